This design comes from an exercise in tuning for small area and few clock cycles per item on the open sky130 flow, not from production work. The RTL was checked by simulation tests, not by an equivalence proof against the original design. Runs are listed by start time; runs that overlapped did not see each other's results, and the first one shown may already differ from the original design. Not every run is shown, and edits may drop behaviour that the tests do not exercise.

File: design/flow/constraint.sdc
create_clock -name core_clock -period 10.0 [get_ports {clk}]
set_input_delay 2.0000 -clock core_clock [delete_from_list [all_inputs] [get_ports {clk}]]
set_output_delay 2.0000 -clock core_clock [all_outputs]
set_load 0.01 [all_outputs]
File: design/flow/design.v
package slu_pkg;
  localparam int QUEUE_DEPTH = 8;
  localparam int MAX_TOKENS  = 3;
  localparam int QW          = $clog2(QUEUE_DEPTH);
  localparam logic [5:0] K_DOT        = 6'd5;
  localparam logic [5:0] K_BANG       = 6'd10;
  localparam logic [5:0] K_EQUAL      = 6'd12;
  localparam logic [5:0] K_LESS       = 6'd14;
  localparam logic [5:0] K_GREATER    = 6'd16;
  localparam logic [5:0] K_SLASH      = 6'd18;
  localparam logic [5:0] K_IDENT      = 6'd19;
  localparam logic [5:0] K_STRING     = 6'd20;
  localparam logic [5:0] K_NUMBER     = 6'd21;
  localparam logic [5:0] K_KEYWORD0   = 6'd22;
  localparam logic [5:0] K_END        = 6'd38;
  localparam logic [5:0] K_ERR_CHAR   = 6'd39;
  localparam logic [5:0] K_ERR_STRING = 6'd40;
  localparam logic [3:0] KEYWORD_MAX_LEN = 4'd8;
  typedef enum logic [3:0] {
    M_IDLE, M_BANG, M_EQUAL, M_LESS, M_GREATER, M_SLASH, M_COMMENT,
    M_STRING, M_NUMBER, M_NUM_DOT, M_FRACTION, M_WORD
  } mode_t;
  localparam int TOKW = 55;
  function automatic logic [63:0] kw_text(input logic [3:0] k);
    case (k)
      4'd0:    kw_text = 64'(24'h646e61);
      4'd1:    kw_text = 64'(40'h7373616c63);
      4'd2:    kw_text = 64'(32'h65736c65);
      4'd3:    kw_text = 64'(40'h65736c6166);
      4'd4:    kw_text = 64'(24'h726f66);
      4'd5:    kw_text = 64'h6e6f6974636e7566;
      4'd6:    kw_text = 64'(16'h6669);
      4'd7:    kw_text = 64'(32'h6c6c756e);
      4'd8:    kw_text = 64'(16'h726f);
      4'd9:    kw_text = 64'(40'h746e697270);
      4'd10:   kw_text = 64'(48'h6e7275746572);
      4'd11:   kw_text = 64'(40'h7265707573);
      4'd12:   kw_text = 64'(32'h73696874);
      4'd13:   kw_text = 64'(32'h65757274);
      4'd14:   kw_text = 64'(24'h726176);
      default: kw_text = 64'(40'h656c696877);
    endcase
  endfunction
  function automatic logic [3:0] kw_len(input logic [3:0] k);
    case (k)
      4'd0, 4'd4, 4'd14:                     kw_len = 4'd3;
      4'd2, 4'd7, 4'd12, 4'd13:              kw_len = 4'd4;
      4'd1, 4'd3, 4'd9, 4'd11, 4'd15:        kw_len = 4'd5;
      4'd10:                                 kw_len = 4'd6;
      4'd5:                                  kw_len = 4'd8;
      default:                               kw_len = 4'd2;
    endcase
  endfunction
endpackage
import slu_pkg::*;
module slu_scan #(
  parameter int OFFSET_WIDTH = 16
) (
  input  logic              clk,
  input  logic              rst_n,
  input  logic              accept,
  input  logic [7:0]        char_in,
  input  logic              eot_in,
  output logic [1:0]        push_cnt,
  output logic [3*TOKW-1:0] push_toks
);
  localparam int W = OFFSET_WIDTH;
  logic          valid_r;
  logic [7:0]    char_r;
  logic          eot_r;
  logic [3:0]    mode_r, mode_nxt;
  logic [W-1:0]  pos_r, pos_nxt;
  logic [W-1:0]  begin_r, begin_nxt;
  logic [15:0]   line_r, line_nxt;
  logic [63:0]   prefix_r, prefix_nxt;
  logic [3:0]    wlen_r, wlen_nxt;
  logic [5:0]    wkind;
  logic [1:0]    fl_cnt;
  logic [TOKW-1:0] fl_a, fl_b;
  logic [W-1:0]  pm1;
  logic          rescan;
  logic [1:0]    n;
  logic [2:0][TOKW-1:0] toks;
  function automatic logic [15:0] sat16(input logic [W:0] v);
    sat16 = (33'(v) > 33'h0FFFF) ? 16'hFFFF : 16'(v);
  endfunction
  function automatic logic [W-1:0] clamp_sub(input logic [W-1:0] a, input logic [W-1:0] b);
    clamp_sub = (a > b) ? a - b : '0;
  endfunction
  function automatic logic [54:0] mk(input logic [5:0] kind, input logic [W-1:0] start,
                                     input logic [W:0] len, input logic [15:0] line);
    mk = {kind, sat16({1'b0, start}), sat16(len), line, 1'b0};
  endfunction
  function automatic logic digit_char(input logic [7:0] c);
    digit_char = (c >= "0") && (c <= "9");
  endfunction
  function automatic logic alpha_char(input logic [7:0] c);
    alpha_char = ((c >= "a") && (c <= "z")) || ((c >= "A") && (c <= "Z")) || (c == "_");
  endfunction
  always_ff @(posedge clk) begin
    if (!rst_n) begin
      valid_r  <= 1'b0;
      mode_r   <= M_IDLE;
      pos_r    <= '0;
      begin_r  <= '0;
      line_r   <= 16'd1;
      prefix_r <= '0;
      wlen_r   <= '0;
    end else begin
      valid_r  <= accept;
      mode_r   <= mode_nxt;
      pos_r    <= pos_nxt;
      begin_r  <= begin_nxt;
      line_r   <= line_nxt;
      prefix_r <= prefix_nxt;
      wlen_r   <= wlen_nxt;
    end
  end
  always_ff @(posedge clk) begin
    if (accept) begin
      char_r <= char_in;
      eot_r  <= eot_in;
    end
  end
  always_comb begin
    wkind = K_IDENT;
    for (int k = 0; k < 16; k++) begin
      if (wlen_r == slu_pkg::kw_len(4'(k)) && prefix_r == slu_pkg::kw_text(4'(k))) begin
        wkind = K_KEYWORD0 + 6'(k);
      end
    end
    if (wlen_r > KEYWORD_MAX_LEN) begin
      wkind = K_IDENT;
    end
  end
  always_comb begin
    pm1    = clamp_sub(pos_r, W'(1));
    fl_cnt = 2'd0;
    fl_a   = '0;
    fl_b   = '0;
    case (mode_r)
      M_BANG: begin
        fl_cnt = 2'd1; fl_a = mk(K_BANG, begin_r, (W+1)'(1), line_r);
      end
      M_EQUAL: begin
        fl_cnt = 2'd1; fl_a = mk(K_EQUAL, begin_r, (W+1)'(1), line_r);
      end
      M_LESS: begin
        fl_cnt = 2'd1; fl_a = mk(K_LESS, begin_r, (W+1)'(1), line_r);
      end
      M_GREATER: begin
        fl_cnt = 2'd1; fl_a = mk(K_GREATER, begin_r, (W+1)'(1), line_r);
      end
      M_SLASH: begin
        fl_cnt = 2'd1; fl_a = mk(K_SLASH, begin_r, (W+1)'(1), line_r);
      end
      M_NUMBER, M_FRACTION: begin
        fl_cnt = 2'd1;
        fl_a   = mk(K_NUMBER, begin_r, {1'b0, clamp_sub(pos_r, begin_r)}, line_r);
      end
      M_NUM_DOT: begin
        fl_cnt = 2'd2;
        fl_a   = mk(K_NUMBER, begin_r, {1'b0, clamp_sub(pm1, begin_r)}, line_r);
        fl_b   = mk(K_DOT, pm1, (W+1)'(1), line_r);
      end
      M_WORD: begin
        fl_cnt = 2'd1;
        fl_a   = mk(wkind, begin_r, {1'b0, clamp_sub(pos_r, begin_r)}, line_r);
      end
      M_STRING: begin
        fl_cnt = 2'd1;
        fl_a   = mk(K_ERR_STRING, begin_r, {1'b0, clamp_sub(pos_r, begin_r)}, line_r);
      end
      default: begin
        fl_cnt = 2'd0;
      end
    endcase
  end
  always_comb begin
    mode_nxt   = mode_r;
    pos_nxt    = pos_r;
    begin_nxt  = begin_r;
    line_nxt   = line_r;
    prefix_nxt = prefix_r;
    wlen_nxt   = wlen_r;
    rescan     = 1'b0;
    n          = 2'd0;
    toks       = '0;
    if (valid_r) begin
      if (eot_r) begin
        toks[0]    = fl_a;
        toks[1]    = fl_b;
        n          = fl_cnt;
        toks[n]    = mk(K_END, pos_r, '0, line_r);
        n          = n + 2'd1;
        mode_nxt   = M_IDLE;
        pos_nxt    = '0;
        begin_nxt  = '0;
        line_nxt   = 16'd1;
        prefix_nxt = '0;
        wlen_nxt   = '0;
      end else begin
        case (mode_r)
          M_BANG, M_EQUAL, M_LESS, M_GREATER: begin
            if (char_r == "=") begin
              toks[0]  = mk(fl_a[54:49] + 6'd1, begin_r, (W+1)'(2), line_r);
              n        = 2'd1;
              mode_nxt = M_IDLE;
            end else begin
              rescan = 1'b1;
            end
          end
          M_SLASH: begin
            if (char_r == "/") mode_nxt = M_COMMENT;
            else rescan = 1'b1;
          end
          M_COMMENT: begin
            if (char_r == "\n") rescan = 1'b1;
          end
          M_STRING: begin
            if (char_r == "\n" && line_r != 16'hFFFF) line_nxt = line_r + 16'd1;
            if (char_r == "\"") begin
              toks[0]  = mk(K_STRING, begin_r, {1'b0, clamp_sub(pos_r, begin_r)} + (W+1)'(1),
                            line_r);
              n        = 2'd1;
              mode_nxt = M_IDLE;
            end
          end
          M_NUMBER: begin
            if (char_r == ".") mode_nxt = M_NUM_DOT;
            else if (!digit_char(char_r)) rescan = 1'b1;
          end
          M_NUM_DOT: begin
            if (digit_char(char_r)) mode_nxt = M_FRACTION;
            else rescan = 1'b1;
          end
          M_FRACTION: begin
            if (!digit_char(char_r)) rescan = 1'b1;
          end
          M_WORD: begin
            if (alpha_char(char_r) || digit_char(char_r)) begin
              for (int i = 0; i < 8; i++) begin
                if (wlen_r == 4'(i)) prefix_nxt[8*i +: 8] = char_r;
              end
              if (wlen_r != 4'd15) wlen_nxt = wlen_r + 4'd1;
            end else begin
              rescan = 1'b1;
            end
          end
          default: begin
            rescan = 1'b1;
          end
        endcase
        if (rescan) begin
          toks[0]   = fl_a;
          toks[1]   = fl_b;
          n         = fl_cnt;
          mode_nxt  = M_IDLE;
          begin_nxt = pos_r;
          case (char_r)
            "(", ")", "{", "}", ",", ".", "-", "+", ";", "*": begin
              toks[n] = mk((char_r == "(") ? 6'd0 : (char_r == ")") ? 6'd1 :
                           (char_r == "{") ? 6'd2 : (char_r == "}") ? 6'd3 :
                           (char_r == ",") ? 6'd4 : (char_r == ".") ? 6'd5 :
                           (char_r == "-") ? 6'd6 : (char_r == "+") ? 6'd7 :
                           (char_r == ";") ? 6'd8 : 6'd9,
                           pos_r, (W+1)'(1), line_r);
              n = n + 2'd1;
            end
            "!":  mode_nxt = M_BANG;
            "=":  mode_nxt = M_EQUAL;
            "<":  mode_nxt = M_LESS;
            ">":  mode_nxt = M_GREATER;
            "/":  mode_nxt = M_SLASH;
            " ", 8'h0d, "\t": mode_nxt = M_IDLE;
            "\n": begin
              if (line_r != 16'hFFFF) line_nxt = line_r + 16'd1;
            end
            "\"": mode_nxt = M_STRING;
            default: begin
              if (digit_char(char_r)) begin
                mode_nxt = M_NUMBER;
              end else if (alpha_char(char_r)) begin
                mode_nxt   = M_WORD;
                prefix_nxt = 64'(char_r);
                wlen_nxt   = 4'd1;
              end else begin
                toks[n] = mk(K_ERR_CHAR, pos_r, (W+1)'(1), line_r);
                n       = n + 2'd1;
              end
            end
          endcase
        end
        if (pos_r != {W{1'b1}}) pos_nxt = pos_r + W'(1);
      end
    end
    for (int i = 0; i < 3; i++) begin
      if (n != 2'd0 && 2'(i) == n - 2'd1) toks[i][0] = 1'b1;
    end
    push_cnt  = n;
    push_toks = toks;
  end
endmodule
import slu_pkg::*;
module slu_tok_queue (
  input  logic              clk,
  input  logic              rst_n,
  input  logic [1:0]        push_cnt,
  input  logic [3*TOKW-1:0] push_toks,
  input  logic              pop,
  output logic [QW:0]       count,
  output logic              valid,
  output logic [TOKW-1:0]   head
);
  logic [QUEUE_DEPTH-1:0][TOKW-1:0] mem;
  logic [QW-1:0] head_r, head_nxt;
  logic [QW-1:0] tail_r, tail_nxt;
  logic [QW:0]   count_r, count_nxt;
  logic          do_pop;
  assign do_pop    = pop && (count_r != '0);
  assign head_nxt  = do_pop ? head_r + QW'(1) : head_r;
  assign tail_nxt  = tail_r + QW'(push_cnt);
  assign count_nxt = count_r + (QW+1)'(push_cnt) - (QW+1)'(do_pop);
  always_ff @(posedge clk) begin
    if (!rst_n) begin
      head_r  <= '0;
      tail_r  <= '0;
      count_r <= '0;
    end else begin
      head_r  <= head_nxt;
      tail_r  <= tail_nxt;
      count_r <= count_nxt;
    end
  end
  always_ff @(posedge clk) begin
    for (int j = 0; j < QUEUE_DEPTH; j++) begin
      for (int i = 0; i < MAX_TOKENS; i++) begin
        if (2'(i) < push_cnt && QW'(j) == tail_r + QW'(i))
          mem[j] <= push_toks[TOKW*i +: TOKW];
      end
    end
  end
  assign count = count_r;
  assign valid = (count_r != '0);
  assign head  = mem[head_r];
endmodule
import slu_pkg::*;
module source_code_lexer_unit #(
  parameter int OFFSET_WIDTH = 16
) (
  input  logic        clk,
  input  logic        rst_n,
  input  logic        in_tvalid,
  output logic        in_tready,
  input  logic [7:0]  in_tdata,    
  input  logic        in_tlast,    
  output logic        out_tvalid,
  input  logic        out_tready,
  output logic [55:0] out_tdata,   
  output logic        out_tlast    
);
  logic [1:0]            push_cnt;
  logic [3*TOKW-1:0]     push_toks;
  logic [QW:0]           count;
  logic [TOKW-1:0]       head;
  logic                  accept;
  assign in_tready = rst_n && (({1'b0, count} + (QW+2)'(push_cnt))
                     <= (QW+2)'(QUEUE_DEPTH - 2 * MAX_TOKENS + 1));
  assign accept    = in_tvalid && in_tready;
  slu_scan #(.OFFSET_WIDTH(OFFSET_WIDTH)) u_scan (
    .clk       (clk),
    .rst_n     (rst_n),
    .accept    (accept),
    .char_in   (in_tdata),
    .eot_in    (in_tlast),
    .push_cnt  (push_cnt),
    .push_toks (push_toks)
  );
  slu_tok_queue u_queue (
    .clk       (clk),
    .rst_n     (rst_n),
    .push_cnt  (push_cnt),
    .push_toks (push_toks),
    .pop       (out_tready),
    .count     (count),
    .valid     (out_tvalid),
    .head      (head)
  );
  assign out_tdata = {2'b00, head[16:1], head[32:17], head[48:33], head[54:49]};
  assign out_tlast = head[0];
endmodule
File: design/flow/run.sh
#!/bin/bash
# synth_recipe.tcl (not shown) runs the flow's synth.tcl, then flattens the netlist and writes it again
# the make line also repeats each setting of config.mk as NAME=value (left out here)
make -C /OpenROAD-flow-scripts/flow DESIGN_CONFIG=/design/flow/config.mk WORK_HOME=/design/flow/orfs CLKGATE_MAP_FILE= SYNTH_SCRIPT=/design/flow/synth_recipe.tcl finish
File: design/flow/config.mk
export PLATFORM = sky130hd
export DESIGN_NAME = source_code_lexer_unit
export DESIGN_NICKNAME = source_code_lexer_unit
export VERILOG_FILES = /design/flow/design.v
export SDC_FILE = /design/flow/constraint.sdc
export NUM_CORES = 4
export LEC_CHECK = 0
export CAP_MARGIN = 20
export CORE_MARGIN = 2
export CORE_UTILIZATION = 40
export SLEW_MARGIN = 20
==> results.py, run 1 <==
metrics = {
    "synth": {
        "synthSimpleGateAreaFrac": 0.190,
        "synth_fa_ha_area_frac": 0.0254,
        "async_flop_share": 0,
        "synth-seq-cells": 580,
        "synth_comb_area_leader": "simple AND/OR/NAND/NOR gates",
        "yosysUniqueCellTypes": 101,
        "synth_compound_gate_area_share": 0.150,
        "avgSynthCellArea_um2": 10.4,
        "ys_seq_area_frac": 0.483,
        "syn-cell-area_um2": 33300,
        "muxShareOfSynthArea": 0.0938,
        "synthFlopType": "edfxtp_1",
        "yosys_warnings": 2,
        "synth_xor_area_frac": 0.0197,
        "synth_enable_flop_cells": 449,
        "syn_inst": 3191,
    },
    "final_layout": {
        "final_cell_mix": "449 x edfxtp_1, 439 x nor2_1, 324 x nand2_1, 151 x o221ai_1, 127 x dfxtp_1",
        "n_antenna_cell": 0,
        "nNetsFinal": 3254,
        "drive_above_1_share": 0.129,
        "final_area_um2": 37500,
        "area_growth_pct": 12.4,
        "nFillCells": 7630,
        "utilization": 0.456,
        "final_common_cell": "edfxtp_1",
    },
    "grt": {
        "grt_max_degree": 68,
        "overflow": 0,
        "track_usage": 0.270,
        "antenna_found_initial": 3,
        "grt_pass1_wl_um": 174000,
        "grt_pass1_vias": 26500,
    },
    "placement": {
        "hpwl_um": 77100,
        "postPlaceCellArea_um2": 35200,
        "port-buffer-count": 69,
        "place_ws_ns": 2.48,
        "gp_congestion": 0.983,
    },
    "drt": {
        "drtIter0Drc": 3629,
        "antenna_left": 0,
        "top_layer_used": "met5",
        "first_pass_iters": 8,
        "viasPerCell": 6.41,
        "wl_per_cell_um": 27.4,
        "met1_length_um": 46200,
        "wirelength_um": 118000,
        "met2WireLength_um": 54300,
        "num_vias": 27600,
        "met3_length_um": 11000,
        "drc": 0,
    },
    "clock_network": {
        "clk_pin_slew_ns": 0.06,
        "cts_tree": "done",
        "cts_root_buf": "clkbuf_16",
        "h-tree-depth": 3,
        "cts_sinks": 580,
        "cts_hold_buffers": 0,
        "ctsResizeCount": 0,
        "cts_inserted_buffers": 67,
        "clock_latency_ns": 0.64,
        "cts_setup_buffers": 0,
        "clk_path_buf_depth": 3,
    },
    "min_path": {
        "hold_end": "u_scan.prefix_r[55]",
        "min_path_type": "reg2reg",
        "hold_start": "u_scan.prefix_r[55]",
        "holdPathStages": 1,
    },
    "critical_path": {
        "r2r-start": "u_scan.pos_r[0]",
        "cp-start-kind": "flop",
        "r2r_end": "u_queue.mem[355]",
        "crit_start": "u_scan.char_r[2]",
        "crit_path_max_fanout": 28,
        "path_class": "reg2out",
        "r2r_setup_slack_ns": 2.97,
        "critPathArrivalTime_ns": 6.21,
        "cp.required_ns": 8.00,
        "r2r.worst_path.cells": 21,
        "cp-end-kind": "primary output",
    },
    "timing": {
        "fin_worst_skew_ns": 0.0482,
        "finalHoldViolations": 0,
        "tightestPinTransition_ns": 1.14,
        "fin_setup_tns_ns": 0,
        "setup-violations-final": 0,
        "fmax_mhz": 122,
        "slew_viol_final": 0,
        "slew_headroom": 0.235,
        "finalCritPeriodShare": 0.821,
        "fin_ws_ns": 1.79,
        "rsz0062_at_grt": "no",
        "final.min_clock_period_ns": 8.21,
    },
    "floorplanning": {
        "core-area_um2": 82200,
        "fp.dieH_um": 293,
        "rows": 105,
        "die_x_um": 293,
        "pin_count": 72,
        "dieArea_um2": 85700,
        "initial_core_util": 0.405,
    },
    "status": {
        "status": "complete, no violations",
    },
    "job": {
        "drv_cap": 0,
    },
}
## worst max-delay path by stage
stage | end | slack [ns] | cells past startpoint
floorplan | u_queue.mem[110] | 2.70 | 14
global placement | in_tready | 2.59 | 13
detailed placement | in_tready | 2.48 | 13
CTS | in_tready | 1.80 | 13
global route | in_tready | 1.31 | 13
finish | in_tready | 1.79 | 13
## layer usage
metal / vias to the layer above / track usage
met4: 4 / 0.130
li1: 12100 / -
met5: - / 0
met2: 1593 / 0.436
met1: 13500 / 0.352
met3: 364 / 0.0486
## registers in the layout, summed over array words and instances, names as in the netlist
signal and count:
u_queue.mem 440, u_queue.count_r 4, u_scan.begin_r 16, u_scan.line_r 16, u_scan.mode_r 4, u_scan.char_r 8, u_scan.valid_r 1, u_scan.prefix_r 64
u_scan.eot_r 1, u_scan.pos_r 16, u_scan.wlen_r 4, u_queue.tail_r 3, u_queue.head_r 3
## critical path: stages (launching register included)
cell and delay [ns]:
edfxtp_1 0.79, or3_4 0.55, o311ai_4 0.28, o21ai_2 0.19, nor4_4 0.81, xnor2_1 0.22
a211o_1 0.44, nand2_1 0.23, clkinv_1 0.34, ha_1 0.35, fa_1 0.43, nor3_1 0.19
o21a_1 0.18, clkdlybuf4s50_1 0.55
## per-stage QoR
step	instances	hold WS [ns]
floorplan	3192	0.453
global placement	4176	0.480
detailed placement	4176	0.482
CTS	4299	0.491
global route	4301	0.510
finish	4301	0.493
## cells by family (layout without fill, tap and decap cells)
| logic type | Yosys count | after routing |
|---|---|---|
| AO/OA/AOI/OAI | 685 | 685 |
| XOR/XNOR | 74 | 74 |
| adder cells (fa/ha/maj) | 65 | 65 |
| buffers and inverters | 314 | 353 |
| flip-flops | 580 | 580 |
| multiplexers | 168 | 168 |
| other | 1 | 2 |
| AND/OR/NAND/NOR | 1304 | 1304 |
## cells in the mapped netlist (59+ instances only)
library cell / number / area, um^2
nand2_1: 326 / 1220
o21ai_0: 99 / 495
mux4_2: 110 / 2480
nand3_1: 65 / 325
nor2b_1: 103 / 644
inv_1: 66 / 248
ha_1: 59 / 738
a21oi_1: 105 / 526
o221ai_1: 151 / 1320
dfxtp_1: 131 / 2620
edfxtp_1: 449 / 13500
clkbuf_1: 186 / 698
a22oi_1: 97 / 728
nor2_1: 439 / 1650
nor3_1: 65 / 325
## cell type report
cell class | instances | area (um^2) | share of cell area
Inverter | 69 | 259 | 0.00691
Multi-Input combinational cell | 2298 | 16100 | 0.430
Sequential cell | 580 | 16100 | 0.430
Timing Repair Buffer | 161 | 1380 | 0.0368
Tap cell | 1070 | 1340 | 0.0357
Clock buffer | 86 | 1810 | 0.0483
Clock inverter | 37 | 448 | 0.0120
Testbench counts, summed over its fixed seeds: cycles 33,819, bytes 33,802.
Power of run 1 is not shown: the default activity estimate is doubtful for this run.
==> run 2: changes to the inputs <==
==> design/flow/design.v (replaced) <==
package slu_pkg;
  localparam logic [3:0] S_IDLE     = 4'd0;
  localparam logic [3:0] S_BANG     = 4'd1;
  localparam logic [3:0] S_EQUAL    = 4'd2;
  localparam logic [3:0] S_LESS     = 4'd3;
  localparam logic [3:0] S_GREATER  = 4'd4;
  localparam logic [3:0] S_SLASH    = 4'd5;
  localparam logic [3:0] S_COMMENT  = 4'd6;
  localparam logic [3:0] S_STRING   = 4'd7;
  localparam logic [3:0] S_NUMBER   = 4'd8;
  localparam logic [3:0] S_NUM_DOT  = 4'd9;
  localparam logic [3:0] S_FRACTION = 4'd10;
  localparam logic [3:0] S_DOTP     = 4'd11;    
  localparam logic [3:0] S_WORD     = 4'd12;    
  localparam logic [3:0] S_IDENT    = 4'd13;    
  function automatic logic [4:0] kw_first(input logic [7:0] c);
    case (c)
      "a": kw_first = 5'd0;
      "c": kw_first = 5'd1;
      "e": kw_first = 5'd2;
      "f": kw_first = 5'd3;
      "i": kw_first = 5'd6;
      "n": kw_first = 5'd7;
      "o": kw_first = 5'd8;
      "p": kw_first = 5'd9;
      "r": kw_first = 5'd10;
      "s": kw_first = 5'd11;
      "t": kw_first = 5'd12;
      "v": kw_first = 5'd14;
      "w": kw_first = 5'd15;
      default: kw_first = 5'd16;
    endcase
  endfunction
  function automatic logic [4:0] kw_char(input logic [3:0] k, input logic [2:0] i);
    logic [63:0] t;
    t = '0;
    if (k == 4'd0) t = 64'(24'h646e61);
    if (k == 4'd1) t = 64'(40'h7373616c63);
    if (k == 4'd2) t = 64'(32'h65736c65);
    if (k == 4'd3) t = 64'(40'h65736c6166);
    if (k == 4'd4) t = 64'(24'h726f66);
    if (k == 4'd5) t = 64'h6e6f6974636e7566;
    if (k == 4'd6) t = 64'(16'h6669);
    if (k == 4'd7) t = 64'(32'h6c6c756e);
    if (k == 4'd8) t = 64'(16'h726f);
    if (k == 4'd9) t = 64'(40'h746e697270);
    if (k == 4'd10) t = 64'(48'h6e7275746572);
    if (k == 4'd11) t = 64'(40'h7265707573);
    if (k == 4'd12) t = 64'(32'h73696874);
    if (k == 4'd13) t = 64'(32'h65757274);
    if (k == 4'd14) t = 64'(24'h726176);
    if (k == 4'd15) t = 64'(40'h656c696877);
    kw_char = 5'd0;
    for (int j = 0; j < 7; j++)
      if (i == 3'(j)) kw_char = t[8*(j+1) +: 5];
  endfunction
  function automatic logic kw_end(input logic [3:0] k, input logic [2:0] i);
    case (k)
      4'd0, 4'd4, 4'd14:              kw_end = (i == 3'd2);
      4'd2, 4'd7, 4'd12, 4'd13:       kw_end = (i == 3'd3);
      4'd1, 4'd3, 4'd9, 4'd11, 4'd15: kw_end = (i == 3'd4);
      4'd10:                          kw_end = (i == 3'd5);
      4'd5:                           kw_end = (i == 3'd7);
      default:                        kw_end = (i == 3'd1);
    endcase
  endfunction
endpackage
import slu_pkg::*;
module source_code_lexer_unit (
  input  logic        clk,
  input  logic        rst_n,
  input  logic        in_tvalid,
  output logic        in_tready,
  input  logic [7:0]  in_tdata,    
  input  logic        in_tlast,    
  output logic        out_tvalid,
  input  logic        out_tready,
  output logic [55:0] out_tdata,   
  output logic        out_tlast    
);
  logic        valid_r;
  logic [7:0]  char_r;
  logic        eot_r;
  logic [3:0]  st_r;
  logic [3:0]  kw_r;
  logic [2:0]  ki_r;
  logic [15:0] pos_r, begin_r, line_r;
  logic        tok;        
  logic        fin;        
  logic [5:0]  kind;
  logic [1:0]  ssel;       
  logic [2:0]  lsel;       
  logic [3:0]  st_nxt;
  logic [3:0]  kw_nxt;
  logic [2:0]  ki_nxt;
  logic        line_inc, set_begin, restart;
  logic        f_tok;
  logic [5:0]  f_kind;
  logic [3:0]  f_st;
  logic [4:0]  f_kw;
  logic        f_nl;
  logic        p_tok;
  logic [5:0]  p_kind;
  logic [1:0]  p_ssel;
  logic [2:0]  p_lsel;
  logic        is_digit, is_alpha;
  logic        step;
  assign is_digit = (char_r >= "0") && (char_r <= "9");
  assign is_alpha = ((char_r >= "a") && (char_r <= "z")) || ((char_r >= "A") && (char_r <= "Z"))
                    || (char_r == "_");
  assign f_kw     = slu_pkg::kw_first(char_r);
  always_comb begin
    f_tok  = 1'b0;
    f_kind = 6'd39;
    f_st   = S_IDLE;
    f_nl   = 1'b0;
    case (char_r)
      "(": begin f_tok = 1'b1; f_kind = 6'd0; end
      ")": begin f_tok = 1'b1; f_kind = 6'd1; end
      "{": begin f_tok = 1'b1; f_kind = 6'd2; end
      "}": begin f_tok = 1'b1; f_kind = 6'd3; end
      ",": begin f_tok = 1'b1; f_kind = 6'd4; end
      ".": begin f_tok = 1'b1; f_kind = 6'd5; end
      "-": begin f_tok = 1'b1; f_kind = 6'd6; end
      "+": begin f_tok = 1'b1; f_kind = 6'd7; end
      ";": begin f_tok = 1'b1; f_kind = 6'd8; end
      "*": begin f_tok = 1'b1; f_kind = 6'd9; end
      "!": f_st = S_BANG;
      "=": f_st = S_EQUAL;
      "<": f_st = S_LESS;
      ">": f_st = S_GREATER;
      "/": f_st = S_SLASH;
      " ", 8'h0d, 8'h09: ;
      8'h0a: f_nl = 1'b1;
      "\"": f_st = S_STRING;
      default: begin
        if (is_digit)      f_st = S_NUMBER;
        else if (is_alpha) f_st = f_kw[4] ? S_IDENT : S_WORD;
        else               f_tok = 1'b1;
      end
    endcase
  end
  always_comb begin
    p_tok  = 1'b1;
    p_kind = 6'd21;
    p_ssel = 2'd0;
    p_lsel = 3'd0;
    case (st_r)
      S_IDLE, S_COMMENT: p_tok = 1'b0;
      S_BANG:    begin p_kind = 6'd10; p_lsel = 3'd1; end
      S_EQUAL:   begin p_kind = 6'd12; p_lsel = 3'd1; end
      S_LESS:    begin p_kind = 6'd14; p_lsel = 3'd1; end
      S_GREATER: begin p_kind = 6'd16; p_lsel = 3'd1; end
      S_SLASH:   begin p_kind = 6'd18; p_lsel = 3'd1; end
      S_STRING:  p_kind = 6'd40;
      S_NUMBER, S_FRACTION: ;
      S_NUM_DOT: p_lsel = 3'd4;
      S_DOTP:    begin p_kind = 6'd5; p_ssel = 2'd2; p_lsel = 3'd1; end
      S_WORD:    p_kind = slu_pkg::kw_end(kw_r, ki_r) ? 6'd22 + 6'(kw_r) : 6'd19;
      default:   p_kind = 6'd19;
    endcase
  end
  always_comb begin
    logic rescan;
    tok       = 1'b0;
    fin       = 1'b1;
    kind      = p_kind;
    ssel      = p_ssel;
    lsel      = p_lsel;
    st_nxt    = st_r;
    kw_nxt    = kw_r;
    ki_nxt    = ki_r + 3'd1;
    line_inc  = 1'b0;
    set_begin = 1'b0;
    restart   = 1'b0;
    rescan    = 1'b0;
    if (eot_r) begin
      if (p_tok) begin
        tok    = 1'b1;
        fin    = 1'b0;
        st_nxt = (st_r == S_NUM_DOT) ? S_DOTP : S_IDLE;
      end else begin
        tok     = 1'b1;
        kind    = 6'd38;
        ssel    = 2'd1;
        lsel    = 3'd3;
        restart = 1'b1;
        st_nxt  = S_IDLE;
      end
    end else begin
      case (st_r)
        S_BANG, S_EQUAL, S_LESS, S_GREATER: begin
          if (char_r == "=") begin
            tok    = 1'b1;
            kind   = p_kind + 6'd1;
            lsel   = 3'd2;
            st_nxt = S_IDLE;
          end else rescan = 1'b1;
        end
        S_SLASH: begin
          if (char_r == "/") st_nxt = S_COMMENT;
          else rescan = 1'b1;
        end
        S_COMMENT: begin
          if (char_r == 8'h0a) begin
            line_inc = 1'b1;
            st_nxt   = S_IDLE;
          end
        end
        S_STRING: begin
          if (char_r == 8'h0a) line_inc = 1'b1;
          if (char_r == "\"") begin
            tok    = 1'b1;
            kind   = 6'd20;
            lsel   = 3'd5;
            st_nxt = S_IDLE;
          end
        end
        S_NUMBER: begin
          if (char_r == ".") st_nxt = S_NUM_DOT;
          else if (!is_digit) rescan = 1'b1;
        end
        S_NUM_DOT: begin
          if (is_digit) st_nxt = S_FRACTION;
          else rescan = 1'b1;
        end
        S_FRACTION: begin
          if (!is_digit) rescan = 1'b1;
        end
        S_IDLE, S_DOTP: rescan = 1'b1;
        S_WORD: begin
          if (is_alpha || is_digit) begin
            if (ki_r == 3'd0 && kw_r == 4'd3 && (char_r == "o" || char_r == "u"))
              kw_nxt = (char_r == "o") ? 4'd4 : 4'd5;
            else if (ki_r == 3'd0 && kw_r == 4'd12 && char_r == "r")
              kw_nxt = 4'd13;
            else if (char_r[7:5] != 3'b011 || char_r[4:0] != slu_pkg::kw_char(kw_r, ki_r))
              st_nxt = S_IDENT;
          end else rescan = 1'b1;
        end
        default: begin
          if (!(is_alpha || is_digit)) rescan = 1'b1;
        end
      endcase
      if (rescan) begin
        if (p_tok && (f_tok || st_r == S_NUM_DOT)) begin
          tok    = 1'b1;
          fin    = 1'b0;
          st_nxt = (st_r == S_NUM_DOT) ? S_DOTP : S_IDLE;
        end else begin
          tok       = p_tok | f_tok;
          if (!p_tok) begin
            kind = f_kind;
            ssel = 2'd1;
            lsel = 3'd1;
          end
          st_nxt    = f_st;
          kw_nxt    = f_kw[3:0];
          ki_nxt    = 3'd0;
          line_inc  = f_nl;
          set_begin = 1'b1;
        end
      end
    end
  end
  logic [15:0] start, len;
  logic [16:0] pos_inc, sub_a;
  logic [15:0] sub_b;
  logic        sub_c;
  logic [17:0] diff;
  assign pos_inc = {1'b0, pos_r} + 17'd1;
  assign sub_a   = (lsel == 3'd5) ? pos_inc : {1'b0, pos_r};
  assign sub_b   = (ssel == 2'd2) ? 16'd0 : begin_r;
  assign sub_c   = !(lsel == 3'd4 || ssel == 2'd2);
  assign diff    = {1'b0, sub_a} + {2'b11, ~sub_b} + 18'(sub_c);
  always_comb begin
    case (ssel)
      2'd0:    start = begin_r;
      2'd1:    start = pos_r;
      default: start = diff[15:0];
    endcase
    case (lsel)
      3'd1:    len = 16'd1;
      3'd2:    len = 16'd2;
      3'd3:    len = 16'd0;
      default: len = diff[17] ? 16'd0 : diff[16] ? 16'hFFFF : diff[15:0];
    endcase
  end
  assign step       = valid_r && (!tok || out_tready);
  assign in_tready  = !valid_r || (fin && (!tok || out_tready));
  assign out_tvalid = valid_r && tok;
  assign out_tdata  = {2'b00, line_r, len, start, kind};
  assign out_tlast  = fin;
  always_ff @(posedge clk) begin
    if (!rst_n) begin
      valid_r <= 1'b0;
      st_r    <= S_IDLE;
      pos_r   <= 16'd0;
      begin_r <= 16'd0;
      line_r  <= 16'd1;
    end else begin
      if (in_tready) valid_r <= in_tvalid;
      if (step) begin
        st_r <= st_nxt;
        if (fin) begin
          kw_r <= kw_nxt;
          ki_r <= ki_nxt;
          if (restart) begin
            pos_r   <= 16'd0;
            begin_r <= 16'd0;
            line_r  <= 16'd1;
          end else begin
            if (!pos_inc[16]) pos_r <= pos_inc[15:0];
            if (set_begin) begin_r <= pos_r;
            if (line_inc && line_r != 16'hFFFF) line_r <= line_r + 16'd1;
          end
        end
      end
    end
  end
  always_ff @(posedge clk) begin
    if (in_tready) begin
      char_r <= in_tdata;
      eot_r  <= in_tlast;
    end
  end
endmodule
==> results.py, run 2 <==
metrics = {
    "drt": {
        "top_layer_used": "met4",
        "num_vias": 7319,
        "first_pass_iters": 6,
        "wirelength_um": 21200,
        "met1_length_um": 9860,
        "met3_length_um": 1480,
        "drtIter0Drc": 675,
        "antenna_left": 0,
        "drc": 0,
        "viasPerCell": 6.06,
        "met2WireLength_um": 9370,
        "wl_per_cell_um": 17.5,
    },
    "clock_network": {
        "cts_sinks": 69,
        "clk_pin_slew_ns": 0.05,
        "clock_latency_ns": 0.34,
        "clk_path_buf_depth": 2,
        "cts_root_buf": "clkbuf_16",
        "ctsResizeCount": 0,
        "cts_inserted_buffers": 9,
        "cts_hold_buffers": 0,
        "h-tree-depth": 3,
        "cts_setup_buffers": 0,
        "cts_tree": "done",
    },
    "timing": {
        "slew_headroom": 0.306,
        "slew_viol_final": 0,
        "setup-violations-final": 0,
        "fin_worst_skew_ns": 0.00614,
        "final.min_clock_period_ns": 8.58,
        "tightestPinTransition_ns": 1.01,
        "rsz0062_at_grt": "no",
        "finalHoldViolations": 0,
        "fin_setup_tns_ns": 0,
        "finalCritPeriodShare": 0.858,
        "fmax_mhz": 116,
    },
    "critical_path": {
        "r2r_setup_slack_ns": 5.87,
        "critPathArrivalTime_ns": 6.58,
        "cpMaxStageDelayCell": "nor4_2",
        "crit_top_cell": "fa_1",
        "critPathMaxStageDelay_ns": 0.87,
        "r2r_end": "pos_r[3]",
        "r2r.worst_path.cells": 9,
        "crit_buf_inv": 1,
        "cp.required_ns": 8.00,
        "path_class": "reg2out",
        "crit_chain": "or4b_1 -> nor4_2 -> xnor2_1 -> fa_1 -> fa_1 -> nor2b_1 -> o21ai_0 -> a21boi_0 -> o22ai_1 -> o2111ai_1 -> a31o_2 -> a21oi_1 -> xor2_2 -> a21o_1 -> o41ai_1 -> clkdlybuf4s50_1",
        "critical-path-top-delay-family": "simple AND/OR/NAND/NOR gates",
        "cp-start-kind": "flop",
        "r2r-start": "char_r[4]",
        "cp-end-kind": "primary output",
        "crit_path_max_fanout": 19,
    },
    "placement": {
        "hpwl_um": 14900,
        "port-buffer-count": 69,
        "gp_congestion": 0.968,
    },
    "final_layout": {
        "final_cell_mix": "100 x nand2_1, 92 x nor2_1, 81 x a21oi_1, 69 x clkdlybuf4s50_1, 68 x o21ai_0",
        "nNetsFinal": 1023,
        "area_growth_pct": 15.9,
        "reg_top3": "begin_r: 16 flops, line_r: 16 flops, pos_r: 16 flops",
        "final_common_cell": "nand2_1",
        "drive_above_1_share": 0.0557,
        "n_antenna_cell": 0,
        "nFillCells": 1701,
    },
    "synth": {
        "synthFlopType": "dfxtp_1",
        "syn-cell-area_um2": 6830,
        "synth_enable_flop_cells": 16,
        "synth_common_cells": "100 x nand2_1, 92 x nor2_1, 81 x a21oi_1",
        "netlist_top_cells_area": "dfxtp_1 16%, edfxtp_1 7.0%, a21oi_1 5.9%",
        "synth-seq-cells": 69,
        "ys_seq_area_frac": 0.226,
        "synth_most_common_cell": "nand2_1",
        "synth_top_area_frac": 0.155,
        "syn_inst": 963,
        "yosys_warnings": 1,
        "avgSynthCellArea_um2": 7.09,
        "synth_top_cell_by_area": "dfxtp_1",
        "async_flop_share": 0,
        "yosysUniqueCellTypes": 80,
    },
    "status": {
        "status": "complete, no violations",
    },
    "min_path": {
        "holdPathStages": 2,
        "hold_start": "begin_r[11]",
        "min_path_type": "reg2reg",
        "hold_end": "begin_r[11]",
    },
    "floorplanning": {
        "die_x_um": 135,
        "pin_count": 72,
        "fp.dieH_um": 135,
        "rows": 47,
        "core-area_um2": 16600,
        "initial_core_util": 0.410,
        "dieArea_um2": 18100,
    },
    "job": {
        "drv_cap": 0,
    },
    "grt": {
        "antenna_found_initial": 0,
        "grt_pass1_wl_um": 34400,
        "track_usage": 0.233,
        "overflow": 0,
        "grt_pass1_vias": 6628,
        "grt_max_degree": 46,
    },
}
## run 2: cell count changes after synthesis, sizes merged, moves of 40 or more
| cell | previous run | this run |
|---|---|---|
| edfxtp | 449 | 16 |
| nor2 | 448 | 92 |
| nand2 | 329 | 101 |
| o221ai | 154 | 2 |
| clkbuf | 186 | 62 |
| mux4 | 110 | 0 |
| nor2b | 103 | 18 |
| a22oi | 97 | 18 |
| dfxtp | 131 | 53 |
| mux2 | 55 | 2 |
| buf | 59 | 14 |
| inv | 67 | 23 |
| nor3 | 66 | 26 |
## run 2: worst min-delay path: stages, from the launching register on
cell and delay, ns:
dfxtp_1 0.32, nand3_1 0.06, o21ai_1 0.05
## run 2: how the worst max path moves through the flow
stage / from / to / slack, ns / cells past startpoint
after floorplan: char_r[4] / out_tdata[26] / 3.03 / 19
after global placement: char_r[4] / out_tdata[22] / 1.53 / 16
after detailed placement: char_r[4] / out_tdata[22] / 1.85 / 16
after CTS: char_r[4] / out_tdata[22] / 1.43 / 16
after global routing: char_r[4] / out_tdata[22] / 0.91 / 16
final: char_r[4] / out_tdata[22] / 1.42 / 16
## run 2: logic make-up (layout without fill, tap and decap cells)
group,after synthesis,count (layout),share of synthesized area
compound gates,304,304,0.286
xor+xnor,52,52,0.0667
fa+ha+maj,28,28,0.0535
buf+inv,100,123,0.0594
flops,69,69,0.226
mux,8,8,0.0121
other cells,1,2,0.000549
simple gates,401,401,0.296
## run 2: routing by layer
metal | track usage | up-vias
met5 | 0 | -
met4 | 0.0830 | 0
met3 | 0.0420 | 34
met2 | 0.345 | 286
met1 | 0.337 | 3423
li1 | - | 3576
## run 2: area by class of cell
cell class / count / area, um^2 / area share
clock buffers: 12 / 236 / 0.0299
clock inverters: 4 / 71.3 / 0.00901
inverters: 24 / 91.3 / 0.0115
multi-input cells: 795 / 4900 / 0.619
flip-flops and latches: 69 / 1540 / 0.195
well taps: 220 / 275 / 0.0348
repair buffers: 83 / 796 / 0.101
## run 2: metrics by stage
| step | area [um^2] | worst slack [ns] | hold WS (ns) | std cells | util |
|---|---|---|---|---|---|
| after floorplan | 6830 | 3.03 | 0.445 | 964 | - |
| after global placement | 7590 | 1.53 | 0.462 | 1191 | 0.456 |
| after detailed placement | 7600 | 1.85 | 0.467 | 1191 | 0.457 |
| after CTS | 7910 | 1.43 | 0.475 | 1207 | 0.475 |
| after global routing | 7910 | 0.911 | 0.500 | 1207 | 0.475 |
| final | 7910 | 1.42 | 0.476 | 1207 | 0.475 |
Testbench counts for the RTL of run 2, summed over its fixed seeds: cycles 34,367, bytes 33,802.
Power of run 2 is not shown: the default activity estimate is doubtful for this run.
==> run 3: changes to the inputs <==
--- a/design/flow/config.mk
+++ b/design/flow/config.mk
@@ -7,5 +7,7 @@
 export LEC_CHECK = 0
+export ABC_AREA = 1
 export CAP_MARGIN = 20
 export CORE_MARGIN = 2
-export CORE_UTILIZATION = 40
+export CORE_UTILIZATION = 70
+export GPL_TIMING_DRIVEN = 0
 export SLEW_MARGIN = 20
==> results.py, run 3 <==
metrics = {
    "status": {
        "status": "complete, no violations",
    },
    "floorplanning": {
        "dieArea_um2": 11100,
        "die_x_um": 105,
        "initial_core_util": 0.726,
        "fp.dieH_um": 105,
        "core-area_um2": 9860,
        "rows": 36,
        "pin_count": 72,
    },
    "placement": {
        "dp.cells": 1353,
        "port-buffer-count": 69,
        "gp_congestion": 1.04,
        "hpwl_um": 17500,
    },
    "critical_path": {
        "crit_start": "char_r[6]",
        "critPathArrivalTime_ns": 6.18,
        "crit_path_max_fanout": 10,
        "cp.required_ns": 8.00,
        "path_class": "reg2out",
        "cpMaxStageDelayCell": "clkdlybuf4s50_1",
        "crit_top_cell": "nand2_1",
        "cp-end-kind": "primary output",
        "r2r-start": "char_r[6]",
        "cp-start-kind": "flop",
        "r2r_setup_slack_ns": 6.88,
        "critPathMaxStageDelay_ns": 0.54,
    },
    "timing": {
        "setup-violations-final": 0,
        "slew_viol_final": 0,
        "fmax_mhz": 122,
        "finalHoldViolations": 0,
        "slew_headroom": 0.473,
        "fin_setup_tns_ns": 0,
        "fin_worst_skew_ns": 0.0138,
        "hold_ws_ns": 0.511,
        "final.min_clock_period_ns": 8.18,
        "tightestPinTransition_ns": 0.791,
        "rsz0062_at_grt": "no",
        "finalCritPeriodShare": 0.818,
    },
    "drt": {
        "wl_per_cell_um": 16.9,
        "first_pass_iters": 7,
        "wirelength_um": 23200,
        "drtIter0Drc": 1307,
        "viasPerCell": 6.20,
        "num_vias": 8488,
        "antenna_left": 0,
        "drc": 0,
    },
    "synth": {
        "yosysUniqueCellTypes": 62,
        "avgSynthCellArea_um2": 6.23,
        "synth_common_cells": "297 x nand2_1, 123 x nor2_1, 100 x inv_1",
        "synthFlopType": "dfxtp_1",
        "syn_inst": 1150,
        "ys_seq_area_frac": 0.215,
        "synth_enable_flop_cells": 16,
        "synth_top_area_frac": 0.156,
        "synth_most_common_cell": "nand2_1",
        "netlist_top_cells_area": "nand2_1 16%, dfxtp_1 15%, edfxtp_1 6.7%",
        "synth-seq-cells": 69,
        "synth_top_cell_by_area": "nand2_1",
        "yosys_warnings": 1,
        "async_flop_share": 0,
        "syn-cell-area_um2": 7160,
    },
    "clock_network": {
        "clk_path_buf_depth": 2,
        "clock_latency_ns": 0.37,
        "cts_hold_buffers": 0,
        "ctsResizeCount": 0,
        "h-tree-depth": 3,
        "clk_pin_slew_ns": 0.08,
        "cts_setup_buffers": 0,
        "cts_root_buf": "clkbuf_8",
        "cts_tree": "done",
        "cts_sinks": 69,
        "cts_inserted_buffers": 9,
    },
    "final_layout": {
        "final_cell_mix": "297 x nand2_1, 123 x nor2_1, 100 x inv_1, 93 x nand3_1, 76 x a21oi_1",
        "area_growth_pct": 14.7,
        "reg_top3": "begin_r: 16 flops, line_r: 16 flops, pos_r: 16 flops",
        "stdcell_count": 1369,
        "drive_above_1_share": 0.135,
        "nFillCells": 673,
        "n_antenna_cell": 0,
        "nNetsFinal": 1272,
        "final_common_cell": "nand2_1",
    },
    "grt": {
        "track_usage": 0.422,
        "overflow": 0,
        "grt_pass1_vias": 7816,
        "grt_pass1_wl_um": 37600,
        "antenna_found_initial": 0,
        "grt_max_degree": 14,
    },
    "min_path": {
        "hold_start": "line_r[9]",
        "min_path_type": "reg2reg",
    },
    "job": {
        "drv_cap": 0,
    },
}
==> run 3: path summary, 6_finish.rpt <==
path	end	cells after the start
max	out_tdata[32]	33
min	line_r[9]	2
max reg2reg	kw_r[2]	15
min reg2reg	line_r[9]	2
==> run 3: layout make-up <==
cell class / instances / area (um^2) / area share
plain buffers: 45 / 262 / 0.0318
clock buffers: 10 / 149 / 0.0181
clock inverters: 6 / 45.0 / 0.00548
inverters: 131 / 507 / 0.0617
multi-input cells: 906 / 4860 / 0.591
flip-flops and latches: 69 / 1540 / 0.188
well taps: 133 / 166 / 0.0202
repair buffers: 69 / 691 / 0.0840
==> run 3: cells by family after synthesis <==
| logic type | synth area share |
|---|---|
| adders and majority gates | 0.0510 |
| xor gates and xnor gates | 0.0489 |
| AOI/OAI and AO/OA | 0.178 |
| and+or+nand+nor | 0.399 |
| other | 0.000524 |
| buffers and inverters | 0.107 |
| DFF | 0.215 |
==> run 3: critical path: cells and delay by family, from the launching register on <==
family / cells / cell delay [ns]
AND/OR/NAND/NOR: 18 / 2.33
adder cells (fa/ha/maj): 1 / 0.47
flip-flops: 1 / 0.46
buffers and inverters: 7 / 1.33
AO/OA/AOI/OAI: 7 / 1.24
==> run 3: routing by layer <==
| layer | vias to the layer above | part of all wire | GRT usage |
|---|---|---|---|
| li1 | 3950 | - | - |
| met1 | 3752 | 0.39 | 0.549 |
| met2 | 688 | 0.44 | 0.668 |
| met3 | 98 | 0.13 | 0.101 |
| met4 | 0 | 0.038 | 0.178 |
| met5 | - | 0 | 0 |
==> run 3: through the flow <==
| step | utilization | worst slack [ns] | area (um^2) |
|---|---|---|---|
| CTS | 0.833 | 1.94 | 8220 |
| finish | 0.833 | 1.82 | 8220 |
| global placement | 0.813 | 2.55 | 8020 |
| global route | 0.833 | 1.36 | 8220 |
| detailed placement | 0.813 | 2.35 | 8020 |
| floorplan | - | 3.71 | 7170 |
Power of run 3 is not shown: the default activity estimate is doubtful for this run.
==> run 4: changes to the inputs <==
--- a/design/flow/design.v
+++ b/design/flow/design.v
@@ -2,11 +2,11 @@
   localparam logic [3:0] S_IDLE     = 4'd0;
-  localparam logic [3:0] S_BANG     = 4'd1;
-  localparam logic [3:0] S_EQUAL    = 4'd2;
-  localparam logic [3:0] S_LESS     = 4'd3;
-  localparam logic [3:0] S_GREATER  = 4'd4;
-  localparam logic [3:0] S_SLASH    = 4'd5;
-  localparam logic [3:0] S_COMMENT  = 4'd6;
-  localparam logic [3:0] S_STRING   = 4'd7;
-  localparam logic [3:0] S_NUMBER   = 4'd8;
-  localparam logic [3:0] S_NUM_DOT  = 4'd9;
+  localparam logic [3:0] S_BANG     = 4'd5;
+  localparam logic [3:0] S_EQUAL    = 4'd6;
+  localparam logic [3:0] S_LESS     = 4'd7;
+  localparam logic [3:0] S_GREATER  = 4'd8;
+  localparam logic [3:0] S_SLASH    = 4'd9;
+  localparam logic [3:0] S_COMMENT  = 4'd1;
+  localparam logic [3:0] S_STRING   = 4'd2;
+  localparam logic [3:0] S_NUMBER   = 4'd3;
+  localparam logic [3:0] S_NUM_DOT  = 4'd4;
   localparam logic [3:0] S_FRACTION = 4'd10;
@@ -149,7 +149,5 @@
       S_IDLE, S_COMMENT: p_tok = 1'b0;
-      S_BANG:    begin p_kind = 6'd10; p_lsel = 3'd1; end
-      S_EQUAL:   begin p_kind = 6'd12; p_lsel = 3'd1; end
-      S_LESS:    begin p_kind = 6'd14; p_lsel = 3'd1; end
-      S_GREATER: begin p_kind = 6'd16; p_lsel = 3'd1; end
-      S_SLASH:   begin p_kind = 6'd18; p_lsel = 3'd1; end
+      S_BANG, S_EQUAL, S_LESS, S_GREATER, S_SLASH: begin
+        p_kind = {1'b0, st_r, 1'b0}; p_lsel = 3'd1;
+      end
       S_STRING:  p_kind = 6'd40;
--- a/design/flow/config.mk
+++ b/design/flow/config.mk
@@ -7,7 +7,5 @@
 export LEC_CHECK = 0
-export ABC_AREA = 1
 export CAP_MARGIN = 20
 export CORE_MARGIN = 2
-export CORE_UTILIZATION = 70
-export GPL_TIMING_DRIVEN = 0
+export CORE_UTILIZATION = 65
 export SLEW_MARGIN = 20
==> results.py, run 4 <==
metrics = {
    "critical_path": {
        "path_class": "reg2out",
        "r2r_setup_slack_ns": 5.35,
        "cp-start-kind": "flop",
        "cp.required_ns": 8.00,
        "critPathMaxStageDelay_ns": 0.71,
        "crit_buf_inv": 1,
        "crit_chain": "nor4b_1 -> nand3_1 -> or3_1 -> xor2_1 -> fa_1 -> fa_1 -> nor2b_1 -> o31ai_1 -> a211oi_1 -> nor4b_1 -> o31ai_1 -> a2111o_1 -> nand3_1 -> a22oi_1 -> clkdlybuf4s50_1",
        "cp-end-kind": "primary output",
        "cpMaxStageDelayCell": "or3_1",
        "critPathArrivalTime_ns": 6.61,
        "crit_path_max_fanout": 19,
        "critical-path-top-delay-family": "simple AND/OR/NAND/NOR gates",
    },
    "timing": {
        "slew_viol_final": 0,
        "finalCritPeriodShare": 0.861,
        "tightestPinTransition_ns": 0.929,
        "fin_worst_skew_ns": 0.0178,
        "setup-violations-final": 0,
        "final.min_clock_period_ns": 8.61,
        "rsz0062_at_grt": "no",
        "fin_setup_tns_ns": 0,
        "slew_headroom": 0.377,
        "fmax_mhz": 116,
        "finalHoldViolations": 0,
    },
    "clock_network": {
        "cts_hold_buffers": 0,
        "cts_setup_buffers": 0,
        "clk_path_buf_depth": 2,
        "cts_sinks": 69,
        "cts_root_buf": "clkbuf_8",
        "ctsResizeCount": 0,
        "clk_pin_slew_ns": 0.09,
        "clock_latency_ns": 0.37,
        "cts_tree": "done",
        "cts_inserted_buffers": 9,
        "h-tree-depth": 3,
    },
    "synth": {
        "synth_top_cell_by_area": "dfxtp_1",
        "syn-cell-area_um2": 7230,
        "async_flop_share": 0,
        "avgSynthCellArea_um2": 7.25,
        "ys_seq_area_frac": 0.213,
        "yosys_warnings": 1,
        "synth_most_common_cell": "nand2_1",
        "netlist_top_cells_area": "dfxtp_1 15%, edfxtp_1 6.6%, nand2_1 5.6%",
        "yosysUniqueCellTypes": 89,
        "synth-seq-cells": 69,
        "synth_top_area_frac": 0.147,
        "synthFlopType": "dfxtp_1",
        "synth_enable_flop_cells": 16,
        "synth_common_cells": "107 x nand2_1, 74 x a21oi_1, 71 x clkbuf_1",
        "syn_inst": 998,
    },
    "drt": {
        "drc": 0,
        "num_vias": 8010,
        "wl_per_cell_um": 19.5,
        "first_pass_iters": 6,
        "drtIter0Drc": 1181,
        "antenna_left": 0,
        "viasPerCell": 7.03,
        "wirelength_um": 22200,
    },
    "placement": {
        "gp_congestion": 1.03,
        "port-buffer-count": 69,
        "hpwl_um": 15900,
    },
    "floorplanning": {
        "pin_count": 72,
        "initial_core_util": 0.667,
        "die_x_um": 109,
        "dieArea_um2": 12000,
        "core-area_um2": 10800,
        "rows": 38,
        "fp.dieH_um": 109,
    },
    "status": {
        "status": "complete, no violations",
    },
    "grt": {
        "track_usage": 0.369,
        "antenna_found_initial": 0,
        "grt_max_degree": 37,
        "grt_pass1_vias": 7248,
        "overflow": 0,
        "grt_pass1_wl_um": 35600,
    },
    "final_layout": {
        "nNetsFinal": 1035,
        "final_common_cell": "nand2_1",
        "nFillCells": 862,
        "area_growth_pct": 9.67,
        "n_antenna_cell": 0,
        "reg_top3": "begin_r: 16 flops, line_r: 16 flops, pos_r: 16 flops",
        "final_cell_mix": "107 x nand2_1, 74 x a21oi_1, 69 x clkdlybuf4s50_1, 61 x nor2_1, 56 x nand3_1",
        "drive_above_1_share": 0.0480,
    },
    "min_path": {
        "min_path_type": "reg2reg",
    },
    "job": {
        "drv_cap": 0,
    },
}
==> run 4: cell types whose count changed after synthesis, moves of 25 or more <==
| cell | change |
|---|---|
| nand2_1 | -190 |
| nand2_2 | -25 |
| inv_1 | -75 |
| nor2_1 | -62 |
| nand3_1 | -37 |
| nand2b_1 | +31 |
| nor2_2 | -29 |
| inv_2 | -26 |
| clkbuf_1 | +51 |
==> run 4: stage by stage <==
stage,setup slack [ns],instances,hold WS [ns],utilization,cell area (um^2)
floorplan,3.39,999,0.432,-,7230
global placement,1.92,1123,0.443,0.715,7750
detailed placement,1.79,1123,0.452,0.715,7750
CTS,1.33,1139,0.465,0.731,7930
global route,1.01,1139,0.495,0.732,7930
finish,1.39,1139,0.467,0.732,7930
==> run 4: layout make-up <==
cell class	instances	area (um^2)	share of cell area
clock inverters	7	55.1	0.00694
repair buffers	73	721	0.0909
flip-flops and latches	69	1540	0.194
clock buffers	9	124	0.0156
multi-input cells	815	5220	0.658
well taps	140	175	0.0221
inverters	26	97.6	0.0123
==> run 4: routing by layer <==
layer | vias up | share of wire | track usage
li1 | 3718 | - | -
met1 | 3722 | 0.40 | 0.483
met2 | 488 | 0.47 | 0.600
met3 | 82 | 0.091 | 0.0575
met4 | 0 | 0.037 | 0.166
met5 | - | 0 | 0
==> run 4: logic make-up (layout without fill, tap and decap cells) <==
kind of cell | after synthesis | count (layout) | synth area share
and+or+nand+nor | 416 | 416 | 0.303
muxes | 13 | 13 | 0.0185
adders and majority gates | 28 | 28 | 0.0505
DFF | 69 | 69 | 0.213
buffers and inverters | 115 | 115 | 0.0664
AOI/OAI and AO/OA | 314 | 314 | 0.297
other | 1 | 2 | 0.000519
xor gates and xnor gates | 42 | 42 | 0.0509
==> run 4: path summary, 6_finish.rpt <==
kind	startpoint	end	cells past startpoint
worst max-delay path	char_r[4]	out_tdata[22]	15
worst min-delay path	begin_r[1]	begin_r[1]	2
worst max register to register	char_r[3]	pos_r[7]	8
worst min register to register	begin_r[1]	begin_r[1]	2
==> run 4: worst register-to-register path, cell delays in order (launching register included) <==
cell      delay, ns
edfxtp_1       0.93
nand2_1        0.38
nor4_2         0.54
o21ai_2        0.15
o32a_1         0.54
o211ai_2       0.60
nand4_1        0.83
o21ai_0        0.46
a21o_1         0.16
Testbench counts for the RTL of run 4, summed over its fixed seeds: cycles 34,367, bytes 33,802.
Power of run 4 is not shown: the default activity estimate is doubtful for this run.
==> run 5: changes to the inputs <==
==> design/flow/flow/run.sh (new file) <==
#!/bin/bash
# The standard layout, except that the port buffers use the smallest buffer cell
# (sky130_fd_sc_hd__buf_1) instead of the one the resizer picks by default.
set -e
export BUFFER_PORTS_ARGS="-buffer_cell sky130_fd_sc_hd__buf_1"
bash standard.sh > standard.log 2>&1
==> design/flow/standard.sh (new file) <==
#!/bin/bash
# synth_recipe.tcl (not shown) runs the flow's synth.tcl, then flattens the netlist and writes it again
# the make line also repeats each setting of config.mk as NAME=value (left out here)
make -C /OpenROAD-flow-scripts/flow DESIGN_CONFIG=/design/flow/config.mk WORK_HOME=/design/flow/orfs CLKGATE_MAP_FILE= SYNTH_SCRIPT=/design/flow/synth_recipe.tcl "${@:-finish}"
--- a/design/flow/config.mk
+++ b/design/flow/config.mk
@@ -9,3 +9,3 @@
 export CORE_MARGIN = 2
-export CORE_UTILIZATION = 65
+export CORE_UTILIZATION = 50
 export SLEW_MARGIN = 20
removed: design/flow/run.sh
==> results.py, run 5 <==
metrics = {
    "timing": {
        "fin_worst_skew_ns": 0.00842,
        "setup-violations-final": 0,
        "fmax_mhz": 122,
        "final.min_clock_period_ns": 8.21,
        "finalHoldViolations": 0,
        "finalCritPeriodShare": 0.821,
        "slew_viol_final": 0,
        "tightestPinTransition_ns": 0.973,
        "rsz0062_at_grt": "no",
        "slew_headroom": 0.347,
        "fin_setup_tns_ns": 0,
        "hold_ws_ns": 0.463,
    },
    "placement": {
        "hpwl_um": 16900,
        "port-buffer-count": 69,
        "gp_congestion": 0.974,
        "postPlaceCellArea_um2": 7380,
    },
    "grt": {
        "use_met1": 0.404,
        "overflow": 0,
        "track_usage": 0.295,
        "use_met2": 0.479,
        "grt_pass1_wl_um": 38100,
        "antenna_found_initial": 0,
        "grt.busiest_layer": "met2",
        "grt_max_degree": 37,
        "grtUsageMet3": 0.0348,
        "grt_pass1_vias": 7463,
    },
    "clock_network": {
        "cts_root_buf": "clkbuf_16",
        "cts_tree": "done",
        "cts_hold_buffers": 0,
        "clk_path_buf_depth": 2,
        "clock_latency_ns": 0.35,
        "clk_pin_slew_ns": 0.06,
        "cts_inserted_buffers": 9,
        "cts_sinks": 69,
        "cts_setup_buffers": 0,
        "ctsResizeCount": 0,
        "h-tree-depth": 3,
    },
    "drt": {
        "drtIter0Drc": 1125,
        "wirelength_um": 23800,
        "drc": 0,
        "antenna_left": 0,
        "wl_per_cell_um": 20.2,
        "num_vias": 7945,
        "first_pass_iters": 6,
        "viasPerCell": 6.73,
    },
    "critical_path": {
        "cp-start-kind": "flop",
        "critPathArrivalTime_ns": 6.21,
        "cp-end-kind": "primary output",
        "crit_chain": "nor4b_1 -> nand3_1 -> or3_1 -> xor2_1 -> fa_1 -> fa_1 -> nor2b_1 -> o31ai_1 -> a211oi_1 -> nor4b_1 -> o31ai_1 -> a2111o_1 -> nand3_1 -> a22oi_1 -> buf_1",
        "cp.required_ns": 8.00,
        "crit_path_max_fanout": 19,
        "critical-path-top-delay-family": "simple AND/OR/NAND/NOR gates",
        "path_class": "reg2out",
        "cpMaxStageDelayCell": "or3_1",
        "crit_buf_inv": 1,
        "critPathMaxStageDelay_ns": 0.69,
    },
    "final_layout": {
        "nFillCells": 1390,
        "seq_area_um2": 1540,
        "drive_above_1_share": 0.0490,
        "n_antenna_cell": 0,
        "utilization": 0.550,
        "area_growth_pct": 6.32,
        "multi_input_area_um2": 5220,
        "final_common_cell": "nand2_1",
        "nNetsFinal": 1037,
        "final_cell_mix": "107 x nand2_1, 74 x a21oi_1, 69 x buf_1, 61 x nor2_1, 56 x nand3_1",
        "final_area_um2": 7690,
        "reg_top3": "begin_r: 16 flops, line_r: 16 flops, pos_r: 16 flops",
    },
    "floorplanning": {
        "fp.dieH_um": 124,
        "dieArea_um2": 15400,
        "rows": 43,
        "pin_count": 72,
        "initial_core_util": 0.517,
        "die_x_um": 124,
        "core-area_um2": 14000,
    },
    "synth": {
        "syn-cell-area_um2": 7230,
        "syn_inst": 998,
        "yosysUniqueCellTypes": 89,
        "yosys_warnings": 1,
        "async_flop_share": 0,
        "synthFlopType": "dfxtp_1",
        "synth_most_common_cell": "nand2_1",
        "synth-seq-cells": 69,
        "ys_seq_area_frac": 0.213,
        "synth_common_cells": "107 x nand2_1, 74 x a21oi_1, 71 x clkbuf_1",
        "synth_enable_flop_cells": 16,
        "netlist_top_cells_area": "dfxtp_1 15%, edfxtp_1 6.6%, nand2_1 5.6%",
        "synth_top_area_frac": 0.147,
        "avgSynthCellArea_um2": 7.25,
        "synth_top_cell_by_area": "dfxtp_1",
    },
    "job": {
        "drv_cap": 0,
    },
    "min_path": {
        "min_path_type": "reg2reg",
    },
    "status": {
        "status": "complete, no violations",
    },
}
[run 5: cell count changes in the layout (fill, tap and decap cells not counted), moves of 2 or more]
cell / delta
buf_1: +69
buf_4: +2
clkbuf_16: +10
clkbuf_8: -8
clkdlybuf4s50_1: -69
clkinv_2: -2
[run 5: per-stage QoR]
step / worst slack, ns / instances
floorplan: 3.39 / 999
global placement: 2.36 / 1165
detailed placement: 2.20 / 1165
CTS: 1.80 / 1181
global route: 1.30 / 1181
finish: 1.79 / 1181
[run 5: worst reg2reg max path: stages, from the launching register on]
cell      delay (ns)
edfxtp_1        0.95
nand2_1         0.38
nor4_2          0.57
o21ai_2         0.14
o32a_1          0.55
o211ai_2        0.61
nand4_1         0.80
o21ai_0         0.44
a21o_1          0.16
[run 5: final cells by class]
type                            instances  area share
Clock buffer                           12      0.0348
Clock inverter                          4     0.00456
Inverter                               26      0.0127
Multi-Input combinational cell        815       0.679
Sequential cell                        69       0.201
Tap cell                              180      0.0293
Timing Repair Buffer                   75      0.0396
[run 5: kinds of logic (layout without fill, tap and decap cells)]
kind of cell / after synthesis / count (layout) / synth area share
simple gates: 416 / 416 / 0.303
compound gates: 314 / 314 / 0.297
buf+inv: 115 / 117 / 0.0664
flops: 69 / 69 / 0.213
xor+xnor: 42 / 42 / 0.0509
fa+ha+maj: 28 / 28 / 0.0505
mux: 13 / 13 / 0.0185
other cells: 1 / 2 / 0.000519
[run 5: final timing paths]
check / startpoint / to / slack, ns / cells after the start
max reg2reg: char_r[3] / pos_r[6] / 5.35 / 8
max: char_r[4] / out_tdata[22] / 1.79 / 15
min: begin_r[1] / begin_r[1] / 0.46 / 2
min reg2reg: begin_r[1] / begin_r[1] / 0.46 / 2
[run 5: routing by layer]
metal,vias up,share of wire
li1,3725,-
met1,3788,0.43
met2,373,0.47
met3,59,0.070
met4,0,0.031
met5,-,0
Power of run 5 is not shown: the default activity estimate is doubtful for this run.
==> run 6: changes to the inputs <==
==> design/flow/flow/run.sh (replaced) <==
#!/bin/bash
# The standard layout (standard.sh), with two changes:
#  - synthesis maps the logic with flow/abc_area.script (ABC_AREA is 1 in config.mk), an
#    area-oriented ABC script built on &deepsyn, instead of ORFS's own abc_area.script;
#    everything else in synthesis (registers, flattening, renaming) is the standard one.
#  - the port buffers use sky130_fd_sc_hd__buf_1 instead of the resizer's default choice.
# Each tool's full output stays in the ORFS logs under orfs/logs; standard.sh's own output
# goes to standard.log.
set -euo pipefail
here=$(pwd)
rm -rf "$here/orfs_scripts"
cp -r "$FLOW_HOME/scripts" "$here/orfs_scripts"
cp "$here/flow/abc_area.script" "$here/orfs_scripts/abc_area.script"
export SCRIPTS_DIR="$here/orfs_scripts"
export BUFFER_PORTS_ARGS="-buffer_cell sky130_fd_sc_hd__buf_1"
bash standard.sh > standard.log 2>&1
==> design/flow/flow/abc_area.script (new file) <==
strash
&get -n
&deepsyn -T 240
&put
strash
&get -n
&nf -R 1000
&put
topo
stime -c
--- a/design/flow/config.mk
+++ b/design/flow/config.mk
@@ -7,2 +7,3 @@
 export LEC_CHECK = 0
+export ABC_AREA = 1
 export CAP_MARGIN = 20
==> results.py, run 6 <==
metrics = {
    "status": {
        "status": "complete, no violations",
    },
    "critical_path": {
        "critPathMaxStageDelay_ns": 0.65,
        "cpMaxStageDelayCell": "edfxtp_1",
        "critical-path-top-delay-family": "compound AO/OA/AOI/OAI gates",
        "cp.required_ns": 8.00,
        "cp-start-kind": "flop",
        "crit_buf_inv": 1,
        "critPathArrivalTime_ns": 6.97,
        "path_class": "reg2out",
        "r2r_end": "line_r[13]",
        "r2r.worst_path.cells": 21,
        "crit_path_max_fanout": 16,
        "r2r-start": "char_r[0]",
        "r2r_setup_slack_ns": 3.98,
        "cp-end-kind": "primary output",
        "crit_top_cell": "o21ai_0",
    },
    "drt": {
        "wl_per_cell_um": 17.0,
        "first_pass_iters": 6,
        "num_vias": 5613,
        "drtIter0Drc": 566,
        "viasPerCell": 6.06,
        "drc": 0,
        "wirelength_um": 15800,
        "antenna_left": 0,
    },
    "synth": {
        "synth_enable_flop_cells": 16,
        "yosysUniqueCellTypes": 55,
        "netlist_top_cells_area": "dfxtp_1 20%, edfxtp_1 9.1%, nand2_1 7.0%",
        "synth_top_area_frac": 0.201,
        "synth-seq-cells": 69,
        "async_flop_share": 0,
        "avgSynthCellArea_um2": 7.51,
        "synthFlopType": "dfxtp_1",
        "synth_most_common_cell": "nand2_1",
        "yosys_warnings": 1,
        "synth_top_cell_by_area": "dfxtp_1",
        "synth_common_cells": "99 x nand2_1, 74 x a21oi_1, 61 x nor2_1",
        "syn_inst": 702,
        "syn-cell-area_um2": 5270,
        "ys_seq_area_frac": 0.292,
    },
    "timing": {
        "setup-violations-final": 0,
        "fin_ws_ns": 1.03,
        "finalCritPeriodShare": 0.897,
        "finalHoldViolations": 0,
        "slew_headroom": 0.384,
        "final.min_clock_period_ns": 8.97,
        "fin_setup_tns_ns": 0,
        "slew_viol_final": 0,
        "tightestPinTransition_ns": 0.917,
        "fin_worst_skew_ns": 0.0277,
        "fmax_mhz": 112,
        "rsz0062_at_grt": "no",
    },
    "final_layout": {
        "area_growth_pct": 12.9,
        "final_common_cell": "nand2_1",
        "seq_area_um2": 1540,
        "nNetsFinal": 827,
        "final_cell_mix": "99 x nand2_1, 74 x a21oi_1, 69 x buf_1, 61 x nor2_1, 53 x dfxtp_1",
        "n_antenna_cell": 0,
        "reg_top3": "begin_r: 16 flops, line_r: 16 flops, pos_r: 16 flops",
        "multi_input_area_um2": 3590,
        "drive_above_1_share": 0.0303,
        "nFillCells": 1006,
    },
    "clock_network": {
        "h-tree-depth": 3,
        "cts_tree": "done",
        "clk_path_buf_depth": 2,
        "ctsResizeCount": 0,
        "cts_root_buf": "clkbuf_8",
        "cts_setup_buffers": 0,
        "cts_sinks": 69,
        "cts_hold_buffers": 0,
        "clock_latency_ns": 0.40,
        "clk_pin_slew_ns": 0.09,
        "cts_inserted_buffers": 9,
    },
    "min_path": {
        "hold_end": "begin_r[15]",
        "hold_start": "begin_r[15]",
        "min_path_type": "reg2reg",
        "holdPathStages": 1,
    },
    "placement": {
        "gp_congestion": 0.976,
        "port-buffer-count": 69,
        "hpwl_um": 11700,
        "place_ws_ns": 1.64,
    },
    "grt": {
        "grtUsageMet3": 0.0638,
        "track_usage": 0.284,
        "use_met1": 0.398,
        "antenna_found_initial": 0,
        "grt.busiest_layer": "met2",
        "grt_pass1_wl_um": 25800,
        "use_met2": 0.427,
        "grt_max_degree": 32,
        "grt_pass1_vias": 5196,
        "overflow": 0,
    },
    "floorplanning": {
        "core-area_um2": 10300,
        "pin_count": 72,
        "die_x_um": 107,
        "fp.dieH_um": 107,
        "rows": 37,
        "initial_core_util": 0.513,
        "dieArea_um2": 11400,
    },
    "job": {
        "drv_cap": 0,
    },
}
-- run 6: cell types whose count changed after synthesis, moves of 10 or more --
cell / before / now
a21o_1: 20 / 8
a22o_1: 2 / 16
a22oi_1: 18 / 1
clkbuf_1: 71 / 0
clkinv_1: 0 / 38
inv_1: 25 / 0
mux2i_1: 10 / 0
nand2b_1: 31 / 19
nand3_1: 56 / 31
nor4_1: 12 / 1
o221ai_1: 3 / 14
o31ai_1: 21 / 1
xor2_1: 20 / 10
-- run 6: metrics by stage --
stage / cell area, um^2 / hold slack [ns] / util / instances
4_1_cts: 5950 / 0.483 / 0.579 / 927
5_1_grt: 5950 / 0.493 / 0.579 / 927
3_5_place_dp: 5740 / 0.457 / 0.559 / 911
6_report: 5950 / 0.481 / 0.579 / 927
3_3_place_gp: 5740 / 0.456 / 0.558 / 911
2_1_floorplan: 5280 / 0.442 / - / 703
-- run 6: per-layer routing --
| metal | up-vias | part of all wire |
|---|---|---|
| met3 | 43 | 0.083 |
| met2 | 246 | 0.43 |
| met1 | 2545 | 0.46 |
| li1 | 2779 | - |
| met5 | - | 0 |
| met4 | 0 | 0.026 |
-- run 6: worst max-delay path by stage --
stage / cells after the start / slack (ns) / startpoint / to
final: 28 / 1.03 / char_r[3] / out_tdata[23]
after global routing: 28 / 0.43 / char_r[3] / out_tdata[23]
after CTS: 28 / 1.13 / char_r[3] / out_tdata[23]
after detailed placement: 28 / 1.64 / char_r[3] / out_tdata[23]
after global placement: 28 / 1.76 / char_r[3] / out_tdata[23]
after floorplan: 27 / 2.67 / char_r[3] / out_tdata[23]
-- run 6: cell families (layout without fill, tap and decap cells) --
family / after synthesis / in the layout / synth area share
xor+xnor: 31 / 31 / 0.0515
compound gates: 224 / 224 / 0.274
simple gates: 308 / 308 / 0.280
flops: 69 / 69 / 0.292
fa+ha+maj: 28 / 28 / 0.0693
mux: 1 / 1 / 0.00214
buf+inv: 40 / 128 / 0.0299
other cells: 1 / 2 / 0.000711
-- run 6: layout make-up --
| type | instances | area share |
|---|---|---|
| Clock buffer | 9 | 0.0208 |
| Clock inverter | 7 | 0.0145 |
| Inverter | 38 | 0.0240 |
| Multi-Input combinational cell | 594 | 0.603 |
| Sequential cell | 69 | 0.259 |
| Tap cell | 136 | 0.0286 |
| Timing Repair Buffer | 74 | 0.0498 |
-- run 6: worst register-to-register path, delay by kind of cell, from the launching register on --
kind,cells,cell delay (ns)
buffers and inverters,2,0.44
DFF,1,0.50
and+or+nand+nor,12,3.20
AOI/OAI and AO/OA,7,1.81
Power of run 6 is not shown: the default activity estimate is doubtful for this run.
==> run 7: changes to the inputs <==
--- a/design/flow/flow/run.sh
+++ b/design/flow/flow/run.sh
@@ -15,2 +15,3 @@
 export BUFFER_PORTS_ARGS="-buffer_cell sky130_fd_sc_hd__buf_1"
+export CTS_ARGS="-sink_clustering_enable -repair_clock_nets -buf_list sky130_fd_sc_hd__clkbuf_4 -sink_clustering_size 24 -dont_use_dummy_load"
 bash standard.sh > standard.log 2>&1
==> design/flow/flow/abc_area.script (replaced) <==
strash
&get -n
&deepsyn -T 60
&put
strash
&get -n
&nf -R 1000
&put
topo
stime -c
==> results.py, run 7 <==
metrics = {
    "status": {
        "status": "complete, no violations",
    },
    "clock_network": {
        "clk_path_buf_depth": 2,
        "cts_sinks": 69,
        "clk_pin_slew_ns": 0.11,
        "cts_tree": "done",
        "cts_hold_buffers": 0,
        "h-tree-depth": 3,
        "cts_inserted_buffers": 9,
        "clock_latency_ns": 0.43,
        "cts_setup_buffers": 0,
        "cts_root_buf": "clkbuf_4",
        "ctsResizeCount": 0,
    },
    "synth": {
        "synth-seq-cells": 69,
        "syn_inst": 700,
        "netlist_top_cells_area": "dfxtp_1 20%, edfxtp_1 9.2%, a21oi_1 7.0%",
        "synth_top_area_frac": 0.202,
        "yosys_warnings": 1,
        "ys_seq_area_frac": 0.294,
        "synth_most_common_cell": "nand2_1",
        "synth_enable_flop_cells": 16,
        "synthFlopType": "dfxtp_1",
        "synth_top_cell_by_area": "dfxtp_1",
        "async_flop_share": 0,
        "synth_common_cells": "97 x nand2_1, 73 x a21oi_1, 73 x nor2_1",
        "avgSynthCellArea_um2": 7.49,
        "syn-cell-area_um2": 5240,
        "yosysUniqueCellTypes": 58,
    },
    "critical_path": {
        "r2r.worst_path.cells": 25,
        "crit_path_max_fanout": 13,
        "cp.required_ns": 8.00,
        "cpMaxStageDelayCell": "xnor2_1",
        "critPathArrivalTime_ns": 6.41,
        "cp-end-kind": "primary output",
        "crit_top_cell": "o21ai_0",
        "r2r_setup_slack_ns": 3.47,
        "cp-start-kind": "flop",
        "critPathMaxStageDelay_ns": 0.61,
        "path_class": "reg2out",
    },
    "placement": {
        "hpwl_um": 11500,
        "gp_congestion": 0.982,
        "port-buffer-count": 69,
        "postPlaceCellArea_um2": 5700,
    },
    "timing": {
        "tightestPinTransition_ns": 0.957,
        "slew_viol_final": 0,
        "slew_headroom": 0.359,
        "final.min_clock_period_ns": 8.41,
        "finalHoldViolations": 0,
        "fin_worst_skew_ns": 0.0410,
        "fmax_mhz": 119,
        "rsz0062_at_grt": "no",
        "finalCritPeriodShare": 0.841,
        "fin_setup_tns_ns": 0,
        "setup-violations-final": 0,
    },
    "final_layout": {
        "n_antenna_cell": 0,
        "final_area_um2": 5770,
        "final_cell_mix": "97 x nand2_1, 73 x nor2_1, 73 x a21oi_1, 69 x buf_1, 53 x dfxtp_1",
        "reg_top3": "begin_r: 16 flops, line_r: 16 flops, pos_r: 16 flops",
        "drive_above_1_share": 0.0192,
        "final_common_cell": "nand2_1",
        "nNetsFinal": 826,
        "area_growth_pct": 10.1,
    },
    "floorplanning": {
        "dieArea_um2": 11300,
        "die_x_um": 106,
        "initial_core_util": 0.512,
        "rows": 37,
        "core-area_um2": 10200,
        "pin_count": 72,
        "fp.dieH_um": 106,
    },
    "grt": {
        "track_usage": 0.278,
        "grt_pass1_vias": 5372,
        "overflow": 0,
        "grt_pass1_wl_um": 25500,
        "grt_max_degree": 36,
        "antenna_found_initial": 0,
    },
    "drt": {
        "first_pass_iters": 5,
        "wl_per_cell_um": 16.8,
        "num_vias": 5610,
        "wirelength_um": 15400,
        "drtIter0Drc": 453,
        "viasPerCell": 6.10,
        "antenna_left": 0,
        "drc": 0,
    },
    "job": {
        "drv_cap": 0,
    },
    "min_path": {
        "min_path_type": "reg2reg",
        "holdPathStages": 1,
    },
}
-- run 7: changes by cell type in the layout (fill, tap and decap cells not counted), moves of 5 or more --
| cell | previous run | this run |
|---|---|---|
| nand3_1 | 31 | 24 |
| clkbuf_8 | 9 | 0 |
| o21ai_0 | 45 | 51 |
| clkbuf_4 | 0 | 9 |
| nor2b_1 | 18 | 9 |
| o221ai_1 | 14 | 19 |
| and2_0 | 6 | 12 |
| nor2_1 | 61 | 73 |
| nand2b_1 | 19 | 13 |
| a221o_1 | 5 | 0 |
-- run 7: kinds of logic (layout without fill, tap and decap cells) --
group / count (synthesis) / count (layout) / synth area share
flops: 69 / 69 / 0.294
mux: 2 / 2 / 0.00406
other cells: 1 / 2 / 0.000715
buf+inv: 42 / 124 / 0.0315
simple gates: 298 / 298 / 0.268
compound gates: 230 / 230 / 0.282
xor+xnor: 30 / 30 / 0.0501
fa+ha+maj: 28 / 28 / 0.0697
-- run 7: per-layer routing --
metal | global-route usage | vias up | wire length [um]
met4 | 0.127 | 0 | 473
met3 | 0.0386 | 42 | 863
met1 | 0.360 | 2607 | 6830
met2 | 0.457 | 208 | 7260
met5 | 0 | - | 0
li1 | - | 2753 | -
-- run 7: path summary, 6_finish.rpt --
check	startpoint	end
max	char_r[2]	out_tdata[23]
min	begin_r[4]	begin_r[4]
max reg2reg	char_r[0]	line_r[14]
min reg2reg	begin_r[4]	begin_r[4]
-- run 7: final cells by class --
| type | instances | area, um^2 |
|---|---|---|
| well taps | 136 | 170 |
| flip-flops and latches | 69 | 1540 |
| clock buffers | 9 | 67.6 |
| fillers | 1025 | 4460 |
| repair buffers | 75 | 304 |
| inverters | 40 | 150 |
| multi-input cells | 590 | 3540 |
-- run 7: worst max-delay path, delay by kind of cell, from the launching register on --
family	cells	cell delay (ns)
AND/OR/NAND/NOR	9	1.24
adder cells (fa/ha/maj)	2	0.89
buffers and inverters	4	0.86
flip-flops	1	0.58
AO/OA/AOI/OAI	13	1.71
XOR/XNOR	2	0.72
-- run 7: metrics by stage --
stage | utilization | setup WS (ns) | std cells | hold slack (ns)
after floorplan | - | 2.53 | 701 | 0.442
after global placement | 0.558 | 2.23 | 910 | 0.456
after detailed placement | 0.558 | 2.11 | 910 | 0.456
after CTS | 0.564 | 1.59 | 919 | 0.481
after global routing | 0.564 | 0.943 | 919 | 0.501
final | 0.564 | 1.59 | 919 | 0.481
Power of run 7 is not shown: the default activity estimate is doubtful for this run.
==> run 8: changes to the inputs <==
--- a/design/flow/flow/run.sh
+++ b/design/flow/flow/run.sh
@@ -6,2 +6,3 @@
 #  - the port buffers use sky130_fd_sc_hd__buf_1 instead of the resizer's default choice.
+#  - clock tree synthesis adds no dummy load cells (-dont_use_dummy_load).
 # Each tool's full output stays in the ORFS logs under orfs/logs; standard.sh's own output
@@ -15,3 +16,3 @@
 export BUFFER_PORTS_ARGS="-buffer_cell sky130_fd_sc_hd__buf_1"
-export CTS_ARGS="-sink_clustering_enable -repair_clock_nets -buf_list sky130_fd_sc_hd__clkbuf_4 -sink_clustering_size 24 -dont_use_dummy_load"
+export CTS_ARGS="-sink_clustering_enable -repair_clock_nets -dont_use_dummy_load"
 bash standard.sh > standard.log 2>&1
==> design/flow/flow/abc_area.script (replaced) <==
strash
&get -n
&deepsyn -T 240
&put
strash
&get -n
&nf -R 1000
&put
topo
stime -c
--- a/design/flow/config.mk
+++ b/design/flow/config.mk
@@ -10,3 +10,3 @@
 export CORE_MARGIN = 2
-export CORE_UTILIZATION = 50
+export CORE_UTILIZATION = 60
 export SLEW_MARGIN = 20
==> results.py, run 8 <==
metrics = {
    "final_layout": {
        "area_growth_pct": 10.8,
        "final_cell_mix": "99 x nand2_1, 74 x a21oi_1, 69 x buf_1, 61 x nor2_1, 53 x dfxtp_1",
        "n_antenna_cell": 0,
        "final_area_um2": 5840,
        "nNetsFinal": 828,
        "final_common_cell": "nand2_1",
        "reg_top3": "begin_r: 16 flops, line_r: 16 flops, pos_r: 16 flops",
        "drive_above_1_share": 0.0229,
    },
    "synth": {
        "avgSynthCellArea_um2": 7.51,
        "netlist_top_cells_area": "dfxtp_1 20%, edfxtp_1 9.1%, nand2_1 7.0%",
        "synth_enable_flop_cells": 16,
        "syn-cell-area_um2": 5270,
        "yosys_warnings": 1,
        "async_flop_share": 0,
        "yosysUniqueCellTypes": 55,
        "synth_top_area_frac": 0.201,
        "syn_inst": 702,
        "synth_top_cell_by_area": "dfxtp_1",
        "synth-seq-cells": 69,
        "synth_common_cells": "99 x nand2_1, 74 x a21oi_1, 61 x nor2_1",
        "ys_seq_area_frac": 0.292,
        "synth_most_common_cell": "nand2_1",
        "synthFlopType": "dfxtp_1",
    },
    "clock_network": {
        "cts_tree": "done",
        "cts_root_buf": "clkbuf_8",
        "clock_latency_ns": 0.34,
        "cts_inserted_buffers": 9,
        "clk_pin_slew_ns": 0.08,
        "cts_hold_buffers": 0,
        "h-tree-depth": 3,
        "cts_setup_buffers": 0,
        "ctsResizeCount": 0,
        "clk_path_buf_depth": 2,
        "cts_sinks": 69,
    },
    "timing": {
        "tightestPinTransition_ns": 0.889,
        "fmax_mhz": 113,
        "final.min_clock_period_ns": 8.83,
        "slew_headroom": 0.392,
        "slew_viol_final": 0,
        "setup-violations-final": 0,
        "fin_setup_tns_ns": 0,
        "rsz0062_at_grt": "no",
        "fin_worst_skew_ns": 0.0311,
        "finalHoldViolations": 0,
        "finalCritPeriodShare": 0.883,
    },
    "critical_path": {
        "cp.required_ns": 8.00,
        "path_class": "reg2out",
        "r2r.worst_path.cells": 21,
        "crit_path_max_fanout": 16,
        "cp-start-kind": "flop",
        "crit_top_cell": "o21ai_0",
        "critPathArrivalTime_ns": 6.83,
        "cpMaxStageDelayCell": "edfxtp_1",
        "cp-end-kind": "primary output",
        "critPathMaxStageDelay_ns": 0.67,
    },
    "min_path": {
        "holdPathStages": 1,
        "min_path_type": "reg2reg",
    },
    "floorplanning": {
        "rows": 34,
        "dieArea_um2": 9550,
        "fp.dieH_um": 97.7,
        "core-area_um2": 8640,
        "die_x_um": 97.7,
        "pin_count": 72,
        "initial_core_util": 0.611,
    },
    "drt": {
        "num_vias": 5690,
        "viasPerCell": 6.37,
        "first_pass_iters": 5,
        "wirelength_um": 15100,
        "drtIter0Drc": 502,
        "drc": 0,
        "wl_per_cell_um": 17.0,
        "antenna_left": 0,
    },
    "grt": {
        "overflow": 0,
        "use_met1": 0.456,
        "use_met2": 0.516,
        "antenna_found_initial": 0,
        "grt.busiest_layer": "met2",
        "grt_pass1_vias": 5336,
        "grt_max_degree": 35,
        "grt_pass1_wl_um": 25600,
        "track_usage": 0.322,
        "grtUsageMet3": 0.0451,
    },
    "job": {
        "drv_cap": 0,
    },
    "placement": {
        "hpwl_um": 11300,
        "postPlaceCellArea_um2": 5710,
        "port-buffer-count": 69,
        "gp_congestion": 0.987,
    },
    "status": {
        "status": "complete, no violations",
    },
}
[run 8: cell count changes in the layout (fill, tap and decap cells not counted), sizes merged, moves of 6 or more]
| cell | before | now |
|---|---|---|
| and2 | 14 | 6 |
| nand2b | 13 | 19 |
| nand3 | 24 | 31 |
| nor2 | 73 | 61 |
| nor2b | 9 | 18 |
[run 8: metal layers]
| layer | vias to the layer above | wire [um] |
|---|---|---|
| li1 | 2770 | - |
| met1 | 2636 | 6710 |
| met2 | 258 | 6990 |
| met3 | 26 | 1180 |
| met4 | 0 | 271 |
| met5 | - | 0 |
[run 8: path summary, 6_finish.rpt]
check	from	to	slack, ns
max	char_r[3]	out_tdata[23]	1.17
min	begin_r[15]	begin_r[15]	0.48
max reg2reg	char_r[0]	line_r[13]	4.00
min reg2reg	begin_r[15]	begin_r[15]	0.48
[run 8: final cells by class]
class | instances | area [um^2]
timing repair buffer | 75 | 304
fill | 755 | 2800
clock buffer | 9 | 124
inverter | 38 | 143
tap | 108 | 135
multi-input combinational | 594 | 3590
sequential | 69 | 1540
[run 8: logic make-up after synthesis]
kind of cell               after synthesis  share of synthesized area
AOI/OAI and AO/OA                      224                      0.274
xor gates and xnor gates                31                     0.0515
adders and majority gates               28                     0.0693
buffers and inverters                   40                     0.0299
DFF                                     69                      0.292
muxes                                    1                    0.00214
other                                    1                   0.000711
and+or+nand+nor                        308                      0.280
[run 8: critical path, delay by kind of cell, from the launching register on]
family | cells | cell delay, ns
buf+inv | 1 | 0.13
mux | 1 | 0.40
simple gates | 10 | 2.23
compound gates | 15 | 2.74
fa+ha+maj | 1 | 0.29
flops | 1 | 0.67
[run 8: stage by stage]
stage                     utilization  worst slack (ns)  hold WS, ns  cells
after global placement          0.661              1.81        0.457    884
after CTS                       0.675              1.10        0.477    893
after detailed placement        0.661              1.52        0.454    884
after global routing            0.676             0.463        0.495    893
final                           0.676              1.17        0.475    893
after floorplan                     -              2.67        0.442    703
Power of run 8 is not shown: the default activity estimate is doubtful for this run.
==> run 9: changes to the inputs <==
--- a/design/flow/flow/run.sh
+++ b/design/flow/flow/run.sh
@@ -16,3 +16,3 @@
 export BUFFER_PORTS_ARGS="-buffer_cell sky130_fd_sc_hd__buf_1"
-export CTS_ARGS="-sink_clustering_enable -repair_clock_nets -dont_use_dummy_load"
+export CTS_ARGS="-sink_clustering_enable -repair_clock_nets -dont_use_dummy_load -buf_list sky130_fd_sc_hd__clkbuf_8 -sink_clustering_size 30"
 bash standard.sh > standard.log 2>&1
==> design/flow/flow/abc_area.script (replaced) <==
strash
&get -n
&deepsyn -T 60
&put
strash
&get -n
&nf -R 1000
&put
topo
stime -c
==> results.py, run 9 <==
metrics = {
    "clock_network": {
        "cts_setup_buffers": 0,
        "h-tree-depth": 3,
        "clk_path_buf_depth": 2,
        "cts_hold_buffers": 0,
        "clock_latency_ns": 0.36,
        "clk_pin_slew_ns": 0.08,
        "cts_root_buf": "clkbuf_8",
        "cts_sinks": 69,
        "ctsResizeCount": 0,
        "cts_inserted_buffers": 9,
        "cts_tree": "done",
    },
    "timing": {
        "rsz0062_at_grt": "no",
        "fin_worst_skew_ns": 0.0329,
        "tightestPinTransition_ns": 0.873,
        "slew_headroom": 0.416,
        "fin_setup_tns_ns": 0,
        "fmax_mhz": 120,
        "finalHoldViolations": 0,
        "setup-violations-final": 0,
        "finalCritPeriodShare": 0.832,
        "slew_viol_final": 0,
        "final.min_clock_period_ns": 8.32,
    },
    "synth": {
        "muxShareOfSynthArea": 0.00406,
        "synth_top_area_frac": 0.202,
        "ys_seq_area_frac": 0.294,
        "synth_enable_flop_cells": 16,
        "synthFlopType": "dfxtp_1",
        "avgSynthCellArea_um2": 7.49,
        "synth_xor_area_frac": 0.0501,
        "syn-cell-area_um2": 5240,
        "yosysUniqueCellTypes": 58,
        "synth_most_common_cell": "nand2_1",
        "async_flop_share": 0,
        "syn_inst": 700,
        "synthSimpleGateAreaFrac": 0.268,
        "synth-seq-cells": 69,
        "synth_common_cells": "97 x nand2_1, 73 x a21oi_1, 73 x nor2_1",
        "synth_fa_ha_area_frac": 0.0697,
        "yosys_warnings": 1,
        "synth_comb_area_leader": "compound AO/OA/AOI/OAI gates",
        "synth_compound_gate_area_share": 0.282,
        "netlist_top_cells_area": "dfxtp_1 20%, edfxtp_1 9.2%, a21oi_1 7.0%",
        "synth_top_cell_by_area": "dfxtp_1",
    },
    "final_layout": {
        "area_growth_pct": 10.7,
        "stdcell_count": 892,
        "nNetsFinal": 827,
        "reg_top3": "begin_r: 16 flops, line_r: 16 flops, pos_r: 16 flops",
        "final_common_cell": "nand2_1",
        "n_antenna_cell": 0,
        "nFillCells": 755,
        "drive_above_1_share": 0.0204,
        "utilization": 0.675,
        "final_cell_mix": "97 x nand2_1, 73 x nor2_1, 73 x a21oi_1, 69 x buf_1, 53 x dfxtp_1",
    },
    "critical_path": {
        "crit_start": "char_r[5]",
        "r2r-start": "char_r[0]",
        "cpMaxStageDelayCell": "nor3_1",
        "cp.required_ns": 8.00,
        "path_class": "reg2out",
        "cp-end-kind": "primary output",
        "critPathMaxStageDelay_ns": 0.49,
        "crit_path_max_fanout": 15,
        "r2r.worst_path.cells": 25,
        "critPathArrivalTime_ns": 6.32,
        "crit_end": "out_tdata[23]",
        "r2r_setup_slack_ns": 3.50,
        "cp-start-kind": "flop",
        "r2r_end": "line_r[14]",
    },
    "drt": {
        "viasPerCell": 6.53,
        "antenna_left": 0,
        "num_vias": 5825,
        "drc": 0,
        "wirelength_um": 15400,
        "first_pass_iters": 5,
        "wl_per_cell_um": 17.3,
        "drtIter0Drc": 493,
    },
    "placement": {
        "port-buffer-count": 69,
        "dp.cells": 883,
        "gp_congestion": 0.960,
        "hpwl_um": 11300,
    },
    "min_path": {
        "holdPathStages": 1,
        "min_path_type": "reg2reg",
    },
    "floorplanning": {
        "dieArea_um2": 9500,
        "initial_core_util": 0.610,
        "fp.dieH_um": 97.5,
        "pin_count": 72,
        "core-area_um2": 8590,
        "die_x_um": 97.5,
        "rows": 34,
    },
    "grt": {
        "grt_pass1_wl_um": 25800,
        "grt_max_degree": 36,
        "track_usage": 0.328,
        "antenna_found_initial": 0,
        "grt_pass1_vias": 5421,
        "overflow": 0,
    },
    "status": {
        "status": "complete, no violations",
    },
    "job": {
        "drv_cap": 0,
    },
}
run 9: changes by cell type in the layout (fill, tap and decap cells not counted), moves of 5 or more:
cell	change
a221o_1	-5
nor2b_1	-9
nand3_1	-7
and2_0	+7
o21ai_0	+6
nor2_1	+12
o221ai_1	+5
nand2b_1	-6
run 9: cell type report:
type                    count  area [um^2]  share of cell area
inverters                  40          150              0.0259
well taps                 108          135              0.0233
clock buffers               9          124              0.0214
multi-input cells         590         3540               0.610
flip-flops and latches     69         1540               0.266
repair buffers             76          312              0.0537
run 9: how the worst min path moves through the flow:
stage / from / end / slack, ns
final: begin_r[13] / begin_r[13] / 0.48
after global placement: begin_r[15] / begin_r[15] / 0.46
after detailed placement: begin_r[10] / begin_r[10] / 0.46
after global routing: begin_r[10] / begin_r[10] / 0.50
after floorplan: begin_r[0] / begin_r[0] / 0.44
after CTS: begin_r[10] / begin_r[10] / 0.48
run 9: routing by layer:
layer	GRT usage	up-vias	routed length, um
met5	0	-	0
met4	0.165	0	555
met3	0.0597	49	1340
met2	0.540	333	7230
met1	0.413	2678	6310
li1	-	2765	-
run 9: worst max-delay path: cells and delay by family (launching register included):
family                     cells  cell delay [ns]
and+or+nand+nor                8             1.80
AOI/OAI and AO/OA             14             2.59
DFF                            1             0.39
adders and majority gates      1             0.29
muxes                          1             0.36
buffers and inverters          3             0.50
run 9: through the flow:
step                setup slack, ns  hold slack, ns  instance area [um^2]
floorplan                      2.53           0.442                  5250
global placement               2.30           0.455                  5680
detailed placement             2.07           0.456                  5680
CTS                            1.67           0.481                  5800
global route                   1.08           0.495                  5800
finish                         1.68           0.479                  5800
run 9: kinds of logic after synthesis:
| logic type | count (synthesis) |
|---|---|
| compound gates | 230 |
| buf+inv | 42 |
| fa+ha+maj | 28 |
| mux | 2 |
| flops | 69 |
| simple gates | 298 |
| other cells | 1 |
| xor+xnor | 30 |
Power of run 9 is not shown: the default activity estimate is doubtful for this run.
==> run 10: changes to the inputs <==
--- a/design/flow/design.v
+++ b/design/flow/design.v
@@ -15,2 +15,3 @@
   localparam logic [3:0] S_IDENT    = 4'd13;    
+  localparam logic [3:0] S_PUNCT    = 4'd14;    
   function automatic logic [4:0] kw_first(input logic [7:0] c);
@@ -88,2 +89,3 @@
   logic        tok;        
+  logic        last;       
   logic        fin;        
@@ -98,2 +100,3 @@
   logic [5:0]  f_kind;
+  logic [3:0]  f_code;     
   logic [3:0]  f_st;
@@ -111,2 +114,3 @@
   assign f_kw     = slu_pkg::kw_first(char_r);
+  assign f_code = f_kind[5] ? 4'd15 : f_kind[3:0];
   always_comb begin
@@ -157,2 +161,3 @@
       S_WORD:    p_kind = slu_pkg::kw_end(kw_r, ki_r) ? 6'd22 + 6'(kw_r) : 6'd19;
+      S_PUNCT:   begin p_kind = (kw_r == 4'd15) ? 6'd39 : {2'b00, kw_r}; p_lsel = 3'd1; end
       default:   p_kind = 6'd19;
@@ -163,2 +168,3 @@
     tok       = 1'b0;
+    last      = 1'b1;
     fin       = 1'b1;
@@ -174,5 +180,9 @@
     rescan    = 1'b0;
-    if (eot_r) begin
+    if (!valid_r) begin
+      tok    = (st_r == S_PUNCT);
+      st_nxt = S_IDLE;
+    end else if (eot_r) begin
       if (p_tok) begin
         tok    = 1'b1;
+        last   = (st_r == S_PUNCT);    
         fin    = 1'b0;
@@ -227,3 +237,3 @@
         end
-        S_IDLE, S_DOTP: rescan = 1'b1;
+        S_IDLE, S_DOTP, S_PUNCT: rescan = 1'b1;
         S_WORD: begin
@@ -243,15 +253,12 @@
       if (rescan) begin
-        if (p_tok && (f_tok || st_r == S_NUM_DOT)) begin
+        if (st_r == S_NUM_DOT) begin
           tok    = 1'b1;
+          last   = 1'b0;
           fin    = 1'b0;
-          st_nxt = (st_r == S_NUM_DOT) ? S_DOTP : S_IDLE;
+          st_nxt = S_DOTP;
         end else begin
-          tok       = p_tok | f_tok;
-          if (!p_tok) begin
-            kind = f_kind;
-            ssel = 2'd1;
-            lsel = 3'd1;
-          end
-          st_nxt    = f_st;
-          kw_nxt    = f_kw[3:0];
+          tok       = p_tok;
+          last      = (st_r == S_PUNCT) || !f_tok;
+          st_nxt    = f_tok ? S_PUNCT : f_st;
+          kw_nxt    = f_tok ? f_code : f_kw[3:0];
           ki_nxt    = 3'd0;
@@ -286,7 +293,7 @@
   end
-  assign step       = valid_r && (!tok || out_tready);
+  assign step       = (valid_r || st_r == S_PUNCT) && (!tok || out_tready);
   assign in_tready  = !valid_r || (fin && (!tok || out_tready));
-  assign out_tvalid = valid_r && tok;
+  assign out_tvalid = tok;
   assign out_tdata  = {2'b00, line_r, len, start, kind};
-  assign out_tlast  = fin;
+  assign out_tlast  = last;
   always_ff @(posedge clk) begin
@@ -302,3 +309,3 @@
         st_r <= st_nxt;
-        if (fin) begin
+        if (valid_r && fin) begin
           kw_r <= kw_nxt;
--- a/design/flow/flow/run.sh
+++ b/design/flow/flow/run.sh
@@ -1,3 +1,3 @@
 #!/bin/bash
-# The standard layout (standard.sh), with two changes:
+# The standard layout (standard.sh), with these changes:
 #  - synthesis maps the logic with flow/abc_area.script (ABC_AREA is 1 in config.mk), an
@@ -16,3 +16,3 @@
 export BUFFER_PORTS_ARGS="-buffer_cell sky130_fd_sc_hd__buf_1"
-export CTS_ARGS="-sink_clustering_enable -repair_clock_nets -dont_use_dummy_load -buf_list sky130_fd_sc_hd__clkbuf_8 -sink_clustering_size 30"
+export CTS_ARGS="-sink_clustering_enable -repair_clock_nets -dont_use_dummy_load"
 bash standard.sh > standard.log 2>&1
==> design/flow/flow/abc_area.script (replaced) <==
strash
&get -n
&deepsyn -T 240
&put
strash
&get -n
&nf -R 1000
&put
topo
stime -c
==> results.py, run 10 <==
metrics = {
    "status": {
        "status": "complete, no violations",
    },
    "clock_network": {
        "cts_root_buf": "clkbuf_8",
        "clk_path_buf_depth": 2,
        "cts_inserted_buffers": 9,
        "cts_sinks": 69,
        "cts_hold_buffers": 0,
        "clock_latency_ns": 0.35,
        "cts_tree": "done",
        "clk_pin_slew_ns": 0.07,
        "h-tree-depth": 3,
    },
    "grt": {
        "grt_pass1_vias": 5342,
        "antenna_found_initial": 0,
        "grt_max_degree": 34,
        "track_usage": 0.321,
        "overflow": 0,
        "grt_pass1_wl_um": 25600,
    },
    "critical_path": {
        "path_class": "reg2out",
        "cp-end-kind": "primary output",
        "crit_top_cell": "a21oi_2",
        "critPathArrivalTime_ns": 7.50,
        "cp-start-kind": "flop",
        "cp.required_ns": 8.00,
        "critPathMaxStageDelay_ns": 0.45,
        "cpMaxStageDelayCell": "or4_1",
        "crit_path_max_fanout": 11,
    },
    "timing": {
        "finalCritPeriodShare": 0.950,
        "finalHoldViolations": 0,
        "fmax_mhz": 105,
        "fin_worst_skew_ns": 0.0298,
        "slew_headroom": 0.468,
        "tightestPinTransition_ns": 0.798,
        "rsz0062_at_grt": "yes",
        "slew_viol_final": 0,
        "final.min_clock_period_ns": 9.50,
        "setup-violations-final": 0,
    },
    "final_layout": {
        "drive_above_1_share": 0.0517,
        "final_cell_mix": "83 x nand2_1, 70 x a21oi_1, 69 x buf_1, 65 x nor2_1, 53 x dfxtp_1",
        "final_common_cell": "nand2_1",
        "area_growth_pct": 13.6,
        "nNetsFinal": 836,
        "utilization": 0.696,
        "reg_top3": "begin_r: 16 flops, line_r: 16 flops, pos_r: 16 flops",
        "n_antenna_cell": 0,
    },
    "drt": {
        "drtIter0Drc": 569,
        "drc": 0,
        "wl_per_cell_um": 17.5,
        "antenna_left": 0,
        "wirelength_um": 15700,
        "num_vias": 5915,
        "viasPerCell": 6.56,
        "first_pass_iters": 6,
    },
    "floorplanning": {
        "initial_core_util": 0.613,
        "rows": 34,
        "fp.dieH_um": 97.9,
        "dieArea_um2": 9590,
        "pin_count": 72,
        "die_x_um": 97.9,
        "core-area_um2": 8640,
    },
    "synth": {
        "syn-cell-area_um2": 5290,
        "synth_most_common_cell": "nand2_1",
        "synthFlopType": "dfxtp_1",
        "yosys_warnings": 1,
        "async_flop_share": 0,
        "synth-seq-cells": 69,
        "syn_inst": 695,
        "avgSynthCellArea_um2": 7.61,
        "synth_enable_flop_cells": 16,
        "synth_top_cell_by_area": "dfxtp_1",
        "synth_top_area_frac": 0.201,
        "ys_seq_area_frac": 0.291,
        "yosysUniqueCellTypes": 60,
        "synth_common_cells": "83 x nand2_1, 75 x a21oi_1, 67 x nor2_1",
        "netlist_top_cells_area": "dfxtp_1 20%, edfxtp_1 9.1%, a21oi_1 7.1%",
    },
    "placement": {
        "port-buffer-count": 69,
        "gp_congestion": 0.961,
        "hpwl_um": 11400,
    },
    "min_path": {
        "min_path_type": "reg2reg",
    },
    "job": {
        "drv_cap": 0,
    },
}
-- run 10: what timing repair did --
item,4_1_cts,5_1_grt
setup buffers,1,11
gates resized for setup,1,10
endpoints found under the setup margin,16,18
pin swaps,0,3
-- run 10: cell type report --
class | count | area [um^2]
multi-input cells | 589 | 3660
clock buffers | 9 | 124
well taps | 108 | 135
repair buffers | 90 | 420
fillers | 740 | 2620
inverters | 36 | 135
flip-flops and latches | 69 | 1540
-- run 10: metal layers --
layer | global-route usage | up-vias | share of wire
met5 | 0 | - | 0
met4 | 0.100 | 0 | 0.021
met3 | 0.0580 | 44 | 0.086
met2 | 0.511 | 325 | 0.46
met1 | 0.445 | 2753 | 0.43
li1 | - | 2793 | -
-- run 10: path summary, 6_finish.rpt --
| kind | from | to | slack [ns] | cells after the start |
|---|---|---|---|---|
| hold reg to reg | begin_r[11] | begin_r[11] | 0.48 | 1 |
| setup reg to reg | char_r[4] | pos_r[15] | 4.00 | 29 |
| hold / removal | begin_r[11] | begin_r[11] | 0.48 | 1 |
| setup / recovery | char_r[4] | out_tdata[22] | 0.50 | 40 |
-- run 10: logic make-up (layout without fill, tap and decap cells) --
| logic type | count (synthesis) | in the layout | synth area share |
|---|---|---|---|
| AO/OA/AOI/OAI | 219 | 219 | 0.269 |
| XOR/XNOR | 35 | 35 | 0.0579 |
| adder cells (fa/ha/maj) | 28 | 28 | 0.0690 |
| other | 1 | 2 | 0.000709 |
| flip-flops | 69 | 69 | 0.291 |
| multiplexers | 4 | 4 | 0.00804 |
| buffers and inverters | 38 | 135 | 0.0284 |
| AND/OR/NAND/NOR | 301 | 301 | 0.275 |
-- run 10: worst max-delay path: cells and delay by family, from the launching register on --
family	cells	cell delay, ns
buf+inv	6	0.85
mux	1	0.28
flops	1	0.35
simple gates	12	1.90
fa+ha+maj	2	0.65
compound gates	17	2.76
xor+xnor	2	0.36
-- run 10: stage by stage --
step / instance area, um^2 / cells / setup TNS (ns) / worst slack [ns] / hold WS [ns]
CTS: 5890 / 890 / 0 / 0.0143 / 0.479
detailed placement: 5750 / 880 / 0 / 0.337 / 0.455
global route: 6010 / 901 / -0.0707 / -0.0480 / 0.489
finish: 6010 / 901 / 0 / 0.501 / 0.479
global placement: 5750 / 880 / 0 / 0.579 / 0.455
floorplan: 5300 / 696 / 0 / 0.956 / 0.442
Testbench counts for the RTL of run 10, summed over its fixed seeds: cycles 33,898, bytes 33,802.
Power of run 10 is not shown: the default activity estimate is doubtful for this run.
==> run 11: changes to the inputs <==
==> design/flow/design.v: back to that of run 4 <==
--- a/design/flow/flow/run.sh
+++ b/design/flow/flow/run.sh
@@ -1,3 +1,3 @@
 #!/bin/bash
-# The standard layout (standard.sh), with these changes:
+# The standard layout (standard.sh), with two changes:
 #  - synthesis maps the logic with flow/abc_area.script (ABC_AREA is 1 in config.mk), an
==> design/flow/flow/abc_area.script (replaced) <==
strash
&get -n
&deepsyn -T 60
&put
strash
&get -n
&nf -R 1000
&put
topo
stime -c
--- a/design/flow/config.mk
+++ b/design/flow/config.mk
@@ -10,3 +10,3 @@
 export CORE_MARGIN = 2
-export CORE_UTILIZATION = 60
+export CORE_UTILIZATION = 70
 export SLEW_MARGIN = 20
==> results.py, run 11 <==
metrics = {
    "timing": {
        "fin_setup_tns_ns": 0,
        "tightestPinTransition_ns": 0.984,
        "fin_worst_skew_ns": 0.0241,
        "slew_headroom": 0.342,
        "finalHoldViolations": 0,
        "finalCritPeriodShare": 0.865,
        "final.min_clock_period_ns": 8.65,
        "slew_viol_final": 0,
        "setup-violations-final": 0,
        "rsz0062_at_grt": "no",
        "hold_ws_ns": 0.479,
        "fmax_mhz": 116,
    },
    "final_layout": {
        "nNetsFinal": 825,
        "final_common_cell": "nand2_1",
        "n_antenna_cell": 0,
        "reg_top3": "begin_r: 16 flops, line_r: 16 flops, pos_r: 16 flops",
        "area_growth_pct": 10.2,
        "final_cell_mix": "97 x nand2_1, 73 x a21oi_1, 72 x nor2_1, 69 x buf_1, 53 x dfxtp_1",
        "drive_above_1_share": 0.0192,
    },
    "clock_network": {
        "cts_tree": "done",
        "cts_setup_buffers": 0,
        "clock_latency_ns": 0.36,
        "cts_root_buf": "clkbuf_8",
        "clk_path_buf_depth": 2,
        "cts_hold_buffers": 0,
        "h-tree-depth": 3,
        "ctsResizeCount": 0,
        "clk_pin_slew_ns": 0.08,
        "cts_inserted_buffers": 9,
        "cts_sinks": 69,
    },
    "synth": {
        "synth_most_common_cell": "nand2_1",
        "async_flop_share": 0,
        "yosys_warnings": 1,
        "synth_enable_flop_cells": 16,
        "synth_top_cell_by_area": "dfxtp_1",
        "yosysUniqueCellTypes": 58,
        "syn-cell-area_um2": 5240,
        "synthFlopType": "dfxtp_1",
        "netlist_top_cells_area": "dfxtp_1 20%, edfxtp_1 9.2%, a21oi_1 7.0%",
        "synth-seq-cells": 69,
        "synth_top_area_frac": 0.202,
        "ys_seq_area_frac": 0.294,
        "avgSynthCellArea_um2": 7.49,
        "syn_inst": 700,
        "synth_common_cells": "97 x nand2_1, 73 x a21oi_1, 73 x nor2_1",
    },
    "grt": {
        "grt_pass1_vias": 5550,
        "overflow": 0,
        "antenna_found_initial": 0,
        "track_usage": 0.394,
        "grt_pass1_wl_um": 26700,
        "grt_max_degree": 35,
    },
    "drt": {
        "num_vias": 6034,
        "wl_per_cell_um": 18.3,
        "drc": 0,
        "wirelength_um": 16100,
        "viasPerCell": 6.85,
        "first_pass_iters": 6,
        "drtIter0Drc": 628,
        "antenna_left": 0,
    },
    "critical_path": {
        "cp-end-kind": "primary output",
        "critPathMaxStageDelay_ns": 0.59,
        "cp.required_ns": 8.00,
        "cpMaxStageDelayCell": "edfxtp_1",
        "cp-start-kind": "flop",
        "path_class": "reg2out",
        "critPathArrivalTime_ns": 6.65,
        "crit_path_max_fanout": 15,
        "r2r-start": "char_r[0]",
        "r2r_setup_slack_ns": 3.38,
        "crit_start": "char_r[2]",
    },
    "placement": {
        "gp_congestion": 1.00,
        "hpwl_um": 11800,
        "port-buffer-count": 69,
    },
    "floorplanning": {
        "pin_count": 72,
        "fp.dieH_um": 90.5,
        "dieArea_um2": 8200,
        "core-area_um2": 7250,
        "die_x_um": 90.5,
        "rows": 31,
        "initial_core_util": 0.723,
    },
    "min_path": {
        "min_path_type": "reg2reg",
        "hold_start": "begin_r[15]",
    },
    "status": {
        "status": "complete, no violations",
    },
    "job": {
        "drv_cap": 0,
    },
}
==> run 11: cell type report <==
cell class,count,area [um^2]
Clock buffer,9,124
Fill cell,509,1480
Inverter,40,150
Multi-Input combinational cell,590,3540
Sequential cell,69,1540
Tap cell,99,124
Timing Repair Buffer,74,297
==> run 11: metal layers <==
layer	vias up	global-route usage	routed length, um
met2	430	0.646	7560
met3	44	0.0559	1730
met5	-	0	0
li1	2768	-	-
met4	0	0.142	350
met1	2792	0.531	6490
==> run 11: cell families (layout without fill, tap and decap cells) <==
kind of cell    after synthesis  count (layout)  synth area share
buf+inv                      42             123            0.0315
xor+xnor                     30              30            0.0501
compound gates              230             230             0.282
other cells                   1               2          0.000715
simple gates                298             298             0.268
fa+ha+maj                    28              28            0.0697
mux                           2               2           0.00406
flops                        69              69             0.294
==> run 11: path summary, 6_finish.rpt <==
kind	end	cells past startpoint
worst max-delay path	out_tdata[23]	27
worst min-delay path	begin_r[15]	1
worst max register to register	line_r[14]	25
worst min register to register	begin_r[15]	1
==> run 11: through the flow <==
step	instance area [um^2]	instances	utilization	setup slack, ns
final	5780	881	0.796	1.35
after global routing	5780	881	0.796	1.01
after CTS	5780	881	0.796	1.54
after detailed placement	5650	872	0.779	2.00
after global placement	5650	872	0.779	2.38
after floorplan	5250	701	-	2.53
==> run 11: worst max-delay path: cells and delay by family (launching register included) <==
kind                       cells  cell delay, ns
DFF                            1            0.59
muxes                          1            0.39
AOI/OAI and AO/OA             14            2.77
buffers and inverters          2            0.36
and+or+nand+nor                9            1.88
adders and majority gates      1            0.29
Testbench counts for the RTL of run 11, summed over its fixed seeds: cycles 34,367, bytes 33,802.
Power of run 11 is not shown: the default activity estimate is doubtful for this run.
==> run 12: changes to the inputs <==
--- a/design/flow/design.v
+++ b/design/flow/design.v
@@ -84,4 +84,4 @@
   logic [3:0]  st_r;
-  logic [3:0]  kw_r;
-  logic [2:0]  ki_r;
+  logic [3:0]  kw_r;       
+  logic [2:0]  ki_r;       
   logic [15:0] pos_r, begin_r, line_r;
@@ -168,4 +168,4 @@
     st_nxt    = st_r;
-    kw_nxt    = kw_r;
-    ki_nxt    = ki_r + 3'd1;
+    kw_nxt    = f_kw[3:0];
+    ki_nxt    = 3'd0;
     line_inc  = 1'b0;
@@ -230,2 +230,4 @@
           if (is_alpha || is_digit) begin
+            kw_nxt = kw_r;
+            ki_nxt = ki_r + 3'd1;
             if (ki_r == 3'd0 && kw_r == 4'd3 && (char_r == "o" || char_r == "u"))
@@ -255,4 +257,2 @@
           st_nxt    = f_st;
-          kw_nxt    = f_kw[3:0];
-          ki_nxt    = 3'd0;
           line_inc  = f_nl;
--- a/design/flow/flow/run.sh
+++ b/design/flow/flow/run.sh
@@ -1,3 +1,3 @@
 #!/bin/bash
-# The standard layout (standard.sh), with two changes:
+# The standard layout (standard.sh), with these changes:
 #  - synthesis maps the logic with flow/abc_area.script (ABC_AREA is 1 in config.mk), an
==> design/flow/flow/abc_area.script (replaced) <==
strash
&get -n
&deepsyn -T 240
&put
strash
&get -n
&nf -R 1000
&put
topo
stime -c
==> results.py, run 12 <==
metrics = {
    "synth": {
        "synth_most_common_cell": "nand2_1",
        "yosys_warnings": 1,
        "async_flop_share": 0,
        "synth_enable_flop_cells": 16,
        "synth-seq-cells": 69,
        "synth_top_area_frac": 0.205,
        "syn_inst": 660,
        "avgSynthCellArea_um2": 7.83,
        "syn-cell-area_um2": 5170,
        "yosysUniqueCellTypes": 55,
        "synthFlopType": "dfxtp_1",
        "synth_common_cells": "83 x nand2_1, 81 x a21oi_1, 53 x dfxtp_1",
        "ys_seq_area_frac": 0.298,
        "synth_top_cell_by_area": "dfxtp_1",
        "netlist_top_cells_area": "dfxtp_1 21%, edfxtp_1 9.3%, a21oi_1 7.8%",
    },
    "clock_network": {
        "cts_sinks": 69,
        "cts_tree": "done",
        "cts_inserted_buffers": 9,
        "cts_root_buf": "clkbuf_8",
        "cts_hold_buffers": 0,
        "clock_latency_ns": 0.36,
        "h-tree-depth": 3,
        "clk_path_buf_depth": 2,
        "clk_pin_slew_ns": 0.07,
    },
    "placement": {
        "postPlaceCellArea_um2": 5580,
        "port-buffer-count": 69,
        "hpwl_um": 11200,
        "gp_congestion": 1.05,
    },
    "final_layout": {
        "seq_area_um2": 1540,
        "nFillCells": 504,
        "utilization": 0.802,
        "nNetsFinal": 794,
        "final_area_um2": 5790,
        "n_antenna_cell": 0,
        "area_growth_pct": 12.0,
        "reg_top3": "begin_r: 16 flops, line_r: 16 flops, pos_r: 16 flops",
        "multi_input_area_um2": 3550,
        "final_cell_mix": "83 x nand2_1, 81 x a21oi_1, 69 x buf_1, 53 x dfxtp_1, 47 x nor2_1",
        "drive_above_1_share": 0.0360,
        "final_common_cell": "nand2_1",
    },
    "timing": {
        "fin_setup_tns_ns": 0,
        "fmax_mhz": 104,
        "finalHoldViolations": 0,
        "finalCritPeriodShare": 0.964,
        "fin_worst_skew_ns": 0.0252,
        "final.min_clock_period_ns": 9.64,
        "slew_headroom": 0.306,
        "setup-violations-final": 0,
        "slew_viol_final": 0,
        "tightestPinTransition_ns": 1.03,
    },
    "critical_path": {
        "r2r_setup_slack_ns": 4.12,
        "cpMaxStageDelayCell": "edfxtp_1",
        "crit_buf_inv": 2,
        "cp.required_ns": 8.00,
        "path_depth": 34,
        "critPathArrivalTime_ns": 7.64,
        "crit_path_max_fanout": 13,
        "critPathMaxStageDelay_ns": 0.50,
        "r2r-start": "char_r[2]",
        "path_class": "reg2out",
        "crit_start": "char_r[2]",
        "cp-start-kind": "flop",
        "crit_top_cell": "a21o_1",
        "r2r.worst_path.cells": 21,
        "critical-path-top-delay-family": "compound AO/OA/AOI/OAI gates",
        "r2r_end": "line_r[14]",
        "cp-end-kind": "primary output",
    },
    "floorplanning": {
        "rows": 31,
        "fp.dieH_um": 89.9,
        "core-area_um2": 7210,
        "die_x_um": 89.9,
        "pin_count": 72,
        "dieArea_um2": 8090,
        "initial_core_util": 0.716,
    },
    "drt": {
        "wl_per_cell_um": 18.5,
        "drtIter0Drc": 892,
        "viasPerCell": 6.85,
        "antenna_left": 0,
        "first_pass_iters": 6,
        "num_vias": 5825,
        "drc": 0,
        "wirelength_um": 15700,
    },
    "min_path": {
        "hold_start": "begin_r[13]",
        "holdPathStages": 1,
        "min_path_type": "reg2reg",
        "hold_end": "begin_r[13]",
    },
    "grt": {
        "track_usage": 0.377,
        "grt_pass1_wl_um": 25500,
        "grt_pass1_vias": 5417,
        "overflow": 0,
        "antenna_found_initial": 0,
        "grt_max_degree": 34,
    },
    "job": {
        "drv_cap": 0,
    },
    "status": {
        "status": "complete, no violations",
    },
}
==> run 12: cell families (layout without fill, tap and decap cells) <==
group	count (synthesis)	after routing	share of synthesized area
AOI/OAI and AO/OA	242	242	0.305
adders and majority gates	28	28	0.0707
and+or+nand+nor	269	269	0.260
other	1	2	0.000726
muxes	2	2	0.00387
buffers and inverters	23	113	0.0182
xor gates and xnor gates	26	26	0.0441
DFF	69	69	0.298
==> run 12: repair_timing <==
item / in CTS / in global routing
gates resized for setup: 0 / 4
setup buffers: 0 / 9
endpoints found under the setup margin: 0 / 16
==> run 12: how the worst max path moves through the flow <==
stage	endpoint	slack, ns
6_report	out_tdata[22]	0.36
3_5_place_dp	out_tdata[22]	0.57
5_1_grt	out_tdata[22]	-0.01
3_3_place_gp	out_tdata[22]	0.87
2_1_floorplan	out_tdata[23]	1.33
4_1_cts	out_tdata[22]	0.17
==> run 12: metrics by stage <==
stage / hold slack [ns] / setup slack, ns / cells
floorplan: 0.442 / 1.33 / 661
global placement: 0.456 / 0.871 / 832
detailed placement: 0.454 / 0.572 / 832
CTS: 0.478 / 0.167 / 841
global route: 0.498 / -0.0138 / 850
finish: 0.478 / 0.357 / 850
==> run 12: worst register-to-register path: cells and delay by family, from the launching register on <==
kind / cells / cell delay [ns]
flops: 1 / 0.50
simple gates: 12 / 3.43
compound gates: 9 / 1.88
==> run 12: final cells by class <==
class                   count  share of cell area
well taps                  99              0.0214
inverters                  21              0.0136
repair buffers             83              0.0629
clock buffers               9              0.0214
flip-flops and latches     69               0.266
multi-input cells         569               0.614
==> run 12: layer usage <==
metal	global-route usage	part of all wire	wire (um)	vias up
li1	-	-	-	2690
met1	0.514	0.40	6320	2643
met2	0.613	0.46	7250	431
met3	0.0662	0.11	1720	61
met4	0.123	0.026	412	0
met5	0	0	0	-
Testbench counts for the RTL of run 12, summed over its fixed seeds: cycles 34,367, bytes 33,802.
Power of run 12 is not shown: the default activity estimate is doubtful for this run.
==> run 13: changes to the inputs <==
--- a/design/flow/design.v
+++ b/design/flow/design.v
@@ -84,4 +84,4 @@
   logic [3:0]  st_r;
-  logic [3:0]  kw_r;       
-  logic [2:0]  ki_r;       
+  logic [3:0]  kw_r;
+  logic [2:0]  ki_r;
   logic [15:0] pos_r, begin_r, line_r;
@@ -168,4 +168,4 @@
     st_nxt    = st_r;
-    kw_nxt    = f_kw[3:0];
-    ki_nxt    = 3'd0;
+    kw_nxt    = kw_r;
+    ki_nxt    = ki_r + 3'd1;
     line_inc  = 1'b0;
@@ -230,4 +230,2 @@
           if (is_alpha || is_digit) begin
-            kw_nxt = kw_r;
-            ki_nxt = ki_r + 3'd1;
             if (ki_r == 3'd0 && kw_r == 4'd3 && (char_r == "o" || char_r == "u"))
@@ -257,2 +255,4 @@
           st_nxt    = f_st;
+          kw_nxt    = f_kw[3:0];
+          ki_nxt    = 3'd0;
           line_inc  = f_nl;
==> results.py, run 13 <==
metrics = {
    "timing": {
        "fin_ws_ns": 1.18,
        "fin_setup_tns_ns": 0,
        "setup-violations-final": 0,
        "rsz0062_at_grt": "no",
        "slew_viol_final": 0,
        "final.min_clock_period_ns": 8.82,
        "finalHoldViolations": 0,
        "finalCritPeriodShare": 0.882,
        "fmax_mhz": 113,
        "tightestPinTransition_ns": 0.917,
        "fin_worst_skew_ns": 0.0353,
        "slew_headroom": 0.384,
    },
    "synth": {
        "avgSynthCellArea_um2": 7.51,
        "synth-seq-cells": 69,
        "syn-cell-area_um2": 5270,
        "synth_most_common_cell": "nand2_1",
        "syn_inst": 702,
        "synth_common_cells": "99 x nand2_1, 74 x a21oi_1, 61 x nor2_1",
        "async_flop_share": 0,
        "netlist_top_cells_area": "dfxtp_1 20%, edfxtp_1 9.1%, nand2_1 7.0%",
        "synth_enable_flop_cells": 16,
        "synthFlopType": "dfxtp_1",
        "ys_seq_area_frac": 0.292,
        "synth_top_area_frac": 0.201,
        "synth_top_cell_by_area": "dfxtp_1",
        "yosys_warnings": 1,
        "yosysUniqueCellTypes": 55,
    },
    "final_layout": {
        "final_common_cell": "nand2_1",
        "nNetsFinal": 824,
        "nFillCells": 515,
        "drive_above_1_share": 0.0192,
        "stdcell_count": 880,
        "reg_top3": "begin_r: 16 flops, line_r: 16 flops, pos_r: 16 flops",
        "area_growth_pct": 10.3,
        "final_cell_mix": "99 x nand2_1, 74 x a21oi_1, 69 x buf_1, 60 x nor2_1, 53 x dfxtp_1",
        "n_antenna_cell": 0,
        "seq_area_um2": 1540,
        "multi_input_area_um2": 3610,
    },
    "clock_network": {
        "cts_setup_buffers": 0,
        "cts_root_buf": "clkbuf_8",
        "cts_tree": "done",
        "cts_hold_buffers": 0,
        "h-tree-depth": 3,
        "clock_latency_ns": 0.36,
        "cts_sinks": 69,
        "clk_path_buf_depth": 2,
        "cts_inserted_buffers": 9,
        "ctsResizeCount": 0,
        "clk_pin_slew_ns": 0.08,
    },
    "floorplanning": {
        "core-area_um2": 7290,
        "die_x_um": 90.8,
        "initial_core_util": 0.723,
        "rows": 31,
        "dieArea_um2": 8240,
        "pin_count": 72,
        "fp.dieH_um": 90.8,
    },
    "grt": {
        "track_usage": 0.364,
        "use_met1": 0.492,
        "grt.busiest_layer": "met2",
        "grt_pass1_wl_um": 24900,
        "antenna_found_initial": 0,
        "grt_max_degree": 32,
        "overflow": 0,
        "use_met2": 0.587,
        "grt_pass1_vias": 5342,
        "grtUsageMet3": 0.0609,
    },
    "drt": {
        "drc": 0,
        "antenna_left": 0,
        "first_pass_iters": 5,
        "drtIter0Drc": 540,
        "num_vias": 5830,
        "wirelength_um": 15000,
        "wl_per_cell_um": 17.1,
        "viasPerCell": 6.63,
    },
    "critical_path": {
        "critPathArrivalTime_ns": 6.82,
        "r2r_end": "line_r[13]",
        "path_class": "reg2out",
        "r2r_setup_slack_ns": 3.81,
        "crit_top_cell": "o21ai_0",
        "cp.required_ns": 8.00,
        "cpMaxStageDelayCell": "edfxtp_1",
        "cp-end-kind": "primary output",
        "r2r.worst_path.cells": 21,
        "critPathMaxStageDelay_ns": 0.66,
        "crit_path_max_fanout": 16,
        "cp-start-kind": "flop",
        "crit_start": "char_r[3]",
        "r2r-start": "char_r[0]",
    },
    "placement": {
        "port-buffer-count": 69,
        "place_ws_ns": 1.53,
        "dp.cells": 871,
        "hpwl_um": 11000,
        "gp_congestion": 0.996,
    },
    "job": {
        "drv_cap": 0,
    },
    "min_path": {
        "hold_end": "begin_r[9]",
        "hold_start": "begin_r[9]",
        "min_path_type": "reg2reg",
        "holdPathStages": 1,
    },
    "status": {
        "status": "complete, no violations",
    },
}
-- run 13: changes by cell type after synthesis, moves of 11 or more --
| cell | change |
|---|---|
| nor2_1 | +12 |
| clkinv_1 | +17 |
| nand2b_1 | +11 |
| a21o_1 | -17 |
| nand2_1 | +16 |
| nand3_1 | +17 |
-- run 13: final cells by class --
class | count | area share
sequential | 69 | 0.265
inverter | 38 | 0.0245
clock buffer | 9 | 0.0213
tap | 99 | 0.0213
multi-input combinational | 594 | 0.621
timing repair buffer | 71 | 0.0471
-- run 13: per-layer routing --
layer / vias up / wire length [um]
met2: 371 / 6730
met5: - / 0
met1: 2647 / 6400
met4: 0 / 390
met3: 42 / 1520
li1: 2770 / -
-- run 13: cell families (layout without fill, tap and decap cells) --
group                    count (synthesis)  count (layout)  share of synthesized area
AO/OA/AOI/OAI                          224             224                      0.274
XOR/XNOR                                31              31                     0.0515
adder cells (fa/ha/maj)                 28              28                     0.0693
buffers and inverters                   40             118                     0.0299
flip-flops                              69              69                      0.292
multiplexers                             1               1                    0.00214
other                                    1               2                   0.000711
AND/OR/NAND/NOR                        308             308                      0.280
-- run 13: how the worst max path moves through the flow --
stage | endpoint | slack [ns] | depth (start not counted)
global placement | out_tdata[23] | 1.83 | 28
detailed placement | out_tdata[23] | 1.53 | 28
global route | out_tdata[23] | 0.71 | 28
CTS | out_tdata[23] | 1.13 | 28
floorplan | out_tdata[23] | 2.67 | 27
finish | out_tdata[23] | 1.18 | 28
-- run 13: critical path, delay by kind of cell, from the launching register on --
family / cells / cell delay, ns
buffers and inverters: 1 / 0.15
AO/OA/AOI/OAI: 15 / 2.67
flip-flops: 1 / 0.66
multiplexers: 1 / 0.40
adder cells (fa/ha/maj): 1 / 0.30
AND/OR/NAND/NOR: 10 / 2.31
-- run 13: stage by stage --
stage | hold slack [ns] | utilization | area [um^2]
finish | 0.479 | 0.798 | 5820
global route | 0.496 | 0.798 | 5820
CTS | 0.478 | 0.795 | 5800
detailed placement | 0.462 | 0.778 | 5680
global placement | 0.455 | 0.777 | 5670
floorplan | 0.442 | - | 5280
Testbench counts for the RTL of run 13, summed over its fixed seeds: cycles 34,367, bytes 33,802.
Power of run 13 is not shown: the default activity estimate is doubtful for this run.
==> run 14: changes to the inputs <==
--- a/design/flow/flow/run.sh
+++ b/design/flow/flow/run.sh
@@ -16,3 +16,3 @@
 export BUFFER_PORTS_ARGS="-buffer_cell sky130_fd_sc_hd__buf_1"
-export CTS_ARGS="-sink_clustering_enable -repair_clock_nets -dont_use_dummy_load"
+export CTS_ARGS="-sink_clustering_enable -repair_clock_nets -dont_use_dummy_load -root_buf sky130_fd_sc_hd__clkbuf_8 -buf_list sky130_fd_sc_hd__clkbuf_4 -sink_clustering_size 10 -sink_clustering_max_diameter 40"
 bash standard.sh > standard.log 2>&1
==> design/flow/flow/abc_area.script (replaced) <==
strash
&get -n
&deepsyn -T 60
&put
strash
&get -n
&nf -R 1000
&put
topo
stime -c
==> results.py, run 14 <==
metrics = {
    "synth": {
        "synth_most_common_cell": "nand2_1",
        "netlist_top_cells_area": "dfxtp_1 20%, edfxtp_1 9.2%, a21oi_1 7.0%",
        "synth-seq-cells": 69,
        "synth_top_cell_by_area": "dfxtp_1",
        "yosysUniqueCellTypes": 58,
        "ys_seq_area_frac": 0.294,
        "synth_common_cells": "97 x nand2_1, 73 x a21oi_1, 73 x nor2_1",
        "syn_inst": 700,
        "synthFlopType": "dfxtp_1",
        "synth_top_area_frac": 0.202,
        "synth_enable_flop_cells": 16,
        "yosys_warnings": 1,
        "syn-cell-area_um2": 5240,
        "avgSynthCellArea_um2": 7.49,
        "async_flop_share": 0,
    },
    "drt": {
        "drc": 0,
        "drtIter0Drc": 628,
        "viasPerCell": 6.85,
        "wirelength_um": 16100,
        "antenna_left": 0,
        "num_vias": 6034,
        "wl_per_cell_um": 18.3,
        "first_pass_iters": 6,
    },
    "grt": {
        "overflow": 0,
        "grt_pass1_vias": 5550,
        "grt_max_degree": 35,
        "antenna_found_initial": 0,
        "grt_pass1_wl_um": 26700,
        "track_usage": 0.394,
    },
    "clock_network": {
        "cts_sinks": 69,
        "cts_hold_buffers": 0,
        "clk_path_buf_depth": 2,
        "ctsResizeCount": 0,
        "clk_pin_slew_ns": 0.08,
        "cts_root_buf": "clkbuf_8",
        "cts_tree": "done",
        "cts_inserted_buffers": 9,
        "h-tree-depth": 3,
        "clock_latency_ns": 0.36,
        "cts_setup_buffers": 0,
    },
    "floorplanning": {
        "core-area_um2": 7250,
        "initial_core_util": 0.723,
        "dieArea_um2": 8200,
        "fp.dieH_um": 90.5,
        "die_x_um": 90.5,
        "pin_count": 72,
        "rows": 31,
    },
    "timing": {
        "final.min_clock_period_ns": 8.65,
        "fin_setup_tns_ns": 0,
        "rsz0062_at_grt": "no",
        "tightestPinTransition_ns": 0.984,
        "slew_headroom": 0.342,
        "finalCritPeriodShare": 0.865,
        "slew_viol_final": 0,
        "finalHoldViolations": 0,
        "fin_worst_skew_ns": 0.0241,
        "fmax_mhz": 116,
        "setup-violations-final": 0,
    },
    "critical_path": {
        "cp.required_ns": 8.00,
        "crit_path_max_fanout": 15,
        "crit_buf_inv": 2,
        "critPathMaxStageDelay_ns": 0.59,
        "critical-path-top-delay-family": "compound AO/OA/AOI/OAI gates",
        "critPathArrivalTime_ns": 6.65,
        "cpMaxStageDelayCell": "edfxtp_1",
        "cp-start-kind": "flop",
        "cp-end-kind": "primary output",
        "crit_start": "char_r[2]",
        "path_class": "reg2out",
        "r2r-start": "char_r[0]",
    },
    "final_layout": {
        "reg_top3": "begin_r: 16 flops, line_r: 16 flops, pos_r: 16 flops",
        "n_antenna_cell": 0,
        "final_cell_mix": "97 x nand2_1, 73 x a21oi_1, 72 x nor2_1, 69 x buf_1, 53 x dfxtp_1",
        "nNetsFinal": 825,
        "area_growth_pct": 10.2,
        "drive_above_1_share": 0.0192,
        "final_common_cell": "nand2_1",
    },
    "min_path": {
        "hold_start": "begin_r[15]",
        "min_path_type": "reg2reg",
    },
    "status": {
        "status": "complete, no violations",
    },
    "placement": {
        "port-buffer-count": 69,
        "gp_congestion": 1.00,
        "hpwl_um": 11800,
    },
    "job": {
        "drv_cap": 0,
    },
}
## run 14: cell families after synthesis
group / after synthesis / synth area share
and+or+nand+nor: 298 / 0.268
AOI/OAI and AO/OA: 230 / 0.282
DFF: 69 / 0.294
other: 1 / 0.000715
muxes: 2 / 0.00406
adders and majority gates: 28 / 0.0697
xor gates and xnor gates: 30 / 0.0501
buffers and inverters: 42 / 0.0315
## run 14: stage by stage
step / std cells / hold WS, ns / cell area (um^2) / worst slack [ns] / utilization
floorplan: 701 / 0.442 / 5250 / 2.53 / -
global placement: 872 / 0.456 / 5650 / 2.38 / 0.779
detailed placement: 872 / 0.455 / 5650 / 2.00 / 0.779
CTS: 881 / 0.481 / 5780 / 1.54 / 0.796
global route: 881 / 0.494 / 5780 / 1.01 / 0.796
finish: 881 / 0.479 / 5780 / 1.35 / 0.796
## run 14: cell type report
class                           instances  area (um^2)
Inverter                               40          150
Timing Repair Buffer                   74          297
Multi-Input combinational cell        590         3540
Tap cell                               99          124
Sequential cell                        69         1540
Clock buffer                            9          124
Fill cell                             509         1480
## run 14: worst paths after layout
| path | depth (start not counted) | slack, ns | to |
|---|---|---|---|
| max | 27 | 1.35 | out_tdata[23] |
| min | 1 | 0.48 | begin_r[15] |
| max reg2reg | 25 | 3.38 | line_r[14] |
| min reg2reg | 1 | 0.48 | begin_r[15] |
## run 14: routing by layer
layer,wire [um],vias to the layer above,GRT usage
met5,0,-,0
met1,6490,2792,0.531
met2,7560,430,0.646
met3,1730,44,0.0559
met4,350,0,0.142
li1,-,2768,-
## run 14: worst reg2reg max path: stages, from the launching register on
cell	delay, ns
edfxtp_1	0.54
clkinv_1	0.24
nor2_1	0.42
nor2_1	0.11
nor2_1	0.27
o21a_1	0.15
o21ai_0	0.12
a211o_1	0.35
nor3_1	0.21
or3b_1	0.16
o221a_1	0.18
o32ai_1	0.13
a2111oi_0	0.66
o21ai_0	0.36
nand2b_1	0.35
nor3_1	0.56
and2_0	0.27
nor2b_1	0.19
and2_0	0.23
nand3_1	0.14
nor2_1	0.15
and2_0	0.24
and3_1	0.22
nand2_1	0.07
xor2_1	0.15
nor2_1	0.06
Power of run 14 is not shown: the default activity estimate is doubtful for this run.
==> run 15: changes to the inputs <==
--- a/design/flow/design.v
+++ b/design/flow/design.v
@@ -14,3 +14,2 @@
   localparam logic [3:0] S_WORD     = 4'd12;    
-  localparam logic [3:0] S_IDENT    = 4'd13;    
   function automatic logic [4:0] kw_first(input logic [7:0] c);
@@ -84,4 +83,4 @@
   logic [3:0]  st_r;
-  logic [3:0]  kw_r;
-  logic [2:0]  ki_r;
+  logic [3:0]  kw_r;       
+  logic [2:0]  ki_r;       
   logic [15:0] pos_r, begin_r, line_r;
@@ -137,3 +136,3 @@
         if (is_digit)      f_st = S_NUMBER;
-        else if (is_alpha) f_st = f_kw[4] ? S_IDENT : S_WORD;
+        else if (is_alpha) f_st = S_WORD;
         else               f_tok = 1'b1;
@@ -168,4 +167,4 @@
     st_nxt    = st_r;
-    kw_nxt    = kw_r;
-    ki_nxt    = ki_r + 3'd1;
+    kw_nxt    = f_kw[3:0];       
+    ki_nxt    = {3{f_kw[4]}};    
     line_inc  = 1'b0;
@@ -230,2 +229,4 @@
           if (is_alpha || is_digit) begin
+            kw_nxt = kw_r;
+            ki_nxt = ki_r + 3'd1;
             if (ki_r == 3'd0 && kw_r == 4'd3 && (char_r == "o" || char_r == "u"))
@@ -234,4 +235,6 @@
               kw_nxt = 4'd13;
-            else if (char_r[7:5] != 3'b011 || char_r[4:0] != slu_pkg::kw_char(kw_r, ki_r))
-              st_nxt = S_IDENT;
+            else if (char_r[7:5] != 3'b011 || char_r[4:0] != slu_pkg::kw_char(kw_r, ki_r)) begin
+              kw_nxt = 4'd0;
+              ki_nxt = 3'd7;
+            end
           end else rescan = 1'b1;
@@ -255,4 +258,2 @@
           st_nxt    = f_st;
-          kw_nxt    = f_kw[3:0];
-          ki_nxt    = 3'd0;
           line_inc  = f_nl;
@@ -307,3 +308,2 @@
             pos_r   <= 16'd0;
-            begin_r <= 16'd0;
             line_r  <= 16'd1;
--- a/design/flow/flow/run.sh
+++ b/design/flow/flow/run.sh
@@ -16,3 +16,3 @@
 export BUFFER_PORTS_ARGS="-buffer_cell sky130_fd_sc_hd__buf_1"
-export CTS_ARGS="-sink_clustering_enable -repair_clock_nets -dont_use_dummy_load -root_buf sky130_fd_sc_hd__clkbuf_8 -buf_list sky130_fd_sc_hd__clkbuf_4 -sink_clustering_size 10 -sink_clustering_max_diameter 40"
+export CTS_ARGS="-sink_clustering_enable -repair_clock_nets -dont_use_dummy_load"
 bash standard.sh > standard.log 2>&1
==> design/flow/flow/abc_area.script (replaced) <==
strash
&get -n
&deepsyn -T 240
&put
strash
&get -n
&nf -R 1000
&put
topo
stime -c
==> results.py, run 15 <==
metrics = {
    "floorplanning": {
        "fp.dieH_um": 90.4,
        "initial_core_util": 0.720,
        "die_x_um": 90.4,
        "core-area_um2": 7250,
        "pin_count": 72,
        "rows": 31,
        "dieArea_um2": 8170,
    },
    "timing": {
        "final.min_clock_period_ns": 9.43,
        "slew_viol_final": 0,
        "fmax_mhz": 106,
        "setup-violations-final": 0,
        "finalCritPeriodShare": 0.943,
        "slew_headroom": 0.424,
        "tightestPinTransition_ns": 0.863,
        "finalHoldViolations": 0,
        "fin_setup_tns_ns": 0,
        "fin_worst_skew_ns": 0.0235,
    },
    "grt": {
        "use_met2": 0.596,
        "grt_max_degree": 32,
        "grt_pass1_vias": 5463,
        "grt.busiest_layer": "met2",
        "grt_pass1_wl_um": 25200,
        "overflow": 0,
        "use_met1": 0.499,
        "track_usage": 0.373,
        "grtUsageMet3": 0.0676,
        "antenna_found_initial": 0,
    },
    "critical_path": {
        "cpMaxStageDelayCell": "edfxtp_1",
        "critPathMaxStageDelay_ns": 0.56,
        "cp-end-kind": "primary output",
        "cp-start-kind": "flop",
        "critPathArrivalTime_ns": 7.43,
        "crit_path_max_fanout": 12,
        "path_class": "reg2out",
        "crit_top_cell": "a21oi_1",
        "cp.required_ns": 8.00,
    },
    "final_layout": {
        "nFillCells": 509,
        "n_antenna_cell": 0,
        "area_growth_pct": 11.0,
        "final_cell_mix": "99 x nand2_1, 77 x a21oi_1, 69 x buf_1, 64 x nor2_1, 53 x dfxtp_1",
        "drive_above_1_share": 0.0260,
        "final_common_cell": "nand2_1",
        "stdcell_count": 868,
        "nNetsFinal": 812,
        "final_area_um2": 5800,
        "reg_top3": "begin_r: 16 flops, line_r: 16 flops, pos_r: 16 flops",
    },
    "synth": {
        "synth_xor_area_frac": 0.0570,
        "synth_comb_area_leader": "compound AO/OA/AOI/OAI gates",
        "syn-cell-area_um2": 5220,
        "synth_top_cell_by_area": "dfxtp_1",
        "yosysUniqueCellTypes": 55,
        "avgSynthCellArea_um2": 7.66,
        "yosys_warnings": 1,
        "synth_most_common_cell": "nand2_1",
        "synthFlopType": "dfxtp_1",
        "synthSimpleGateAreaFrac": 0.260,
        "synth-seq-cells": 69,
        "synth_enable_flop_cells": 16,
        "synth_top_area_frac": 0.203,
        "netlist_top_cells_area": "dfxtp_1 20%, edfxtp_1 9.2%, a21oi_1 7.4%",
        "async_flop_share": 0,
        "syn_inst": 682,
        "muxShareOfSynthArea": 0.00192,
        "ys_seq_area_frac": 0.295,
        "synth_compound_gate_area_share": 0.287,
        "synth_fa_ha_area_frac": 0.0700,
        "synth_common_cells": "99 x nand2_1, 77 x a21oi_1, 64 x nor2_1",
    },
    "drt": {
        "first_pass_iters": 10,
        "drc": 0,
        "wl_per_cell_um": 17.8,
        "wirelength_um": 15400,
        "antenna_left": 0,
        "drtIter0Drc": 792,
        "num_vias": 5873,
        "viasPerCell": 6.77,
    },
    "placement": {
        "hpwl_um": 11300,
        "dp.cells": 854,
        "port-buffer-count": 69,
        "gp_congestion": 1.00,
        "postPlaceCellArea_um2": 5630,
    },
    "clock_network": {
        "cts_root_buf": "clkbuf_8",
        "h-tree-depth": 3,
        "clk_pin_slew_ns": 0.08,
        "clk_path_buf_depth": 2,
        "clock_latency_ns": 0.34,
        "cts_tree": "done",
        "cts_sinks": 69,
        "cts_hold_buffers": 0,
        "cts_inserted_buffers": 9,
    },
    "job": {
        "drv_cap": 0,
    },
    "min_path": {
        "min_path_type": "reg2reg",
    },
    "status": {
        "status": "complete, no violations",
    },
}
[run 15: changes by cell type in the layout (fill, tap and decap cells not counted), moves of 7 or more]
cell | before | now
nand2b_1 | 13 | 4
xnor2_1 | 20 | 27
nor2_1 | 72 | 64
a22oi_1 | 2 | 10
o21bai_1 | 2 | 15
nand3_1 | 24 | 13
o21ai_0 | 51 | 26
[run 15: worst max-delay path, delay by kind of cell, from the launching register on]
family | cells | cell delay [ns]
buffers and inverters | 4 | 0.59
XOR/XNOR | 2 | 0.68
AND/OR/NAND/NOR | 6 | 1.58
AO/OA/AOI/OAI | 18 | 3.04
flip-flops | 1 | 0.56
adder cells (fa/ha/maj) | 2 | 0.66
[run 15: worst paths after layout]
check              from             to  slack, ns  depth (start not counted)
max reg2reg   char_r[2]     line_r[15]       4.49                         22
max           char_r[2]  out_tdata[35]       0.57                         32
min          begin_r[5]     begin_r[5]       0.48                          1
min reg2reg  begin_r[5]     begin_r[5]       0.48                          1
[run 15: cells by family after synthesis]
logic type      after synthesis
fa+ha+maj                    28
other cells                   1
xor+xnor                     34
buf+inv                      37
compound gates              226
simple gates                286
flops                        69
mux                           1
[run 15: metal layers]
layer | vias up | share of wire | wire length [um]
li1 | 2696 | - | -
met1 | 2643 | 0.40 | 6110
met2 | 455 | 0.45 | 6900
met3 | 79 | 0.12 | 1780
met4 | 0 | 0.040 | 617
met5 | - | 0 | 0
[run 15: stage by stage]
| step | worst slack (ns) | hold WS [ns] | util |
|---|---|---|---|
| 2_1_floorplan | 1.94 | 0.442 | - |
| 3_3_place_gp | 1.39 | 0.457 | 0.776 |
| 3_5_place_dp | 0.883 | 0.459 | 0.776 |
| 4_1_cts | 0.461 | 0.480 | 0.794 |
| 5_1_grt | -0.0186 | 0.513 | 0.799 |
| 6_report | 0.570 | 0.482 | 0.799 |
[run 15: area by class of cell]
type                            count  area, um^2  area share
Inverter                           35         131      0.0227
Timing Repair Buffer               79         334      0.0576
Clock buffer                        9         124      0.0214
Multi-Input combinational cell    577        3540       0.611
Sequential cell                    69        1540       0.266
Tap cell                           99         124      0.0214
[run 15: repair_timing]
item	in CTS	in global routing
resized for setup	0	1
setup buffers	0	5
endpoints found under the setup margin	0	16
hold endpoints to repair	0	0
Testbench counts for the RTL of run 15, summed over its fixed seeds: cycles 34,367, bytes 33,802.
Power of run 15 is not shown: the default activity estimate is doubtful for this run.
==> run 16: changes to the inputs <==
--- a/design/flow/flow/run.sh
+++ b/design/flow/flow/run.sh
@@ -2,5 +2,2 @@
 # The standard layout (standard.sh), with these changes:
-#  - synthesis maps the logic with flow/abc_area.script (ABC_AREA is 1 in config.mk), an
-#    area-oriented ABC script built on &deepsyn, instead of ORFS's own abc_area.script;
-#    everything else in synthesis (registers, flattening, renaming) is the standard one.
 #  - the port buffers use sky130_fd_sc_hd__buf_1 instead of the resizer's default choice.
==> design/flow/flow/abc_area.script (replaced) <==
strash
&get -n
&deepsyn -T 240
&put
strash
&get -n
&nf -R 1000
&put
topo
stime -c
upsize -c
dnsize -c
--- a/design/flow/config.mk
+++ b/design/flow/config.mk
@@ -8,2 +8,3 @@
 export ABC_AREA = 1
+export ABC_CLOCK_PERIOD_IN_PS = 6500
 export CAP_MARGIN = 20
==> results.py, run 16 <==
metrics = {
    "final_layout": {
        "drive_above_1_share": 0.0406,
        "final_cell_mix": "98 x nand2_1, 76 x a21oi_1, 69 x buf_1, 64 x nor2_1, 53 x dfxtp_1",
        "final_common_cell": "nand2_1",
        "n_antenna_cell": 0,
        "reg_top3": "begin_r: 16 flops, line_r: 16 flops, pos_r: 16 flops",
        "nNetsFinal": 806,
        "area_growth_pct": 9.87,
    },
    "synth": {
        "synthFlopType": "dfxtp_1",
        "async_flop_share": 0,
        "avgSynthCellArea_um2": 7.80,
        "synth-seq-cells": 69,
        "synth_top_area_frac": 0.199,
        "synth_common_cells": "98 x nand2_1, 76 x a21oi_1, 64 x nor2_1",
        "syn-cell-area_um2": 5320,
        "ys_seq_area_frac": 0.290,
        "synth_top_cell_by_area": "dfxtp_1",
        "synth_enable_flop_cells": 16,
        "synth_most_common_cell": "nand2_1",
        "syn_inst": 682,
        "netlist_top_cells_area": "dfxtp_1 20%, edfxtp_1 9.0%, a21oi_1 7.1%",
        "yosys_warnings": 1,
        "yosysUniqueCellTypes": 72,
    },
    "grt": {
        "track_usage": 0.376,
        "grtUsageMet3": 0.0581,
        "grt.busiest_layer": "met2",
        "overflow": 0,
        "use_met2": 0.613,
        "grt_pass1_vias": 5412,
        "antenna_found_initial": 0,
        "use_met1": 0.512,
        "grt_max_degree": 32,
        "grt_pass1_wl_um": 25900,
    },
    "critical_path": {
        "r2r_setup_slack_ns": 5.07,
        "path_class": "reg2out",
        "cp.required_ns": 8.00,
        "r2r.worst_path.cells": 19,
        "cpMaxStageDelayCell": "nor3_1",
        "r2r_end": "pos_r[14]",
        "critPathMaxStageDelay_ns": 0.57,
        "crit_start": "st_r[1]",
        "crit_path_max_fanout": 19,
        "critPathArrivalTime_ns": 7.18,
        "crit_top_cell": "a21oi_1",
        "cp-start-kind": "flop",
        "cp-end-kind": "primary output",
        "r2r-start": "st_r[1]",
    },
    "drt": {
        "viasPerCell": 6.77,
        "drc": 0,
        "num_vias": 5838,
        "antenna_left": 0,
        "first_pass_iters": 8,
        "drtIter0Drc": 780,
        "wl_per_cell_um": 18.2,
        "wirelength_um": 15700,
    },
    "clock_network": {
        "clk_pin_slew_ns": 0.06,
        "cts_hold_buffers": 0,
        "clk_path_buf_depth": 2,
        "clock_latency_ns": 0.35,
        "cts_tree": "done",
        "cts_inserted_buffers": 9,
        "h-tree-depth": 3,
        "cts_sinks": 69,
        "ctsResizeCount": 0,
        "cts_setup_buffers": 0,
        "cts_root_buf": "clkbuf_8",
    },
    "min_path": {
        "min_path_type": "reg2reg",
        "holdPathStages": 1,
        "hold_end": "begin_r[6]",
        "hold_start": "begin_r[6]",
    },
    "timing": {
        "rsz0062_at_grt": "no",
        "finalCritPeriodShare": 0.918,
        "fin_setup_tns_ns": 0,
        "slew_viol_final": 0,
        "fmax_mhz": 109,
        "slew_headroom": 0.212,
        "final.min_clock_period_ns": 9.18,
        "setup-violations-final": 0,
        "tightestPinTransition_ns": 1.18,
        "finalHoldViolations": 0,
        "fin_worst_skew_ns": 0.0266,
    },
    "floorplanning": {
        "fp.dieH_um": 91.2,
        "core-area_um2": 7290,
        "initial_core_util": 0.730,
        "die_x_um": 91.2,
        "dieArea_um2": 8320,
        "pin_count": 72,
        "rows": 31,
    },
    "placement": {
        "gp_congestion": 0.971,
        "port-buffer-count": 69,
        "hpwl_um": 11600,
    },
    "job": {
        "drv_cap": 0,
    },
    "status": {
        "status": "complete, no violations",
    },
}
## run 16: cell types whose count changed in the layout (fill, tap and decap cells not counted), sizes merged
cell    change
and2b       +2
buf         -6
clkinv      -2
inv         +2
nor2b       -2
## run 16: area by class of cell
type                            instances  area [um^2]
Multi-Input combinational cell        577         3640
Sequential cell                        69         1540
Fill cell                             510         1440
Timing Repair Buffer                   73          289
Inverter                               35          131
Clock buffer                            9          124
Tap cell                               99          124
## run 16: cells by family after synthesis
| family | after synthesis | synth area share |
|---|---|---|
| and+or+nand+nor | 286 | 0.267 |
| DFF | 69 | 0.290 |
| muxes | 1 | 0.00188 |
| xor gates and xnor gates | 34 | 0.0559 |
| buffers and inverters | 37 | 0.0275 |
| other | 1 | 0.000705 |
| AOI/OAI and AO/OA | 226 | 0.289 |
| adders and majority gates | 28 | 0.0686 |
## run 16: worst max-delay path by stage
stage	endpoint	slack (ns)	depth (start not counted)
after CTS	out_tdata[23]	1.04	31
after global placement	out_tdata[23]	1.74	31
after global routing	out_tdata[23]	0.15	30
after detailed placement	out_tdata[23]	1.42	30
final	out_tdata[23]	0.82	30
after floorplan	out_tdata[23]	2.26	32
## run 16: stage by stage
stage	instance area (um^2)	setup slack, ns	hold slack, ns	instances	util
2_1_floorplan	5330	2.26	0.442	683	-
3_3_place_gp	5720	1.74	0.457	853	0.785
3_5_place_dp	5720	1.42	0.459	853	0.785
4_1_cts	5850	1.04	0.476	862	0.802
5_1_grt	5850	0.153	0.498	862	0.802
6_report	5850	0.816	0.479	862	0.802
## run 16: worst max-delay path, delay by kind of cell, from the launching register on
family	cells	cell delay (ns)
AOI/OAI and AO/OA	20	3.80
adders and majority gates	1	0.29
buffers and inverters	1	0.14
and+or+nand+nor	8	2.11
DFF	1	0.51
## run 16: layer usage
layer  wire length (um)  vias up
li1                   -     2704
met1               6300     2638
met2               7330      445
met3               1630       51
met4                400        0
met5                  0        -
Power of run 16 is not shown: the default activity estimate is doubtful for this run.
==> run 17: changes to the inputs <==
--- a/design/flow/design.v
+++ b/design/flow/design.v
@@ -14,2 +14,3 @@
   localparam logic [3:0] S_WORD     = 4'd12;    
+  localparam logic [3:0] S_IDENT    = 4'd13;    
   function automatic logic [4:0] kw_first(input logic [7:0] c);
@@ -136,3 +137,3 @@
         if (is_digit)      f_st = S_NUMBER;
-        else if (is_alpha) f_st = S_WORD;
+        else if (is_alpha) f_st = f_kw[4] ? S_IDENT : S_WORD;
         else               f_tok = 1'b1;
@@ -167,4 +168,4 @@
     st_nxt    = st_r;
-    kw_nxt    = f_kw[3:0];       
-    ki_nxt    = {3{f_kw[4]}};    
+    kw_nxt    = f_kw[3:0];
+    ki_nxt    = 3'd0;
     line_inc  = 1'b0;
@@ -235,6 +236,4 @@
               kw_nxt = 4'd13;
-            else if (char_r[7:5] != 3'b011 || char_r[4:0] != slu_pkg::kw_char(kw_r, ki_r)) begin
-              kw_nxt = 4'd0;
-              ki_nxt = 3'd7;
-            end
+            else if (char_r[7:5] != 3'b011 || char_r[4:0] != slu_pkg::kw_char(kw_r, ki_r))
+              st_nxt = S_IDENT;
           end else rescan = 1'b1;
@@ -308,2 +307,3 @@
             pos_r   <= 16'd0;
+            begin_r <= 16'd0;
             line_r  <= 16'd1;
--- a/design/flow/flow/run.sh
+++ b/design/flow/flow/run.sh
@@ -2,2 +2,5 @@
 # The standard layout (standard.sh), with these changes:
+#  - synthesis maps the logic with flow/abc_area.script (ABC_AREA is 1 in config.mk), an
+#    area-oriented ABC script built on &deepsyn, instead of ORFS's own abc_area.script;
+#    everything else in synthesis (registers, flattening, renaming) is the standard one.
 #  - the port buffers use sky130_fd_sc_hd__buf_1 instead of the resizer's default choice.
==> design/flow/flow/abc_area.script (replaced) <==
strash
&get -n
&deepsyn -T 240
&put
strash
&get -n
&nf -R 1000
&put
topo
stime -c
--- a/design/flow/config.mk
+++ b/design/flow/config.mk
@@ -8,3 +8,2 @@
 export ABC_AREA = 1
-export ABC_CLOCK_PERIOD_IN_PS = 6500
 export CAP_MARGIN = 20
@@ -12,2 +11,3 @@
 export CORE_UTILIZATION = 70
+export GPL_TIMING_DRIVEN = 0
 export SLEW_MARGIN = 20
==> results.py, run 17 <==
metrics = {
    "timing": {
        "tightestPinTransition_ns": 1.04,
        "setup-violations-final": 0,
        "fin_ws_ns": 0.389,
        "slew_viol_final": 0,
        "finalCritPeriodShare": 0.961,
        "slew_headroom": 0.301,
        "finalHoldViolations": 0,
        "rsz0062_at_grt": "no",
        "fmax_mhz": 104,
        "final.min_clock_period_ns": 9.61,
        "hold_ws_ns": 0.482,
        "fin_setup_tns_ns": 0,
        "fin_worst_skew_ns": 0.0257,
    },
    "critical_path": {
        "crit_top_cell": "a21o_1",
        "critPathMaxStageDelay_ns": 0.51,
        "path_class": "reg2out",
        "critPathArrivalTime_ns": 7.61,
        "crit_buf_inv": 1,
        "crit_path_max_fanout": 7,
        "cp.required_ns": 8.00,
        "cpMaxStageDelayCell": "edfxtp_1",
        "critical-path-top-delay-family": "compound AO/OA/AOI/OAI gates",
        "cp-end-kind": "primary output",
        "r2r_setup_slack_ns": 4.07,
        "r2r.worst_path.cells": 21,
        "cp-start-kind": "flop",
        "r2r_end": "line_r[15]",
        "r2r-start": "char_r[1]",
    },
    "final_layout": {
        "drive_above_1_share": 0.0502,
        "nNetsFinal": 800,
        "final_cell_mix": "83 x nand2_1, 80 x a21oi_1, 69 x buf_1, 53 x dfxtp_1, 45 x nor2_1",
        "seq_area_um2": 1540,
        "multi_input_area_um2": 3590,
        "area_growth_pct": 14.0,
        "n_antenna_cell": 0,
        "reg_top3": "begin_r: 16 flops, line_r: 16 flops, pos_r: 16 flops",
        "utilization": 0.817,
        "nFillCells": 471,
        "final_common_cell": "nand2_1",
    },
    "clock_network": {
        "cts_sinks": 69,
        "clk_pin_slew_ns": 0.07,
        "cts_root_buf": "clkbuf_8",
        "cts_tree": "done",
        "cts_inserted_buffers": 9,
        "cts_hold_buffers": 0,
        "h-tree-depth": 3,
        "clk_path_buf_depth": 2,
        "clock_latency_ns": 0.35,
    },
    "floorplanning": {
        "dieArea_um2": 8090,
        "rows": 31,
        "initial_core_util": 0.716,
        "pin_count": 72,
        "die_x_um": 89.9,
        "core-area_um2": 7210,
        "fp.dieH_um": 89.9,
    },
    "drt": {
        "viasPerCell": 7.08,
        "drc": 0,
        "wl_per_cell_um": 19.0,
        "drtIter0Drc": 731,
        "met2WireLength_um": 7590,
        "met1_length_um": 6200,
        "met3_length_um": 1980,
        "num_vias": 6061,
        "first_pass_iters": 6,
        "antenna_left": 0,
        "wirelength_um": 16300,
        "top_layer_used": "met4",
    },
    "placement": {
        "place_ws_ns": 0.111,
        "port-buffer-count": 69,
        "hpwl_um": 11300,
        "gp_congestion": 0.984,
    },
    "synth": {
        "ys_seq_area_frac": 0.298,
        "synthFlopType": "dfxtp_1",
        "synth-seq-cells": 69,
        "yosysUniqueCellTypes": 55,
        "syn_inst": 660,
        "synth_top_cell_by_area": "dfxtp_1",
        "synth_top_area_frac": 0.205,
        "synth_enable_flop_cells": 16,
        "synth_common_cells": "83 x nand2_1, 81 x a21oi_1, 53 x dfxtp_1",
        "avgSynthCellArea_um2": 7.83,
        "syn-cell-area_um2": 5170,
        "async_flop_share": 0,
        "netlist_top_cells_area": "dfxtp_1 21%, edfxtp_1 9.3%, a21oi_1 7.8%",
        "yosys_warnings": 1,
        "synth_most_common_cell": "nand2_1",
    },
    "grt": {
        "antenna_found_initial": 0,
        "grt_max_degree": 34,
        "overflow": 0,
        "grt_pass1_wl_um": 26400,
        "grt_pass1_vias": 5685,
        "track_usage": 0.393,
    },
    "job": {
        "drv_cap": 0,
    },
    "min_path": {
        "hold_end": "begin_r[3]",
        "holdPathStages": 1,
        "min_path_type": "reg2reg",
        "hold_start": "begin_r[3]",
    },
    "status": {
        "status": "complete, no violations",
    },
}
[run 17: changes by cell type after synthesis, sizes merged, moves of 5 or more]
| cell | previous run | this run |
|---|---|---|
| xnor2 | 27 | 20 |
| o21ai | 26 | 38 |
| nor2 | 64 | 49 |
| nand2 | 99 | 83 |
| clkinv | 33 | 21 |
| a31oi | 9 | 14 |
| o21bai | 15 | 1 |
| a22oi | 10 | 2 |
| and3 | 21 | 28 |
| a21o | 5 | 25 |
[run 17: through the flow]
stage          cell area (um^2)  cells
5_1_grt                    5890    856
2_1_floorplan              5170    661
6_report                   5890    856
3_3_place_gp               5550    829
3_5_place_dp               5600    831
4_1_cts                    5750    840
[run 17: worst max path at each step]
| stage | cells after the start | endpoint | start |
|---|---|---|---|
| finish | 33 | out_tdata[22] | char_r[1] |
| CTS | 33 | out_tdata[22] | char_r[2] |
| floorplan | 31 | out_tdata[23] | char_r[0] |
| detailed placement | 33 | out_tdata[22] | char_r[2] |
| global placement | 33 | out_tdata[22] | char_r[2] |
| global route | 33 | out_tdata[22] | char_r[1] |
[run 17: cell type report]
cell class	instances	area share
Buffer	2	0.00255
Clock buffer	9	0.0210
Timing Repair Buffer	87	0.0716
Sequential cell	69	0.262
Multi-Input combinational cell	569	0.609
Inverter	21	0.0134
Tap cell	99	0.0210
[run 17: worst reg2reg max path: cells and delay by family, from the launching register on]
kind	cells	cell delay [ns]
simple gates	12	3.55
compound gates	9	1.77
flops	1	0.51
[run 17: per-layer routing]
metal	GRT usage	up-vias
li1	-	2703
met1	0.507	2768
met2	0.644	507
met3	0.0754	83
met4	0.178	0
met5	0	-
[run 17: kinds of logic after synthesis]
| kind of cell | count (synthesis) | synth area share |
|---|---|---|
| adders and majority gates | 28 | 0.0707 |
| and+or+nand+nor | 269 | 0.260 |
| buffers and inverters | 23 | 0.0182 |
| other | 1 | 0.000726 |
| DFF | 69 | 0.298 |
| xor gates and xnor gates | 26 | 0.0441 |
| AOI/OAI and AO/OA | 242 | 0.305 |
| muxes | 2 | 0.00387 |
[run 17: timing repair]
action,in CTS,in global routing
pin swaps,0,1
setup endpoints to repair,16,16
setup buffers,0,16
gates resized for setup,3,3
Testbench counts for the RTL of run 17, summed over its fixed seeds: cycles 34,367, bytes 33,802.
Power of run 17 is not shown: the default activity estimate is doubtful for this run.
==> run 18: changes to the inputs <==
--- a/design/flow/design.v
+++ b/design/flow/design.v
@@ -302,5 +302,5 @@
         st_r <= st_nxt;
+        kw_r <= kw_nxt;
+        ki_r <= ki_nxt;
         if (fin) begin
-          kw_r <= kw_nxt;
-          ki_r <= ki_nxt;
           if (restart) begin
--- a/design/flow/config.mk
+++ b/design/flow/config.mk
@@ -11,3 +11,2 @@
 export CORE_UTILIZATION = 70
-export GPL_TIMING_DRIVEN = 0
 export SLEW_MARGIN = 20
==> results.py, run 18 <==
metrics = {
    "floorplanning": {
        "rows": 31,
        "core-area_um2": 7290,
        "initial_core_util": 0.726,
        "die_x_um": 91.0,
        "dieArea_um2": 8280,
        "fp.dieH_um": 91.0,
        "pin_count": 72,
    },
    "critical_path": {
        "cp-end-kind": "primary output",
        "critPathMaxStageDelay_ns": 0.63,
        "cpMaxStageDelayCell": "edfxtp_1",
        "path_class": "reg2out",
        "crit_path_max_fanout": 17,
        "crit_top_cell": "a21o_1",
        "critPathArrivalTime_ns": 7.45,
        "cp.required_ns": 8.00,
        "cp-start-kind": "flop",
    },
    "synth": {
        "synth_most_common_cell": "nor2_1",
        "syn-cell-area_um2": 5300,
        "syn_inst": 673,
        "async_flop_share": 0,
        "yosysUniqueCellTypes": 56,
        "synth_top_area_frac": 0.200,
        "synth_common_cells": "74 x nor2_1, 70 x nand2_1, 59 x a21oi_1",
        "synth-seq-cells": 69,
        "synth_enable_flop_cells": 16,
        "netlist_top_cells_area": "dfxtp_1 20%, edfxtp_1 9.1%, ha_1 6.1%",
        "avgSynthCellArea_um2": 7.87,
        "synthFlopType": "dfxtp_1",
        "yosys_warnings": 1,
        "synth_top_cell_by_area": "dfxtp_1",
        "ys_seq_area_frac": 0.291,
    },
    "clock_network": {
        "clk_pin_slew_ns": 0.06,
        "cts_setup_buffers": 0,
        "ctsResizeCount": 0,
        "cts_sinks": 69,
        "h-tree-depth": 3,
        "clock_latency_ns": 0.35,
        "clk_path_buf_depth": 2,
        "cts_root_buf": "clkbuf_8",
        "cts_hold_buffers": 0,
        "cts_tree": "done",
        "cts_inserted_buffers": 9,
    },
    "grt": {
        "use_met1": 0.522,
        "overflow": 0,
        "use_met2": 0.628,
        "grt_max_degree": 32,
        "grt_pass1_vias": 5543,
        "grt.busiest_layer": "met2",
        "grt_pass1_wl_um": 26400,
        "antenna_found_initial": 0,
        "track_usage": 0.389,
        "grtUsageMet3": 0.0606,
    },
    "timing": {
        "rsz0062_at_grt": "no",
        "fin_setup_tns_ns": 0,
        "fin_ws_ns": 0.552,
        "slew_headroom": 0.398,
        "fmax_mhz": 106,
        "final.min_clock_period_ns": 9.45,
        "tightestPinTransition_ns": 0.898,
        "finalHoldViolations": 0,
        "finalCritPeriodShare": 0.945,
        "setup-violations-final": 0,
        "slew_viol_final": 0,
        "fin_worst_skew_ns": 0.0212,
    },
    "final_layout": {
        "seq_area_um2": 1540,
        "nNetsFinal": 798,
        "nFillCells": 534,
        "stdcell_count": 854,
        "final_cell_mix": "74 x nor2_1, 70 x nand2_1, 69 x buf_1, 58 x a21oi_1, 53 x dfxtp_1",
        "utilization": 0.801,
        "area_growth_pct": 10.3,
        "final_common_cell": "nor2_1",
        "n_antenna_cell": 0,
        "reg_top3": "begin_r: 16 flops, line_r: 16 flops, pos_r: 16 flops",
        "drive_above_1_share": 0.0212,
        "multi_input_area_um2": 3680,
    },
    "placement": {
        "gp_congestion": 0.973,
        "place_ws_ns": 1.12,
        "dp.cells": 845,
        "port-buffer-count": 69,
        "hpwl_um": 11500,
    },
    "job": {
        "drv_cap": 0,
    },
    "drt": {
        "antenna_left": 0,
        "viasPerCell": 7.00,
        "drtIter0Drc": 727,
        "drc": 0,
        "first_pass_iters": 5,
        "num_vias": 5979,
        "wirelength_um": 16000,
        "wl_per_cell_um": 18.7,
    },
    "min_path": {
        "min_path_type": "reg2reg",
    },
    "status": {
        "status": "complete, no violations",
    },
}
## run 18: changes by cell type after synthesis, sizes merged, moves of 5 or more
| cell | delta |
|---|---|
| o21a | +16 |
| and2 | -5 |
| nand3 | +5 |
| o221ai | -10 |
| a31oi | -5 |
| nor3 | +6 |
| a21oi | -22 |
| xor2 | +12 |
| nand2b | +8 |
| a221o | +14 |
| nand2 | -13 |
| nor2 | +25 |
| or2 | -5 |
## run 18: kinds of logic (layout without fill, tap and decap cells)
| group | Yosys count | after routing | share of synthesized area |
|---|---|---|---|
| muxes | 1 | 1 | 0.00213 |
| adders and majority gates | 28 | 28 | 0.0690 |
| other | 1 | 2 | 0.000708 |
| and+or+nand+nor | 284 | 284 | 0.260 |
| xor gates and xnor gates | 35 | 35 | 0.0579 |
| AOI/OAI and AO/OA | 232 | 232 | 0.302 |
| buffers and inverters | 23 | 104 | 0.0177 |
| DFF | 69 | 69 | 0.291 |
## run 18: final timing paths
| check | cells after the start | start | to | slack (ns) |
|---|---|---|---|---|
| setup / recovery | 33 | char_r[4] | out_tdata[22] | 0.55 |
| setup reg to reg | 24 | char_r[4] | pos_r[15] | 4.11 |
| hold / removal | 1 | begin_r[3] | begin_r[3] | 0.48 |
| hold reg to reg | 1 | begin_r[3] | begin_r[3] | 0.48 |
## run 18: through the flow
step | hold slack [ns] | area (um^2)
final | 0.482 | 5840
after global routing | 0.497 | 5840
after global placement | 0.461 | 5710
after detailed placement | 0.466 | 5720
after floorplan | 0.449 | 5300
after CTS | 0.483 | 5840
## run 18: critical path, delay by kind of cell (launching register included)
family | cells | cell delay (ns)
buffers and inverters | 2 | 0.39
DFF | 1 | 0.63
adders and majority gates | 1 | 0.34
and+or+nand+nor | 9 | 1.45
AOI/OAI and AO/OA | 19 | 3.68
xor gates and xnor gates | 2 | 0.64
## run 18: final cells by class
class,count,area share
flip-flops and latches,69,0.264
clock buffers,9,0.0212
repair buffers,74,0.0508
multi-input cells,582,0.629
well taps,99,0.0212
inverters,21,0.0135
## run 18: per-layer routing
layer / share of wire / routed length [um] / up-vias
met5: 0 / 0 / -
met4: 0.033 / 524 / 0
met3: 0.10 / 1660 / 72
met2: 0.45 / 7280 / 432
met1: 0.41 / 6530 / 2762
li1: - / - / 2713
Testbench counts for the RTL of run 18, summed over its fixed seeds: cycles 34,367, bytes 33,802.
Power of run 18 is not shown: the default activity estimate is doubtful for this run.

==> re-timing with driven ports <==
In the flow no input, the clock included, has a driving cell. The finished layouts below were timed again as built, in two steps. Step 1 (the two cells are an assumption about what drives the block):
set clk [get_ports {clk}]
set_driving_cell -lib_cell sky130_fd_sc_hd__clkbuf_16 $clk
set_driving_cell -lib_cell sky130_fd_sc_hd__buf_2 [delete_from_list [all_inputs] $clk]
Step 2 times the ports against the registers' clock, not the clock port: input delays grow and output delays shrink by t, the midpoint of the rising clock arrivals with the driver on. Slacks: no drivers / after step 1 / after step 2; pairs: no drivers / after step 1.
run	t, ns	setup slack, ns	cell pins on the clock port's net
run 1	0.684	1.785 / 1.719 / 2.403	1
run 2	0.384	1.415 / 1.373 / 1.757	1
run 3	0.403	1.821 / 1.785 / 2.188	1
run 4	0.400	1.388 / 1.351 / 1.751	1
run 5	0.388	1.795 / 1.752 / 2.139	1
run 6	0.416	1.032 / 0.997 / 1.414	1
run 7	0.439	1.593 / 1.561 / 1.999	1
run 8	0.361	1.171 / 1.138 / 1.499	1
run 9	0.383	1.678 / 1.644 / 2.027	1
run 10	0.370	0.501 / 0.468 / 0.838	1
run 11	0.381	1.351 / 1.314 / 1.695	1
run 12	0.373	0.357 / 0.327 / 0.701	1
run 13	0.370	1.182 / 1.149 / 1.519	1
run 14	0.381	1.351 / 1.314 / 1.695	1
run 15	0.368	0.570 / 0.533 / 0.901	1
run 16	0.368	0.816 / 0.781 / 1.149	1
run 17	0.375	0.389 / 0.354 / 0.729	1
run 18	0.371	0.552 / 0.518 / 0.890	1
After both steps every run listed still meets setup and hold.
